This design comes from an exercise in tuning for small area on the open sky130 flow, not from production work. RTL that was checked went through simulation tests only; none was proved equivalent to the original. Runs are listed by start time; runs that overlapped did not see each other's results, and the first one shown may already differ from the original design. Not every run is shown, and edits may drop behaviour that the tests do not exercise. Function not checked in runs 4, 5 and 8 to 10: the RTL went through the layout flow alone.

==> flow/design.v <==
`timescale 1ns/1ps
package frameCamPkg;
	typedef logic [7:0] busByteT;  
	typedef logic [5:0] regAddrT;  
	typedef logic [12:0] adcWordT;  
	typedef logic [9:0] pixelT;  
	typedef logic [8:0] columnT;  
	typedef logic [8:0] lineT;  
	typedef logic [17:0] hitT;
	typedef logic [30:0] stampT;  
	typedef logic [3:0] phaseT;  
	typedef enum logic {
		frameIdle,  
		frameRun  
	} frameStateT;
endpackage
`timescale 1ns/1ps
module syncFifo #(
	parameter int Width = 8,
	parameter int Depth = 16
) (
	input logic bls0we,
	input logic resadd,
	input logic push,
	input logic pop,
	input logic [Width-1:0] pushData,
	output logic [Width-1:0] head,  
	output logic empty,
	output logic full
);
	localparam int AddrWidth = (Depth > 1) ? $clog2(Depth) : 1;
	localparam int CountWidth = $clog2(Depth + 1);
	logic [Width-1:0] mem [Depth];
	logic [AddrWidth-1:0] wrPtr;
	logic [AddrWidth-1:0] rdPtr;
	logic [CountWidth-1:0] count;  
	logic doPush;
	logic doPop;
	assign doPush = push && !full;  
	assign doPop = pop && !empty;  
	always_ff @(posedge bls0we) begin
		if (doPush)
			mem[wrPtr] <= pushData;
	end
	always_ff @(posedge bls0we or posedge resadd) begin
		if (resadd) begin
			wrPtr <= '0;
			rdPtr <= '0;
			count <= '0;
		end else begin
			if (doPush)
				wrPtr <= (wrPtr == AddrWidth'(Depth - 1)) ? '0 : wrPtr + 1'b1;
			if (doPop)
				rdPtr <= (rdPtr == AddrWidth'(Depth - 1)) ? '0 : rdPtr + 1'b1;
			if (doPush && !doPop)
				count <= count + 1'b1;
			else if (doPop && !doPush)
				count <= count - 1'b1;
		end
	end
	assign head = mem[rdPtr];  
	assign empty = (count == '0);
	assign full = (count == CountWidth'(Depth));
endmodule
`timescale 1ns/1ps
module busRegs (
	input logic bls0we,
	input logic resadd,
	input logic cs,  
	input logic wr,  
	input logic oe,  
	input frameCamPkg::regAddrT adresBus,
	input frameCamPkg::busByteT dataIn,
	input logic frameDone,  
	input frameCamPkg::stampT stampCaptured,
	input logic shotSeen,
	input frameCamPkg::stampT stampHead,
	input logic stampEmpty,
	input logic stampFull,
	input frameCamPkg::hitT hitHead,
	input logic hitEmpty,
	input logic hitFull,
	output frameCamPkg::busByteT dataOut,
	output logic dataOe,
	output logic runReq,
	output logic goPulse,
	output logic timerClear,
	output frameCamPkg::pixelT threshold,
	output logic stampPop,
	output logic hitPop,
	output logic [3:0] stampWrite  
);
	logic writeEn;  
	logic ctrlWrite;  
	logic go;  
	logic mapped;  
	frameCamPkg::busByteT readByte;  
	assign writeEn = wr && !cs;
	assign ctrlWrite = writeEn && (adresBus == 6'd0);
	always_ff @(posedge bls0we or posedge resadd) begin
		if (resadd) begin
			go <= 1'b0;
			timerClear <= 1'b0;
			goPulse <= 1'b0;
			stampPop <= 1'b0;
			hitPop <= 1'b0;
		end else begin
			goPulse <= ctrlWrite && dataIn[0];  
			stampPop <= ctrlWrite && dataIn[4];  
			hitPop <= writeEn && (adresBus == 6'd18) && dataIn[4];
			if (ctrlWrite)
				timerClear <= dataIn[6];  
			if (ctrlWrite && dataIn[0])
				go <= 1'b1;  
			else if (frameDone)
				go <= 1'b0;
		end
	end
	assign runReq = go;
	assign stampWrite[0] = writeEn && (adresBus == 6'd4);
	assign stampWrite[1] = writeEn && (adresBus == 6'd5);
	assign stampWrite[2] = writeEn && (adresBus == 6'd6);
	assign stampWrite[3] = writeEn && (adresBus == 6'd7);
	always_ff @(posedge bls0we or posedge resadd) begin
		if (resadd) begin
			threshold <= '0;
		end else if (writeEn) begin
			if (adresBus == 6'd8)
				threshold[7:0] <= dataIn;
			if (adresBus == 6'd9)
				threshold[9:8] <= dataIn[1:0];  
		end
	end
	always_comb begin
		readByte = '0;
		mapped = 1'b1;
		case (adresBus)
			6'd0: readByte = {4'b0000, stampEmpty, stampFull, shotSeen, go};
			6'd4: readByte = stampCaptured[7:0];
			6'd5: readByte = stampCaptured[15:8];
			6'd6: readByte = stampCaptured[23:16];
			6'd7: readByte = {1'b0, stampCaptured[30:24]};
			6'd8: readByte = threshold[7:0];
			6'd9: readByte = {6'b000000, threshold[9:8]};
			6'd10: readByte = stampHead[7:0];
			6'd11: readByte = stampHead[15:8];
			6'd12: readByte = stampHead[23:16];
			6'd13: readByte = {1'b0, stampHead[30:24]};
			6'd14: readByte = hitHead[7:0];  
			6'd15: readByte = {7'b0000000, hitHead[8]};  
			6'd16: readByte = hitHead[16:9];  
			6'd17: readByte = {7'b0000000, hitHead[17]};  
			6'd18: readByte = {4'b0000, hitEmpty, hitFull, 2'b00};
			default: mapped = 1'b0;
		endcase
	end
	assign dataOe = !cs && !oe && mapped;  
	assign dataOut = dataOe ? readByte : '0;
endmodule
`timescale 1ns/1ps
module frameTiming (
	input logic bls0we,
	input logic resadd,
	input logic runReq,  
	output logic frameDone,  
	output frameCamPkg::phaseT phase,
	output frameCamPkg::columnT column,
	output frameCamPkg::lineT line,
	output logic activePix,  
	output logic mclock,
	output logic mfsync,
	output logic mlsync,
	output logic adcClock
);
	frameCamPkg::frameStateT state;
	logic running;
	logic tickEnd;  
	logic lineEnd;  
	logic colActive;
	logic lineActive;
	assign running = (state == frameCamPkg::frameRun);
	assign tickEnd = (phase == frameCamPkg::phaseT'(10 - 1));
	assign lineEnd = (column == frameCamPkg::columnT'(40 - 1));
	assign frameDone = running && tickEnd && lineEnd && (line == frameCamPkg::lineT'(14 - 1));
	always_ff @(posedge bls0we or posedge resadd) begin
		if (resadd) begin
			state <= frameCamPkg::frameIdle;
			phase <= '0;
			column <= '0;
			line <= '0;
			mclock <= 1'b1;  
		end else begin
			case (state)
				frameCamPkg::frameIdle: begin
					if (runReq) begin
						state <= frameCamPkg::frameRun;
						mclock <= ~mclock;  
					end
				end
				frameCamPkg::frameRun: begin
					if (frameDone) begin
						state <= frameCamPkg::frameIdle;  
						phase <= '0;
						column <= '0;
						line <= '0;
					end else if (tickEnd) begin
						phase <= '0;
						mclock <= ~mclock;  
						if (lineEnd) begin
							column <= '0;
							line <= line + 9'd1;
						end else begin
							column <= column + 9'd1;
						end
					end else begin
						phase <= phase + 4'd1;
					end
				end
				default: state <= frameCamPkg::frameIdle;
			endcase
		end
	end
	assign mfsync = !(running && (line == '0) && (column < frameCamPkg::columnT'(6)));
	assign mlsync = !(running && (column == '0));  
	assign adcClock = running && (phase >= frameCamPkg::phaseT'(2))
		&& (phase <= frameCamPkg::phaseT'(6));
	assign colActive = (column >= frameCamPkg::columnT'(11))
		&& (column < frameCamPkg::columnT'(11 + 24));
	assign lineActive = (line >= frameCamPkg::lineT'(4))
		&& (line < frameCamPkg::lineT'(4 + 8));
	assign activePix = running && colActive && lineActive;
endmodule
`timescale 1ns/1ps
module pixelCapture (
	input logic bls0we,
	input logic resadd,
	input frameCamPkg::adcWordT adcData,
	input frameCamPkg::phaseT phase,
	input frameCamPkg::columnT column,
	input frameCamPkg::lineT line,
	input logic activePix,
	input frameCamPkg::pixelT threshold,
	output logic hitPush,
	output frameCamPkg::hitT hitWord
);
	frameCamPkg::pixelT pixelReg;  
	frameCamPkg::columnT colReg;  
	frameCamPkg::lineT lineReg;
	logic sampleValid;  
	logic samplePoint;
	logic pushPoint;
	assign samplePoint = activePix && (phase == frameCamPkg::phaseT'(6));
	assign pushPoint = (phase == frameCamPkg::phaseT'(10 - 1));  
	always_ff @(posedge bls0we) begin
		if (samplePoint) begin
			pixelReg <= adcData[11:2];
			colReg <= column;
			lineReg <= line;
		end
	end
	always_ff @(posedge bls0we or posedge resadd) begin
		if (resadd)
			sampleValid <= 1'b0;
		else if (samplePoint)
			sampleValid <= 1'b1;
		else if (pushPoint)
			sampleValid <= 1'b0;  
	end
	assign hitPush = sampleValid && pushPoint && (pixelReg >= threshold);
	assign hitWord = {colReg, lineReg};  
endmodule
`timescale 1ns/1ps
module shotTimer (
	input logic bls0we,
	input logic resadd,
	input logic foto,  
	input logic ready,
	input logic timerClear,  
	input logic goPulse,  
	input logic [3:0] stampWrite,  
	input frameCamPkg::busByteT stampByte,  
	output frameCamPkg::stampT stampCaptured,
	output logic shotSeen,
	output logic stampPush,
	output frameCamPkg::stampT stampWord
);
	localparam int PreWidth = $clog2(8);
	logic [PreWidth-1:0] preCount;  
	frameCamPkg::stampT timestamp;
	logic fotoSync1;
	logic fotoSync2;
	logic fotoLast;  
	logic shotEdge;
	always_ff @(posedge bls0we or posedge resadd) begin
		if (resadd) begin
			preCount <= '0;
			timestamp <= '0;
		end else if (timerClear) begin
			preCount <= '0;
			timestamp <= '0;
		end else begin
			if (preCount == PreWidth'(8 - 1))
				preCount <= '0;
			else
				preCount <= preCount + 1'b1;
			if (stampWrite != 4'b0000) begin
				if (stampWrite[0])
					timestamp[7:0] <= stampByte;
				if (stampWrite[1])
					timestamp[15:8] <= stampByte;
				if (stampWrite[2])
					timestamp[23:16] <= stampByte;
				if (stampWrite[3])
					timestamp[30:24] <= stampByte[6:0];
			end else if (preCount == PreWidth'(8 - 1)) begin
				if (timestamp == 31'd863999999)
					timestamp <= '0;
				else
					timestamp <= timestamp + 31'd1;
			end
		end
	end
	always_ff @(posedge bls0we or posedge resadd) begin
		if (resadd) begin
			fotoSync1 <= 1'b0;
			fotoSync2 <= 1'b0;
			fotoLast <= 1'b0;
		end else begin
			fotoSync1 <= foto;
			fotoSync2 <= fotoSync1;
			fotoLast <= fotoSync2;
		end
	end
	assign shotEdge = fotoSync2 && !fotoLast && ready;  
	assign stampPush = shotEdge;
	assign stampWord = timestamp;
	always_ff @(posedge bls0we or posedge resadd) begin
		if (resadd) begin
			shotSeen <= 1'b0;
			stampCaptured <= '0;
		end else if (goPulse) begin
			shotSeen <= 1'b0;  
		end else if (shotEdge && !shotSeen) begin
			shotSeen <= 1'b1;
			stampCaptured <= timestamp;
		end
	end
endmodule
`timescale 1ns/1ps
module frameCam (
	input logic bls0we,
	input logic resadd,
	input logic cs,
	input logic wr,
	input logic oe,
	input frameCamPkg::regAddrT adresBus,
	input frameCamPkg::busByteT dataIn,
	input frameCamPkg::adcWordT adcData,
	input logic foto,
	input logic ready,
	output frameCamPkg::busByteT dataOut,
	output logic dataOe,
	output logic mclock,
	output logic mfsync,
	output logic mlsync,
	output logic adcClock
);
	logic runReq, frameDone, goPulse, timerClear;  
	frameCamPkg::pixelT threshold;
	frameCamPkg::phaseT phase;
	frameCamPkg::columnT column;
	frameCamPkg::lineT line;
	logic activePix;
	logic hitPush, hitPop, hitEmpty, hitFull;  
	frameCamPkg::hitT hitWord, hitHead;
	logic stampPush, stampPop, stampEmpty, stampFull;  
	frameCamPkg::stampT stampWord, stampHead, stampCaptured;
	logic shotSeen;
	logic [3:0] stampWrite;  
	busRegs busRegsInst (.bls0we, .resadd, .cs, .wr, .oe, .adresBus, .dataIn, .frameDone,
		.stampCaptured, .shotSeen, .stampHead, .stampEmpty, .stampFull, .hitHead,
		.hitEmpty, .hitFull, .dataOut, .dataOe, .runReq, .goPulse, .timerClear,
		.threshold, .stampPop, .hitPop, .stampWrite);
	frameTiming timingInst (.bls0we, .resadd, .runReq, .frameDone, .phase, .column,
		.line, .activePix, .mclock, .mfsync, .mlsync, .adcClock);
	pixelCapture captureInst (.bls0we, .resadd, .adcData, .phase, .column, .line,
		.activePix, .threshold, .hitPush, .hitWord);
	shotTimer timerInst (.bls0we, .resadd, .foto, .ready, .timerClear, .goPulse,
		.stampWrite, .stampByte(dataIn),
		.stampCaptured, .shotSeen, .stampPush, .stampWord);
	syncFifo #(.Width(18), .Depth(16)) hitFifo (.bls0we, .resadd,
		.push(hitPush), .pop(hitPop), .pushData(hitWord), .head(hitHead),
		.empty(hitEmpty), .full(hitFull));
	syncFifo #(.Width(31), .Depth(8)) stampFifo (.bls0we, .resadd,
		.push(stampPush), .pop(stampPop), .pushData(stampWord), .head(stampHead),
		.empty(stampEmpty), .full(stampFull));
endmodule
==> flow/run.sh <==
#!/bin/bash
# synth_recipe.tcl (not shown) runs the flow's synth.tcl, then flattens the netlist and writes it again
# the make line also repeats each setting of config.mk as NAME=value (left out here)
make -C /OpenROAD-flow-scripts/flow DESIGN_CONFIG=/design/flow/config.mk WORK_HOME=/design/flow/orfs CLKGATE_MAP_FILE= SYNTH_SCRIPT=/design/flow/synth_recipe.tcl finish
==> flow/config.mk <==
export PLATFORM = sky130hd
export DESIGN_NAME = frameCam
export DESIGN_NICKNAME = frameCam
export VERILOG_FILES = /design/flow/design.v
export SDC_FILE = /design/flow/constraint.sdc
export NUM_CORES = 4
export LEC_CHECK = 0
export CAP_MARGIN = 20
export CORE_MARGIN = 2
export CORE_UTILIZATION = 40
export SLEW_MARGIN = 20
==> flow/constraint.sdc <==
create_clock -name core_clock -period 10.0 [get_ports {bls0we}]
set_input_delay 2.0000 -clock core_clock [delete_from_list [all_inputs] [get_ports {bls0we}]]
set_output_delay 2.0000 -clock core_clock [all_outputs]
set_load 0.01 [all_outputs]
==> results of run 1 <==
## layout make-up
class / instances / share of cell area, %
flip-flops and latches: 696 / 61.3
multi-input cells: 912 / 25.6
clock buffers: 91 / 5.73
well taps: 950 / 3.60
repair buffers: 87 / 2.30
clock inverters: 32 / 0.981
inverters: 38 / 0.447
## registers in the layout, indices dropped and copies added (netlist names), 5 cells and up
register / count
timingInst.column: 9
captureInst.lineReg: 9
stampFifo.mem: 248
hitFifo.mem: 288
timingInst.line: 9
hitFifo.count: 5
timerInst.stampCaptured: 31
busRegsInst.threshold: 10
timerInst.timestamp: 31
captureInst.colReg: 9
captureInst.pixelReg: 10
## metrics by stage
stage | utilization [%] | instances | instance area (sq um)
2_1_floorplan | - | 1732 | 29000
3_3_place_gp | 43.0 | 2683 | 30800
3_5_place_dp | 43.0 | 2683 | 30800
4_1_cts | 46.1 | 2806 | 33000
5_1_grt | 46.1 | 2806 | 33000
6_report | 46.1 | 2806 | 33000
## synthesized netlist by cell type, types with 7 or more instances
library cell,number
a211oi_1,8
a21o_1,14
a21oi_1,51
a22oi_1,11
a31oi_1,17
a32o_1,9
and3_1,18
and4_1,9
buf_1,11
buf_2,20
clkbuf_1,52
dfrtp_1,131
edfxtp_1,564
ha_1,34
inv_1,38
mux2_2,44
mux2i_1,27
mux4_2,139
nand2_1,119
nand2b_1,15
nand3_1,48
nand4_1,15
nor2_1,66
nor2b_1,12
nor3_1,27
nor3b_1,9
o21ai_0,61
o31ai_1,11
xnor2_1,20
xor2_1,7
## final timing paths
path	cells past startpoint	to	slack [ps]	start
worst max register to register	16	hitFifo.count[4]	6450	busRegsInst.threshold[3]
worst min-delay path	0	timerInst.fotoSync2	360	timerInst.fotoSync1
worst max-delay path	8	dataOut[0]	2040	adresBus[5]
max in group asynchronous	3	timerInst.timestamp[30]	6810	resadd
worst min register to register	0	timerInst.fotoSync2	360	timerInst.fotoSync1
min in group asynchronous	2	timingInst.column[4]	1890	resadd
## layout by cell type (no fill, tap or decap), types with 7 or more instances in the layout
cell	count
a21oi_1	51
clkbuf_16	71
mux2_2	44
a31oi_1	17
xor2_1	7
a32o_1	9
edfxtp_1	564
a21o_1	14
ha_1	34
o21ai_0	61
a211oi_1	8
inv_1	37
clkinv_1	11
nand2b_1	15
and3_1	18
xnor2_1	20
nor2b_1	12
clkbuf_1	16
mux2i_1	27
nand4_1	15
dfrtp_1	126
a22oi_1	11
nor3_1	25
buf_4	44
nand2_1	119
nand3_1	48
mux4_2	139
clkinv_2	7
nor2_1	57
and4_1	9
o31ai_1	11
clkdlybuf4s50_1	43
## kinds of logic after synthesis
logic type / after synthesis
and+or+nand+nor: 397
adders and majority gates: 37
xor gates and xnor gates: 27
DFF: 696
buffers and inverters: 124
muxes: 210
AOI/OAI and AO/OA: 241
## routing by layer
layer	share of wire, %	global-route usage, %
met1	43	28.0
met4	2.4	6.23
met3	8.1	3.77
met2	46	29.8
met5	0.021	0
==> results.cfg, run 1 <==
[logic_synthesis]
synth_area_sq_um = 29000
synth_nets = 1802
synth_area_leaders = edfxtp_1, dfrtp_1, mux4_2
synth_comb_area_leader = multiplexers
netlist_instances = 1732
yosys.area_share.simple_pct = 7.20
ys_seq_elements = 696
seq_area_frac_synth_pct = 69.7
synth_compound_area_share_pct = 5.45
yosysTopAreaCell = edfxtp_1
ys_types = 77
synth_ff_type = edfxtp_1
synth_top_area_share_pct = 58.3
ys_async_sr_fraction_pct = 19.0
synth_edf_count = 564
muxShareOfSynthArea_pct = 13.4
yosys_warnings = 6
syn_area_per_cell_sq_um = 16.8
synth_fa_ha_area_share_pct = 1.64
synth_xor_area_share_pct = 0.815

[sta]
finalCriticalPeriod_ps = 7960
setup_viol = 0
finalHoldViolCount = 0
max_freq_mhz = 126
holdWs_ps = 361
post-route-period-util_pct = 79.6
rsz0062_at_grt = false
finClkSkew_ps = 24.0
relSlewSlack_pct = 25.0
setup_ws_ps = 2040
tightestPinTransition_ps = 1120
tns_ps = 0
slew_violations = 0

[grt]
grt_max_degree = 80
grt_pass1_vias = 16500
gr-usage-all-layers_pct = 19.4
antenna_found_initial = 1
grt_pass1_wl_microns = 107000
grt_overflow = 0

[floorplan]
die_area_sq_um = 74700
die_w_microns = 273
num_io_pins = 47
start_util_pct = 40.5
die_y_microns = 273
core_area_sq_um = 71600
std_cell_rows = 98

[place]
pre_cts_ws_ps = 2090
place.gp.congestion = 0.886
port_buffers = 43
dp_hpwl_microns = 43100

[worst_setup_path]
worst-setup-path-type = input port to output port
crit_fanout = 9
worst-endpoint-required_ps = 8000
start_kind = input port
cp_num_buf_inv = 2
endpoint_kind = output port
critPathSlowestCell = or4b_1
worstPathCellList = clkdlybuf4s50_1 -> or4b_1 -> nor3_2 -> a22oi_1 -> and3_1 -> and4_1 -> a41oi_1 -> clkdlybuf4s50_1
cp_top_family = simple AND/OR/NAND/NOR gates
arrival_ps = 5960
cpPeakStageDelay_ps = 770
crit_top_cell = clkdlybuf4s50_1

[hold_path]
worst_hold_path_type = flip-flop to flip-flop

[clock_network]
postCtsHoldBufs = 0
clock_latency_ps = 620
path_clk_slew_ps = 60
ctsHtreeMaxLevel = 3
clk_path_buf_depth = 3
cts_tree = built
numCtsBuffers = 69
post_cts_buffers = 0
ctsResizeCount = 0
clkSinkCount = 696
root_buffer = clkbuf_16

[layout]
area_delta_synth_final_pct = 13.8
final_nets = 1874
multiInputGateArea_sq_um = 8460
drive_gt1_share_pct = 20.0
diodes = 0
seq_area_sq_um = 20300
fillers = 6132

[detailed_routing]
wirelength_microns = 71600
drc_errors = 0
wl_per_cell_microns = 25.5
num_vias = 16300
drt_iter0_markers = 2024
drtPass1Iterations = 6
ant_nets = 0
via_per_inst = 5.81

[outcome]
outcome = no timing/DRC/antenna violations

[flow_run]
drv_cap = 0
Power of run 1 is not shown: the default activity estimate is doubtful for this run.
==> inputs of run 2 (changes only) <==
--- a/flow/design.v
+++ b/flow/design.v
@@ -28,39 +28,31 @@
 	output logic empty,
 	output logic full
 );
-	localparam int AddrWidth = (Depth > 1) ? $clog2(Depth) : 1;
-	localparam int CountWidth = $clog2(Depth + 1);
+	localparam int AddrWidth = $clog2(Depth);
 	logic [Width-1:0] mem [Depth];
-	logic [AddrWidth-1:0] wrPtr;
-	logic [AddrWidth-1:0] rdPtr;
-	logic [CountWidth-1:0] count;  
+	logic [AddrWidth:0] last;  
 	logic doPush;
 	logic doPop;
+	assign empty = last[AddrWidth];
+	assign full = (last == (AddrWidth+1)'(Depth - 1));
 	assign doPush = push && !full;  
 	assign doPop = pop && !empty;  
 	always_ff @(posedge bls0we) begin
-		if (doPush)
-			mem[wrPtr] <= pushData;
+		if (doPush) begin
+			mem[0] <= pushData;
+			for (int i = 1; i < Depth; i++)
+				mem[i] <= mem[i-1];
+		end
 	end
 	always_ff @(posedge bls0we or posedge resadd) begin
-		if (resadd) begin
-			wrPtr <= '0;
-			rdPtr <= '0;
-			count <= '0;
-		end else begin
-			if (doPush)
-				wrPtr <= (wrPtr == AddrWidth'(Depth - 1)) ? '0 : wrPtr + 1'b1;
-			if (doPop)
-				rdPtr <= (rdPtr == AddrWidth'(Depth - 1)) ? '0 : rdPtr + 1'b1;
-			if (doPush && !doPop)
-				count <= count + 1'b1;
-			else if (doPop && !doPush)
-				count <= count - 1'b1;
-		end
+		if (resadd)
+			last <= '1;
+		else if (doPush && !doPop)
+			last <= last + 1'b1;
+		else if (doPop && !doPush)
+			last <= last - 1'b1;
 	end
-	assign head = mem[rdPtr];  
-	assign empty = (count == '0);
-	assign full = (count == CountWidth'(Depth));
+	assign head = mem[last[AddrWidth-1:0]];  
 endmodule
 `timescale 1ns/1ps
 module busRegs (
@@ -77,7 +69,7 @@
 	input frameCamPkg::stampT stampHead,
 	input logic stampEmpty,
 	input logic stampFull,
-	input frameCamPkg::hitT hitHead,
+	input logic [7:0] hitHead,  
 	input logic hitEmpty,
 	input logic hitFull,
 	output frameCamPkg::busByteT dataOut,
@@ -95,6 +87,8 @@
 	logic go;  
 	logic mapped;  
 	frameCamPkg::busByteT readByte;  
+	logic [3:0] hitLine;  
+	logic [5:0] hitColumn;  
 	assign writeEn = wr && !cs;
 	assign ctrlWrite = writeEn && (adresBus == 6'd0);
 	always_ff @(posedge bls0we or posedge resadd) begin
@@ -131,6 +125,8 @@
 				threshold[9:8] <= dataIn[1:0];  
 		end
 	end
+	assign hitLine = {!hitHead[2], hitHead[2:0]};
+	assign hitColumn = {(hitHead[7:3] < 5'd11), hitHead[7:3]};
 	always_comb begin
 		readByte = '0;
 		mapped = 1'b1;
@@ -146,10 +142,10 @@
 			6'd11: readByte = stampHead[15:8];
 			6'd12: readByte = stampHead[23:16];
 			6'd13: readByte = {1'b0, stampHead[30:24]};
-			6'd14: readByte = hitHead[7:0];  
-			6'd15: readByte = {7'b0000000, hitHead[8]};  
-			6'd16: readByte = hitHead[16:9];  
-			6'd17: readByte = {7'b0000000, hitHead[17]};  
+			6'd14: readByte = {4'b0000, hitLine};
+			6'd15: readByte = 8'h00;  
+			6'd16: readByte = {2'b00, hitColumn};
+			6'd17: readByte = 8'h00;  
 			6'd18: readByte = {4'b0000, hitEmpty, hitFull, 2'b00};
 			default: mapped = 1'b0;
 		endcase
@@ -163,111 +159,72 @@
 	input logic resadd,
 	input logic runReq,  
 	output logic frameDone,  
-	output frameCamPkg::phaseT phase,
-	output frameCamPkg::columnT column,
-	output frameCamPkg::lineT line,
+	output logic [3:0] phase,  
+	output logic [5:0] column,  
+	output logic [3:0] line,  
 	output logic activePix,  
 	output logic mclock,
 	output logic mfsync,
 	output logic mlsync,
 	output logic adcClock
 );
-	frameCamPkg::frameStateT state;
 	logic running;
 	logic tickEnd;  
 	logic lineEnd;  
-	logic colActive;
-	logic lineActive;
-	assign running = (state == frameCamPkg::frameRun);
-	assign tickEnd = (phase == frameCamPkg::phaseT'(10 - 1));
-	assign lineEnd = (column == frameCamPkg::columnT'(40 - 1));
-	assign frameDone = running && tickEnd && lineEnd && (line == frameCamPkg::lineT'(14 - 1));
+	assign tickEnd = (phase == 4'd9);
+	assign lineEnd = (column == 6'd39);
+	assign frameDone = running && tickEnd && lineEnd && (line == 4'd13);
 	always_ff @(posedge bls0we or posedge resadd) begin
-		if (resadd) begin
-			state <= frameCamPkg::frameIdle;
+		if (resadd)
+			running <= 1'b0;
+		else if (running)
+			running <= !frameDone;
+		else
+			running <= runReq;
+	end
+	always_ff @(posedge bls0we) begin
+		if (!running || frameDone) begin
 			phase <= '0;
 			column <= '0;
 			line <= '0;
-			mclock <= 1'b1;  
+		end else if (tickEnd) begin
+			phase <= '0;
+			if (lineEnd) begin
+				column <= '0;
+				line <= line + 4'd1;
+			end else begin
+				column <= column + 6'd1;
+			end
 		end else begin
-			case (state)
-				frameCamPkg::frameIdle: begin
-					if (runReq) begin
-						state <= frameCamPkg::frameRun;
-						mclock <= ~mclock;  
-					end
-				end
-				frameCamPkg::frameRun: begin
-					if (frameDone) begin
-						state <= frameCamPkg::frameIdle;  
-						phase <= '0;
-						column <= '0;
-						line <= '0;
-					end else if (tickEnd) begin
-						phase <= '0;
-						mclock <= ~mclock;  
-						if (lineEnd) begin
-							column <= '0;
-							line <= line + 9'd1;
-						end else begin
-							column <= column + 9'd1;
-						end
-					end else begin
-						phase <= phase + 4'd1;
-					end
-				end
-				default: state <= frameCamPkg::frameIdle;
-			endcase
+			phase <= phase + 4'd1;
 		end
 	end
-	assign mfsync = !(running && (line == '0) && (column < frameCamPkg::columnT'(6)));
-	assign mlsync = !(running && (column == '0));  
-	assign adcClock = running && (phase >= frameCamPkg::phaseT'(2))
-		&& (phase <= frameCamPkg::phaseT'(6));
-	assign colActive = (column >= frameCamPkg::columnT'(11))
-		&& (column < frameCamPkg::columnT'(11 + 24));
-	assign lineActive = (line >= frameCamPkg::lineT'(4))
-		&& (line < frameCamPkg::lineT'(4 + 8));
-	assign activePix = running && colActive && lineActive;
+	assign mclock = !running || column[0];
+	assign mfsync = !(running && (line == 4'd0) && (column < 6'd6));
+	assign mlsync = !(running && (column == 6'd0));
+	assign adcClock = running && (phase >= 4'd2) && (phase <= 4'd6);
+	assign activePix = running && (column >= 6'd11) && (column <= 6'd34)
+		&& (line >= 4'd4) && (line <= 4'd11);
 endmodule
 `timescale 1ns/1ps
 module pixelCapture (
 	input logic bls0we,
-	input logic resadd,
 	input frameCamPkg::adcWordT adcData,
-	input frameCamPkg::phaseT phase,
-	input frameCamPkg::columnT column,
-	input frameCamPkg::lineT line,
+	input logic [3:0] phase,
+	input logic [5:0] column,
+	input logic [3:0] line,
 	input logic activePix,
 	input frameCamPkg::pixelT threshold,
 	output logic hitPush,
-	output frameCamPkg::hitT hitWord
+	output logic [7:0] hitWord
 );
 	frameCamPkg::pixelT pixelReg;  
-	frameCamPkg::columnT colReg;  
-	frameCamPkg::lineT lineReg;
-	logic sampleValid;  
-	logic samplePoint;
-	logic pushPoint;
-	assign samplePoint = activePix && (phase == frameCamPkg::phaseT'(6));
-	assign pushPoint = (phase == frameCamPkg::phaseT'(10 - 1));  
 	always_ff @(posedge bls0we) begin
-		if (samplePoint) begin
+		if (phase == 4'd6)
 			pixelReg <= adcData[11:2];
-			colReg <= column;
-			lineReg <= line;
-		end
-	end
-	always_ff @(posedge bls0we or posedge resadd) begin
-		if (resadd)
-			sampleValid <= 1'b0;
-		else if (samplePoint)
-			sampleValid <= 1'b1;
-		else if (pushPoint)
-			sampleValid <= 1'b0;  
 	end
-	assign hitPush = sampleValid && pushPoint && (pixelReg >= threshold);
-	assign hitWord = {colReg, lineReg};  
+	assign hitPush = activePix && (phase == 4'd9) && (pixelReg >= threshold);
+	assign hitWord = {column[4:0], line[2:0]};
 endmodule
 `timescale 1ns/1ps
 module shotTimer (
@@ -284,8 +241,7 @@
 	output logic stampPush,
 	output frameCamPkg::stampT stampWord
 );
-	localparam int PreWidth = $clog2(8);
-	logic [PreWidth-1:0] preCount;  
+	logic [2:0] preCount;  
 	frameCamPkg::stampT timestamp;
 	logic fotoSync1;
 	logic fotoSync2;
@@ -299,10 +255,7 @@
 			preCount <= '0;
 			timestamp <= '0;
 		end else begin
-			if (preCount == PreWidth'(8 - 1))
-				preCount <= '0;
-			else
-				preCount <= preCount + 1'b1;
+			preCount <= preCount + 3'd1;
 			if (stampWrite != 4'b0000) begin
 				if (stampWrite[0])
 					timestamp[7:0] <= stampByte;
@@ -312,7 +265,7 @@
 					timestamp[23:16] <= stampByte;
 				if (stampWrite[3])
 					timestamp[30:24] <= stampByte[6:0];
-			end else if (preCount == PreWidth'(8 - 1)) begin
+			end else if (preCount == 3'd7) begin
 				if (timestamp == 31'd863999999)
 					timestamp <= '0;
 				else
@@ -367,12 +320,12 @@
 );
 	logic runReq, frameDone, goPulse, timerClear;  
 	frameCamPkg::pixelT threshold;
-	frameCamPkg::phaseT phase;
-	frameCamPkg::columnT column;
-	frameCamPkg::lineT line;
+	logic [3:0] phase;
+	logic [5:0] column;
+	logic [3:0] line;
 	logic activePix;
 	logic hitPush, hitPop, hitEmpty, hitFull;  
-	frameCamPkg::hitT hitWord, hitHead;
+	logic [7:0] hitWord, hitHead;
 	logic stampPush, stampPop, stampEmpty, stampFull;  
 	frameCamPkg::stampT stampWord, stampHead, stampCaptured;
 	logic shotSeen;
@@ -383,12 +336,12 @@
 		.threshold, .stampPop, .hitPop, .stampWrite);
 	frameTiming timingInst (.bls0we, .resadd, .runReq, .frameDone, .phase, .column,
 		.line, .activePix, .mclock, .mfsync, .mlsync, .adcClock);
-	pixelCapture captureInst (.bls0we, .resadd, .adcData, .phase, .column, .line,
+	pixelCapture captureInst (.bls0we, .adcData, .phase, .column, .line,
 		.activePix, .threshold, .hitPush, .hitWord);
 	shotTimer timerInst (.bls0we, .resadd, .foto, .ready, .timerClear, .goPulse,
 		.stampWrite, .stampByte(dataIn),
 		.stampCaptured, .shotSeen, .stampPush, .stampWord);
-	syncFifo #(.Width(18), .Depth(16)) hitFifo (.bls0we, .resadd,
+	syncFifo #(.Width(8), .Depth(16)) hitFifo (.bls0we, .resadd,
 		.push(hitPush), .pop(hitPop), .pushData(hitWord), .head(hitHead),
 		.empty(hitEmpty), .full(hitFull));
 	syncFifo #(.Width(31), .Depth(8)) stampFifo (.bls0we, .resadd,
==> run 2 against run 1 <==
Effect of this change:
- synthesized cell count fell by 11%
- final area decreased by 27%
- sequential share of layout area down 2.5 points
- critical path type unchanged
- critical endpoint is now dataOut[5]
- highest routed layer unchanged
==> results.cfg, run 2 <==
[outcome]
outcome = no timing/DRC/antenna violations

[worst_setup_path]
cpPeakStageDelay_ps = 910
arrival_ps = 5820
endpoint_kind = output port
reg2reg_slack_ps = 5800
start_kind = input port
crit_fanout = 20
r2r_end = hitFifo.last[4]
worst-setup-path-type = input port to output port
crit_top_cell = clkdlybuf4s50_1
worstPathCellList = clkdlybuf4s50_1 -> maj3_1 -> a21oi_1 -> nand4_1 -> a41oi_1 -> a21o_1 -> clkdlybuf4s50_1
reg2reg_from = hitFifo.last[3]
crit_start = adresBus[1]
worst-endpoint-required_ps = 8000
critPathSlowestCell = clkdlybuf4s50_1
worst-r2r-cell-count = 14

[logic_synthesis]
synth_area_leaders = edfxtp_1, dfrtp_1, mux2_2
yosys_warnings = 8
netlist_instances = 1540
ys_types = 88
synth_nets = 1606
yosys-top-cells-count = edfxtp_1, nand2_1, nor2_1
synth.most_common_cell = edfxtp_1
synth_edf_count = 386
synth_area_sq_um = 21300
syn_area_per_cell_sq_um = 13.9
ys_seq_elements = 494
ys_async_sr_fraction_pct = 19.0
synth_ff_type = edfxtp_1
seq_area_frac_synth_pct = 66.7
yosysTopAreaCell = edfxtp_1
synth_top_area_share_pct = 54.3

[grt]
grt_pass1_vias = 13100
grt_max_degree = 194
grt_overflow = 0
antenna_found_initial = 1
gr-usage-all-layers_pct = 18.1
grt_pass1_wl_microns = 78400

[clock_network]
clk_path_buf_depth = 3
numCtsBuffers = 51
path_clk_slew_ps = 60
ctsHtreeMaxLevel = 2
cts_tree = built
clock_latency_ps = 600
post_cts_buffers = 0
ctsResizeCount = 0
clkSinkCount = 494
root_buffer = clkbuf_16
postCtsHoldBufs = 0

[detailed_routing]
via_per_inst = 5.82
wirelength_microns = 50700
wl_per_cell_microns = 22.0
drt_iter0_markers = 1423
ant_nets = 0
num_vias = 13400
drtPass1Iterations = 5
drc_errors = 0

[layout]
drive_gt1_share_pct = 13.1
fillers = 4622
layout_commonest_cell = edfxtp_1
seq_area_sq_um = 14200
layoutNonFillerInstCount = 2303
largest-register = stampFifo.mem
diodes = 0
multiInputGateArea_sq_um = 6590
final_cell_mix = edfxtp_1, nand2_1, nor2_1, a21oi_1, dfrtp_1
top_regs = stampFifo.mem x248, hitFifo.mem x128
area_delta_synth_final_pct = 13.3
largest_register_ffs = 248
final_nets = 1640

[sta]
max_freq_mhz = 128
post-route-period-util_pct = 78.2
relSlewSlack_pct = 28.2
slew_violations = 0
tns_ps = 0
tightestPinTransition_ps = 1080
finalCriticalPeriod_ps = 7820
rsz0062_at_grt = false
setup_viol = 0
finalHoldViolCount = 0
finClkSkew_ps = 23.6

[floorplan]
die_area_sq_um = 55200
die_y_microns = 235
core_area_sq_um = 52700
start_util_pct = 40.5
num_io_pins = 47
die_w_microns = 235
std_cell_rows = 84

[flow_run]
drv_cap = 0

[place]
place.gp.congestion = 0.913
placed_cells = 2209
port_buffers = 43
dp_hpwl_microns = 32900

[hold_path]
whs_endpoint = timerInst.fotoSync2
hp-start = timerInst.fotoSync1
holdPathStages = 0
worst_hold_path_type = flip-flop to flip-flop
[run 2: worst max-delay path by stage]
stage / endpoint / cells after the start
after global routing: dataOut[5] / 7
final: dataOut[5] / 7
after floorplan: stampFifo.last[3] / 10
after CTS: dataOut[5] / 7
after global placement: dataOut[5] / 7
after detailed placement: dataOut[5] / 7
[run 2: logic make-up after synthesis]
kind of cell | Yosys count | synth area share (%)
fa+ha+maj | 33 | 1.99
flops | 494 | 66.7
xor+xnor | 22 | 0.903
buf+inv | 124 | 2.56
compound gates | 376 | 11.7
mux | 129 | 7.64
simple gates | 362 | 8.47
[run 2: critical path, delay by kind of cell]
kind                       cells  cell delay [ps]
buffers and inverters          2             1450
AOI/OAI and AO/OA              3             1100
and+or+nand+nor                1              660
adders and majority gates      1              590
[run 2: metal layers]
metal / track usage [%] / part of all wire, %
met1: 26.7 / 46
met2: 26.4 / 43
met3: 3.61 / 6.8
met4: 6.67 / 3.3
met5: 0 / 0.024
[run 2: cell type report]
class / count / share of cell area (%)
Clock buffer: 74 / 6.07
Clock inverter: 20 / 1.17
Inverter: 43 / 0.678
Multi-Input combinational cell: 922 / 27.2
Sequential cell: 494 / 58.9
Tap cell: 688 / 3.56
Timing Repair Buffer: 62 / 2.42
[run 2: per-stage QoR]
stage | cell area [sq um] | setup slack, ps | hold slack (ps) | utilization, %
after global placement | 22400 | 2160 | 333 | 42.6
final | 24200 | 2180 | 357 | 45.9
after detailed placement | 22400 | 2190 | 346 | 42.6
after floorplan | 21400 | 2470 | 331 | -
after CTS | 24200 | 2190 | 359 | 45.9
after global routing | 24200 | 2110 | 364 | 45.9
Power of run 2 is not shown: the default activity estimate is doubtful for this run.
==> inputs of run 3 (changes only) <==
--- a/flow/config.mk
+++ b/flow/config.mk
@@ -5,7 +5,11 @@
 export SDC_FILE = /design/flow/constraint.sdc
 export NUM_CORES = 4
 export LEC_CHECK = 0
+export ABC_AREA = 1
 export CAP_MARGIN = 20
 export CORE_MARGIN = 2
-export CORE_UTILIZATION = 40
+export CORE_UTILIZATION = 60
+export CTS_BUF_LIST = sky130_fd_sc_hd__clkbuf_8
+export CTS_CLUSTER_DIAMETER = 60
+export CTS_CLUSTER_SIZE = 20
 export SLEW_MARGIN = 20
==> run 3 against run 2 <==
Effect of this change:
- utilization grew 20 points
- non-clock buffer count shrank 3
- synthesized area shrank 0.17%
- worst hold slack lost 0.90 ps
- via count grew 13%
==> results.cfg, run 3 <==
[worst_setup_path]
start_kind = input port
crit_start = adresBus[5]
endpoint_kind = output port
crit_fanout = 6
crit_path_end = dataOut[3]
r2r_end = hitFifo.last[4]
arrival_ps = 5090
worst-r2r-cell-count = 16
reg2reg_slack_ps = 6330
worst-endpoint-required_ps = 8000
reg2reg_from = hitFifo.last[0]
worst-setup-path-type = input port to output port

[clock_network]
postCtsHoldBufs = 0
clock_latency_ps = 650
ctsResizeCount = 0
ctsHtreeMaxLevel = 2
clkSinkCount = 494
clk_path_buf_depth = 3
cts_tree = built
numCtsBuffers = 37
root_buffer = clkbuf_8
post_cts_buffers = 0
path_clk_slew_ps = 90

[detailed_routing]
drt_iter0_markers = 1652
drtPass1Iterations = 5
wl_per_cell_microns = 20.3
drc_errors = 0
wirelength_microns = 52500
ant_nets = 0
via_per_inst = 5.82
num_vias = 15100

[layout]
top_regs = stampFifo.mem x248, hitFifo.mem x128
final_cell_mix = nand2_1, edfxtp_1, nor2_1, inv_1, o21ai_0
fillers = 2824
layout_commonest_cell = nand2_1
final_nets = 2169
diodes = 0
largest-register = stampFifo.mem
area_delta_synth_final_pct = 8.77
finish.instance_area_sq_um = 23200
largest_register_ffs = 248
drive_gt1_share_pct = 5.11

[sta]
setup_ws_ps = 2910
relSlewSlack_pct = 29.1
finalCriticalPeriod_ps = 7090
max_freq_mhz = 141
finalHoldViolCount = 0
post-route-period-util_pct = 70.9
rsz0062_at_grt = false
tightestPinTransition_ps = 1060
tns_ps = 0
setup_viol = 0
slew_violations = 0
finClkSkew_ps = 59.4

[logic_synthesis]
syn_area_per_cell_sq_um = 10.4
ys_types = 51
yosys_warnings = 8
yosys.area_share.simple_pct = 21.1
synth_top_area_share_pct = 54.4
synth_comb_area_leader = simple AND/OR/NAND/NOR gates
muxShareOfSynthArea_pct = 0.0529
yosys-top-cells-count = nand2_1, edfxtp_1, nor2_1
synth_fa_ha_area_share_pct = 1.95
synth_area_leaders = edfxtp_1, nand2_1, dfrtp_1
ys_async_sr_fraction_pct = 19.0
seq_area_frac_synth_pct = 66.8
ys_seq_elements = 494
synth_nets = 2117
synth.most_common_cell = nand2_1
yosysTopAreaCell = edfxtp_1
synth_area_sq_um = 21300
synth_edf_count = 386
synth_ff_type = edfxtp_1
netlist_instances = 2051
synth_compound_area_share_pct = 5.47
synth_xor_area_share_pct = 0.617

[place]
placed_area_sq_um = 22300
dp_hpwl_microns = 35600
port_buffers = 43
pre_cts_ws_ps = 2780
place.gp.congestion = 0.945

[grt]
grt_pass1_vias = 14100
grt_overflow = 0
grt_pass1_wl_microns = 81000
grt_max_degree = 86
gr-usage-all-layers_pct = 29.1
antenna_found_initial = 0

[floorplan]
die_area_sq_um = 37000
core_area_sq_um = 35300
num_io_pins = 47
start_util_pct = 60.3
die_w_microns = 192
die_y_microns = 192
std_cell_rows = 69

[hold_path]
holdPathStages = 0
worst_hold_path_type = flip-flop to flip-flop

[outcome]
outcome = no timing/DRC/antenna violations

[flow_run]
drv_cap = 0
run 3: changes by cell type after synthesis, moves of 20 or more:
cell,previous run,this run
nand4_1,11,63
a22oi_1,26,6
nand3_1,47,113
mux2_2,55,1
buf_2,33,6
o21ai_0,78,123
nor2_1,93,234
mux2i_1,47,0
inv_1,39,163
nor2b_1,22,0
nand2_1,95,626
a21oi_1,88,42
mux4_2,21,0
run 3: stage by stage:
step           hold slack, ps  utilization [%]  instances
6_report                  356             65.6       2592
5_1_grt                   377             65.6       2592
4_1_cts                   359             65.6       2592
3_5_place_dp              339             63.0       2525
3_3_place_gp              337             63.0       2525
2_1_floorplan             331                -       2051
run 3: cell type report:
class	instances	area, sq um	area share, %
Timing Repair Buffer	59	551	2.38
Inverter	170	656	2.83
Sequential cell	494	14200	61.4
Clock buffer	40	551	2.38
Multi-Input combinational cell	1341	6230	26.9
Tap cell	461	577	2.49
Clock inverter	27	373	1.61
run 3: logic make-up after synthesis:
logic type | Yosys count
fa+ha+maj | 32
buf+inv | 216
xor+xnor | 15
compound gates | 209
flops | 494
simple gates | 1084
mux | 1
run 3: worst min path at each step:
stage / slack [ps] / start / to
2_1_floorplan: 330 / timerInst.fotoSync1 / timerInst.fotoSync2
3_3_place_gp: 340 / timerInst.fotoSync1 / timerInst.fotoSync2
3_5_place_dp: 340 / timerInst.fotoSync1 / timerInst.fotoSync2
4_1_cts: 360 / timerInst.fotoSync1 / timerInst.fotoSync2
5_1_grt: 380 / timerInst.fotoSync1 / timerInst.fotoSync2
6_report: 360 / timerInst.fotoSync1 / timerInst.fotoSync2
run 3: metal layers:
layer | part of all wire [%] | GRT usage (%)
met1 | 45 | 44.0
met2 | 45 | 44.6
met3 | 7.1 | 3.24
met4 | 2.7 | 9.28
met5 | 0 | 0
run 3: critical path, stage by stage:
cell	delay, ps
clkdlybuf4s50_1	510
nor2_4	220
nand2_2	120
nor2_1	500
inv_1	310
nor2_1	180
o21ai_0	120
nand2_1	120
nor2_1	100
nand2_1	90
nor2_1	50
nor2_1	190
clkdlybuf4s50_1	590
Power of run 3 is not shown: the default activity estimate is doubtful for this run.
==> inputs of run 4 (changes only) <==
--- a/flow/design.v
+++ b/flow/design.v
@@ -28,13 +28,13 @@
 	output logic empty,
 	output logic full
 );
-	localparam int AddrWidth = $clog2(Depth);
 	logic [Width-1:0] mem [Depth];
-	logic [AddrWidth:0] last;  
+	logic [Depth-1:0] fill;  
+	logic [Depth-1:0] sel;  
 	logic doPush;
 	logic doPop;
-	assign empty = last[AddrWidth];
-	assign full = (last == (AddrWidth+1)'(Depth - 1));
+	assign empty = !fill[0];
+	assign full = fill[Depth-1];
 	assign doPush = push && !full;  
 	assign doPop = pop && !empty;  
 	always_ff @(posedge bls0we) begin
@@ -46,13 +46,18 @@
 	end
 	always_ff @(posedge bls0we or posedge resadd) begin
 		if (resadd)
-			last <= '1;
+			fill <= '0;
 		else if (doPush && !doPop)
-			last <= last + 1'b1;
+			fill <= {fill[Depth-2:0], 1'b1};
 		else if (doPop && !doPush)
-			last <= last - 1'b1;
+			fill <= {1'b0, fill[Depth-1:1]};
+	end
+	always_comb begin
+		sel = fill & ~{1'b0, fill[Depth-1:1]};
+		head = '0;
+		for (int i = 0; i < Depth; i++)
+			head = head | ({Width{sel[i]}} & mem[i]);
 	end
-	assign head = mem[last[AddrWidth-1:0]];  
 endmodule
 `timescale 1ns/1ps
 module busRegs (
@@ -65,6 +70,7 @@
 	input frameCamPkg::busByteT dataIn,
 	input logic frameDone,  
 	input frameCamPkg::stampT stampCaptured,
+	input logic capValid,  
 	input logic shotSeen,
 	input frameCamPkg::stampT stampHead,
 	input logic stampEmpty,
@@ -132,10 +138,10 @@
 		mapped = 1'b1;
 		case (adresBus)
 			6'd0: readByte = {4'b0000, stampEmpty, stampFull, shotSeen, go};
-			6'd4: readByte = stampCaptured[7:0];
-			6'd5: readByte = stampCaptured[15:8];
-			6'd6: readByte = stampCaptured[23:16];
-			6'd7: readByte = {1'b0, stampCaptured[30:24]};
+			6'd4: readByte = capValid ? stampCaptured[7:0] : 8'h00;
+			6'd5: readByte = capValid ? stampCaptured[15:8] : 8'h00;
+			6'd6: readByte = capValid ? stampCaptured[23:16] : 8'h00;
+			6'd7: readByte = capValid ? {1'b0, stampCaptured[30:24]} : 8'h00;
 			6'd8: readByte = threshold[7:0];
 			6'd9: readByte = {6'b000000, threshold[9:8]};
 			6'd10: readByte = stampHead[7:0];
@@ -236,7 +242,8 @@
 	input logic goPulse,  
 	input logic [3:0] stampWrite,  
 	input frameCamPkg::busByteT stampByte,  
-	output frameCamPkg::stampT stampCaptured,
+	output frameCamPkg::stampT stampCaptured,  
+	output logic capValid,
 	output logic shotSeen,
 	output logic stampPush,
 	output frameCamPkg::stampT stampWord
@@ -290,14 +297,18 @@
 	always_ff @(posedge bls0we or posedge resadd) begin
 		if (resadd) begin
 			shotSeen <= 1'b0;
-			stampCaptured <= '0;
+			capValid <= 1'b0;
 		end else if (goPulse) begin
 			shotSeen <= 1'b0;  
 		end else if (shotEdge && !shotSeen) begin
 			shotSeen <= 1'b1;
-			stampCaptured <= timestamp;
+			capValid <= 1'b1;
 		end
 	end
+	always_ff @(posedge bls0we) begin
+		if (!goPulse && shotEdge && !shotSeen)
+			stampCaptured <= timestamp;
+	end
 endmodule
 `timescale 1ns/1ps
 module frameCam (
@@ -328,10 +339,10 @@
 	logic [7:0] hitWord, hitHead;
 	logic stampPush, stampPop, stampEmpty, stampFull;  
 	frameCamPkg::stampT stampWord, stampHead, stampCaptured;
-	logic shotSeen;
+	logic shotSeen, capValid;
 	logic [3:0] stampWrite;  
 	busRegs busRegsInst (.bls0we, .resadd, .cs, .wr, .oe, .adresBus, .dataIn, .frameDone,
-		.stampCaptured, .shotSeen, .stampHead, .stampEmpty, .stampFull, .hitHead,
+		.stampCaptured, .capValid, .shotSeen, .stampHead, .stampEmpty, .stampFull, .hitHead,
 		.hitEmpty, .hitFull, .dataOut, .dataOe, .runReq, .goPulse, .timerClear,
 		.threshold, .stampPop, .hitPop, .stampWrite);
 	frameTiming timingInst (.bls0we, .resadd, .runReq, .frameDone, .phase, .column,
@@ -340,7 +351,7 @@
 		.activePix, .threshold, .hitPush, .hitWord);
 	shotTimer timerInst (.bls0we, .resadd, .foto, .ready, .timerClear, .goPulse,
 		.stampWrite, .stampByte(dataIn),
-		.stampCaptured, .shotSeen, .stampPush, .stampWord);
+		.stampCaptured, .capValid, .shotSeen, .stampPush, .stampWord);
 	syncFifo #(.Width(8), .Depth(16)) hitFifo (.bls0we, .resadd,
 		.push(hitPush), .pop(hitPop), .pushData(hitWord), .head(hitHead),
 		.empty(hitEmpty), .full(hitFull));
==> flow/config.mk (replaced) <==
export PLATFORM = sky130hd
export DESIGN_NAME = frameCam
export DESIGN_NICKNAME = frameCam
export VERILOG_FILES = /design/flow/design.v
export SDC_FILE = /design/flow/constraint.sdc
export NUM_CORES = 4
export LEC_CHECK = 0
export CAP_MARGIN = 20
export CORE_MARGIN = 2
export CORE_UTILIZATION = 70
export CTS_BUF_LIST = sky130_fd_sc_hd__clkbuf_8
export CTS_CLUSTER_DIAMETER = 60
export CTS_CLUSTER_SIZE = 16
export SLEW_MARGIN = 20
==> run 4 against run 3 <==
Effect of this change:
- critical path depth fell by 5
- cell count shrank 29%
- sequential cell count up 16
- worst hold slack improved by 1.3 ps
- synthesized cell count down 31%
- clock-buffer cell count unchanged
- critical path type unchanged
- critical endpoint unchanged
- highest routed layer unchanged
==> results.cfg, run 4 <==
[clock_network]
ctsResizeCount = 0
clk_path_buf_depth = 3
post_cts_buffers = 0
clkSinkCount = 510
root_buffer = clkbuf_8
path_clk_slew_ps = 80
clock_latency_ps = 590
postCtsHoldBufs = 0
ctsHtreeMaxLevel = 2
cts_tree = built
numCtsBuffers = 38

[layout]
final_cell_mix = edfxtp_1, a22oi_1, nand2_1, dfrtp_1, nor2_1
largest-register = stampFifo.mem
top_regs = stampFifo.mem x248, hitFifo.mem x128
final_nets = 1494
layoutNonFillerInstCount = 1842
diodes = 0
area_delta_synth_final_pct = 7.22
drive_gt1_share_pct = 7.06
largest_register_ffs = 248
layout_commonest_cell = edfxtp_1
fillers = 1681

[logic_synthesis]
ys_seq_elements = 510
synth_area_leaders = edfxtp_1, dfrtp_1, a22oi_1
yosysTopAreaCell = edfxtp_1
syn_area_per_cell_sq_um = 14.6
synth_area_sq_um = 20500
synth_top_area_share_pct = 61.0
synth_edf_count = 417
synth_nets = 1466
synth.most_common_cell = edfxtp_1
ys_types = 66
synth_ff_type = edfxtp_1
ys_async_sr_fraction_pct = 15.5
yosys-top-cells-count = edfxtp_1, a22oi_1, nand2_1
netlist_instances = 1408
seq_area_frac_synth_pct = 72.0
yosys_warnings = 8

[detailed_routing]
ant_nets = 0
drc_errors = 0
num_vias = 13000
via_per_inst = 7.06
wirelength_microns = 46900
drt_iter0_markers = 1871
wl_per_cell_microns = 25.5
drtPass1Iterations = 8

[sta]
rsz0062_at_grt = false
tns_ps = 0
setup_ws_ps = 2400
post-route-period-util_pct = 76.0
relSlewSlack_pct = 24.9
finClkSkew_ps = 35.7
max_freq_mhz = 132
finalCriticalPeriod_ps = 7600
setup_viol = 0
slew_violations = 0
holdWs_ps = 357
tightestPinTransition_ps = 1120
finalHoldViolCount = 0

[floorplan]
die_area_sq_um = 30700
die_y_microns = 175
num_io_pins = 47
start_util_pct = 71.3
std_cell_rows = 62
die_w_microns = 175
core_area_sq_um = 28800

[place]
pre_cts_ws_ps = 2490
placed_cells = 1780
port_buffers = 43
dp_hpwl_microns = 29700
place.gp.congestion = 0.952

[worst_setup_path]
worstPathCellList = clkdlybuf4s50_1 -> or4b_1 -> nor2_1 -> a22oi_1 -> nand2_1 -> a21oi_1 -> a31oi_1 -> clkdlybuf4s50_1
start_kind = input port
arrival_ps = 5600
worst-endpoint-required_ps = 8000
crit_top_cell = clkdlybuf4s50_1
endpoint_kind = output port
worst-setup-path-type = input port to output port
cpPeakStageDelay_ps = 900
crit_fanout = 9
critPathSlowestCell = nor2_1

[flow_run]
drv_cap = 0

[grt]
antenna_found_initial = 0
grt_pass1_vias = 12500
gr-usage-all-layers_pct = 31.1
grt_overflow = 0
grt_max_degree = 187
grt_pass1_wl_microns = 72000

[outcome]
outcome = no timing/DRC/antenna violations

[hold_path]
worst_hold_path_type = flip-flop to flip-flop
-- run 4: logic make-up after synthesis --
kind of cell,Yosys count,share of synthesized area (%)
buf+inv,103,2.13
simple gates,315,7.56
mux,30,1.52
xor+xnor,9,0.384
flops,510,72.0
compound gates,416,14.9
fa+ha+maj,25,1.51
-- run 4: per-stage QoR --
step           util [%]  area [sq um]
4_1_cts            76.5         22000
5_1_grt            76.5         22000
3_3_place_gp       74.1         21300
6_report           76.5         22000
3_5_place_dp       74.1         21300
2_1_floorplan         -         20600
-- run 4: layout make-up --
cell class	instances	area [sq um]	share of cell area [%]
clock buffer	40	551	2.50
inverter	30	114	0.517
timing repair buffer	61	582	2.64
tap	384	480	2.18
clock inverter	22	124	0.563
sequential	510	14800	67.1
multi-input combinational	795	5380	24.5
-- run 4: per-layer routing --
metal,track usage [%],vias to the layer above,part of all wire (%)
met5,0,-,0
met4,10.1,0,2.8
met3,5.41,102,11
met2,45.5,828,45
met1,48.4,6436,41
li1,-,5630,-
-- run 4: worst max-delay path, delay by kind of cell --
family	cells	cell delay (ps)
AOI/OAI and AO/OA	3	690
buffers and inverters	2	1170
and+or+nand+nor	3	1740
-- run 4: path summary, 6_finish.rpt --
kind	start	end	slack (ps)	cells after the start
worst max register to register	timingInst.phase[0]	hitFifo.fill[3]	6310	9
worst min-delay path	timerInst.fotoSync1	timerInst.fotoSync2	360	0
max in group asynchronous	resadd	timerInst.timestamp[6]	7550	3
worst max-delay path	adresBus[3]	dataOut[3]	2400	8
min in group asynchronous	resadd	busRegsInst.threshold[9]	1950	3
worst min register to register	timerInst.fotoSync1	timerInst.fotoSync2	360	0
Power of run 4 is not shown: the default activity estimate is doubtful for this run.
==> inputs of run 5 (changes only) <==
--- a/flow/config.mk
+++ b/flow/config.mk
@@ -8,7 +8,7 @@
 export CAP_MARGIN = 20
 export CORE_MARGIN = 2
 export CORE_UTILIZATION = 70
-export CTS_BUF_LIST = sky130_fd_sc_hd__clkbuf_8
-export CTS_CLUSTER_DIAMETER = 60
-export CTS_CLUSTER_SIZE = 16
+export CTS_BUF_LIST = sky130_fd_sc_hd__clkbuf_4
+export CTS_CLUSTER_DIAMETER = 40
+export CTS_CLUSTER_SIZE = 8
 export SLEW_MARGIN = 20
==> run 5 against run 4 <==
Effect of this change:
- non-clock buffer count unchanged
- clock skew increased by 15 ps
- synthesized cell count did not move
- utilization increased by 1.0 points
- cell count up 2.9%
- first-iteration DRC count up 1.5%
- final area increased by 1.4%
- worst hold slack lost 6.2 ps
- sequential share of layout area down 0.90 points
- critical path depth unchanged
- maximum frequency down 1.2%
- critical path type unchanged
- largest cell class unchanged
==> results.cfg, run 5 <==
[clock_network]
numCtsBuffers = 75
postCtsHoldBufs = 0
clk_path_buf_depth = 3
cts_tree = built
ctsHtreeMaxLevel = 3
root_buffer = clkbuf_4
clkSinkCount = 510
ctsResizeCount = 0
path_clk_slew_ps = 90
clock_latency_ps = 750
post_cts_buffers = 0

[worst_setup_path]
reg2reg_from = timingInst.phase[0]
worst-endpoint-required_ps = 8000
crit_fanout = 9
endpoint_kind = output port
arrival_ps = 5690
worst-r2r-cell-count = 9
r2r_end = hitFifo.fill[3]
start_kind = input port
reg2reg_slack_ps = 6280
worst-setup-path-type = input port to output port

[floorplan]
die_w_microns = 175
start_util_pct = 71.3
core_area_sq_um = 28800
std_cell_rows = 62
die_y_microns = 175
num_io_pins = 47
die_area_sq_um = 30700

[flow_run]
drv_cap = 0

[logic_synthesis]
synth_edf_count = 417
synth_fa_ha_area_share_pct = 1.51
synth_area_sq_um = 20500
ys_types = 66
ys_async_sr_fraction_pct = 15.5
synth_comb_area_leader = compound AO/OA/AOI/OAI gates
netlist_instances = 1408
synth_area_leaders = edfxtp_1, dfrtp_1, a22oi_1
muxShareOfSynthArea_pct = 1.52
yosys_warnings = 8
synth_xor_area_share_pct = 0.384
synth_ff_type = edfxtp_1
synth_compound_area_share_pct = 14.9
synth_top_area_share_pct = 61.0
yosys.area_share.simple_pct = 7.56
yosysTopAreaCell = edfxtp_1
synth.most_common_cell = edfxtp_1
seq_area_frac_synth_pct = 72.0
synth_nets = 1466
syn_area_per_cell_sq_um = 14.6
yosys-top-cells-count = edfxtp_1, a22oi_1, nand2_1
ys_seq_elements = 510

[sta]
finalCriticalPeriod_ps = 7690
tightestPinTransition_ps = 1130
post-route-period-util_pct = 76.9
finalHoldViolCount = 0
finClkSkew_ps = 50.8
setup_viol = 0
max_freq_mhz = 130
slew_violations = 0
setup_ws_ps = 2310
rsz0062_at_grt = false
tns_ps = 0
relSlewSlack_pct = 24.6

[layout]
seq_area_sq_um = 14800
largest-register = stampFifo.mem
area_delta_synth_final_pct = 8.67
final_cell_mix = edfxtp_1, a22oi_1, clkbuf_4, nand2_1, dfrtp_1
drive_gt1_share_pct = 11.5
layoutNonFillerInstCount = 1895
layout_commonest_cell = edfxtp_1
largest_register_ffs = 248
top_regs = stampFifo.mem x248, hitFifo.mem x128
multiInputGateArea_sq_um = 5380
fillers = 1694
final_nets = 1531

[place]
pre_cts_ws_ps = 2490
port_buffers = 43
dp_hpwl_microns = 29700
place.gp.congestion = 0.952
placed_cells = 1780

[outcome]
outcome = no timing/DRC/antenna violations

[detailed_routing]
drt_iter0_markers = 1899
wirelength_microns = 47700
drc_errors = 0
ant_nets = 0
wl_per_cell_microns = 25.2
drtPass1Iterations = 8
num_vias = 13300
via_per_inst = 7.02

[hold_path]
worst_hold_path_type = flip-flop to flip-flop
holdPathStages = 0
whs_endpoint = timerInst.fotoSync2
hp-start = timerInst.fotoSync1

[grt]
gr-usage-all-layers_pct = 31.7
grt_max_degree = 187
grt_pass1_wl_microns = 73000
grt_overflow = 0
antenna_found_initial = 2
grt_pass1_vias = 13000
[run 5: logic make-up after synthesis]
group / count (synthesis)
flip-flops: 510
AO/OA/AOI/OAI: 416
AND/OR/NAND/NOR: 315
buffers and inverters: 103
multiplexers: 30
adder cells (fa/ha/maj): 25
XOR/XNOR: 9
[run 5: layout make-up]
class,instances,area share [%]
Inverter,30,0.510
Clock inverter,9,0.813
Tap cell,384,2.15
Clock buffer,105,3.53
Multi-Input combinational cell,795,24.1
Timing Repair Buffer,61,2.61
Antenna cell,1,0.0112
Sequential cell,510,66.2
[run 5: layer usage]
| metal | up-vias | wire length (microns) | global-route usage, % |
|---|---|---|---|
| met2 | 873 | 21000 | 45.4 |
| li1 | 5742 | - | - |
| met3 | 142 | 5490 | 6.80 |
| met4 | 0 | 1780 | 13.6 |
| met5 | - | 0 | 0 |
| met1 | 6549 | 19500 | 47.8 |
[run 5: critical path, stage by stage]
cell             delay, ps
clkdlybuf4s50_1        550
or4b_1                 720
nor2_1                 910
a22oi_1                250
nand2_1                120
a21oi_1                 80
a31oi_1                420
clkdlybuf4s50_1        640
[run 5: metrics by stage]
step / area [sq um] / util, % / hold slack (ps)
2_1_floorplan: 20600 / - / 331
3_3_place_gp: 21300 / 74.1 / 332
3_5_place_dp: 21300 / 74.1 / 340
4_1_cts: 22300 / 77.5 / 354
5_1_grt: 22300 / 77.5 / 358
6_report: 22300 / 77.5 / 351
[run 5: worst max-delay path by stage]
stage | start | endpoint
3_5_place_dp | adresBus[3] | dataOut[3]
5_1_grt | adresBus[3] | dataOut[0]
2_1_floorplan | ready | stampFifo.fill[1]
3_3_place_gp | adresBus[3] | dataOut[3]
6_report | adresBus[3] | dataOut[3]
4_1_cts | adresBus[3] | dataOut[3]
Power of run 5 is not shown: the default activity estimate is doubtful for this run.
==> inputs of run 6 (changes only) <==
--- a/flow/design.v
+++ b/flow/design.v
@@ -254,6 +254,16 @@
 	logic fotoSync2;
 	logic fotoLast;  
 	logic shotEdge;
+	logic tick;  
+	logic [31:0] carry;  
+	logic wrap;  
+	assign tick = (preCount == 3'd7) && (stampWrite == 4'b0000);
+	always_comb begin
+		carry[0] = tick;
+		for (int i = 0; i < 31; i++)
+			carry[i+1] = carry[i] && timestamp[i];
+	end
+	assign wrap = carry[11] && (timestamp[30:11] == 20'(31'd863999999 >> 11));
 	always_ff @(posedge bls0we or posedge resadd) begin
 		if (resadd) begin
 			preCount <= '0;
@@ -263,20 +273,11 @@
 			timestamp <= '0;
 		end else begin
 			preCount <= preCount + 3'd1;
-			if (stampWrite != 4'b0000) begin
-				if (stampWrite[0])
-					timestamp[7:0] <= stampByte;
-				if (stampWrite[1])
-					timestamp[15:8] <= stampByte;
-				if (stampWrite[2])
-					timestamp[23:16] <= stampByte;
-				if (stampWrite[3])
-					timestamp[30:24] <= stampByte[6:0];
-			end else if (preCount == 3'd7) begin
-				if (timestamp == 31'd863999999)
-					timestamp <= '0;
+			for (int i = 0; i < 31; i++) begin
+				if (stampWrite[i / 8])
+					timestamp[i] <= stampByte[i % 8];  
 				else
-					timestamp <= timestamp + 31'd1;
+					timestamp[i] <= !wrap && (timestamp[i] ^ carry[i]);
 			end
 		end
 	end
--- a/flow/config.mk
+++ b/flow/config.mk
@@ -8,7 +8,7 @@
 export CAP_MARGIN = 20
 export CORE_MARGIN = 2
 export CORE_UTILIZATION = 70
-export CTS_BUF_LIST = sky130_fd_sc_hd__clkbuf_4
-export CTS_CLUSTER_DIAMETER = 40
-export CTS_CLUSTER_SIZE = 8
+export CTS_BUF_LIST = sky130_fd_sc_hd__clkbuf_8
+export CTS_CLUSTER_DIAMETER = 60
+export CTS_CLUSTER_SIZE = 16
 export SLEW_MARGIN = 20
==> run 6 against run 5 <==
Effect of this change:
- routed wire length is 9.0% lower
- non-clock buffer count is 1 lower
- global-route usage is 2.3 points lower
==> results.cfg, run 6 <==
[outcome]
outcome = no timing/DRC/antenna violations

[logic_synthesis]
seq_area_frac_synth_pct = 73.6
synth_edf_count = 417
ys_async_sr_fraction_pct = 15.5
synth_area_leaders = edfxtp_1, dfrtp_1, a22oi_1
synth_ff_type = edfxtp_1
ys_types = 60
yosys_warnings = 8
yosys-top-cells-count = edfxtp_1, a22oi_1, nand2_1
yosysTopAreaCell = edfxtp_1
syn_area_per_cell_sq_um = 15.5
netlist_instances = 1297
synth_area_sq_um = 20100
synth_nets = 1384
synth_top_area_share_pct = 62.4
synth.most_common_cell = edfxtp_1
ys_seq_elements = 510

[sta]
max_freq_mhz = 116
finalCriticalPeriod_ps = 8640
finalHoldViolCount = 0
post-route-period-util_pct = 86.4
tns_ps = 0
tightestPinTransition_ps = 1130
setup_viol = 0
slew_violations = 0
relSlewSlack_pct = 24.5
rsz0062_at_grt = false
finClkSkew_ps = 24.3

[detailed_routing]
wl_per_cell_microns = 25.1
wirelength_microns = 43400
via_per_inst = 6.85
drt_iter0_markers = 1647
drc_errors = 0
drtPass1Iterations = 5
num_vias = 11800
ant_nets = 0

[grt]
grt_pass1_vias = 11400
gr-usage-all-layers_pct = 29.3
grt_max_degree = 225
grt_pass1_wl_microns = 66800
grt_overflow = 0
antenna_found_initial = 1

[place]
dp_hpwl_microns = 27100
placed_area_sq_um = 20900
place.gp.congestion = 0.868
port_buffers = 43

[layout]
diodes = 0
area_delta_synth_final_pct = 7.30
largest-register = stampFifo.mem
finish.instance_area_sq_um = 21500
final_nets = 1416
largest_register_ffs = 248
drive_gt1_share_pct = 7.37
top_regs = stampFifo.mem x248, hitFifo.mem x128
layout_commonest_cell = edfxtp_1
final_cell_mix = edfxtp_1, a22oi_1, nand2_1, dfrtp_1, ha_1

[worst_setup_path]
crit_top_cell = ha_1
arrival_ps = 9140
crit_cells = 37
cp_top_family = adder cells
crit_fanout = 8
start_kind = input port
worst-setup-path-type = input port to flip-flop
cp_num_buf_inv = 1
endpoint_kind = flip-flop
reg2reg_from = timerInst.preCount[0]
r2r_end = timerInst.timestamp[30]
worst-r2r-cell-count = 36
cpPeakStageDelay_ps = 510
critPathSlowestCell = clkdlybuf4s50_1
worst-endpoint-required_ps = 10500
reg2reg_slack_ps = 3110

[hold_path]
hp-start = timerInst.fotoSync2
holdPathStages = 0
whs_endpoint = timerInst.fotoLast
worst_hold_path_type = flip-flop to flip-flop

[clock_network]
post_cts_buffers = 0
clock_latency_ps = 580
path_clk_slew_ps = 110
ctsResizeCount = 0
postCtsHoldBufs = 0
ctsHtreeMaxLevel = 2
clkSinkCount = 510
cts_tree = built
numCtsBuffers = 38
clk_path_buf_depth = 3
root_buffer = clkbuf_8

[floorplan]
num_io_pins = 47
start_util_pct = 70.5
die_y_microns = 173
die_area_sq_um = 30100
core_area_sq_um = 28500
die_w_microns = 173
std_cell_rows = 62

[flow_run]
drv_cap = 0
run 6: changes by cell type in the layout (fill, tap and decap cells not counted), sizes merged, moves of 9 or more:
cell / change
a21oi: +10
a22oi: +10
a31oi: -11
clkbuf: -66
ha: +29
nand3: +15
nor2: -41
nor3: -12
o21ai: -37
o31ai: -9
run 6: worst register-to-register path: cells and delay by family, from the launching register on:
kind	cells	cell delay (ps)
and+or+nand+nor	1	90
DFF	1	400
AOI/OAI and AO/OA	2	290
adders and majority gates	32	5950
xor gates and xnor gates	1	130
run 6: final cells by class:
class	count	area [sq um]
Sequential cell	510	14800
Fill cell	1788	6930
Multi-Input combinational cell	696	4980
Timing Repair Buffer	60	607
Clock buffer	39	537
Tap cell	384	480
Inverter	23	87.6
Clock inverter	16	71.3
run 6: cells by family (layout without fill, tap and decap cells):
logic type	count (synthesis)	count (layout)	share of synthesized area [%]
flops	510	510	73.6
simple gates	256	256	6.53
mux	32	32	1.66
xor+xnor	11	11	0.480
buf+inv	91	138	1.84
compound gates	343	343	12.5
fa+ha+maj	54	54	3.35
run 6: metal layers:
layer	track usage, %	up-vias	routed length (microns)
li1	-	5199	-
met1	47.1	5908	19000
met2	42.1	666	18800
met3	5.90	63	4730
met4	7.24	0	906
met5	0	-	0
run 6: how the worst max path moves through the flow:
stage                 from  slack [ps]                      end
3_3_place_gp   adresBus[5]         920  timerInst.timestamp[30]
6_report       adresBus[4]        1360  timerInst.timestamp[30]
2_1_floorplan        ready          50        stampFifo.fill[1]
3_5_place_dp   adresBus[4]         770  timerInst.timestamp[30]
4_1_cts        adresBus[4]        1360  timerInst.timestamp[30]
5_1_grt        adresBus[5]        1000  timerInst.timestamp[30]
run 6: per-stage QoR:
stage	utilization [%]	hold WS, ps	std cells	setup WS, ps
3_5_place_dp	73.3	346	1671	774
4_1_cts	75.5	371	1726	1360
5_1_grt	75.7	373	1728	997
2_1_floorplan	-	331	1297	48.6
6_report	75.7	365	1728	1360
3_3_place_gp	73.3	334	1671	923
Power of run 6 is not shown: the default activity estimate is doubtful for this run.
==> inputs of run 7 (changes only) <==
--- a/flow/config.mk
+++ b/flow/config.mk
@@ -8,7 +8,7 @@
 export CAP_MARGIN = 20
 export CORE_MARGIN = 2
 export CORE_UTILIZATION = 70
-export CTS_BUF_LIST = sky130_fd_sc_hd__clkbuf_8
-export CTS_CLUSTER_DIAMETER = 60
-export CTS_CLUSTER_SIZE = 16
+export CTS_BUF_LIST = sky130_fd_sc_hd__clkbuf_16
+export CTS_CLUSTER_DIAMETER = 80
+export CTS_CLUSTER_SIZE = 30
 export SLEW_MARGIN = 20
==> run 7 against run 6 <==
Effect of this change:
- worst setup slack lost 5.8 ps
- critical path depth is the same
- clock skew grew 4.7 ps
- first-iteration DRC count shrank 1.4%
- maximum frequency is essentially flat
- non-clock buffer count is the same
==> results.cfg, run 7 <==
[grt]
grt_pass1_wl_microns = 66800
gr-usage-all-layers_pct = 29.1
grt_pass1_vias = 11400
grt_max_degree = 225
antenna_found_initial = 0
grt_overflow = 0

[detailed_routing]
via_per_inst = 6.90
num_vias = 11800
wl_per_cell_microns = 25.5
ant_nets = 0
drtPass1Iterations = 6
wirelength_microns = 43500
drc_errors = 0
drt_iter0_markers = 1624

[logic_synthesis]
synth_ff_type = edfxtp_1
ys_types = 60
netlist_instances = 1297
synth.most_common_cell = edfxtp_1
synth_area_leaders = edfxtp_1, dfrtp_1, a22oi_1
ys_async_sr_fraction_pct = 15.5
synth_top_area_share_pct = 62.4
ys_seq_elements = 510
seq_area_frac_synth_pct = 73.6
synth_area_sq_um = 20100
synth_edf_count = 417
yosysTopAreaCell = edfxtp_1
yosys_warnings = 8
synth_nets = 1384
yosys-top-cells-count = edfxtp_1, a22oi_1, nand2_1
syn_area_per_cell_sq_um = 15.5

[worst_setup_path]
start_kind = input port
crit_fanout = 8
crit_top_cell = ha_1
arrival_ps = 9130
worst-endpoint-required_ps = 10490
worst-setup-path-type = input port to flip-flop
critPathSlowestCell = clkdlybuf4s50_1
endpoint_kind = flip-flop
cpPeakStageDelay_ps = 510

[clock_network]
post_cts_buffers = 0
cts_tree = built
clk_path_buf_depth = 3
clock_latency_ps = 570
numCtsBuffers = 22
postCtsHoldBufs = 0
root_buffer = clkbuf_16
clkSinkCount = 510
ctsResizeCount = 0
ctsHtreeMaxLevel = 1
path_clk_slew_ps = 110

[sta]
max_freq_mhz = 116
finClkSkew_ps = 29.0
tns_ps = 0
finalCriticalPeriod_ps = 8650
slew_violations = 0
finalHoldViolCount = 0
tightestPinTransition_ps = 1090
rsz0062_at_grt = false
setup_viol = 0
post-route-period-util_pct = 86.5
relSlewSlack_pct = 27.1

[floorplan]
core_area_sq_um = 28500
die_area_sq_um = 30100
die_w_microns = 173
num_io_pins = 47
std_cell_rows = 62
die_y_microns = 173
start_util_pct = 70.5

[layout]
final_cell_mix = edfxtp_1, a22oi_1, nand2_1, dfrtp_1, ha_1
diodes = 0
drive_gt1_share_pct = 6.51
area_delta_synth_final_pct = 7.60
seq_area_sq_um = 14800
largest-register = stampFifo.mem
multiInputGateArea_sq_um = 4980
layout_commonest_cell = edfxtp_1
fillers = 1766
fin_util_pct = 75.9
top_regs = stampFifo.mem x248, hitFifo.mem x128
final_nets = 1400
largest_register_ffs = 248

[outcome]
outcome = no timing/DRC/antenna violations

[place]
place.gp.congestion = 0.868
port_buffers = 43
dp_hpwl_microns = 27100

[hold_path]
worst_hold_path_type = flip-flop to flip-flop

[flow_run]
drv_cap = 0
==> run 7: final cells by class <==
cell class / count / area share, %
clock inverters: 10 / 0.400
well taps: 384 / 2.22
repair buffers: 60 / 2.84
flip-flops and latches: 510 / 68.4
clock buffers: 23 / 2.66
inverters: 23 / 0.405
multi-input cells: 696 / 23.1
==> run 7: path summary, 6_finish.rpt <==
path / end / slack [ps] / startpoint / depth (start not counted)
hold / removal: timerInst.fotoLast / 360 / timerInst.fotoSync2 / 0
hold reg to reg: timerInst.fotoLast / 360 / timerInst.fotoSync2 / 0
max in group asynchronous: busRegsInst.timerClear / 7500 / resadd / 3
setup / recovery: timerInst.timestamp[30] / 1350 / adresBus[4] / 37
min in group asynchronous: timerInst.fotoSync1 / 1940 / resadd / 3
setup reg to reg: timerInst.timestamp[30] / 3120 / timerInst.preCount[0] / 36
==> run 7: cell families (layout without fill, tap and decap cells) <==
group                      count (synthesis)  in the layout  share of synthesized area, %
AOI/OAI and AO/OA                        343            343                          12.5
xor gates and xnor gates                  11             11                         0.480
adders and majority gates                 54             54                          3.35
buffers and inverters                     91            116                          1.84
DFF                                      510            510                          73.6
muxes                                     32             32                          1.66
and+or+nand+nor                          256            256                          6.53
==> run 7: worst max-delay path, delay by kind of cell <==
kind / cells / cell delay, ps
AND/OR/NAND/NOR: 3 / 530
buffers and inverters: 1 / 510
XOR/XNOR: 1 / 130
AO/OA/AOI/OAI: 2 / 470
adder cells (fa/ha/maj): 30 / 5500
==> run 7: routing by layer <==
metal | up-vias | share of wire (%) | global-route usage [%]
li1 | 5171 | - | -
met1 | 5928 | 44 | 47.7
met2 | 625 | 44 | 42.9
met3 | 53 | 9.7 | 3.95
met4 | 0 | 1.9 | 5.97
met5 | - | 0 | 0
==> run 7: stage by stage <==
| stage | instance area [sq um] | setup slack [ps] | instances | hold slack [ps] |
|---|---|---|---|---|
| 6_report | 21600 | 1350 | 1706 | 361 |
| 5_1_grt | 21600 | 984 | 1706 | 365 |
| 4_1_cts | 21500 | 1360 | 1704 | 364 |
| 3_5_place_dp | 20900 | 774 | 1671 | 346 |
| 3_3_place_gp | 20900 | 923 | 1671 | 334 |
| 2_1_floorplan | 20100 | 48.6 | 1297 | 331 |
Power of run 7 is not shown: the default activity estimate is doubtful for this run.
==> inputs of run 8 (changes only) <==
--- a/flow/design.v
+++ b/flow/design.v
@@ -17,7 +17,8 @@
 `timescale 1ns/1ps
 module syncFifo #(
 	parameter int Width = 8,
-	parameter int Depth = 16
+	parameter int Depth = 16,
+	parameter bit Johnson = 1'b1
 ) (
 	input logic bls0we,
 	input logic resadd,
@@ -29,12 +30,11 @@
 	output logic full
 );
 	logic [Width-1:0] mem [Depth];
-	logic [Depth-1:0] fill;  
-	logic [Depth-1:0] sel;  
+	logic [Depth:0] is;  
 	logic doPush;
 	logic doPop;
-	assign empty = !fill[0];
-	assign full = fill[Depth-1];
+	assign empty = is[0];
+	assign full = is[Depth];
 	assign doPush = push && !full;  
 	assign doPop = pop && !empty;  
 	always_ff @(posedge bls0we) begin
@@ -44,19 +44,48 @@
 				mem[i] <= mem[i-1];
 		end
 	end
-	always_ff @(posedge bls0we or posedge resadd) begin
-		if (resadd)
-			fill <= '0;
-		else if (doPush && !doPop)
-			fill <= {fill[Depth-2:0], 1'b1};
-		else if (doPop && !doPush)
-			fill <= {1'b0, fill[Depth-1:1]};
-	end
+	generate
+		if (Johnson) begin : gJohnson
+			localparam int K = Depth / 2 + 1;  
+			logic [K-1:0] level;  
+			always_comb begin
+				is[0] = !level[0] && !level[K-1];
+				for (int c = 1; c < K; c++)
+					is[c] = level[c-1] && !level[c];
+				is[K] = level[K-1] && level[0];
+				for (int c = K + 1; c <= Depth; c++)
+					is[c] = !level[c-K-1] && level[c-K];
+			end
+			always_ff @(posedge bls0we or posedge resadd) begin
+				if (resadd)
+					level <= '0;
+				else if (doPush && !doPop)
+					level <= {level[K-2:0], !level[K-1]};  
+				else if (doPop && !doPush)
+					level <= {!level[0], level[K-1:1]};  
+			end
+		end else begin : gThermo
+			logic [Depth-1:0] fill;  
+			always_comb begin
+				is[0] = !fill[0];
+				for (int c = 1; c < Depth; c++)
+					is[c] = fill[c-1] && !fill[c];
+				is[Depth] = fill[Depth-1];
+			end
+			always_ff @(posedge bls0we or posedge resadd) begin
+				if (resadd)
+					fill <= '0;
+				else if (doPush && !doPop)
+					fill <= {fill[Depth-2:0], 1'b1};
+				else if (doPop && !doPush)
+					fill <= {1'b0, fill[Depth-1:1]};
+			end
+		end
+	endgenerate
 	always_comb begin
-		sel = fill & ~{1'b0, fill[Depth-1:1]};
 		head = '0;
 		for (int i = 0; i < Depth; i++)
-			head = head | ({Width{sel[i]}} & mem[i]);
+			head = head | ({Width{is[i+1]}} & mem[i]);
 	end
 endmodule
 `timescale 1ns/1ps
@@ -356,7 +385,7 @@
 	syncFifo #(.Width(8), .Depth(16)) hitFifo (.bls0we, .resadd,
 		.push(hitPush), .pop(hitPop), .pushData(hitWord), .head(hitHead),
 		.empty(hitEmpty), .full(hitFull));
-	syncFifo #(.Width(31), .Depth(8)) stampFifo (.bls0we, .resadd,
+	syncFifo #(.Width(31), .Depth(8), .Johnson(1'b0)) stampFifo (.bls0we, .resadd,
 		.push(stampPush), .pop(stampPop), .pushData(stampWord), .head(stampHead),
 		.empty(stampEmpty), .full(stampFull));
 endmodule
==> flow/config.mk (replaced) <==
export PLATFORM = sky130hd
export DESIGN_NAME = frameCam
export DESIGN_NICKNAME = frameCam
export VERILOG_FILES = /design/flow/design.v
export SDC_FILE = /design/flow/constraint.sdc
export NUM_CORES = 4
export LEC_CHECK = 0
export CAP_MARGIN = 0
export CORE_MARGIN = 2
export CORE_UTILIZATION = 70
export CTS_BUF_LIST = sky130_fd_sc_hd__clkbuf_8
export CTS_CLUSTER_DIAMETER = 60
export CTS_CLUSTER_SIZE = 16
export SLEW_MARGIN = 0
==> run 8 against run 7 <==
Effect of this change:
- die area decreased by 0.73%
- critical path type unchanged
- critical path depth down 1
- utilization rose by 0.49 points
- first-iteration DRC count is 10% lower
- clock skew increased by 5.3 ps
- routed wire length decreased by 2.2%
- critical endpoint unchanged
- worst hold slack gained 2.9 ps
==> results.cfg, run 8 <==
[outcome]
outcome = no timing/DRC/antenna violations

[layout]
final_nets = 1417
area_delta_synth_final_pct = 7.05
top_regs = stampFifo.mem x248, hitFifo.mem x128
drive_gt1_share_pct = 7.36
largest_register_ffs = 248
layout_commonest_cell = edfxtp_1
largest-register = stampFifo.mem
diodes = 0
final_cell_mix = edfxtp_1, a22oi_1, nand2_1, dfrtp_1, ha_1
layoutNonFillerInstCount = 1724

[worst_setup_path]
crit_fanout = 10
reg2reg_slack_ps = 2830
critPathSlowestCell = clkdlybuf4s50_1
start_kind = input port
cpPeakStageDelay_ps = 650
crit_top_cell = ha_1
worst-r2r-cell-count = 36
worst-endpoint-required_ps = 10460
worst-setup-path-type = input port to flip-flop
arrival_ps = 9540
endpoint_kind = flip-flop

[logic_synthesis]
synth_edf_count = 417
synth.most_common_cell = edfxtp_1
ys_async_sr_fraction_pct = 14.3
seq_area_frac_synth_pct = 73.3
ys_types = 69
syn_area_per_cell_sq_um = 15.3
synth_ff_type = edfxtp_1
synth_area_leaders = edfxtp_1, dfrtp_1, a22oi_1
synth_nets = 1387
synth_top_area_share_pct = 62.8
synth_area_sq_um = 19900
yosys-top-cells-count = edfxtp_1, a22oi_1, nand2_1
netlist_instances = 1300
ys_seq_elements = 503
yosys_warnings = 8
yosysTopAreaCell = edfxtp_1

[clock_network]
clock_latency_ps = 560
ctsResizeCount = 0
ctsHtreeMaxLevel = 2
clk_path_buf_depth = 3
clkSinkCount = 503
numCtsBuffers = 38
post_cts_buffers = 0
postCtsHoldBufs = 0
cts_tree = built
root_buffer = clkbuf_8
path_clk_slew_ps = 100

[sta]
setup_viol = 0
post-route-period-util_pct = 90.7
finClkSkew_ps = 34.2
finalCriticalPeriod_ps = 9070
setup_ws_ps = 925
relSlewSlack_pct = 23.4
tns_ps = 0
rsz0062_at_grt = false
slew_violations = 0
finalHoldViolCount = 0
max_freq_mhz = 110
tightestPinTransition_ps = 1120

[floorplan]
core_area_sq_um = 27900
die_area_sq_um = 29800
num_io_pins = 47
start_util_pct = 71.3
die_w_microns = 173
std_cell_rows = 61
die_y_microns = 173

[detailed_routing]
drtPass1Iterations = 6
ant_nets = 0
num_vias = 11800
wl_per_cell_microns = 24.7
via_per_inst = 6.82
drt_iter0_markers = 1462
wirelength_microns = 42500
drc_errors = 0

[flow_run]
drv_cap = 0

[grt]
antenna_found_initial = 0
grt_pass1_wl_microns = 65300
grt_max_degree = 207
grt_pass1_vias = 11400
gr-usage-all-layers_pct = 28.6
grt_overflow = 0

[place]
place.gp.congestion = 0.881
placed_cells = 1668
pre_cts_ws_ps = 424
dp_hpwl_microns = 26700
port_buffers = 43

[hold_path]
holdPathStages = 0
worst_hold_path_type = flip-flop to flip-flop
## run 8: cell types whose count changed in the layout (fill, tap and decap cells not counted), sizes merged, moves of 6 or more
cell / change
o22ai: +10
a22oi: +10
a31oi: +6
a41oi: -8
nor2: +7
dfrtp: -7
a32oi: +6
nand2: -6
inv: +13
a22o: -15
a221oi: -9
clkbuf: +18
## run 8: final cells by class
type                       count  area, sq um
clock buffer                  41          564
clock inverter                15         75.1
fill                        1772         6600
inverter                      28          105
multi-input combinational    700         4950
sequential                   503        14600
tap                          378          473
timing repair buffer          59          563
## run 8: metal layers
| layer | global-route usage (%) | part of all wire, % | up-vias |
|---|---|---|---|
| met5 | 0 | 0 | - |
| met3 | 6.42 | 11 | 63 |
| met2 | 40.0 | 43 | 653 |
| met1 | 45.9 | 43 | 5835 |
| met4 | 8.02 | 2.4 | 0 |
| li1 | - | - | 5199 |
## run 8: cells by family after synthesis
group	share of synthesized area [%]
xor+xnor	0.483
flops	73.3
fa+ha+maj	3.38
simple gates	6.37
compound gates	13.0
mux	1.43
buf+inv	2.09
## run 8: final timing paths
path                                       start                  endpoint
max                                  adresBus[2]   timerInst.timestamp[30]
min                          timerInst.fotoSync1       timerInst.fotoSync2
max reg2reg                timerInst.preCount[0]   timerInst.timestamp[30]
min reg2reg                  timerInst.fotoSync1       timerInst.fotoSync2
max in group asynchronous                 resadd  busRegsInst.threshold[7]
min in group asynchronous                 resadd        timerInst.shotSeen
## run 8: per-stage QoR
step                hold slack (ps)  util, %  cell area [sq um]
floorplan                       331        -              19900
global placement                334     74.1              20700
detailed placement              346     74.1              20700
CTS                             369     76.4              21300
global route                    375     76.4              21300
finish                          364     76.4              21300
## run 8: worst max-delay path, delay by kind of cell
family | cells | cell delay [ps]
fa+ha+maj | 30 | 5750
buf+inv | 1 | 650
simple gates | 2 | 580
compound gates | 2 | 420
xor+xnor | 1 | 130
Power of run 8 is not shown: the default activity estimate is doubtful for this run.
==> inputs of run 9 (changes only) <==
--- a/flow/design.v
+++ b/flow/design.v
@@ -194,7 +194,9 @@
 	input logic resadd,
 	input logic runReq,  
 	output logic frameDone,  
-	output logic [3:0] phase,  
+	output logic [4:0] phase,  
+	output logic samplePoint,  
+	output logic tickEnd,  
 	output logic [5:0] column,  
 	output logic [3:0] line,  
 	output logic activePix,  
@@ -204,9 +206,9 @@
 	output logic adcClock
 );
 	logic running;
-	logic tickEnd;  
 	logic lineEnd;  
-	assign tickEnd = (phase == 4'd9);
+	assign tickEnd = phase[4] && !phase[3];
+	assign samplePoint = phase[1] && !phase[0];
 	assign lineEnd = (column == 6'd39);
 	assign frameDone = running && tickEnd && lineEnd && (line == 4'd13);
 	always_ff @(posedge bls0we or posedge resadd) begin
@@ -223,7 +225,7 @@
 			column <= '0;
 			line <= '0;
 		end else if (tickEnd) begin
-			phase <= '0;
+			phase <= '0;  
 			if (lineEnd) begin
 				column <= '0;
 				line <= line + 4'd1;
@@ -231,13 +233,13 @@
 				column <= column + 6'd1;
 			end
 		end else begin
-			phase <= phase + 4'd1;
+			phase <= {phase[3:0], !phase[4]};
 		end
 	end
 	assign mclock = !running || column[0];
 	assign mfsync = !(running && (line == 4'd0) && (column < 6'd6));
 	assign mlsync = !(running && (column == 6'd0));
-	assign adcClock = running && (phase >= 4'd2) && (phase <= 4'd6);
+	assign adcClock = running && phase[1];  
 	assign activePix = running && (column >= 6'd11) && (column <= 6'd34)
 		&& (line >= 4'd4) && (line <= 4'd11);
 endmodule
@@ -245,7 +247,8 @@
 module pixelCapture (
 	input logic bls0we,
 	input frameCamPkg::adcWordT adcData,
-	input logic [3:0] phase,
+	input logic samplePoint,  
+	input logic tickEnd,  
 	input logic [5:0] column,
 	input logic [3:0] line,
 	input logic activePix,
@@ -255,10 +258,10 @@
 );
 	frameCamPkg::pixelT pixelReg;  
 	always_ff @(posedge bls0we) begin
-		if (phase == 4'd6)
+		if (samplePoint)
 			pixelReg <= adcData[11:2];
 	end
-	assign hitPush = activePix && (phase == 4'd9) && (pixelReg >= threshold);
+	assign hitPush = activePix && tickEnd && (pixelReg >= threshold);
 	assign hitWord = {column[4:0], line[2:0]};
 endmodule
 `timescale 1ns/1ps
@@ -361,7 +364,8 @@
 );
 	logic runReq, frameDone, goPulse, timerClear;  
 	frameCamPkg::pixelT threshold;
-	logic [3:0] phase;
+	logic [4:0] phase;
+	logic samplePoint, tickEnd;
 	logic [5:0] column;
 	logic [3:0] line;
 	logic activePix;
@@ -375,9 +379,9 @@
 		.stampCaptured, .capValid, .shotSeen, .stampHead, .stampEmpty, .stampFull, .hitHead,
 		.hitEmpty, .hitFull, .dataOut, .dataOe, .runReq, .goPulse, .timerClear,
 		.threshold, .stampPop, .hitPop, .stampWrite);
-	frameTiming timingInst (.bls0we, .resadd, .runReq, .frameDone, .phase, .column,
+	frameTiming timingInst (.bls0we, .resadd, .runReq, .frameDone, .phase, .samplePoint, .tickEnd, .column,
 		.line, .activePix, .mclock, .mfsync, .mlsync, .adcClock);
-	pixelCapture captureInst (.bls0we, .adcData, .phase, .column, .line,
+	pixelCapture captureInst (.bls0we, .adcData, .samplePoint, .tickEnd, .column, .line,
 		.activePix, .threshold, .hitPush, .hitWord);
 	shotTimer timerInst (.bls0we, .resadd, .foto, .ready, .timerClear, .goPulse,
 		.stampWrite, .stampByte(dataIn),
==> flow/flow/run.sh (new file) <==
#!/bin/bash
# The standard layout, with the port buffers made from the smallest buffer cell.
set -o pipefail
export BUFFER_PORTS_ARGS="-buffer_cell sky130_fd_sc_hd__buf_1"
bash standard.sh 2>&1 | tee standard.log
==> flow/standard.sh (new file) <==
#!/bin/bash
# synth_recipe.tcl (not shown) runs the flow's synth.tcl, then flattens the netlist and writes it again
# the make line also repeats each setting of config.mk as NAME=value (left out here)
make -C /OpenROAD-flow-scripts/flow DESIGN_CONFIG=/design/flow/config.mk WORK_HOME=/design/flow/orfs CLKGATE_MAP_FILE= SYNTH_SCRIPT=/design/flow/synth_recipe.tcl "${@:-finish}"
--- a/flow/config.mk
+++ b/flow/config.mk
@@ -5,10 +5,10 @@
 export SDC_FILE = /design/flow/constraint.sdc
 export NUM_CORES = 4
 export LEC_CHECK = 0
-export CAP_MARGIN = 0
+export CAP_MARGIN = 20
 export CORE_MARGIN = 2
 export CORE_UTILIZATION = 70
 export CTS_BUF_LIST = sky130_fd_sc_hd__clkbuf_8
 export CTS_CLUSTER_DIAMETER = 60
 export CTS_CLUSTER_SIZE = 16
-export SLEW_MARGIN = 0
+export SLEW_MARGIN = 20
removed: flow/run.sh
==> run 9 against run 8 <==
Effect of this change:
- routed wire length grew 2.2%
- still clean
- highest routed layer unchanged
- worst hold slack gained 4.8 ps
- final area shrank 1.0%
- clock skew shrank 8.1 ps
==> results.cfg, run 9 <==
[sta]
rsz0062_at_grt = false
finalHoldViolCount = 0
setup_viol = 0
relSlewSlack_pct = 23.1
tightestPinTransition_ps = 1150
tns_ps = 0
finalCriticalPeriod_ps = 9090
max_freq_mhz = 110
slew_violations = 0
holdWs_ps = 368
finClkSkew_ps = 26.1
post-route-period-util_pct = 90.9

[grt]
antenna_found_initial = 0
grt_pass1_wl_microns = 66000
grt_max_degree = 224
grt_pass1_vias = 11300
gr-usage-all-layers_pct = 30.0
grt_overflow = 0

[worst_setup_path]
worst-r2r-cell-count = 37
crit_top_cell = ha_1
crit_fanout = 9
start_kind = input port
crit_cells = 39
critPathSlowestCell = and2_1
cp_top_family = adder cells
arrival_ps = 9590
worst-setup-path-type = input port to flip-flop
cp_num_buf_inv = 1
cpPeakStageDelay_ps = 340
endpoint_kind = flip-flop
worst-endpoint-required_ps = 10500

[logic_synthesis]
yosys-top-cells-count = edfxtp_1, a22oi_1, nand2_1
synth_ff_type = edfxtp_1
ys_types = 70
synth_comb_area_leader = compound AO/OA/AOI/OAI gates
netlist_instances = 1284
muxShareOfSynthArea_pct = 1.43
synth_nets = 1368
synth_fa_ha_area_share_pct = 3.20
syn_area_per_cell_sq_um = 15.5
synth_top_area_share_pct = 63.0
synth_xor_area_share_pct = 0.397
synth.most_common_cell = edfxtp_1
yosys_warnings = 8
yosysTopAreaCell = edfxtp_1
ys_async_sr_fraction_pct = 14.3
synth_compound_area_share_pct = 12.9
ys_seq_elements = 504
synth_area_sq_um = 19900
synth_edf_count = 417
yosys.area_share.simple_pct = 6.47
synth_area_leaders = edfxtp_1, dfrtp_1, a22oi_1
seq_area_frac_synth_pct = 73.6

[clock_network]
ctsHtreeMaxLevel = 2
postCtsHoldBufs = 0
ctsResizeCount = 0
post_cts_buffers = 0
path_clk_slew_ps = 110
clock_latency_ps = 570
cts_tree = built
numCtsBuffers = 38
root_buffer = clkbuf_8
clk_path_buf_depth = 3
clkSinkCount = 504

[place]
dp_hpwl_microns = 27400
placed_cells = 1661
place.gp.congestion = 0.840
port_buffers = 43

[layout]
layout_commonest_cell = edfxtp_1
drive_gt1_share_pct = 8.54
layoutNonFillerInstCount = 1724
largest_register_ffs = 248
diodes = 0
largest-register = stampFifo.mem
seq_area_sq_um = 14600
final_cell_mix = edfxtp_1, a22oi_1, nand2_1, dfrtp_1, ha_1
fin_util_pct = 75.8
final_nets = 1408
multiInputGateArea_sq_um = 4890
top_regs = stampFifo.mem x248, hitFifo.mem x128
fillers = 1721
area_delta_synth_final_pct = 6.27

[detailed_routing]
wirelength_microns = 43500
num_vias = 11800
ant_nets = 0
drc_errors = 0
wl_per_cell_microns = 25.2
drt_iter0_markers = 1586
drtPass1Iterations = 6
via_per_inst = 6.84

[floorplan]
std_cell_rows = 61
die_w_microns = 172
die_area_sq_um = 29800
die_y_microns = 172
num_io_pins = 47
start_util_pct = 71.3
core_area_sq_um = 27900

[hold_path]
holdPathStages = 0
worst_hold_path_type = flip-flop to flip-flop

[flow_run]
drv_cap = 0

[outcome]
outcome = no timing/DRC/antenna violations
-- run 9: worst register-to-register path: cells and delay by family, from the launching register on --
family / cells / cell delay (ps)
compound gates: 1 / 180
flops: 1 / 390
fa+ha+maj: 32 / 6400
xor+xnor: 1 / 140
simple gates: 3 / 190
-- run 9: area by class of cell --
cell class | instances | share of cell area (%)
clock buffers | 41 | 2.67
clock inverters | 21 | 0.444
inverters | 27 | 0.480
multi-input cells | 686 | 23.1
flip-flops and latches | 504 | 69.3
well taps | 378 | 2.24
repair buffers | 67 | 1.77
-- run 9: final timing paths --
path | start | endpoint | slack (ps)
hold / removal | timerInst.fotoSync1 | timerInst.fotoSync2 | 370
setup / recovery | adresBus[4] | timerInst.timestamp[30] | 910
setup reg to reg | timerInst.preCount[0] | timerInst.timestamp[30] | 2620
hold reg to reg | timerInst.fotoSync1 | timerInst.fotoSync2 | 370
max in group asynchronous | resadd | busRegsInst.timerClear | 7660
min in group asynchronous | resadd | timerInst.fotoSync1 | 1680
-- run 9: per-stage QoR --
step                area, sq um  worst slack [ps]
floorplan                 19900              52.2
global placement          20400               495
detailed placement        20400               327
CTS                       21100               918
global route              21100               537
finish                    21100               905
-- run 9: cell families after synthesis --
family,count (synthesis)
compound gates,346
simple gates,253
buf+inv,94
flops,504
fa+ha+maj,51
mux,27
xor+xnor,9
-- run 9: layer usage --
| metal | part of all wire (%) | track usage, % |
|---|---|---|
| met1 | 43 | 47.0 |
| met3 | 11 | 6.98 |
| met4 | 2.2 | 7.42 |
| met5 | 0 | 0 |
| met2 | 44 | 43.3 |
Power of run 9 is not shown: the default activity estimate is doubtful for this run.
==> inputs of run 10 (changes only) <==
==> flow/flow/run.sh (replaced) <==
#!/bin/bash
# The standard layout, with two changes:
# - synthesis maps logic with an area-oriented ABC script (flow/synth_area.tcl);
# - the port buffers are made from the smallest buffer cell.
set -o pipefail
here=$(pwd)
export FLOW_SYNTH_TCL=$here/synth_recipe.tcl
export ABC_AREA_SCRIPT=$here/flow/abc_area.script
export BUFFER_PORTS_ARGS="-buffer_cell sky130_fd_sc_hd__buf_1"
bash standard.sh SYNTH_SCRIPT=$here/flow/synth_area.tcl finish 2>&1 | tee standard.log
==> flow/flow/abc_area.script (new file) <==
&get -n
&st
&syn2
&dch
&nf -R 1000
&put
strash
&get -n
&st
&dch
&nf -R 1000
&put
==> flow/flow/synth_area.tcl (new file) <==
# The standard synthesis script, with ABC's technology mapping aimed at area: the
# abc call's -script argument is replaced by flow/abc_area.script. Flip-flop
# mapping and every other step are unchanged.
proc abc {args} {
  set i [lsearch -exact $args -script]
  if {$i >= 0} { lset args [expr {$i + 1}] $::env(ABC_AREA_SCRIPT) }
  yosys abc {*}$args
}
source $::env(FLOW_SYNTH_TCL)
==> run 10 against run 9 <==
Effect of this change:
- global-route usage increased by 1.1 points
- synthesized cell count fell by 8.4%
- final area decreased by 2.4%
- worst setup slack improved by 100 ps
- critical path type unchanged
- largest cell class unchanged
==> results.cfg, run 10 <==
[grt]
gr-usage-all-layers_pct = 31.1
grt_pass1_wl_microns = 66100
grt_max_degree = 188
grt_pass1_vias = 11200
grt_overflow = 0
antenna_found_initial = 0

[floorplan]
die_w_microns = 169
std_cell_rows = 60
die_y_microns = 169
core_area_sq_um = 26900
num_io_pins = 47
start_util_pct = 71.0
die_area_sq_um = 28600

[logic_synthesis]
yosys_warnings = 8
synth_top_area_share_pct = 65.6
yosys-top-cells-count = edfxtp_1, a222oi_1, nor2_1
syn_area_per_cell_sq_um = 16.2
synth_nets = 1260
ys_types = 45
synth_xor_area_share_pct = 0.138
synth.most_common_cell = edfxtp_1
yosysTopAreaCell = edfxtp_1
synth_fa_ha_area_share_pct = 3.28
synth_area_leaders = edfxtp_1, dfrtp_1, a222oi_1
muxShareOfSynthArea_pct = 0.656
netlist_instances = 1176
synth_area_sq_um = 19100
ys_async_sr_fraction_pct = 14.3
synth_edf_count = 417
ys_seq_elements = 504
yosys.area_share.simple_pct = 7.24
synth_compound_area_share_pct = 11.6
seq_area_frac_synth_pct = 76.6
synth_comb_area_leader = compound AO/OA/AOI/OAI gates
synth_ff_type = edfxtp_1

[worst_setup_path]
start_kind = input port
arrival_ps = 9480
cpPeakStageDelay_ps = 240
crit_fanout = 5
endpoint_kind = flip-flop
critPathSlowestCell = nor2_1
cp_num_buf_inv = 1
worst-setup-path-type = input port to flip-flop
crit_top_cell = ha_1
cp_top_family = adder cells
worst-endpoint-required_ps = 10480

[clock_network]
postCtsHoldBufs = 0
clk_path_buf_depth = 3
post_cts_buffers = 0
ctsHtreeMaxLevel = 2
clock_latency_ps = 570
root_buffer = clkbuf_8
ctsResizeCount = 0
path_clk_slew_ps = 100
numCtsBuffers = 38
cts_tree = built
clkSinkCount = 504

[place]
pre_cts_ws_ps = 478
dp_hpwl_microns = 27000
place.gp.congestion = 0.894
port_buffers = 43

[sta]
finalCriticalPeriod_ps = 8990
finalHoldViolCount = 0
tightestPinTransition_ps = 1140
relSlewSlack_pct = 23.7
rsz0062_at_grt = false
slew_violations = 0
finClkSkew_ps = 23.1
setup_viol = 0
setup_ws_ps = 1010
post-route-period-util_pct = 89.9
max_freq_mhz = 111
tns_ps = 0

[layout]
diodes = 0
largest_register_ffs = 248
final_cell_mix = edfxtp_1, a222oi_1, a21oi_1, nor2_1, dfrtp_1
final_nets = 1372
fillers = 1624
area_delta_synth_final_pct = 7.99
layout_commonest_cell = edfxtp_1
drive_gt1_share_pct = 6.60
top_regs = stampFifo.mem x248, hitFifo.mem x128
largest-register = stampFifo.mem

[detailed_routing]
via_per_inst = 7.11
drtPass1Iterations = 8
wl_per_cell_microns = 26.4
wl_met3_microns = 5270
met2_length_microns = 18900
drc_errors = 0
drt_iter0_markers = 1860
num_vias = 11700
wirelength_microns = 43400
top_layer_used = met4
wirelength_met1_microns = 17800
ant_nets = 0

[outcome]
outcome = no timing/DRC/antenna violations

[hold_path]
worst_hold_path_type = flip-flop to flip-flop

[flow_run]
drv_cap = 0
## run 10: cell types whose count changed after synthesis, moves of 24 or more
cell and delta:
a222oi_1 +85, a22oi_1 -77, nor2_1 +54, clkbuf_1 -38, a21oi_1 +36, nor3_1 +30
nand2_1 -28, a221oi_1 -27, buf_2 -25, a22o_1 -24
## run 10: metrics by stage
step	utilization [%]	cell area [sq um]	instances	hold slack [ps]
after floorplan	-	19100	1176	331
after global placement	74.2	19900	1589	336
after detailed placement	74.2	19900	1589	343
after CTS	76.7	20600	1645	360
after global routing	76.7	20600	1645	359
final	76.7	20600	1645	357
## run 10: area by class of cell
type	instances	area, sq um	area share (%)
clock buffer	41	564	2.74
clock inverter	15	95.1	0.461
inverter	23	86.3	0.419
multi-input combinational	649	4420	21.4
sequential	504	14600	71.0
tap	341	427	2.07
timing repair buffer	72	392	1.90
## run 10: cells by family after synthesis
logic type               count (synthesis)
adder cells (fa/ha/maj)                 50
XOR/XNOR                                 3
flip-flops                             504
buffers and inverters                   23
AND/OR/NAND/NOR                        289
multiplexers                            12
AO/OA/AOI/OAI                          295
## run 10: path summary, 6_finish.rpt
kind / startpoint / end / slack (ps) / depth (start not counted)
hold / removal: timerInst.fotoSync1 / timerInst.fotoSync2 / 360 / 0
max in group asynchronous: resadd / busRegsInst.timerClear / 7660 / 3
setup / recovery: adresBus[5] / timerInst.timestamp[30] / 1010 / 39
setup reg to reg: timerInst.preCount[0] / timerInst.timestamp[30] / 2520 / 36
hold reg to reg: timerInst.fotoSync1 / timerInst.fotoSync2 / 360 / 0
min in group asynchronous: resadd / hitFifo.gJohnson.level[6] / 1700 / 3
## run 10: metal layers
metal	vias to the layer above	global-route usage, %
met5	-	0
met4	0	10.5
met3	82	6.41
met2	774	44.9
met1	5769	48.5
li1	5067	-
Power of run 10 is not shown: the default activity estimate is doubtful for this run.
==> inputs of run 11 (changes only) <==
--- a/flow/design.v
+++ b/flow/design.v
@@ -261,7 +261,13 @@
 		if (samplePoint)
 			pixelReg <= adcData[11:2];
 	end
-	assign hitPush = activePix && tickEnd && (pixelReg >= threshold);
+	logic [10:0] geChain;
+	always_comb begin
+		geChain[0] = 1'b1;
+		for (int i = 0; i < 10; i++)
+			geChain[i+1] = (pixelReg[i] && !threshold[i]) || ((pixelReg[i] || !threshold[i]) && geChain[i]);
+	end
+	assign hitPush = activePix && tickEnd && geChain[10];
 	assign hitWord = {column[4:0], line[2:0]};
 endmodule
 `timescale 1ns/1ps
@@ -389,7 +395,7 @@
 	syncFifo #(.Width(8), .Depth(16)) hitFifo (.bls0we, .resadd,
 		.push(hitPush), .pop(hitPop), .pushData(hitWord), .head(hitHead),
 		.empty(hitEmpty), .full(hitFull));
-	syncFifo #(.Width(31), .Depth(8), .Johnson(1'b0)) stampFifo (.bls0we, .resadd,
+	syncFifo #(.Width(31), .Depth(8), .Johnson(1'b1)) stampFifo (.bls0we, .resadd,
 		.push(stampPush), .pop(stampPop), .pushData(stampWord), .head(stampHead),
 		.empty(stampEmpty), .full(stampFull));
 endmodule
--- a/flow/config.mk
+++ b/flow/config.mk
@@ -10,5 +10,5 @@
 export CORE_UTILIZATION = 70
 export CTS_BUF_LIST = sky130_fd_sc_hd__clkbuf_8
 export CTS_CLUSTER_DIAMETER = 60
-export CTS_CLUSTER_SIZE = 16
+export CTS_CLUSTER_SIZE = 20
 export SLEW_MARGIN = 20
==> run 11 against run 10 <==
Effect of this change:
- still clean on timing, DRC and antenna
- non-clock buffer count is 8 lower
- global-route usage down 0.67 points
- sequential cell count shrank 3
- synthesized cell count is 2.6% lower
- die area decreased by 1.0%
- routed wire length fell by 1.4%
- sequential share of layout area increased by 0.21 points
- worst hold slack improved by 5.1 ps
==> results.cfg, run 11 <==
[layout]
diodes = 0
final_nets = 1320
layout_commonest_cell = edfxtp_1
area_delta_synth_final_pct = 8.23
largest_register_ffs = 248
top_regs = stampFifo.mem x248, hitFifo.mem x128
final_cell_mix = edfxtp_1, a222oi_1, nor2_1, dfrtp_1, nand2_1
drive_gt1_share_pct = 6.88
largest-register = stampFifo.mem

[floorplan]
die_area_sq_um = 28300
start_util_pct = 70.7
die_w_microns = 168
std_cell_rows = 60
core_area_sq_um = 26700
num_io_pins = 47
die_y_microns = 168

[detailed_routing]
ant_nets = 0
drc_errors = 0
via_per_inst = 7.08
num_vias = 11400
wl_per_cell_microns = 26.6
drtPass1Iterations = 8
wirelength_microns = 42800
drt_iter0_markers = 2238

[logic_synthesis]
synth_area_sq_um = 18900
syn_area_per_cell_sq_um = 16.5
yosysTopAreaCell = edfxtp_1
synth_ff_type = edfxtp_1
yosys_warnings = 8
ys_seq_elements = 501
synth_top_area_share_pct = 66.3
synth_area_leaders = edfxtp_1, dfrtp_1, a222oi_1
ys_types = 42
seq_area_frac_synth_pct = 77.0
synth.most_common_cell = edfxtp_1
yosys-top-cells-count = edfxtp_1, a222oi_1, nor2_1
synth_edf_count = 417
synth_nets = 1219
netlist_instances = 1145
ys_async_sr_fraction_pct = 13.8

[clock_network]
postCtsHoldBufs = 0
post_cts_buffers = 0
numCtsBuffers = 35
ctsResizeCount = 0
clk_path_buf_depth = 3
clock_latency_ps = 590
cts_tree = built
path_clk_slew_ps = 100
root_buffer = clkbuf_8
ctsHtreeMaxLevel = 2
clkSinkCount = 501

[worst_setup_path]
cp_num_buf_inv = 1
worst-endpoint-required_ps = 10430
worst-setup-path-type = input port to flip-flop
endpoint_kind = flip-flop
start_kind = input port
arrival_ps = 8860
crit_top_cell = ha_1
crit_fanout = 6
critPathSlowestCell = nor3_1
cpPeakStageDelay_ps = 400
cp_top_family = adder cells

[sta]
finalHoldViolCount = 0
tns_ps = 0
post-route-period-util_pct = 84.3
holdWs_ps = 362
rsz0062_at_grt = false
finalCriticalPeriod_ps = 8430
finClkSkew_ps = 39.6
tightestPinTransition_ps = 1070
slew_violations = 0
max_freq_mhz = 119
relSlewSlack_pct = 28.8
setup_viol = 0

[grt]
grt_overflow = 0
grt_pass1_wl_microns = 64200
gr-usage-all-layers_pct = 30.4
antenna_found_initial = 0
grt_pass1_vias = 10900
grt_max_degree = 217

[place]
port_buffers = 43
dp_hpwl_microns = 26400
place.gp.congestion = 0.876

[hold_path]
worst_hold_path_type = flip-flop to flip-flop

[flow_run]
drv_cap = 0

[outcome]
outcome = no timing/DRC/antenna violations
run 11: path summary, 6_finish.rpt:
| path | startpoint | end | slack, ps | depth (start not counted) |
|---|---|---|---|---|
| min in group asynchronous | resadd | busRegsInst.go | 1660 | 3 |
| max in group asynchronous | resadd | busRegsInst.timerClear | 7690 | 3 |
| setup / recovery | adresBus[3] | timerInst.timestamp[30] | 1570 | 37 |
| hold reg to reg | timerInst.fotoSync1 | timerInst.fotoSync2 | 360 | 0 |
| hold / removal | timerInst.fotoSync1 | timerInst.fotoSync2 | 360 | 0 |
| setup reg to reg | timerInst.preCount[0] | timerInst.timestamp[30] | 3040 | 36 |
run 11: stage by stage:
step / cells / area, sq um / worst slack (ps) / util, %
global placement: 1549 / 19700 / 1120 / 73.7
finish: 1606 / 20400 / 1570 / 76.5
floorplan: 1145 / 18900 / 137 / -
global route: 1606 / 20400 / 1190 / 76.5
detailed placement: 1549 / 19700 / 1010 / 73.7
CTS: 1605 / 20400 / 1610 / 76.4
run 11: layout make-up:
| type | count | area, sq um |
|---|---|---|
| multi-input combinational | 636 | 4350 |
| clock inverter | 19 | 215 |
| fill | 1572 | 6280 |
| inverter | 8 | 30.0 |
| timing repair buffer | 64 | 355 |
| tap | 341 | 427 |
| sequential | 501 | 14600 |
| clock buffer | 37 | 509 |
run 11: kinds of logic after synthesis:
logic type | share of synthesized area, %
XOR/XNOR | 0.232
flip-flops | 77.0
AO/OA/AOI/OAI | 11.2
multiplexers | 1.24
AND/OR/NAND/NOR | 7.43
buffers and inverters | 0.159
adder cells (fa/ha/maj) | 2.70
run 11: per-layer routing:
metal | part of all wire, % | vias up | GRT usage (%)
li1 | - | 4948 | -
met1 | 41 | 5644 | 46.5
met2 | 44 | 708 | 43.5
met3 | 12 | 75 | 7.92
met4 | 3.1 | 0 | 10.6
met5 | 0 | - | 0
Power of run 11 is not shown: the default activity estimate is doubtful for this run.
==> inputs of run 12 (changes only) <==
--- a/flow/config.mk
+++ b/flow/config.mk
@@ -9,6 +9,6 @@
 export CORE_MARGIN = 2
 export CORE_UTILIZATION = 70
 export CTS_BUF_LIST = sky130_fd_sc_hd__clkbuf_8
-export CTS_CLUSTER_DIAMETER = 60
-export CTS_CLUSTER_SIZE = 20
+export CTS_CLUSTER_DIAMETER = 30
+export CTS_CLUSTER_SIZE = 18
 export SLEW_MARGIN = 20
==> run 12 against run 11 <==
Effect of this change:
- still clean on timing, DRC and antenna
- clock-buffer cell count grew 52
- utilization grew 4.6 points
- routed wire length grew 3.8%
- first-iteration DRC count shrank 1.7%
==> results.cfg, run 12 <==
[outcome]
outcome = no timing/DRC/antenna violations

[floorplan]
start_util_pct = 70.7
die_y_microns = 168
die_area_sq_um = 28300
std_cell_rows = 60
core_area_sq_um = 26700
die_w_microns = 168
num_io_pins = 47

[sta]
slew_violations = 0
finalCriticalPeriod_ps = 8400
rsz0062_at_grt = false
max_freq_mhz = 119
relSlewSlack_pct = 28.8
setup_viol = 0
tightestPinTransition_ps = 1070
tns_ps = 0
finalHoldViolCount = 0
holdWs_ps = 353
finClkSkew_ps = 37.0
post-route-period-util_pct = 84.0

[logic_synthesis]
ys_async_sr_fraction_pct = 13.8
netlist_instances = 1145
synth_area_sq_um = 18900
yosys.area_share.simple_pct = 7.43
seq_area_frac_synth_pct = 77.0
yosysTopAreaCell = edfxtp_1
yosys_warnings = 8
synth_comb_area_leader = compound AO/OA/AOI/OAI gates
synth_compound_area_share_pct = 11.2
synth_xor_area_share_pct = 0.232
ys_seq_elements = 501
syn_area_per_cell_sq_um = 16.5
ys_types = 42
synth_fa_ha_area_share_pct = 2.70
synth_area_leaders = edfxtp_1, dfrtp_1, a222oi_1
yosys-top-cells-count = edfxtp_1, a222oi_1, nor2_1
synth_edf_count = 417
synth_nets = 1219
synth_ff_type = edfxtp_1
synth.most_common_cell = edfxtp_1
synth_top_area_share_pct = 66.3
muxShareOfSynthArea_pct = 1.24

[layout]
fillers = 1409
final_nets = 1371
drive_gt1_share_pct = 13.3
top_regs = stampFifo.mem x248, hitFifo.mem x128
layout_commonest_cell = edfxtp_1
finish.instance_area_sq_um = 21700
final_cell_mix = edfxtp_1, clkbuf_8, a222oi_1, nor2_1, dfrtp_1
fin_util_pct = 81.1
diodes = 0
largest_register_ffs = 248
area_delta_synth_final_pct = 14.7
largest-register = stampFifo.mem

[clock_network]
clkSinkCount = 501
postCtsHoldBufs = 0
ctsResizeCount = 0
numCtsBuffers = 86
cts_tree = built
root_buffer = clkbuf_8
clk_path_buf_depth = 3
post_cts_buffers = 0
ctsHtreeMaxLevel = 3
path_clk_slew_ps = 70
clock_latency_ps = 630

[detailed_routing]
wl_per_cell_microns = 25.9
top_layer_used = met4
drtPass1Iterations = 8
ant_nets = 0
wirelength_microns = 44400
drt_iter0_markers = 2200
drc_errors = 0
num_vias = 11900
via_per_inst = 6.96
wl_met3_microns = 5570
met2_length_microns = 19400
wirelength_met1_microns = 18000

[worst_setup_path]
reg2reg_from = timerInst.preCount[0]
r2r_end = timerInst.timestamp[30]
critPathSlowestCell = nor3_1
worst-endpoint-required_ps = 10480
cpPeakStageDelay_ps = 390
crit_top_cell = ha_1
endpoint_kind = flip-flop
worst-setup-path-type = input port to flip-flop
reg2reg_slack_ps = 3010
crit_fanout = 6
worst-r2r-cell-count = 36
start_kind = input port
arrival_ps = 8890

[grt]
grt_pass1_vias = 11500
grt_max_degree = 217
antenna_found_initial = 0
grt_pass1_wl_microns = 67800
gr-usage-all-layers_pct = 32.1
grt_overflow = 0

[flow_run]
drv_cap = 0

[hold_path]
holdPathStages = 0
worst_hold_path_type = flip-flop to flip-flop
whs_endpoint = timerInst.fotoSync2
hp-start = timerInst.fotoSync1

[place]
place.gp.congestion = 0.876
dp_hpwl_microns = 26400
placed_area_sq_um = 19700
port_buffers = 43
[run 12: cell types whose count changed in the layout (fill, tap and decap cells not counted), moves of 7 or more]
cell | previous run | this run
clkbuf_8 | 37 | 89
clkinv_2 | 2 | 9
clkinv_4 | 3 | 14
clkinvlp_4 | 4 | 11
inv_1 | 1 | 8
inv_6 | 4 | 15
[run 12: final cells by class]
type                    instances  area (sq um)  area share (%)
flip-flops and latches        501         14600            67.2
multi-input cells             636          4350            20.1
clock buffers                  89          1220            5.65
clock inverters                73           722            3.33
well taps                     341           427            1.97
repair buffers                 64           355            1.64
inverters                       8          30.0           0.139
[run 12: kinds of logic (layout without fill, tap and decap cells)]
| kind of cell | Yosys count | in the layout |
|---|---|---|
| flip-flops | 501 | 501 |
| AND/OR/NAND/NOR | 291 | 291 |
| AO/OA/AOI/OAI | 277 | 277 |
| adder cells (fa/ha/maj) | 41 | 41 |
| multiplexers | 22 | 22 |
| buffers and inverters | 8 | 234 |
| XOR/XNOR | 5 | 5 |
[run 12: worst max-delay path, delay by kind of cell]
| family | cells | cell delay, ps |
|---|---|---|
| adder cells (fa/ha/maj) | 30 | 5580 |
| AO/OA/AOI/OAI | 1 | 120 |
| XOR/XNOR | 1 | 140 |
| AND/OR/NAND/NOR | 4 | 910 |
| buffers and inverters | 1 | 130 |
[run 12: per-stage QoR]
stage / setup WS, ps / std cells
after floorplan: 137 / 1145
after global placement: 1120 / 1549
after detailed placement: 1010 / 1549
after CTS: 1590 / 1711
after global routing: 1190 / 1712
final: 1600 / 1712
[run 12: worst max-delay path by stage]
stage	startpoint	end	slack (ps)	cells past startpoint
after floorplan	ready	stampFifo.gJohnson.level[1]	140	5
after global placement	adresBus[3]	timerInst.timestamp[30]	1120	37
final	adresBus[3]	timerInst.timestamp[30]	1600	37
after global routing	adresBus[3]	timerInst.timestamp[30]	1190	37
after CTS	adresBus[3]	timerInst.timestamp[30]	1590	37
after detailed placement	adresBus[3]	timerInst.timestamp[30]	1010	37
[run 12: per-layer routing]
metal,up-vias,global-route usage (%)
met5,-,0
met4,0,12.4
met3,101,6.72
met2,833,45.9
met1,5858,49.8
li1,5122,-
Power of run 12 is not shown: the default activity estimate is doubtful for this run.
==> inputs of run 13 (changes only) <==
--- a/flow/config.mk
+++ b/flow/config.mk
@@ -8,7 +8,7 @@
 export CAP_MARGIN = 20
 export CORE_MARGIN = 2
 export CORE_UTILIZATION = 70
-export CTS_BUF_LIST = sky130_fd_sc_hd__clkbuf_8
-export CTS_CLUSTER_DIAMETER = 30
-export CTS_CLUSTER_SIZE = 18
+export CTS_BUF_LIST = sky130_fd_sc_hd__clkbuf_16
+export CTS_CLUSTER_DIAMETER = 40
+export CTS_CLUSTER_SIZE = 26
 export SLEW_MARGIN = 20
==> run 13 against run 12 <==
Effect of this change:
- still clean on timing, DRC and antenna
- via count fell by 2.3%
- critical endpoint unchanged
- utilization fell by 0.72 points
- synthesized cell count did not move
- global-route usage fell by 0.73 points
==> results.cfg, run 13 <==
[outcome]
outcome = no timing/DRC/antenna violations

[worst_setup_path]
critPathSlowestCell = nor3_1
crit_top_cell = ha_1
cpPeakStageDelay_ps = 430
reg2reg_slack_ps = 3030
crit_start = adresBus[3]
arrival_ps = 8910
crit_path_end = timerInst.timestamp[30]
endpoint_kind = flip-flop
reg2reg_from = timerInst.preCount[0]
worst-r2r-cell-count = 36
r2r_end = timerInst.timestamp[30]
worst-setup-path-type = input port to flip-flop
worst-endpoint-required_ps = 10410
start_kind = input port
crit_fanout = 6

[floorplan]
die_area_sq_um = 28300
std_cell_rows = 60
num_io_pins = 47
die_w_microns = 168
core_area_sq_um = 26700
start_util_pct = 70.7
die_y_microns = 168

[grt]
grt_max_degree = 217
antenna_found_initial = 0
grt_pass1_wl_microns = 66300
grt_overflow = 0
grt_pass1_vias = 11200
gr-usage-all-layers_pct = 31.4

[clock_network]
clk_path_buf_depth = 3
postCtsHoldBufs = 0
post_cts_buffers = 0
clkSinkCount = 501
ctsHtreeMaxLevel = 2
numCtsBuffers = 49
path_clk_slew_ps = 70
clock_latency_ps = 570
cts_tree = built
root_buffer = clkbuf_16
ctsResizeCount = 0

[layout]
layoutNonFillerInstCount = 1642
diodes = 0
top_regs = stampFifo.mem x248, hitFifo.mem x128
largest_register_ffs = 248
area_delta_synth_final_pct = 13.7
largest-register = stampFifo.mem
layout_commonest_cell = edfxtp_1
final_cell_mix = edfxtp_1, a222oi_1, nor2_1, dfrtp_1, nand2_1
final_nets = 1334
drive_gt1_share_pct = 9.15

[detailed_routing]
drt_iter0_markers = 2146
via_per_inst = 7.09
num_vias = 11600
drc_errors = 0
wl_per_cell_microns = 26.8
drtPass1Iterations = 8
ant_nets = 0
wirelength_microns = 44000

[sta]
finalCriticalPeriod_ps = 8500
finalHoldViolCount = 0
max_freq_mhz = 118
holdWs_ps = 349
slew_violations = 0
finClkSkew_ps = 23.6
setup_viol = 0
tightestPinTransition_ps = 1100
post-route-period-util_pct = 85.0
relSlewSlack_pct = 26.2
rsz0062_at_grt = false
tns_ps = 0

[logic_synthesis]
yosysTopAreaCell = edfxtp_1
yosys.area_share.simple_pct = 7.43
yosys_warnings = 8
synth_comb_area_leader = compound AO/OA/AOI/OAI gates
seq_area_frac_synth_pct = 77.0
synth_nets = 1219
synth_area_sq_um = 18900
ys_seq_elements = 501
synth_edf_count = 417
yosys-top-cells-count = edfxtp_1, a222oi_1, nor2_1
synth_ff_type = edfxtp_1
muxShareOfSynthArea_pct = 1.24
synth.most_common_cell = edfxtp_1
synth_fa_ha_area_share_pct = 2.70
netlist_instances = 1145
synth_top_area_share_pct = 66.3
ys_types = 42
synth_compound_area_share_pct = 11.2
ys_async_sr_fraction_pct = 13.8
syn_area_per_cell_sq_um = 16.5
synth_xor_area_share_pct = 0.232
synth_area_leaders = edfxtp_1, dfrtp_1, a222oi_1

[place]
place.gp.congestion = 0.876
port_buffers = 43
placed_cells = 1549
dp_hpwl_microns = 26400

[hold_path]
worst_hold_path_type = flip-flop to flip-flop

[flow_run]
drv_cap = 0
==> run 13: changes by cell type in the layout (fill, tap and decap cells not counted), moves of 6 or more <==
cell / delta
inv_6: -8
clkinv_2: -6
inv_1: -6
clkbuf_8: -89
clkinvlp_4: -8
clkinv_4: -7
clkbuf_16: +51
==> run 13: logic make-up after synthesis <==
logic type | after synthesis
compound gates | 277
buf+inv | 8
xor+xnor | 5
mux | 22
flops | 501
fa+ha+maj | 41
simple gates | 291
==> run 13: how the worst min path moves through the flow <==
stage / end / depth (start not counted) / startpoint / slack, ps
2_1_floorplan: timerInst.fotoSync2 / 0 / timerInst.fotoSync1 / 330
3_3_place_gp: timerInst.fotoSync2 / 0 / timerInst.fotoSync1 / 350
3_5_place_dp: timerInst.fotoSync2 / 0 / timerInst.fotoSync1 / 340
4_1_cts: timerInst.fotoSync2 / 0 / timerInst.fotoSync1 / 360
5_1_grt: timerInst.fotoSync2 / 0 / timerInst.fotoSync1 / 370
6_report: timerInst.fotoSync2 / 0 / timerInst.fotoSync1 / 350
==> run 13: critical path, delay by kind of cell <==
kind,cells,cell delay (ps)
adder cells (fa/ha/maj),30,5550
buffers and inverters,1,130
AO/OA/AOI/OAI,1,130
XOR/XNOR,1,140
AND/OR/NAND/NOR,4,970
==> run 13: metrics by stage <==
stage | setup slack [ps] | cell area (sq um) | util [%]
floorplan | 137 | 18900 | -
global placement | 1120 | 19700 | 73.7
detailed placement | 1010 | 19700 | 73.7
CTS | 1520 | 21400 | 80.2
global route | 1100 | 21500 | 80.3
finish | 1500 | 21500 | 80.3
==> run 13: final cells by class <==
cell class	count	area [sq um]
Multi-Input combinational cell	636	4350
Clock inverter	41	479
Sequential cell	501	14600
Fill cell	1444	5250
Inverter	8	30.0
Clock buffer	51	1280
Timing Repair Buffer	64	355
Tap cell	341	427
==> run 13: layer usage <==
layer	global-route usage, %	routed length, microns	vias to the layer above
met5	1.39	59	-
met4	10.0	1340	2
met3	8.42	5420	91
met2	45.5	19500	747
met1	47.4	17700	5765
li1	-	-	5030
Power of run 13 is not shown: the default activity estimate is doubtful for this run.
==> inputs of run 14 (changes only) <==
==> flow/flow/run.sh (replaced) <==
#!/bin/bash
# The standard layout, with three changes:
# - synthesis maps logic with an area-oriented ABC script (flow/synth_area.tcl);
# - the port buffers are made from the smallest buffer cell;
# - clock tree synthesis inserts no dummy loads.
set -o pipefail
here=$(pwd)
export FLOW_SYNTH_TCL=$here/synth_recipe.tcl
export ABC_AREA_SCRIPT=$here/flow/abc_area.script
export BUFFER_PORTS_ARGS="-buffer_cell sky130_fd_sc_hd__buf_1"
export CTS_ARGS="-sink_clustering_enable -repair_clock_nets -sink_clustering_size 16 -sink_clustering_max_diameter 60 -buf_list sky130_fd_sc_hd__clkbuf_8 -dont_use_dummy_load"
bash standard.sh SYNTH_SCRIPT=$here/flow/synth_area.tcl finish 2>&1 | tee standard.log
--- a/flow/config.mk
+++ b/flow/config.mk
@@ -8,7 +8,7 @@
 export CAP_MARGIN = 20
 export CORE_MARGIN = 2
 export CORE_UTILIZATION = 70
-export CTS_BUF_LIST = sky130_fd_sc_hd__clkbuf_16
-export CTS_CLUSTER_DIAMETER = 40
-export CTS_CLUSTER_SIZE = 26
+export CTS_BUF_LIST = sky130_fd_sc_hd__clkbuf_8
+export CTS_CLUSTER_DIAMETER = 60
+export CTS_CLUSTER_SIZE = 16
 export SLEW_MARGIN = 20
==> run 14 against run 13 <==
Effect of this change:
- via count fell by 2.4%
- highest routed layer is now met4
- worst setup slack improved by 48 ps
- die area did not move
- non-clock buffer count did not move
- synthesized cell count did not move
- routed wire length fell by 3.5%
- utilization fell by 4.6 points
- still clean on timing, DRC and antenna
==> results.cfg, run 14 <==
[logic_synthesis]
synth_area_leaders = edfxtp_1, dfrtp_1, a222oi_1
synth_area_sq_um = 18900
syn_area_per_cell_sq_um = 16.5
yosysTopAreaCell = edfxtp_1
ys_async_sr_fraction_pct = 13.8
netlist_instances = 1145
synth_edf_count = 417
yosys-top-cells-count = edfxtp_1, a222oi_1, nor2_1
synth_fa_ha_area_share_pct = 2.70
synth_ff_type = edfxtp_1
synth_top_area_share_pct = 66.3
synth_xor_area_share_pct = 0.232
synth_compound_area_share_pct = 11.2
yosys.area_share.simple_pct = 7.43
synth.most_common_cell = edfxtp_1
yosys_warnings = 8
ys_types = 42
synth_nets = 1219
muxShareOfSynthArea_pct = 1.24
ys_seq_elements = 501
synth_comb_area_leader = compound AO/OA/AOI/OAI gates
seq_area_frac_synth_pct = 77.0

[place]
place.gp.congestion = 0.876
pre_cts_ws_ps = 1010
placed_area_sq_um = 19700
dp_hpwl_microns = 26400
port_buffers = 43

[worst_setup_path]
endpoint_kind = flip-flop
worst-endpoint-required_ps = 10410
reg2reg_slack_ps = 3070
reg2reg_from = timerInst.preCount[0]
cpPeakStageDelay_ps = 420
worst-setup-path-type = input port to flip-flop
critPathSlowestCell = nor3_1
arrival_ps = 8860
crit_fanout = 6
start_kind = input port
crit_top_cell = ha_1
worst-r2r-cell-count = 36
r2r_end = timerInst.timestamp[30]

[layout]
top_regs = stampFifo.mem x248, hitFifo.mem x128
drive_gt1_share_pct = 5.69
largest-register = stampFifo.mem
multiInputGateArea_sq_um = 4350
final_nets = 1323
area_delta_synth_final_pct = 7.16
diodes = 0
final_cell_mix = edfxtp_1, a222oi_1, nor2_1, dfrtp_1, nand2_1
seq_area_sq_um = 14600
layout_commonest_cell = edfxtp_1
fillers = 1620
largest_register_ffs = 248
finish.instance_area_sq_um = 20200

[clock_network]
ctsHtreeMaxLevel = 2
root_buffer = clkbuf_8
path_clk_slew_ps = 90
numCtsBuffers = 38
clkSinkCount = 501
postCtsHoldBufs = 0
clock_latency_ps = 580
clk_path_buf_depth = 3
ctsResizeCount = 0
post_cts_buffers = 0
cts_tree = built

[floorplan]
die_area_sq_um = 28300
core_area_sq_um = 26700
die_w_microns = 168
start_util_pct = 70.7
num_io_pins = 47
die_y_microns = 168
std_cell_rows = 60

[hold_path]
worst_hold_path_type = flip-flop to flip-flop
holdPathStages = 0
whs_endpoint = timerInst.fotoSync2
hp-start = timerInst.fotoSync1

[grt]
grt_overflow = 0
antenna_found_initial = 0
grt_pass1_wl_microns = 64300
grt_max_degree = 217
gr-usage-all-layers_pct = 30.4
grt_pass1_vias = 10800

[sta]
finalHoldViolCount = 0
post-route-period-util_pct = 84.5
slew_violations = 0
tightestPinTransition_ps = 1060
rsz0062_at_grt = false
max_freq_mhz = 118
setup_viol = 0
relSlewSlack_pct = 29.2
tns_ps = 0
finClkSkew_ps = 44.6
setup_ws_ps = 1550
finalCriticalPeriod_ps = 8450

[detailed_routing]
drc_errors = 0
ant_nets = 0
num_vias = 11400
via_per_inst = 7.15
drtPass1Iterations = 7
wirelength_microns = 42500
wl_per_cell_microns = 26.8
drt_iter0_markers = 2060

[outcome]
outcome = no timing/DRC/antenna violations

[flow_run]
drv_cap = 0
run 14: cells by family after synthesis:
| kind of cell | after synthesis |
|---|---|
| flops | 501 |
| buf+inv | 8 |
| xor+xnor | 5 |
| mux | 22 |
| compound gates | 277 |
| simple gates | 291 |
| fa+ha+maj | 41 |
run 14: layout make-up:
class	instances	share of cell area, %
tap	341	2.11
multi-input combinational	636	21.5
inverter	8	0.148
timing repair buffer	64	1.76
clock buffer	38	2.58
sequential	501	71.9
run 14: how the worst max path moves through the flow:
| stage | cells past startpoint | end | start |
|---|---|---|---|
| floorplan | 5 | stampFifo.gJohnson.level[1] | ready |
| global placement | 37 | timerInst.timestamp[30] | adresBus[3] |
| detailed placement | 37 | timerInst.timestamp[30] | adresBus[3] |
| CTS | 37 | timerInst.timestamp[30] | adresBus[3] |
| global route | 37 | timerInst.timestamp[30] | adresBus[3] |
| finish | 37 | timerInst.timestamp[30] | adresBus[3] |
run 14: routing by layer:
layer / up-vias / wire length, microns / global-route usage [%]
li1: 4932 / - / -
met2: 734 / 18700 / 43.1
met3: 60 / 5000 / 6.65
met1: 5628 / 17800 / 48.1
met4: 0 / 975 / 9.52
met5: - / 0 / 0
run 14: through the flow:
stage	util (%)	hold WS, ps	instances
after floorplan	-	331	1145
after global placement	73.7	347	1549
after detailed placement	73.7	336	1549
after CTS	75.6	367	1587
after global routing	75.7	386	1588
final	75.7	365	1588
run 14: worst max-delay path, delay by kind of cell:
kind                     cells  cell delay, ps
AO/OA/AOI/OAI                1             130
XOR/XNOR                     1             140
adder cells (fa/ha/maj)     30            5500
buffers and inverters        1             130
AND/OR/NAND/NOR              4             940
Power of run 14 is not shown: the default activity estimate is doubtful for this run.
==> inputs of run 15 (changes only) <==
--- a/flow/flow/run.sh
+++ b/flow/flow/run.sh
@@ -8,5 +8,5 @@
 export FLOW_SYNTH_TCL=$here/synth_recipe.tcl
 export ABC_AREA_SCRIPT=$here/flow/abc_area.script
 export BUFFER_PORTS_ARGS="-buffer_cell sky130_fd_sc_hd__buf_1"
-export CTS_ARGS="-sink_clustering_enable -repair_clock_nets -sink_clustering_size 16 -sink_clustering_max_diameter 60 -buf_list sky130_fd_sc_hd__clkbuf_8 -dont_use_dummy_load"
+export CTS_ARGS="-sink_clustering_enable -repair_clock_nets -sink_clustering_size 20 -sink_clustering_max_diameter 60 -buf_list sky130_fd_sc_hd__clkbuf_8 -dont_use_dummy_load"
 bash standard.sh SYNTH_SCRIPT=$here/flow/synth_area.tcl finish 2>&1 | tee standard.log
--- a/flow/config.mk
+++ b/flow/config.mk
@@ -10,5 +10,5 @@
 export CORE_UTILIZATION = 70
 export CTS_BUF_LIST = sky130_fd_sc_hd__clkbuf_8
 export CTS_CLUSTER_DIAMETER = 60
-export CTS_CLUSTER_SIZE = 16
+export CTS_CLUSTER_SIZE = 20
 export SLEW_MARGIN = 20
==> run 15 against run 14 <==
Effect of this change:
- sequential cell count unchanged
- first-iteration DRC count grew 1.9%
- worst setup slack worse by 6.7 ps
- register-to-register slack worse by 20 ps
- clock-buffer cell count is 3 lower
- final area fell by 0.20%
- synthesized area stayed put
- worst hold slack worse by 9.0 ps
- via count increased by 0.24%
- non-clock buffer count is the same
- largest cell class unchanged
==> results.cfg, run 15 <==
[floorplan]
num_io_pins = 47
std_cell_rows = 60
core_area_sq_um = 26700
die_y_microns = 168
die_area_sq_um = 28300
start_util_pct = 70.7
die_w_microns = 168

[sta]
tightestPinTransition_ps = 1110
finalHoldViolCount = 0
finClkSkew_ps = 80.9
finalCriticalPeriod_ps = 8460
slew_violations = 0
rsz0062_at_grt = false
setup_viol = 0
relSlewSlack_pct = 26.0
max_freq_mhz = 118
post-route-period-util_pct = 84.6
tns_ps = 0

[grt]
busiest_layer = met1
grt_overflow = 0
grt_use_met2_pct = 43.1
antenna_found_initial = 0
grtUsageMet3_pct = 7.69
grt_max_degree = 217
grt_pass1_vias = 10800
met1_usage_pct = 46.5
gr-usage-all-layers_pct = 30.2
grt_pass1_wl_microns = 63800

[layout]
largest_register_ffs = 248
diodes = 0
largest-register = stampFifo.mem
final_nets = 1320
area_delta_synth_final_pct = 6.94
fillers = 1603
layout_commonest_cell = edfxtp_1
drive_gt1_share_pct = 5.47
top_regs = stampFifo.mem x248, hitFifo.mem x128
final_cell_mix = edfxtp_1, a222oi_1, nor2_1, dfrtp_1, nand2_1

[logic_synthesis]
synth.most_common_cell = edfxtp_1
synth_top_area_share_pct = 66.3
seq_area_frac_synth_pct = 77.0
synth_area_sq_um = 18900
ys_seq_elements = 501
yosys-top-cells-count = edfxtp_1, a222oi_1, nor2_1
synth_ff_type = edfxtp_1
synth_area_leaders = edfxtp_1, dfrtp_1, a222oi_1
synth_edf_count = 417
syn_area_per_cell_sq_um = 16.5
synth_nets = 1219
netlist_instances = 1145
yosysTopAreaCell = edfxtp_1
ys_async_sr_fraction_pct = 13.8
ys_types = 42
yosys_warnings = 8

[worst_setup_path]
reg2reg_from = timerInst.preCount[0]
crit_top_cell = ha_1
reg2reg_slack_ps = 3050
start_kind = input port
crit_fanout = 6
critPathSlowestCell = nor3_1
worst-r2r-cell-count = 36
endpoint_kind = flip-flop
arrival_ps = 8870
r2r_end = timerInst.timestamp[30]
worst-endpoint-required_ps = 10410
cpPeakStageDelay_ps = 410
worst-setup-path-type = input port to flip-flop

[clock_network]
clk_path_buf_depth = 3
root_buffer = clkbuf_8
ctsResizeCount = 0
clkSinkCount = 501
numCtsBuffers = 35
cts_tree = built
postCtsHoldBufs = 0
clock_latency_ps = 590
post_cts_buffers = 0
path_clk_slew_ps = 80
ctsHtreeMaxLevel = 2

[place]
dp_hpwl_microns = 26400
place.gp.congestion = 0.876
port_buffers = 43

[hold_path]
worst_hold_path_type = flip-flop to flip-flop
whs_endpoint = timerInst.fotoSync2
hp-start = timerInst.fotoSync1
holdPathStages = 0

[detailed_routing]
num_vias = 11400
wirelength_microns = 42500
drc_errors = 0
drtPass1Iterations = 8
via_per_inst = 7.18
wl_per_cell_microns = 26.8
ant_nets = 0
drt_iter0_markers = 2100

[flow_run]
drv_cap = 0

[outcome]
outcome = no timing/DRC/antenna violations
[run 15: critical path, delay by kind of cell]
kind                     cells  cell delay, ps
AO/OA/AOI/OAI                1             120
adder cells (fa/ha/maj)     30            5520
buffers and inverters        1             140
XOR/XNOR                     1             140
AND/OR/NAND/NOR              4             940
[run 15: cells by family (layout without fill, tap and decap cells)]
| family | Yosys count | after routing | synth area share, % |
|---|---|---|---|
| AND/OR/NAND/NOR | 291 | 291 | 7.43 |
| AO/OA/AOI/OAI | 277 | 277 | 11.2 |
| flip-flops | 501 | 501 | 77.0 |
| multiplexers | 22 | 22 | 1.24 |
| adder cells (fa/ha/maj) | 41 | 41 | 2.70 |
| XOR/XNOR | 5 | 5 | 0.232 |
| buffers and inverters | 8 | 107 | 0.159 |
[run 15: routing by layer]
| metal | up-vias | share of wire [%] |
|---|---|---|
| li1 | 4932 | - |
| met3 | 75 | 13 |
| met5 | - | 0 |
| met1 | 5618 | 40 |
| met4 | 0 | 3.1 |
| met2 | 756 | 44 |
[run 15: area by class of cell]
| type | instances | area [sq um] | share of cell area [%] |
|---|---|---|---|
| repair buffers | 64 | 355 | 1.76 |
| multi-input cells | 636 | 4350 | 21.6 |
| clock buffers | 35 | 482 | 2.38 |
| inverters | 8 | 30.0 | 0.149 |
| well taps | 341 | 427 | 2.11 |
| flip-flops and latches | 501 | 14600 | 72.0 |
[run 15: how the worst max path moves through the flow]
stage / start / end / cells after the start
finish: adresBus[3] / timerInst.timestamp[30] / 37
global route: adresBus[3] / timerInst.timestamp[30] / 37
CTS: adresBus[3] / timerInst.timestamp[30] / 37
detailed placement: adresBus[3] / timerInst.timestamp[30] / 37
global placement: adresBus[3] / timerInst.timestamp[30] / 37
floorplan: ready / stampFifo.gJohnson.level[1] / 5
[run 15: metrics by stage]
stage	cell area (sq um)	hold slack (ps)	worst slack, ps	instances	util [%]
2_1_floorplan	18900	331	137	1145	-
3_3_place_gp	19700	347	1120	1549	73.7
3_5_place_dp	19700	336	1010	1549	73.7
4_1_cts	20200	362	1590	1584	75.5
5_1_grt	20200	380	1190	1585	75.6
6_report	20200	356	1540	1585	75.6
Power of run 15 is not shown: the default activity estimate is doubtful for this run.
==> inputs of run 16 (changes only) <==
--- a/flow/flow/run.sh
+++ b/flow/flow/run.sh
@@ -8,5 +8,5 @@
 export FLOW_SYNTH_TCL=$here/synth_recipe.tcl
 export ABC_AREA_SCRIPT=$here/flow/abc_area.script
 export BUFFER_PORTS_ARGS="-buffer_cell sky130_fd_sc_hd__buf_1"
-export CTS_ARGS="-sink_clustering_enable -repair_clock_nets -sink_clustering_size 20 -sink_clustering_max_diameter 60 -buf_list sky130_fd_sc_hd__clkbuf_8 -dont_use_dummy_load"
+export CTS_ARGS="-sink_clustering_enable -repair_clock_nets -sink_clustering_size 18 -sink_clustering_max_diameter 60 -buf_list sky130_fd_sc_hd__clkbuf_8 -dont_use_dummy_load"
 bash standard.sh SYNTH_SCRIPT=$here/flow/synth_area.tcl finish 2>&1 | tee standard.log
--- a/flow/config.mk
+++ b/flow/config.mk
@@ -10,5 +10,5 @@
 export CORE_UTILIZATION = 70
 export CTS_BUF_LIST = sky130_fd_sc_hd__clkbuf_8
 export CTS_CLUSTER_DIAMETER = 60
-export CTS_CLUSTER_SIZE = 20
+export CTS_CLUSTER_SIZE = 18
 export SLEW_MARGIN = 20
==> run 16 against run 15 <==
Effect of this change:
- routed wire length increased by 0.14%
- cell count about the same
- non-clock buffer count unchanged
- still clean on timing, DRC and antenna
- final area about the same
- register-to-register slack about the same
- global-route usage about the same
- maximum frequency decreased by 0.12%
- sequential cell count unchanged
==> results.cfg, run 16 <==
[outcome]
outcome = no timing/DRC/antenna violations

[worst_setup_path]
start_kind = input port
crit_top_cell = ha_1
endpoint_kind = flip-flop
worst-endpoint-required_ps = 10400
cpPeakStageDelay_ps = 410
critPathSlowestCell = nor3_1
cp_top_family = adder cells
worst-setup-path-type = input port to flip-flop
cp_num_buf_inv = 1
crit_fanout = 6
arrival_ps = 8870

[layout]
largest_register_ffs = 248
final_nets = 1321
top_regs = stampFifo.mem x248, hitFifo.mem x128
diodes = 0
largest-register = stampFifo.mem
area_delta_synth_final_pct = 7.02
drive_gt1_share_pct = 5.54
final_cell_mix = edfxtp_1, a222oi_1, nor2_1, dfrtp_1, nand2_1
layout_commonest_cell = edfxtp_1

[logic_synthesis]
synth_area_sq_um = 18900
synth_ff_type = edfxtp_1
yosys-top-cells-count = edfxtp_1, a222oi_1, nor2_1
ys_seq_elements = 501
synth.most_common_cell = edfxtp_1
synth_edf_count = 417
yosysTopAreaCell = edfxtp_1
ys_async_sr_fraction_pct = 13.8
syn_area_per_cell_sq_um = 16.5
synth_area_leaders = edfxtp_1, dfrtp_1, a222oi_1
netlist_instances = 1145
synth_nets = 1219
ys_types = 42
synth_top_area_share_pct = 66.3
seq_area_frac_synth_pct = 77.0
yosys_warnings = 8

[clock_network]
clk_path_buf_depth = 3
clock_latency_ps = 560
root_buffer = clkbuf_8
clkSinkCount = 501
postCtsHoldBufs = 0
post_cts_buffers = 0
ctsResizeCount = 0
path_clk_slew_ps = 80
ctsHtreeMaxLevel = 2
cts_tree = built
numCtsBuffers = 36

[place]
port_buffers = 43
dp_hpwl_microns = 26400
place.gp.congestion = 0.876

[sta]
finalCriticalPeriod_ps = 8470
slew_violations = 0
relSlewSlack_pct = 27.2
max_freq_mhz = 118
finalHoldViolCount = 0
rsz0062_at_grt = false
finClkSkew_ps = 46.6
setup_viol = 0
post-route-period-util_pct = 84.7
tightestPinTransition_ps = 1090
tns_ps = 0

[detailed_routing]
wl_per_cell_microns = 26.8
num_vias = 11400
drt_iter0_markers = 2220
drtPass1Iterations = 8
drc_errors = 0
ant_nets = 0
wirelength_microns = 42500
via_per_inst = 7.17

[grt]
gr-usage-all-layers_pct = 30.3
grt_pass1_wl_microns = 64000
grt_pass1_vias = 10800
antenna_found_initial = 0
grt_overflow = 0
grt_max_degree = 217

[floorplan]
core_area_sq_um = 26700
die_area_sq_um = 28300
die_y_microns = 168
start_util_pct = 70.7
num_io_pins = 47
die_w_microns = 168
std_cell_rows = 60

[hold_path]
worst_hold_path_type = flip-flop to flip-flop

[flow_run]
drv_cap = 0
run 16: cell types whose count changed in the layout (fill, tap and decap cells not counted), sizes merged:
cell	before	now
clkbuf	35	36
run 16: cell type report:
class / instances / area [sq um]
inverters: 8 / 30.0
multi-input cells: 636 / 4350
clock buffers: 36 / 495
repair buffers: 64 / 355
fillers: 1604 / 6510
flip-flops and latches: 501 / 14600
well taps: 341 / 427
run 16: cell families after synthesis:
group / synth area share, %
flip-flops: 77.0
buffers and inverters: 0.159
AND/OR/NAND/NOR: 7.43
multiplexers: 1.24
AO/OA/AOI/OAI: 11.2
XOR/XNOR: 0.232
adder cells (fa/ha/maj): 2.70
run 16: worst register-to-register path, delay by kind of cell (launching register included):
| kind | cells | cell delay [ps] |
|---|---|---|
| XOR/XNOR | 1 | 140 |
| flip-flops | 1 | 390 |
| AO/OA/AOI/OAI | 1 | 130 |
| adder cells (fa/ha/maj) | 32 | 5960 |
| AND/OR/NAND/NOR | 2 | 210 |
run 16: worst paths after layout:
check	start	to	slack (ps)	cells past startpoint
min in group asynchronous	resadd	timerInst.timestamp[8]	1690	3
max in group asynchronous	resadd	busRegsInst.timerClear	7690	3
hold reg to reg	timerInst.fotoSync1	timerInst.fotoSync2	360	0
setup / recovery	adresBus[3]	timerInst.timestamp[30]	1530	37
hold / removal	timerInst.fotoSync1	timerInst.fotoSync2	360	0
setup reg to reg	timerInst.preCount[0]	timerInst.timestamp[30]	3050	36
run 16: layer usage:
metal / up-vias / GRT usage (%) / share of wire, %
li1: 4926 / - / -
met1: 5645 / 46.9 / 41
met2: 721 / 43.0 / 44
met3: 84 / 7.50 / 12
met4: 0 / 10.3 / 3.2
met5: - / 0 / 0
run 16: per-stage QoR:
step / setup slack [ps] / utilization, % / area (sq um) / hold WS, ps / instances
4_1_cts: 1590 / 75.5 / 20200 / 362 / 1585
5_1_grt: 1180 / 75.6 / 20200 / 380 / 1586
3_5_place_dp: 1010 / 73.7 / 19700 / 336 / 1549
3_3_place_gp: 1120 / 73.7 / 19700 / 347 / 1549
2_1_floorplan: 137 / - / 18900 / 331 / 1145
6_report: 1530 / 75.6 / 20200 / 356 / 1586
Power of run 16 is not shown: the default activity estimate is doubtful for this run.
==> inputs of run 17 (changes only) <==
--- a/flow/config.mk
+++ b/flow/config.mk
@@ -7,7 +7,7 @@
 export LEC_CHECK = 0
 export CAP_MARGIN = 20
 export CORE_MARGIN = 2
-export CORE_UTILIZATION = 70
+export CORE_UTILIZATION = 78
 export CTS_BUF_LIST = sky130_fd_sc_hd__clkbuf_8
 export CTS_CLUSTER_DIAMETER = 60
 export CTS_CLUSTER_SIZE = 18
==> run 17 against run 16 <==
Effect of this change:
- still clean
- first-iteration DRC count increased by 7.3%
- utilization is 9.7 points higher
- maximum frequency fell by 3.2%
- critical path depth unchanged
- cell count down 1.3%
- non-clock buffer count is 2 higher
- sequential cell count stayed put
- final area decreased by 0.37%
- synthesized cell count is the same
- worst setup slack lost 280 ps
- worst hold slack lost 19 ps
- critical endpoint unchanged
==> results.cfg, run 17 <==
[layout]
largest_register_ffs = 248
largest-register = stampFifo.mem
drive_gt1_share_pct = 5.54
area_delta_synth_final_pct = 6.62
top_regs = stampFifo.mem x248, hitFifo.mem x128
layout_commonest_cell = edfxtp_1
fin_util_pct = 85.3
fillers = 1125
final_cell_mix = edfxtp_1, a222oi_1, nor2_1, dfrtp_1, nand2_1
final_nets = 1321
layoutNonFillerInstCount = 1565

[grt]
gr-usage-all-layers_pct = 35.7
grt_overflow = 0
grt_pass1_vias = 11400
antenna_found_initial = 0
grt_max_degree = 93
grt_pass1_wl_microns = 68000

[logic_synthesis]
ys_seq_elements = 501
synth_ff_type = edfxtp_1
synth.most_common_cell = edfxtp_1
ys_async_sr_fraction_pct = 13.8
ys_types = 42
synth_top_area_share_pct = 66.3
netlist_instances = 1145
synth_nets = 1219
yosysTopAreaCell = edfxtp_1
synth_area_sq_um = 18900
synth_area_leaders = edfxtp_1, dfrtp_1, a222oi_1
syn_area_per_cell_sq_um = 16.5
yosys_warnings = 8
yosys-top-cells-count = edfxtp_1, a222oi_1, nor2_1
seq_area_frac_synth_pct = 77.0
synth_edf_count = 417

[worst_setup_path]
reg2reg_slack_ps = 2900
cpPeakStageDelay_ps = 490
crit_start = adresBus[3]
worst-setup-path-type = input port to flip-flop
cp_num_buf_inv = 1
r2r_end = timerInst.timestamp[30]
worst-endpoint-required_ps = 10460
crit_fanout = 6
critPathSlowestCell = nor3_1
endpoint_kind = flip-flop
worst-r2r-cell-count = 36
reg2reg_from = timerInst.preCount[0]
arrival_ps = 9210
start_kind = input port
cp_top_family = adder cells
crit_top_cell = ha_1

[sta]
relSlewSlack_pct = 27.2
slew_violations = 0
finalHoldViolCount = 0
finalCriticalPeriod_ps = 8750
finClkSkew_ps = 64.9
rsz0062_at_grt = false
tns_ps = 0
max_freq_mhz = 114
setup_viol = 0
post-route-period-util_pct = 87.5
tightestPinTransition_ps = 1090

[outcome]
outcome = no timing/DRC/antenna violations

[flow_run]
drv_cap = 0

[hold_path]
whs_endpoint = timerInst.fotoSync2
hp-start = timerInst.fotoSync1
worst_hold_path_type = flip-flop to flip-flop
holdPathStages = 0

[detailed_routing]
drt_iter0_markers = 2381
wl_per_cell_microns = 28.7
drc_errors = 0
drtPass1Iterations = 10
num_vias = 11800
via_per_inst = 7.56
ant_nets = 0
wirelength_microns = 44900

[floorplan]
die_y_microns = 160
die_w_microns = 160
die_area_sq_um = 25500
start_util_pct = 80.0
num_io_pins = 47
std_cell_rows = 56
core_area_sq_um = 23600

[clock_network]
clk_path_buf_depth = 3
ctsHtreeMaxLevel = 2
clkSinkCount = 501
postCtsHoldBufs = 0
cts_tree = built
root_buffer = clkbuf_8
path_clk_slew_ps = 110
clock_latency_ps = 570
numCtsBuffers = 34
ctsResizeCount = 0
post_cts_buffers = 0

[place]
dp_hpwl_microns = 28100
place.gp.congestion = 0.953
placed_cells = 1530
port_buffers = 43
## run 17: metal layers
metal	global-route usage, %	vias up	routed length, microns
li1	-	4934	-
met1	54.4	5715	16300
met2	51.8	1058	20300
met3	9.30	119	6940
met4	12.3	0	1420
met5	0	-	0
## run 17: layout make-up
cell class	count	area [sq um]	share of cell area, %
diodes	1	2.50	0.0124
clock buffers	34	468	2.32
repair buffers	66	338	1.68
flip-flops and latches	501	14600	72.3
well taps	319	399	1.98
inverters	8	30.0	0.149
multi-input cells	636	4350	21.6
## run 17: worst max path at each step
stage                                              to  slack [ps]  cells past startpoint
after floorplan           stampFifo.gJohnson.level[1]         140                      5
after global placement        timerInst.timestamp[30]         970                     37
after detailed placement      timerInst.timestamp[30]         770                     37
after CTS                     timerInst.timestamp[30]        1310                     37
after global routing          timerInst.timestamp[30]         850                     37
final                         timerInst.timestamp[30]        1250                     37
## run 17: worst register-to-register path, delay by kind of cell, from the launching register on
kind                     cells  cell delay, ps
AO/OA/AOI/OAI                1              80
XOR/XNOR                     1             140
adder cells (fa/ha/maj)     32            6060
flip-flops                   1             410
AND/OR/NAND/NOR              2             350
## run 17: cell families after synthesis
| logic type | count (synthesis) | share of synthesized area [%] |
|---|---|---|
| buf+inv | 8 | 0.159 |
| simple gates | 291 | 7.43 |
| mux | 22 | 1.24 |
| fa+ha+maj | 41 | 2.70 |
| xor+xnor | 5 | 0.232 |
| flops | 501 | 77.0 |
| compound gates | 277 | 11.2 |
## run 17: per-stage QoR
stage	instance area [sq um]	hold WS [ps]	setup slack, ps
after global placement	19700	332	971
after CTS	20100	341	1310
after floorplan	18900	331	137
after detailed placement	19700	360	767
final	20100	337	1250
after global routing	20100	348	850
Power of run 17 is not shown: the default activity estimate is doubtful for this run.
==> inputs of run 18 (changes only) <==
--- a/flow/flow/run.sh
+++ b/flow/flow/run.sh
@@ -8,5 +8,5 @@
 export FLOW_SYNTH_TCL=$here/synth_recipe.tcl
 export ABC_AREA_SCRIPT=$here/flow/abc_area.script
 export BUFFER_PORTS_ARGS="-buffer_cell sky130_fd_sc_hd__buf_1"
-export CTS_ARGS="-sink_clustering_enable -repair_clock_nets -sink_clustering_size 18 -sink_clustering_max_diameter 60 -buf_list sky130_fd_sc_hd__clkbuf_8 -dont_use_dummy_load"
+export CTS_ARGS="-sink_clustering_enable -repair_clock_nets -sink_clustering_size 30 -sink_clustering_max_diameter 60 -buf_list sky130_fd_sc_hd__clkbuf_16 -dont_use_dummy_load"
 bash standard.sh SYNTH_SCRIPT=$here/flow/synth_area.tcl finish 2>&1 | tee standard.log
--- a/flow/config.mk
+++ b/flow/config.mk
@@ -7,8 +7,8 @@
 export LEC_CHECK = 0
 export CAP_MARGIN = 20
 export CORE_MARGIN = 2
-export CORE_UTILIZATION = 78
-export CTS_BUF_LIST = sky130_fd_sc_hd__clkbuf_8
+export CORE_UTILIZATION = 70
+export CTS_BUF_LIST = sky130_fd_sc_hd__clkbuf_16
 export CTS_CLUSTER_DIAMETER = 60
-export CTS_CLUSTER_SIZE = 18
+export CTS_CLUSTER_SIZE = 30
 export SLEW_MARGIN = 20
==> run 18 against run 17 <==
Effect of this change:
- worst setup slack better by 300 ps
- routed wire length is 4.6% lower
- synthesized cell count stayed put
- die area is 11% higher
- synthesized area stayed put
- highest routed layer unchanged
- cell count is 1.2% higher
==> results.cfg, run 18 <==
[place]
pre_cts_ws_ps = 1010
port_buffers = 43
dp_hpwl_microns = 26400
place.gp.congestion = 0.876

[worst_setup_path]
worst-r2r-cell-count = 36
worst-endpoint-required_ps = 10390
reg2reg_slack_ps = 3050
r2r_end = timerInst.timestamp[30]
arrival_ps = 8830
critPathSlowestCell = nor3_1
cp_top_family = adder cells
crit_top_cell = ha_1
cpPeakStageDelay_ps = 390
reg2reg_from = timerInst.preCount[0]
cp_num_buf_inv = 1
start_kind = input port
crit_fanout = 6
worst-setup-path-type = input port to flip-flop
endpoint_kind = flip-flop

[clock_network]
numCtsBuffers = 34
clock_latency_ps = 540
clk_path_buf_depth = 3
root_buffer = clkbuf_16
clkSinkCount = 501
post_cts_buffers = 0
ctsResizeCount = 0
postCtsHoldBufs = 0
path_clk_slew_ps = 90
ctsHtreeMaxLevel = 2
cts_tree = built

[sta]
finalCriticalPeriod_ps = 8450
finalHoldViolCount = 0
rsz0062_at_grt = false
post-route-period-util_pct = 84.5
max_freq_mhz = 118
slew_violations = 0
setup_ws_ps = 1550
holdWs_ps = 359
tightestPinTransition_ps = 1100
relSlewSlack_pct = 26.3
setup_viol = 0
finClkSkew_ps = 39.4
tns_ps = 0

[layout]
top_regs = stampFifo.mem x248, hitFifo.mem x128
final_nets = 1319
area_delta_synth_final_pct = 8.90
drive_gt1_share_pct = 5.39
layout_commonest_cell = edfxtp_1
final_cell_mix = edfxtp_1, a222oi_1, nor2_1, dfrtp_1, nand2_1
largest-register = stampFifo.mem
largest_register_ffs = 248
diodes = 0

[logic_synthesis]
synth_ff_type = edfxtp_1
synth.most_common_cell = edfxtp_1
yosys-top-cells-count = edfxtp_1, a222oi_1, nor2_1
synth_nets = 1219
synth_area_sq_um = 18900
netlist_instances = 1145
synth_top_area_share_pct = 66.3
muxShareOfSynthArea_pct = 1.24
synth_fa_ha_area_share_pct = 2.70
synth_area_leaders = edfxtp_1, dfrtp_1, a222oi_1
synth_comb_area_leader = compound AO/OA/AOI/OAI gates
synth_compound_area_share_pct = 11.2
ys_seq_elements = 501
yosysTopAreaCell = edfxtp_1
ys_async_sr_fraction_pct = 13.8
yosys_warnings = 8
ys_types = 42
yosys.area_share.simple_pct = 7.43
syn_area_per_cell_sq_um = 16.5
synth_edf_count = 417
synth_xor_area_share_pct = 0.232
seq_area_frac_synth_pct = 77.0

[detailed_routing]
num_vias = 11400
drtPass1Iterations = 8
wirelength_microns = 42900
ant_nets = 0
via_per_inst = 7.17
drc_errors = 0
drt_iter0_markers = 2113
wl_per_cell_microns = 27.1

[floorplan]
start_util_pct = 70.7
die_area_sq_um = 28300
die_y_microns = 168
num_io_pins = 47
std_cell_rows = 60
die_w_microns = 168
core_area_sq_um = 26700

[grt]
gr-usage-all-layers_pct = 30.7
antenna_found_initial = 0
grt_pass1_vias = 10900
grt_overflow = 0
grt_max_degree = 217
grt_pass1_wl_microns = 64800

[flow_run]
drv_cap = 0

[outcome]
outcome = no timing/DRC/antenna violations

[hold_path]
worst_hold_path_type = flip-flop to flip-flop
hp-start = timerInst.fotoSync1
holdPathStages = 0
whs_endpoint = timerInst.fotoSync2
## run 18: cells by family (layout without fill, tap and decap cells)
| logic type | count (synthesis) | after routing |
|---|---|---|
| flops | 501 | 501 |
| buf+inv | 8 | 106 |
| compound gates | 277 | 277 |
| xor+xnor | 5 | 5 |
| fa+ha+maj | 41 | 41 |
| mux | 22 | 22 |
| simple gates | 291 | 291 |
## run 18: worst reg2reg max path, delay by kind of cell, from the launching register on
family                   cells  cell delay, ps
XOR/XNOR                     1             140
adder cells (fa/ha/maj)     32            5960
AO/OA/AOI/OAI                1             130
AND/OR/NAND/NOR              2             210
flip-flops                   1             380
## run 18: layer usage
layer / wire length, microns / vias to the layer above / track usage, %
li1: - / 4941 / -
met1: 17200 / 5570 / 46.7
met2: 18900 / 770 / 44.5
met3: 5490 / 73 / 7.90
met4: 1320 / 0 / 10.3
met5: 0 / - / 0
## run 18: worst max path at each step
stage / slack (ps) / cells after the start / end / startpoint
after floorplan: 140 / 5 / stampFifo.gJohnson.level[1] / ready
after global placement: 1120 / 37 / timerInst.timestamp[30] / adresBus[3]
after detailed placement: 1010 / 37 / timerInst.timestamp[30] / adresBus[3]
after CTS: 1540 / 37 / timerInst.timestamp[30] / adresBus[3]
after global routing: 1130 / 37 / timerInst.timestamp[30] / adresBus[3]
final: 1550 / 37 / timerInst.timestamp[30] / adresBus[3]
## run 18: stage by stage
step / instance area, sq um / cells / util (%)
finish: 20600 / 1584 / 77.0
global route: 20600 / 1584 / 77.0
CTS: 20500 / 1583 / 76.8
detailed placement: 19700 / 1549 / 73.7
global placement: 19700 / 1549 / 73.7
floorplan: 18900 / 1145 / -
## run 18: layout make-up
class / count / area (sq um)
Sequential cell: 501 / 14600
Tap cell: 341 / 427
Inverter: 8 / 30.0
Multi-Input combinational cell: 636 / 4350
Fill cell: 1558 / 6160
Timing Repair Buffer: 64 / 355
Clock buffer: 34 / 851
Power of run 18 is not shown: the default activity estimate is doubtful for this run.
==> inputs of run 19 (changes only) <==
--- a/flow/flow/run.sh
+++ b/flow/flow/run.sh
@@ -8,5 +8,5 @@
 export FLOW_SYNTH_TCL=$here/synth_recipe.tcl
 export ABC_AREA_SCRIPT=$here/flow/abc_area.script
 export BUFFER_PORTS_ARGS="-buffer_cell sky130_fd_sc_hd__buf_1"
-export CTS_ARGS="-sink_clustering_enable -repair_clock_nets -sink_clustering_size 30 -sink_clustering_max_diameter 60 -buf_list sky130_fd_sc_hd__clkbuf_16 -dont_use_dummy_load"
+export CTS_ARGS="-sink_clustering_enable -repair_clock_nets -sink_clustering_size 18 -sink_clustering_max_diameter 60 -buf_list sky130_fd_sc_hd__clkbuf_8 -dont_use_dummy_load"
 bash standard.sh SYNTH_SCRIPT=$here/flow/synth_area.tcl finish 2>&1 | tee standard.log
--- a/flow/config.mk
+++ b/flow/config.mk
@@ -7,8 +7,10 @@
 export LEC_CHECK = 0
 export CAP_MARGIN = 20
 export CORE_MARGIN = 2
-export CORE_UTILIZATION = 70
-export CTS_BUF_LIST = sky130_fd_sc_hd__clkbuf_16
+export CORE_UTILIZATION = 78
+export CTS_BUF_LIST = sky130_fd_sc_hd__clkbuf_8
 export CTS_CLUSTER_DIAMETER = 60
-export CTS_CLUSTER_SIZE = 30
+export CTS_CLUSTER_SIZE = 18
+export GPL_ROUTABILITY_DRIVEN = 0
+export GPL_TIMING_DRIVEN = 0
 export SLEW_MARGIN = 20
==> run 19 against run 18 <==
Effect of this change:
- non-clock buffer count is 7 higher
- sequential share of layout area shrank 0.18 points
- synthesized area stayed put
- final area grew 0.26%
==> results.cfg, run 19 <==
[logic_synthesis]
synth.most_common_cell = edfxtp_1
synth_area_sq_um = 18900
netlist_instances = 1145
seq_area_frac_synth_pct = 77.0
synth_area_leaders = edfxtp_1, dfrtp_1, a222oi_1
synth_top_area_share_pct = 66.3
syn_area_per_cell_sq_um = 16.5
ys_async_sr_fraction_pct = 13.8
synth_ff_type = edfxtp_1
synth_nets = 1219
synth_edf_count = 417
ys_types = 42
yosys-top-cells-count = edfxtp_1, a222oi_1, nor2_1
yosysTopAreaCell = edfxtp_1
ys_seq_elements = 501
yosys_warnings = 8

[grt]
grt_pass1_wl_microns = 66500
grt_use_met2_pct = 50.4
grt_pass1_vias = 11400
busiest_layer = met1
antenna_found_initial = 4
grt_overflow = 0
gr-usage-all-layers_pct = 34.9
met1_usage_pct = 52.2
grt_max_degree = 70
grtUsageMet3_pct = 9.14

[sta]
finalCriticalPeriod_ps = 8990
max_freq_mhz = 111
finClkSkew_ps = 66.6
tightestPinTransition_ps = 1210
finalHoldViolCount = 0
rsz0062_at_grt = false
setup_viol = 0
relSlewSlack_pct = 19.0
slew_violations = 0
post-route-period-util_pct = 89.9

[detailed_routing]
ant_nets = 0
wl_per_cell_microns = 27.8
wirelength_microns = 43700
drc_errors = 0
drt_iter0_markers = 2428
via_per_inst = 7.52
drtPass1Iterations = 8
num_vias = 11800

[worst_setup_path]
crit_fanout = 8
cp_num_buf_inv = 1
crit_top_cell = ha_1
worst-setup-path-type = input port to flip-flop
endpoint_kind = flip-flop
arrival_ps = 9470
cpPeakStageDelay_ps = 530
critPathSlowestCell = nor2b_1
cp_top_family = adder cells
worst-endpoint-required_ps = 10480
start_kind = input port

[layout]
layout_commonest_cell = edfxtp_1
largest_register_ffs = 248
area_delta_synth_final_pct = 9.18
final_cell_mix = edfxtp_1, a222oi_1, nor2_1, dfrtp_1, nand2_1
top_regs = stampFifo.mem x248, hitFifo.mem x128
largest-register = stampFifo.mem
layoutNonFillerInstCount = 1572
final_nets = 1326
drive_gt1_share_pct = 6.08

[clock_network]
ctsHtreeMaxLevel = 2
numCtsBuffers = 34
root_buffer = clkbuf_8
clkSinkCount = 501
post_cts_buffers = 0
cts_tree = built
ctsResizeCount = 0
path_clk_slew_ps = 100
postCtsHoldBufs = 0
clock_latency_ps = 580
clk_path_buf_depth = 3

[outcome]
outcome = no timing/DRC/antenna violations

[floorplan]
die_w_microns = 160
die_y_microns = 160
start_util_pct = 80.0
die_area_sq_um = 25500
num_io_pins = 47
std_cell_rows = 56
core_area_sq_um = 23600

[place]
port_buffers = 43
placed_cells = 1535
dp_hpwl_microns = 29400

[flow_run]
drv_cap = 0

[hold_path]
worst_hold_path_type = flip-flop to flip-flop
run 19: cell counts after synthesis:
No cell type changed its count.
run 19: metal layers:
metal	vias up	routed length [microns]
li1	4964	-
met1	5729	15900
met2	1001	19700
met3	132	6340
met4	2	1760
met5	-	36
run 19: through the flow:
step                hold slack [ps]  setup WS, ps  cell area [sq um]  utilization (%)  setup TNS, ps
CTS                             339          1110              20600             87.3              0
detailed placement              345           625              20100             85.3              0
finish                          338          1010              20600             87.3              0
global route                    353           787              20600             87.3              0
floorplan                       331           137              18900                -              0
global placement                334         -2430              19500             82.4        -451320
run 19: worst register-to-register path: cells and delay by family, from the launching register on:
family,cells,cell delay [ps]
XOR/XNOR,1,160
adder cells (fa/ha/maj),32,6270
AND/OR/NAND/NOR,2,340
flip-flops,1,390
AO/OA/AOI/OAI,1,100
run 19: cell families after synthesis:
family	after synthesis	synth area share [%]
compound gates	277	11.2
mux	22	1.24
fa+ha+maj	41	2.70
simple gates	291	7.43
flops	501	77.0
buf+inv	8	0.159
xor+xnor	5	0.232
run 19: cell type report:
| cell class | count | area (sq um) |
|---|---|---|
| fillers | 993 | 2990 |
| inverters | 8 | 35.0 |
| flip-flops and latches | 501 | 14600 |
| repair buffers | 71 | 772 |
| clock buffers | 34 | 468 |
| multi-input cells | 636 | 4390 |
| well taps | 319 | 399 |
| diodes | 3 | 7.51 |
run 19: final timing paths:
check | slack [ps] | depth (start not counted) | startpoint | end
worst max-delay path | 1010 | 37 | cs | timerInst.timestamp[30]
worst min-delay path | 340 | 0 | timerInst.fotoSync2 | timerInst.fotoLast
worst max register to register | 2690 | 36 | timerInst.preCount[0] | timerInst.timestamp[30]
worst min register to register | 340 | 0 | timerInst.fotoSync2 | timerInst.fotoLast
max in group asynchronous | 8040 | 2 | resadd | busRegsInst.timerClear
min in group asynchronous | 1500 | 2 | resadd | hitFifo.gJohnson.level[7]
Power of run 19 is not shown: the default activity estimate is doubtful for this run.
==> inputs of run 20 (changes only) <==
--- a/flow/flow/run.sh
+++ b/flow/flow/run.sh
@@ -8,5 +8,5 @@
 export FLOW_SYNTH_TCL=$here/synth_recipe.tcl
 export ABC_AREA_SCRIPT=$here/flow/abc_area.script
 export BUFFER_PORTS_ARGS="-buffer_cell sky130_fd_sc_hd__buf_1"
-export CTS_ARGS="-sink_clustering_enable -repair_clock_nets -sink_clustering_size 18 -sink_clustering_max_diameter 60 -buf_list sky130_fd_sc_hd__clkbuf_8 -dont_use_dummy_load"
+export CTS_ARGS="-sink_clustering_enable -repair_clock_nets -sink_clustering_size 28 -sink_clustering_buffer sky130_fd_sc_hd__clkbuf_16 -sink_clustering_max_diameter 60 -buf_list sky130_fd_sc_hd__clkbuf_8 -dont_use_dummy_load"
 bash standard.sh SYNTH_SCRIPT=$here/flow/synth_area.tcl finish 2>&1 | tee standard.log
--- a/flow/config.mk
+++ b/flow/config.mk
@@ -7,10 +7,8 @@
 export LEC_CHECK = 0
 export CAP_MARGIN = 20
 export CORE_MARGIN = 2
-export CORE_UTILIZATION = 78
+export CORE_UTILIZATION = 82
 export CTS_BUF_LIST = sky130_fd_sc_hd__clkbuf_8
 export CTS_CLUSTER_DIAMETER = 60
-export CTS_CLUSTER_SIZE = 18
-export GPL_ROUTABILITY_DRIVEN = 0
-export GPL_TIMING_DRIVEN = 0
+export CTS_CLUSTER_SIZE = 28
 export SLEW_MARGIN = 20
==> run 20 against run 19 <==
Effect of this change:
- worst setup slack improved by 450 ps
- clock-buffer cell count fell by 6
- non-clock buffer count fell by 11
- still clean
- critical endpoint unchanged
==> results.cfg, run 20 <==
[clock_network]
post_cts_buffers = 0
path_clk_slew_ps = 100
ctsResizeCount = 0
clkSinkCount = 501
postCtsHoldBufs = 0
clk_path_buf_depth = 3
root_buffer = clkbuf_8
ctsHtreeMaxLevel = 1
numCtsBuffers = 28
cts_tree = built
clock_latency_ps = 700

[worst_setup_path]
critPathSlowestCell = nor2b_1
worst-endpoint-required_ps = 10540
worst-setup-path-type = input port to flip-flop
endpoint_kind = flip-flop
cpPeakStageDelay_ps = 410
start_kind = input port
reg2reg_slack_ps = 2770
crit_fanout = 8
worst-r2r-cell-count = 36
crit_start = cs
crit_path_end = timerInst.timestamp[30]
reg2reg_from = timerInst.preCount[0]
r2r_end = timerInst.timestamp[30]
arrival_ps = 9080
crit_top_cell = ha_1

[detailed_routing]
wl_per_cell_microns = 30.1
ant_nets = 0
drtPass1Iterations = 10
drt_iter0_markers = 2797
num_vias = 12100
drc_errors = 0
via_per_inst = 7.97
wirelength_microns = 45800

[logic_synthesis]
ys_async_sr_fraction_pct = 13.8
netlist_instances = 1145
synth_area_leaders = edfxtp_1, dfrtp_1, a222oi_1
ys_seq_elements = 501
synth_nets = 1219
synth_top_area_share_pct = 66.3
synth.most_common_cell = edfxtp_1
seq_area_frac_synth_pct = 77.0
synth_edf_count = 417
yosys_warnings = 8
yosysTopAreaCell = edfxtp_1
ys_types = 42
synth_area_sq_um = 18900
synth_ff_type = edfxtp_1
syn_area_per_cell_sq_um = 16.5
yosys-top-cells-count = edfxtp_1, a222oi_1, nor2_1

[floorplan]
die_area_sq_um = 24300
core_area_sq_um = 22600
start_util_pct = 83.4
std_cell_rows = 55
die_w_microns = 156
num_io_pins = 47
die_y_microns = 156

[sta]
tns_ps = 0
finClkSkew_ps = 60.6
slew_violations = 0
post-route-period-util_pct = 85.5
tightestPinTransition_ps = 1130
relSlewSlack_pct = 24.3
setup_viol = 0
max_freq_mhz = 117
finalCriticalPeriod_ps = 8550
rsz0062_at_grt = false
finalHoldViolCount = 0

[layout]
largest_register_ffs = 248
drive_gt1_share_pct = 4.70
top_regs = stampFifo.mem x248, hitFifo.mem x128
largest-register = stampFifo.mem
fillers = 824
area_delta_synth_final_pct = 7.29
final_cell_mix = edfxtp_1, a222oi_1, nor2_1, dfrtp_1, nand2_1
layout_commonest_cell = edfxtp_1
final_nets = 1309

[grt]
grt_pass1_vias = 11800
grt_pass1_wl_microns = 68000
grt_use_met2_pct = 57.7
gr-usage-all-layers_pct = 38.2
grt_max_degree = 177
busiest_layer = met2
grt_overflow = 0
met1_usage_pct = 56.0
antenna_found_initial = 1
grtUsageMet3_pct = 7.69

[flow_run]
drv_cap = 0

[outcome]
outcome = no timing/DRC/antenna violations

[place]
place.gp.congestion = 0.896
port_buffers = 43
dp_hpwl_microns = 27700

[hold_path]
worst_hold_path_type = flip-flop to flip-flop
holdPathStages = 0
run 20: cell counts after synthesis:
Identical to the previous run, type by type.
run 20: worst min path at each step:
stage	from	end	slack, ps
2_1_floorplan	timerInst.fotoSync1	timerInst.fotoSync2	330
6_report	timerInst.fotoSync1	timerInst.fotoSync2	370
3_3_place_gp	timerInst.fotoSync1	timerInst.fotoSync2	330
5_1_grt	timerInst.fotoSync1	timerInst.fotoSync2	370
4_1_cts	timerInst.fotoSync1	timerInst.fotoSync2	370
3_5_place_dp	timerInst.fotoSync1	timerInst.fotoSync2	350
run 20: critical path, delay by kind of cell:
family / cells / cell delay [ps]
AO/OA/AOI/OAI: 1 / 190
XOR/XNOR: 1 / 140
adder cells (fa/ha/maj): 30 / 5670
buffers and inverters: 1 / 80
AND/OR/NAND/NOR: 4 / 1000
run 20: layer usage:
layer / vias to the layer above / wire length (microns)
li1: 4919 / -
met1: 5836 / 15700
met2: 1214 / 21200
met3: 134 / 7130
met4: 0 / 1710
met5: - / 0
run 20: metrics by stage:
step	util (%)	hold WS [ps]	area, sq um	worst slack (ps)	instances
2_1_floorplan	-	331	18900	137	1145
3_3_place_gp	86.5	335	19600	1080	1489
3_5_place_dp	86.5	349	19600	813	1490
4_1_cts	89.5	371	20300	1480	1518
5_1_grt	89.5	374	20300	1110	1519
6_report	89.5	367	20300	1450	1519
run 20: cell type report:
class	instances	area (sq um)	area share, %
Sequential cell	501	14600	71.8
Multi-Input combinational cell	636	4350	21.5
Clock buffer	28	667	3.29
Tap cell	285	357	1.76
Timing Repair Buffer	60	305	1.51
Inverter	8	30.0	0.148
Antenna cell	1	2.50	0.0123
run 20: logic make-up (layout without fill, tap and decap cells):
logic type                 Yosys count  in the layout  synth area share, %
DFF                                501            501                 77.0
and+or+nand+nor                    291            291                 7.43
AOI/OAI and AO/OA                  277            277                 11.2
adders and majority gates           41             41                 2.70
muxes                               22             22                 1.24
buffers and inverters                8             96                0.159
xor gates and xnor gates             5              5                0.232
other                                0              1                    0
Power of run 20 is not shown: the default activity estimate is doubtful for this run.
==> inputs of run 21 (changes only) <==
==> flow/flow/run.sh (replaced) <==
#!/bin/bash
# The standard layout, with three changes:
# - synthesis maps logic with an area-oriented ABC script (flow/synth_area.tcl);
# - the port buffers are made from the smallest buffer cell;
# - clock tree synthesis inserts no dummy loads.
set -o pipefail
here=$(pwd)
export FLOW_SYNTH_TCL=$here/synth_recipe.tcl
export ABC_AREA_SCRIPT=$here/flow/abc_area.script
export BUFFER_PORTS_ARGS="-buffer_cell sky130_fd_sc_hd__buf_1"
export CTS_ARGS="-sink_clustering_enable -repair_clock_nets -sink_clustering_size 16 -sink_clustering_max_diameter 60 -buf_list sky130_fd_sc_hd__clkbuf_8 -dont_use_dummy_load"
bash standard.sh SYNTH_SCRIPT=$here/flow/synth_area.tcl finish 2>&1 | tee standard.log
--- a/flow/config.mk
+++ b/flow/config.mk
@@ -10,5 +10,5 @@
 export CORE_UTILIZATION = 82
 export CTS_BUF_LIST = sky130_fd_sc_hd__clkbuf_8
 export CTS_CLUSTER_DIAMETER = 60
-export CTS_CLUSTER_SIZE = 28
+export CTS_CLUSTER_SIZE = 16
 export SLEW_MARGIN = 20
==> run 21 against run 20 <==
Effect of this change:
- still clean
- die area did not move
- worst hold slack got worse by 25 ps
- register-to-register slack barely moved
- via count fell by 1.1%
- routed wire length fell by 2.9%
- clock-buffer cell count rose by 10
==> results.cfg, run 21 <==
[outcome]
outcome = no timing/DRC/antenna violations

[layout]
area_delta_synth_final_pct = 6.50
diodes = 0
drive_gt1_share_pct = 5.39
final_cell_mix = edfxtp_1, a222oi_1, nor2_1, dfrtp_1, nand2_1
top_regs = stampFifo.mem x248, hitFifo.mem x128
finish.instance_area_sq_um = 20100
largest_register_ffs = 248
fin_util_pct = 88.8
fillers = 888
seq_area_sq_um = 14600
final_nets = 1319
multiInputGateArea_sq_um = 4350
largest-register = stampFifo.mem
layout_commonest_cell = edfxtp_1

[detailed_routing]
wl_per_cell_microns = 29.1
wirelength_microns = 44400
met2_length_microns = 20200
wl_met3_microns = 7190
ant_nets = 0
top_layer_used = met4
drc_errors = 0
num_vias = 12000
drtPass1Iterations = 11
wirelength_met1_microns = 15100
via_per_inst = 7.84
drt_iter0_markers = 2556

[sta]
finalCriticalPeriod_ps = 8670
slew_violations = 0
post-route-period-util_pct = 86.7
rsz0062_at_grt = false
setup_viol = 0
tightestPinTransition_ps = 1220
max_freq_mhz = 115
finalHoldViolCount = 0
tns_ps = 0
finClkSkew_ps = 47.1
relSlewSlack_pct = 18.5

[logic_synthesis]
yosysTopAreaCell = edfxtp_1
netlist_instances = 1145
synth_edf_count = 417
synth.most_common_cell = edfxtp_1
synth_nets = 1219
ys_types = 42
synth_ff_type = edfxtp_1
ys_async_sr_fraction_pct = 13.8
yosys-top-cells-count = edfxtp_1, a222oi_1, nor2_1
synth_top_area_share_pct = 66.3
ys_seq_elements = 501
yosys_warnings = 8
synth_area_sq_um = 18900
synth_area_leaders = edfxtp_1, dfrtp_1, a222oi_1
seq_area_frac_synth_pct = 77.0
syn_area_per_cell_sq_um = 16.5

[hold_path]
worst_hold_path_type = flip-flop to flip-flop
whs_endpoint = timerInst.fotoSync2
holdPathStages = 0
hp-start = timerInst.fotoSync1

[worst_setup_path]
start_kind = input port
endpoint_kind = flip-flop
cpPeakStageDelay_ps = 440
crit_fanout = 8
reg2reg_slack_ps = 2780
worst-r2r-cell-count = 36
worst-endpoint-required_ps = 10420
critPathSlowestCell = nor2b_1
r2r_end = timerInst.timestamp[30]
crit_top_cell = ha_1
arrival_ps = 9080
worst-setup-path-type = input port to flip-flop
reg2reg_from = timerInst.preCount[0]

[place]
placed_area_sq_um = 19600
port_buffers = 43
dp_hpwl_microns = 27700
place.gp.congestion = 0.896

[clock_network]
path_clk_slew_ps = 90
postCtsHoldBufs = 0
cts_tree = built
numCtsBuffers = 38
post_cts_buffers = 0
clock_latency_ps = 570
ctsResizeCount = 0
root_buffer = clkbuf_8
clkSinkCount = 501
ctsHtreeMaxLevel = 2
clk_path_buf_depth = 3

[floorplan]
die_area_sq_um = 24300
num_io_pins = 47
std_cell_rows = 55
core_area_sq_um = 22600
die_y_microns = 156
start_util_pct = 83.4
die_w_microns = 156

[grt]
gr-usage-all-layers_pct = 37.2
grt_pass1_vias = 11600
grt_overflow = 0
grt_max_degree = 177
antenna_found_initial = 1
grt_pass1_wl_microns = 66000

[flow_run]
drv_cap = 0
## run 21: cell types whose count changed in the layout (fill, tap and decap cells not counted)
cell       delta
diode_2       -1
clkbuf_16    -25
clkbuf_8     +35
nor2_1        +1
nor2_2        -1
## run 21: per-stage QoR
step	cells	worst slack, ps	hold slack [ps]
3_3_place_gp	1489	1080	335
4_1_cts	1528	1380	348
6_report	1528	1330	341
3_5_place_dp	1490	813	349
5_1_grt	1528	976	347
2_1_floorplan	1145	137	331
## run 21: how the worst max path moves through the flow
| stage | start | end | slack, ps | cells past startpoint |
|---|---|---|---|---|
| floorplan | ready | stampFifo.gJohnson.level[1] | 140 | 5 |
| CTS | wr | timerInst.timestamp[30] | 1380 | 37 |
| global route | cs | timerInst.timestamp[30] | 980 | 37 |
| finish | wr | timerInst.timestamp[30] | 1330 | 37 |
| detailed placement | wr | timerInst.timestamp[30] | 810 | 37 |
| global placement | adresBus[3] | timerInst.timestamp[30] | 1080 | 37 |
## run 21: area by class of cell
cell class	instances	share of cell area, %
clock buffer	38	2.60
tap	285	1.77
inverter	8	0.149
sequential	501	72.3
multi-input combinational	636	21.6
timing repair buffer	60	1.52
## run 21: logic make-up after synthesis
kind of cell	synth area share (%)
flops	77.0
simple gates	7.43
compound gates	11.2
fa+ha+maj	2.70
mux	1.24
buf+inv	0.159
xor+xnor	0.232
## run 21: critical path, delay by kind of cell
family / cells / cell delay (ps)
AO/OA/AOI/OAI: 1 / 190
XOR/XNOR: 1 / 140
adder cells (fa/ha/maj): 30 / 5630
buffers and inverters: 1 / 60
AND/OR/NAND/NOR: 4 / 1040
## run 21: routing by layer
layer,global-route usage [%],vias to the layer above
li1,-,4929
met1,53.4,5741
met2,54.8,1152
met3,9.81,153
met4,18.3,0
met5,0,-
Power of run 21 is not shown: the default activity estimate is doubtful for this run.

## what the ideal ports hide
The results above use ideal ports. As a check the final layouts listed here were re-extracted and re-timed, cells and wires unchanged.
Step 1 (the two cells are an assumption about what drives the block):
set clk [get_ports {bls0we}]
set_driving_cell -lib_cell sky130_fd_sc_hd__clkbuf_16 $clk
set_driving_cell -lib_cell sky130_fd_sc_hd__buf_2 [delete_from_list [all_inputs] $clk]
Step 2 also shifts input and output timing later by t, the mid clock arrival at the registers, as if the neighbouring blocks saw the same clock.
a / b / c = ideal ports / drivers / drivers and shift; a / b = the first two.
run	t, ns	setup WS [ns]	clock arrival spread, ns	worst data-port slew with drivers (ns)	pins driven straight from the clock port
run 1	0.655	2.040 / 2.015 / 2.015	0.026 / 0.025	0.04	1
run 2	0.636	2.176 / 2.152 / 2.152	0.024 / 0.024	0.07	1
run 3	0.672	2.906 / 2.884 / 2.884	0.062 / 0.062	0.07	1
run 4	0.617	2.396 / 2.369 / 2.369	0.037 / 0.037	0.04	1
run 5	0.774	2.306 / 2.278 / 2.278	0.052 / 0.051	0.04	1
run 6	0.615	1.361 / 1.383 / 0.767	0.025 / 0.025	0.04	1
run 7	0.603	1.355 / 1.379 / 0.777	0.029 / 0.029	0.04	1
run 8	0.597	0.925 / 0.952 / 0.355	0.035 / 0.034	0.03	1
run 9	0.609	0.905 / 0.933 / 0.324	0.027 / 0.027	0.04	1
run 10	0.605	1.009 / 1.032 / 0.427	0.026 / 0.026	0.04	1
run 11	0.617	1.568 / 1.597 / 0.980	0.040 / 0.039	0.06	1
run 12	0.665	1.596 / 1.626 / 0.961	0.040 / 0.040	0.06	1
run 13	0.611	1.501 / 1.535 / 0.924	0.029 / 0.028	0.06	1
run 14	0.603	1.549 / 1.576 / 0.973	0.045 / 0.044	0.06	1
run 15	0.599	1.542 / 1.568 / 0.969	0.081 / 0.081	0.06	1
run 16	0.585	1.532 / 1.557 / 0.972	0.046 / 0.046	0.05	1
run 17	0.585	1.253 / 1.275 / 0.691	0.065 / 0.065	0.06	1
run 18	0.573	1.552 / 1.586 / 1.013	0.053 / 0.053	0.06	1
run 19	0.589	1.008 / 1.030 / 0.441	0.067 / 0.067	0.08	1
run 20	0.720	1.454 / 1.484 / 0.763	0.063 / 0.063	0.05	1
run 21	0.601	1.334 / 1.361 / 0.760	0.058 / 0.058	0.06	1
After both steps every run listed still meets setup and hold. For run 20, which loses most, drivers alone change the setup slack by +0.030 ns; drivers and shift together by -0.691 ns.
